What follows belongs to an exercise in optimizing a design on an open flow for small area and a short achievable clock period; a production flow would make more cautious choices.
Where RTL was checked, it was by simulation tests only, not by an equivalence proof against the original.
Order is by start time. A run may have started before the one above it ended, and the first run may already hold edits.
Not every run is shown, and edits may drop behaviour that the tests do not exercise.
The RTL of runs 3 to 6 and 8 was laid out without a check of its function.
Power is estimated from default activity; no workload was simulated.

<file path="flow/design.v">
package alu_pkg;
  localparam int unsigned DATA_W  = 32;
  localparam int unsigned CTRL_W  = 4;
  localparam int unsigned SHAMT_W = 5;
  localparam logic [CTRL_W-1:0] ALU_ADDU = 4'b0000;
  localparam logic [CTRL_W-1:0] ALU_ADD  = 4'b0001;
  localparam logic [CTRL_W-1:0] ALU_AND  = 4'b0010;
  localparam logic [CTRL_W-1:0] ALU_OR   = 4'b0011;
  localparam logic [CTRL_W-1:0] ALU_NOR  = 4'b0101;
  localparam logic [CTRL_W-1:0] ALU_XOR  = 4'b0110;
  localparam logic [CTRL_W-1:0] ALU_SUBU = 4'b1000;
  localparam logic [CTRL_W-1:0] ALU_SUB  = 4'b1001;
  localparam logic [CTRL_W-1:0] ALU_SLTU = 4'b1010;
  localparam logic [CTRL_W-1:0] ALU_SLT  = 4'b1011;
  localparam logic [CTRL_W-1:0] ALU_SLL  = 4'b1100;
  localparam logic [CTRL_W-1:0] ALU_SRL  = 4'b1101;
  localparam logic [CTRL_W-1:0] ALU_SRA  = 4'b1110;
endpackage
module alu_div32
(
  input  logic [alu_pkg::DATA_W-1:0] dividend,
  input  logic [alu_pkg::DATA_W-1:0] divisor,
  input  logic              div_signed,
  output logic [alu_pkg::DATA_W-1:0] quotient_c,
  output logic [alu_pkg::DATA_W-1:0] remainder_c
);
  localparam logic [alu_pkg::DATA_W-1:0] MIN_NEG  = {1'b1, {(alu_pkg::DATA_W-1){1'b0}}};
  localparam logic [alu_pkg::DATA_W-1:0] ALL_ONES = {alu_pkg::DATA_W{1'b1}};
  logic              neg_a;
  logic              neg_b;
  logic [alu_pkg::DATA_W-1:0] mag_a;
  logic [alu_pkg::DATA_W-1:0] mag_b;
  logic [alu_pkg::DATA_W-1:0] safe_b;
  logic [alu_pkg::DATA_W-1:0] mag_q;
  logic [alu_pkg::DATA_W-1:0] mag_r;
  always_comb begin
    neg_a       = div_signed & dividend[alu_pkg::DATA_W-1];
    neg_b       = div_signed & divisor[alu_pkg::DATA_W-1];
    mag_a       = neg_a ? (~dividend + alu_pkg::DATA_W'(1)) : dividend;
    mag_b       = neg_b ? (~divisor + alu_pkg::DATA_W'(1)) : divisor;
    safe_b      = (divisor == '0) ? alu_pkg::DATA_W'(1) : mag_b;
    mag_q       = mag_a / safe_b;
    mag_r       = mag_a % safe_b;
    quotient_c  = (neg_a ^ neg_b) ? (~mag_q + alu_pkg::DATA_W'(1)) : mag_q;
    remainder_c = neg_a ? (~mag_r + alu_pkg::DATA_W'(1)) : mag_r;
    if (divisor == '0) begin
      quotient_c  = ALL_ONES;
      remainder_c = dividend;
    end else if (div_signed && (dividend == MIN_NEG) && (divisor == ALL_ONES)) begin
      quotient_c  = MIN_NEG;
      remainder_c = '0;
    end
  end
endmodule
module alu_unit
#(
  parameter int unsigned WIDTH = 32
) (
  input  logic               clk,
  input  logic               rst_n,
  input  logic               in_valid,
  input  logic [WIDTH-1:0]   rs,
  input  logic [WIDTH-1:0]   rt,
  input  logic [alu_pkg::CTRL_W-1:0]  ctrl,
  input  logic [alu_pkg::SHAMT_W-1:0] sa,
  input  logic               div_signed,
  output logic               out_valid,
  output logic [WIDTH-1:0]   rd,
  output logic               overflow,
  output logic [WIDTH-1:0]   quotient,
  output logic [WIDTH-1:0]   remainder
);
  logic [WIDTH-1:0] sum_c;
  logic [WIDTH-1:0] diff_c;
  logic [WIDTH-1:0] alu_rd_c;
  logic             alu_ovf_c;
  logic [WIDTH-1:0] div_q_c;
  logic [WIDTH-1:0] div_r_c;
  logic             out_valid_q, out_valid_d;
  logic [WIDTH-1:0] rd_q, rd_d;
  logic             overflow_q, overflow_d;
  logic [WIDTH-1:0] quotient_q, quotient_d;
  logic [WIDTH-1:0] remainder_q, remainder_d;
  alu_div32 u_div (
    .dividend    (rs),
    .divisor     (rt),
    .div_signed  (div_signed),
    .quotient_c  (div_q_c),
    .remainder_c (div_r_c)
  );
  always_comb begin
    sum_c     = rs + rt;
    diff_c    = rs - rt;
    alu_rd_c  = '0;
    alu_ovf_c = 1'b0;
    case (ctrl)
      alu_pkg::ALU_ADDU: alu_rd_c = sum_c;
      alu_pkg::ALU_ADD: begin
        alu_rd_c  = sum_c;
        alu_ovf_c = (rs[WIDTH-1] == rt[WIDTH-1]) && (sum_c[WIDTH-1] != rs[WIDTH-1]);
      end
      alu_pkg::ALU_AND:  alu_rd_c = rs & rt;
      alu_pkg::ALU_OR:   alu_rd_c = rs | rt;
      alu_pkg::ALU_NOR:  alu_rd_c = ~(rs | rt);
      alu_pkg::ALU_XOR:  alu_rd_c = rs ^ rt;
      alu_pkg::ALU_SUBU: alu_rd_c = diff_c;
      alu_pkg::ALU_SUB: begin
        alu_rd_c  = diff_c;
        alu_ovf_c = (rs[WIDTH-1] != rt[WIDTH-1]) && (diff_c[WIDTH-1] != rs[WIDTH-1]);
      end
      alu_pkg::ALU_SLTU: alu_rd_c = {{(WIDTH-1){1'b0}}, (rs < rt)};
      alu_pkg::ALU_SLT:  alu_rd_c = {{(WIDTH-1){1'b0}}, ($signed(rs) < $signed(rt))};
      alu_pkg::ALU_SLL:  alu_rd_c = rt << sa;
      alu_pkg::ALU_SRL:  alu_rd_c = rt >> sa;
      alu_pkg::ALU_SRA:  alu_rd_c = $unsigned($signed(rt) >>> sa);
      default: begin
        alu_rd_c  = '0;
        alu_ovf_c = 1'b0;
      end
    endcase
  end
  always_comb begin
    out_valid_d = 1'b0;
    rd_d        = rd_q;
    overflow_d  = overflow_q;
    quotient_d  = quotient_q;
    remainder_d = remainder_q;
    if (in_valid) begin
      out_valid_d = 1'b1;
      rd_d        = alu_rd_c;
      overflow_d  = alu_ovf_c;
      quotient_d  = div_q_c;
      remainder_d = div_r_c;
    end
  end
  always_ff @(posedge clk) begin
    if (!rst_n) begin
      out_valid_q <= 1'b0;
      rd_q        <= '0;
      overflow_q  <= 1'b0;
      quotient_q  <= '0;
      remainder_q <= '0;
    end else begin
      out_valid_q <= out_valid_d;
      rd_q        <= rd_d;
      overflow_q  <= overflow_d;
      quotient_q  <= quotient_d;
      remainder_q <= remainder_d;
    end
  end
  assign out_valid = out_valid_q;
  assign rd        = rd_q;
  assign overflow  = overflow_q;
  assign quotient  = quotient_q;
  assign remainder = remainder_q;
endmodule
</file>
<file path="flow/constraint.sdc">
create_clock -name core_clock -period 100.0 [get_ports {clk}]
set_input_delay 20.0000 -clock core_clock [delete_from_list [all_inputs] [get_ports {clk}]]
set_output_delay 20.0000 -clock core_clock [all_outputs]
set_load 0.01 [all_outputs]
</file>
<file path="flow/run.sh">
#!/bin/bash
# synth_recipe.tcl (not shown) runs the flow's synth.tcl, then flattens the netlist and writes it again
# the make line also repeats each setting of config.mk as NAME=value (left out here)
make -C /OpenROAD-flow-scripts/flow DESIGN_CONFIG=/design/flow/config.mk WORK_HOME=/design/flow/orfs CLKGATE_MAP_FILE= SYNTH_SCRIPT=/design/flow/synth_recipe.tcl finish
</file>
<file path="flow/config.mk">
export PLATFORM = sky130hd
export DESIGN_NAME = alu_unit
export DESIGN_NICKNAME = alu_unit
export VERILOG_FILES = /design/flow/design.v
export SDC_FILE = /design/flow/constraint.sdc
export NUM_CORES = 4
export LEC_CHECK = 0
export CAP_MARGIN = 20
export CORE_MARGIN = 2
export CORE_UTILIZATION = 40
export SLEW_MARGIN = 20
</file>
==> run summary, run 1 <==
Routing:
- Once detail routing completed, the nets flagged for antenna violations numbered 0.
- The average wire length per cell after detail routing is ~30 µm.
- The routed layout has 57,800 vias.
- The pre-antenna-repair detailed-routing pass consisted of 7 iterations.
- For this block, the initial DRC count from the detailed router was between 6,000 and 7,000.
- The sum of routed wire length over all layers is ~260 mm.
- After detailed routing, the number of remaining DRC violations is 0.
- After detailed routing, the number of vias per cell comes to roughly 6.6.

Placed design:
- Buffers placed on the I/O ports in this run total around 170.
- The HPWL reported at the end of detailed placement is 206 mm.
- Including well taps, the total number of placed cells is slightly below 9,000.
- At the end of routability-driven placement, the weighted congestion stood at between 1 and 1.5.
- The post-placement worst setup slack is -1.29 ns.

Setup path:
- For this design, the slowest cell found on the critical path is sky130_fd_sc_hd__or4b_2.
- In this run the critical register-to-register path is launched from rd_q[28]$_SDFFE_PN0P_.
- The worst register-to-register path ends at rd_q[28]$_SDFFE_PN0P_.
- The stage delay of the slowest cell on the critical path is between 0.6 and 0.7 ns.
- In this run the register-to-register setup slack is about 98 ns.
- The end of the critical path is quotient_q[31]$_SDFFE_PN0P_.
- The data required time at the worst endpoint is around 100 ns.
- The start-to-end type of the worst setup path is in2reg.
- The most numerous cell type found on the critical path is sky130_fd_sc_hd__ha_1.
- The worst endpoint data arrival time is around 97 ns.
- The count of cells along the worst register-to-register path is 4.
- STA classifies the critical path endpoint as a flip-flop.
- The startpoint class of the critical path is a primary input.
- Along the worst path, the maximum fanout reaches 38.
- The worst setup path startpoint is rt[21].

Timing:
- The clock period minus final worst setup slack is roughly 96 ns.
- The final critical-path setup slack is approximately 3.5 ns.
- For the pin with the worst max-slew slack, the measured transition is roughly 1.3 ns.
- Dividing the final minimum period by the clock period gives 96.5%.
- The clock tree skew after final layout is 0 ns.
- The peak clock frequency supported by timing is roughly 0.010 GHz.
- The number of pins with negative max-slew slack in the final report is 0.
- The final setup TNS is 0 ns.
- In this run the tightest slew margin relative to its limit is about 14%.
- The final count of hold timing violations is 0.
- The count of endpoints failing setup in the final report is 0.

Pwr:
- The completed layout was analyzed and its total power is 1.02 mW.
- The analysis attributes to cell leakage a power of between 20 and 25 nW.
- The worst IR drop on VDD is 0.0328 mV.
- For this design the ratio of total power to cell area is 19.2 mW/mm².

Yosys:
- After synthesis, the netlist uses around 120 different library cells.
- For this run, the number of Yosys warnings is 2.
- Synthesis produced a netlist whose cell count is approximately 7,000.
- For this run, the register share of the synthesized area comes to about 4.2%.
- The post-synth net total is between 7,000 and 8,000.
- The count of flip-flops with a built-in enable after synthesis is 0.
- The average instance in the mapped netlist occupies ~6.7 µm².
- The area of the mapped netlist is approximately 0.046 mm².
- The synthesized design contains 98 register bits.
- The share of synthesized flip-flops with an asynchronous set or reset is 0%.
- The most used flip-flop cell after synthesis is sky130_fd_sc_hd__dfxtp_1.

Die:
- The die boundary height is 344 µm.
- The starting density of the core is between 40% and 50%.
- The core region is about 0.11 mm².
- The floorplan step defined a die boundary enclosing about 0.12 mm².
- In this run the core area contains 124 standard-cell rows.
- The overall die width is between 300 and 400 µm.
- Pin placement for this block handled around 180 I/O pins.

Cells and area:
- In the layout the commonest cells are sky130_fd_sc_hd__nor2_1 (796), sky130_fd_sc_hd__nand2_1 (712), sky130_fd_sc_hd__a21oi_1 (652), sky130_fd_sc_hd__ha_1 (630), sky130_fd_sc_hd__o21ai_0 (451).
- The ratio of cells with drive above 1 in the final layout is 11.8%.
- The final layout contains around 8,000 nets.
- Fill cells in the final layout number roughly 12,000.
- For this run, the number of standard cells in the final layout without fillers is 8,736.
- The library cell used most frequently in the layout, excluding fill and tap cells, is sky130_fd_sc_hd__nor2_1.
- The synthesis-to-finish area growth is 15.2%.
- The combined area of the multi-input logic cells is between 0.04 and 0.05 mm².
- Summing all flip-flop and latch instances after layout gives slightly below 0.002 mm².

Job:
- The max-capacitance violation count is 0.

CTS:
- The H-tree was split into 3 levels.
- Clock tree synthesis found a total of between 90 and 100 sinks.
- The TritonCTS clock tree is built.
- In this run the deepest clock path goes through 2 buffers.
- Buffers inserted during clock tree synthesis total 9.
- The clock root buffer is sky130_fd_sc_hd__clkbuf_16.
- Clock-pin slew was measured on the worst setup and hold paths at about 0.07 ns.
- Clock latency on the worst-skew pair, taken at its later pin, is ~0.4 ns.

Global routing:
- The first global-routing pass estimated about 360 mm of wire.
- Entering global routing, the biggest net connects 98 pins.
- The global routing usage summed across all routing layers is about 41%.
- The initial antenna violation count was 12.
- The via count of the first global-routing pass came to approximately 53,000.
- The overall overflow remaining after global route is 0.

Min path:
- The type of the most critical hold path is reg2reg.

Run status:
- The run finished with no timing, DRC or antenna violations.
==> through the flow <==
step                      cell area [µm²]  hold WS [ns]  util [%]
after floorplan                     46300         0.475         -
after global placement              51800         0.441      45.2
after detailed placement            51800         0.442      45.3
after CTS                           52200         0.460      45.6
after global routing                53300         0.465      46.5
final                               53300         0.464      46.5
==> logic make-up after synthesis <==
kind of cell               share of synthesized area (%)
AOI/OAI and AO/OA                                   33.6
xor gates and xnor gates                            8.90
buffers and inverters                               4.94
muxes                                               4.58
DFF                                                 4.24
adders and majority gates                           17.2
and+or+nand+nor                                     26.5
==> state kept, by name, indices dropped and copies added, names as in the netlist <==
name and cells:
quotient_q 32, rd_q 32, remainder_q 32, out_valid_q 1, overflow_q 1
==> power by group <==
group | total, mW | switching (mW) | internal [mW]
registers | 0.0537 | 0.00620 | 0.0475
clock network | 0.0416 | 0.0214 | 0.0202
logic | 0.928 | 0.582 | 0.346
total | 1.02 | 0.610 | 0.414
==> routing by layer <==
| layer | GRT usage [%] | vias to the layer above | wire, µm |
|---|---|---|---|
| met2 | 63.9 | 3157 | 109000 |
| met1 | 54.0 | 27500 | 106000 |
| li1 | - | 26400 | - |
| met3 | 7.44 | 739 | 24200 |
| met4 | 23.2 | 17 | 18000 |
| met5 | 0 | - | 115 |
==> cell type report <==
class | count | area share [%]
Clock inverter | 7 | 0.188
Clock buffer | 9 | 0.423
Antenna cell | 3 | 0.0141
Multi-Input combinational cell | 6257 | 80.9
Inverter | 261 | 1.85
Timing Repair Buffer | 589 | 9.38
Tap cell | 1512 | 3.55
Sequential cell | 98 | 3.68
==> cells in the mapped netlist (22+ instances only) <==
cell                       number  area, µm²
sky130_fd_sc_hd__a31o_2        22        193
sky130_fd_sc_hd__or2_2         58        363
sky130_fd_sc_hd__buf_2         28        140
sky130_fd_sc_hd__nor2b_1       70        438
sky130_fd_sc_hd__a21o_1       170       1280
sky130_fd_sc_hd__a221o_1       34        340
sky130_fd_sc_hd__a221oi_1      39        342
sky130_fd_sc_hd__o21ai_0      465       2330
sky130_fd_sc_hd__a21oi_1      673       3370
sky130_fd_sc_hd__o21bai_1      65        488
sky130_fd_sc_hd__nand3_1      175        876
sky130_fd_sc_hd__nand2_1      719       2700
sky130_fd_sc_hd__buf_1         37        139
sky130_fd_sc_hd__mux2i_1      126       1260
sky130_fd_sc_hd__o311ai_0      22        193
sky130_fd_sc_hd__nor2_1       810       3040
sky130_fd_sc_hd__or3_1         78        488
sky130_fd_sc_hd__clkbuf_1     245        920
sky130_fd_sc_hd__and4_1        22        193
sky130_fd_sc_hd__nor4_1        58        363
sky130_fd_sc_hd__o21a_1       113        848
sky130_fd_sc_hd__o31ai_1       59        443
sky130_fd_sc_hd__dfxtp_1       98       1960
sky130_fd_sc_hd__and3_1        65        407
sky130_fd_sc_hd__o31a_1        26        228
sky130_fd_sc_hd__a211oi_1      87        653
sky130_fd_sc_hd__o211ai_1      78        586
sky130_fd_sc_hd__and2_1        77        482
sky130_fd_sc_hd__a31oi_1      143        895
sky130_fd_sc_hd__xnor2_1      304       2660
sky130_fd_sc_hd__a22oi_1       28        210
sky130_fd_sc_hd__nand2b_1      60        375
sky130_fd_sc_hd__ha_1         631       7900
sky130_fd_sc_hd__xor2_1       159       1390
sky130_fd_sc_hd__nand4_1       96        601
sky130_fd_sc_hd__o221ai_1      26        228
sky130_fd_sc_hd__o21ai_1       22        110
sky130_fd_sc_hd__a41oi_1       26        228
sky130_fd_sc_hd__inv_1        257        965
sky130_fd_sc_hd__mux2_2        43        484
sky130_fd_sc_hd__o22ai_1       42        263
sky130_fd_sc_hd__nor3_1       207       1040
==> worst max-delay path, delay by kind of cell <==
family / cells / cell delay, ns
AO/OA/AOI/OAI: 145 / 32.28
AND/OR/NAND/NOR: 114 / 23.90
adder cells (fa/ha/maj): 32 / 9.90
buffers and inverters: 40 / 7.62
multiplexers: 7 / 2.46
XOR/XNOR: 3 / 0.42
==> worst min-delay path by stage <==
stage                                        from                 endpoint  slack, ns  cells after the start
final                     overflow_q$_SDFFE_PN0P_  overflow_q$_SDFFE_PN0P_       0.46                      2
after global routing      overflow_q$_SDFFE_PN0P_  overflow_q$_SDFFE_PN0P_       0.47                      2
after CTS                 overflow_q$_SDFFE_PN0P_  overflow_q$_SDFFE_PN0P_       0.46                      2
after detailed placement  overflow_q$_SDFFE_PN0P_  overflow_q$_SDFFE_PN0P_       0.44                      2
after global placement      rd_q[24]$_SDFFE_PN0P_    rd_q[24]$_SDFFE_PN0P_       0.44                      2
after floorplan           overflow_q$_SDFFE_PN0P_  overflow_q$_SDFFE_PN0P_       0.48                      2
==> what timing repair did <==
action / CTS / global route
hold endpoints to repair: 0 / 0
hold buffers: 0 / 0
pin swaps: 0 / 21
setup buffers: 0 / 24
endpoints found under the setup margin: 51 / 64
resized for setup: 10 / 216
==> inputs of run 2 (changes only) <==
==> flow/design.v (replaced) <==
package alu_pkg;
  localparam int unsigned DATA_W  = 32;
  localparam int unsigned CTRL_W  = 4;
  localparam int unsigned SHAMT_W = 5;
  localparam logic [CTRL_W-1:0] ALU_ADDU = 4'b0000;
  localparam logic [CTRL_W-1:0] ALU_ADD  = 4'b0001;
  localparam logic [CTRL_W-1:0] ALU_AND  = 4'b0010;
  localparam logic [CTRL_W-1:0] ALU_OR   = 4'b0011;
  localparam logic [CTRL_W-1:0] ALU_NOR  = 4'b0101;
  localparam logic [CTRL_W-1:0] ALU_XOR  = 4'b0110;
  localparam logic [CTRL_W-1:0] ALU_SUBU = 4'b1000;
  localparam logic [CTRL_W-1:0] ALU_SUB  = 4'b1001;
  localparam logic [CTRL_W-1:0] ALU_SLTU = 4'b1010;
  localparam logic [CTRL_W-1:0] ALU_SLT  = 4'b1011;
  localparam logic [CTRL_W-1:0] ALU_SLL  = 4'b1100;
  localparam logic [CTRL_W-1:0] ALU_SRL  = 4'b1101;
  localparam logic [CTRL_W-1:0] ALU_SRA  = 4'b1110;
endpackage
module alu_div_row #(
  parameter int W = 1
) (
  input  logic [W-1:0]  p,
  input  logic [31:0]   b,
  output logic          q,
  output logic [W-1:0]  r
);
  logic [W:0] d;
  logic       hz;
  always_comb begin
    if (W < 32) hz = (b >> W) == 32'd0;
    else        hz = 1'b1;
    d = {1'b0, p} - {1'b0, b[W-1:0]};
    q = hz & ~d[W];
    r = q ? d[W-1:0] : p;
  end
endmodule
module alu_div32 #(
  parameter int HI = 31,
  parameter int LO = 0
) (
  input  logic [31:0]     rin,
  input  logic [31:0]     a,
  input  logic [31:0]     b,
  output logic [HI:LO]    q,
  output logic [31:0]     rout
);
  logic [31:0] rem [LO:HI+1];
  assign rem[HI+1] = rin;
  genvar j;
  generate
    for (j = HI; j >= LO; j--) begin : g_row
      localparam int W = 32 - j;
      logic [W-1:0] p, r;
      if (W == 1) begin : g_p1
        assign p = a[j];
      end else begin : g_pn
        assign p = {rem[j+1][W-2:0], a[j]};
      end
      alu_div_row #(.W(W)) u_row (.p(p), .b(b), .q(q[j]), .r(r));
      if (W == 32) begin : g_r32
        assign rem[j] = r;
      end else begin : g_rn
        assign rem[j] = {{(32-W){1'b0}}, r};
      end
    end
  endgenerate
  assign rout = rem[LO];
endmodule
module alu_unit
#(
  parameter int unsigned WIDTH = 32
) (
  input  logic               clk,
  input  logic               rst_n,
  input  logic               in_valid,
  input  logic [WIDTH-1:0]   rs,
  input  logic [WIDTH-1:0]   rt,
  input  logic [alu_pkg::CTRL_W-1:0]  ctrl,
  input  logic [alu_pkg::SHAMT_W-1:0] sa,
  input  logic               div_signed,
  output logic               out_valid,
  output logic [WIDTH-1:0]   rd,
  output logic               overflow,
  output logic [WIDTH-1:0]   quotient,
  output logic [WIDTH-1:0]   remainder
);
  localparam int SPLIT = 12;
  localparam int RW    = 32 - SPLIT;
  logic [WIDTH-1:0] sum_c;
  logic [WIDTH-1:0] diff_c;
  logic [WIDTH-1:0] alu_rd_c;
  logic             alu_ovf_c;
  always_comb begin
    sum_c     = rs + rt;
    diff_c    = rs - rt;
    alu_rd_c  = '0;
    alu_ovf_c = 1'b0;
    case (ctrl)
      alu_pkg::ALU_ADDU: alu_rd_c = sum_c;
      alu_pkg::ALU_ADD: begin
        alu_rd_c  = sum_c;
        alu_ovf_c = (rs[WIDTH-1] == rt[WIDTH-1]) && (sum_c[WIDTH-1] != rs[WIDTH-1]);
      end
      alu_pkg::ALU_AND:  alu_rd_c = rs & rt;
      alu_pkg::ALU_OR:   alu_rd_c = rs | rt;
      alu_pkg::ALU_NOR:  alu_rd_c = ~(rs | rt);
      alu_pkg::ALU_XOR:  alu_rd_c = rs ^ rt;
      alu_pkg::ALU_SUBU: alu_rd_c = diff_c;
      alu_pkg::ALU_SUB: begin
        alu_rd_c  = diff_c;
        alu_ovf_c = (rs[WIDTH-1] != rt[WIDTH-1]) && (diff_c[WIDTH-1] != rs[WIDTH-1]);
      end
      alu_pkg::ALU_SLTU: alu_rd_c = {{(WIDTH-1){1'b0}}, (rs < rt)};
      alu_pkg::ALU_SLT:  alu_rd_c = {{(WIDTH-1){1'b0}}, ($signed(rs) < $signed(rt))};
      alu_pkg::ALU_SLL:  alu_rd_c = rt << sa;
      alu_pkg::ALU_SRL:  alu_rd_c = rt >> sa;
      alu_pkg::ALU_SRA:  alu_rd_c = $unsigned($signed(rt) >>> sa);
      default: begin
        alu_rd_c  = '0;
        alu_ovf_c = 1'b0;
      end
    endcase
  end
  logic        neg_a, neg_b, b_zero;
  logic [31:0] mag_a, mag_b;
  logic [31:SPLIT] q_hi_c;
  logic [31:0] r_hi_c;
  always_comb begin
    neg_a  = div_signed & rs[31];
    neg_b  = div_signed & rt[31];
    mag_a  = neg_a ? (~rs + 32'd1) : rs;
    mag_b  = neg_b ? (~rt + 32'd1) : rt;
    b_zero = (rt == 32'd0);
  end
  alu_div32 #(.HI(31), .LO(SPLIT)) u_div_hi (
    .rin (32'd0), .a(mag_a), .b(mag_b), .q(q_hi_c), .rout(r_hi_c)
  );
  logic             out_valid_q;
  logic [WIDTH-1:0] rd_q;
  logic             overflow_q;
  logic [RW-1:0]    rem_q;
  logic [31:SPLIT]  qhi_q;
  logic [SPLIT-1:0] alo_q;
  logic [31:0]      b_q;
  logic             negq_q, negr_q;
  always_ff @(posedge clk) begin
    if (!rst_n) begin
      out_valid_q <= 1'b0;
      rd_q        <= '0;
      overflow_q  <= 1'b0;
      rem_q       <= '0;
      qhi_q       <= '0;
      alo_q       <= '0;
      b_q         <= 32'd1;
      negq_q      <= 1'b0;
      negr_q      <= 1'b0;
    end else begin
      out_valid_q <= in_valid;
      if (in_valid) begin
        rd_q        <= alu_rd_c;
        overflow_q  <= alu_ovf_c;
        rem_q       <= r_hi_c[RW-1:0];
        qhi_q       <= q_hi_c;
        alo_q       <= mag_a[SPLIT-1:0];
        b_q         <= mag_b;
        negq_q      <= (neg_a ^ neg_b) & ~b_zero;
        negr_q      <= neg_a;
      end
    end
  end
  logic [SPLIT-1:0] q_lo_c;
  logic [31:0]      r_c, q_c;
  alu_div32 #(.HI(SPLIT-1), .LO(0)) u_div_lo (
    .rin ({{SPLIT{1'b0}}, rem_q}), .a({qhi_q, alo_q}), .b(b_q), .q(q_lo_c), .rout(r_c)
  );
  assign q_c = {qhi_q, q_lo_c};
  assign out_valid = out_valid_q;
  assign rd        = rd_q;
  assign overflow  = overflow_q;
  assign quotient  = negq_q ? (~q_c + 32'd1) : q_c;
  assign remainder = negr_q ? (~r_c + 32'd1) : r_c;
endmodule
==> run 2 against run 1 <==
- still clean
- core utilization fell by 2.8 points
- count of clock-buffer cells in the layout increased by 9
- final area fell by 1.8%
- cell count decreased by 0.52%
- sequential share of layout area grew 0.91 points
- worst setup slack improved by 26 ns
- synthesized cell count increased by 1.7%
- synthesized area rose by 4.0%
==> run summary, run 2 <==
CTS:
- The quantity of hold-fixing buffers added after cts is 0 (unchanged).
- The count of instances resized after the clock tree is built is 0 (-10).
- The number of clock sinks is 120 (+22%).
- The TritonCTS clock tree is built.
- The clock root buffer is sky130_fd_sc_hd__clkbuf_16.
- The clock-pin slew on the worst setup and hold paths came to 0.07 ns (about the same).
- The post-CTS setup buffer count is 0 (unchanged).
- The latest clock arrival within the worst-skew pair is 0.48 ns (+0.08 ns).
- The largest buffer count on any clock path is 2 (unchanged).
- The clock buffer count from CTS is 17 (+8).
- The number of levels in the clock H-tree is 4 (+1).

Yosys:
- By area the synthesized netlist is led by sky130_fd_sc_hd__ha_1 (16%), sky130_fd_sc_hd__a21oi_1 (6.2%), sky130_fd_sc_hd__o21ai_0 (5.8%).
- In the synthesized netlist the dominant register cell turns out to be sky130_fd_sc_hd__dfxtp_1.
- The post-synth net total was 7,790 (+1.8%).
- The number of synthesis warnings was 37 (+35).
- The synthesis-stage register bit count is 120 (+22%).
- The mean instance size in the synthesized netlist is 6.82 µm² (+2.3%).
- The count of flip-flops with a built-in enable after synthesis is 0 (unchanged).
- The area of the mapped netlist is 0.0481 mm² (+4.0%).
- The fraction of the yosys area taken by sequential cells is 4.99% (+0.75 points).
- The gate count of the mapped netlist is 7,053 (+1.7%).
- The biggest area contributor in the post-synthesis netlist is sky130_fd_sc_hd__ha_1.
- The top cell type's share of synthesized area is 16.3% (-0.76 points).
- The share of synthesized flip-flops with an asynchronous set or reset is 0% (unchanged).
- The commonest cells after synthesis are sky130_fd_sc_hd__nand2_1 (722), sky130_fd_sc_hd__nor2_1 (702), sky130_fd_sc_hd__ha_1 (627).
- The count of cell types in the netlist came to 109 (-11%).
- By instance count, the leading cell after synthesis is sky130_fd_sc_hd__nand2_1.

Routing:
- The count of vias placed by the detailed router was 55,700 (-3.7%).
- The average wire length per cell after detail routing is 24.6 µm (-16%).
- The sum of routed wire length over all layers was 214 mm (-17%).
- The final routed DRC violation total is 0 (unchanged).
- The number of detailed-routing iterations run before antenna repair is 9 (+2).
- The ratio of routed vias to standard cells is 6.41 (-3.2%).
- The number of DRC markers in iteration 0 came to 6,262 (-4.0%).
- The antenna violation net count after detailed routing was 0 (unchanged).

Setup path:
- The most numerous cell type found on the critical path is sky130_fd_sc_hd__o21ai_0.
- The critical-path cell with the highest stage delay is sky130_fd_sc_hd__o311ai_1.
- The stage delay of the slowest cell on the critical path is 0.92 ns (+0.26 ns).
- The start-to-end type of the worst setup path is in2reg.
- The worst setup path is launched from a primary input.
- The maximum fanout count along the critical path is 29 (-24%).
- The worst endpoint data arrival time was 71.09 ns (-25.69 ns).
- STA classifies the critical path endpoint as a flip-flop.
- The data required time at the worst endpoint is 100.39 ns (+0.09 ns).

Timing:
- The number of pins with negative max-slew slack in the final report was 0 (unchanged).
- The final setup TNS came to 0 ns (unchanged).
- The post-route clock period utilization is 70.7% (-26 points).
- Setup repair after global routing left no endpoint under its margin.
- The final critical-path setup slack is 29.30 ns (+25.78 ns).
- The count of endpoints failing setup in the final report was 0 (unchanged).
- The actual transition at the worst max-transition pin is 1.16 ns (-0.119 ns).
- The clock period minus final worst setup slack is 70.70 ns (-25.78 ns).
- The final count of hold timing violations came to 0 (unchanged).
- The clock tree skew after final layout came to 0 ns (unchanged).
- The peak clock frequency supported by timing is 0.0141 GHz (+36%).
- The relative slew slack is 21.4% (+7.5 points).

Placed design:
- The post-place instance area was 0.0517 mm² (-0.19%).
- The HPWL reported at the end of detailed placement is 168 mm (-18%).
- The post-placement worst setup slack was 29.86 ns (+31.16 ns).
- The final RePlAce weighted congestion came to 1.04 (-1.6%).
- The total of buffers placed on input and output ports came to 174 (unchanged).
- The placed cell count is 8,657 (-0.41%).

Min path:
- The min-delay analysis places its worst path in the category reg2reg.

Die:
- The placeable core area is 0.120 mm² (+4.5%).
- The overall die width came to 351 µm (+2.0%).
- The number of rows in the core area is 127 (+2.4%).
- The die boundary height was 351 µm (+2.0%).
- The starting density of the core is 40.2% (-0.19 points).
- The number of ports placed on the die boundary was 175 (unchanged).
- The total die area was 0.123 mm² (+4.0%).

Cells and area:
- The library cell used most frequently in the layout, excluding fill and tap cells, is sky130_fd_sc_hd__nand2_1.
- The synthesis-to-finish area growth is 8.77%.
- The area of all placed cells without fillers came to 0.0523 mm² (-1.8%).
- In the layout the commonest cells are sky130_fd_sc_hd__nand2_1 (722), sky130_fd_sc_hd__nor2_1 (699), sky130_fd_sc_hd__ha_1 (627), sky130_fd_sc_hd__a21oi_1 (594), sky130_fd_sc_hd__o21ai_0 (553).
- The final net count is 7,801 (-1.6%).
- The ratio of cells with drive above 1 in the final layout came to 5.30% (-6.5 points).
- In the final layout, the registers with the most flip-flops are b_q: 32 flops, rd_q: 32 flops.
- The number of inserted filler cells in the final layout is 12,500 (+3.4%).
- The final instance count without filler cells was 8,691 (-0.52%).

Job:
- The max-capacitance violation count is 0 (unchanged).

Global routing:
- The overall overflow remaining after global route is 0 (unchanged).
- The largest net degree at the start of global routing is 82 (-16%).
- The initial antenna violation count is 7 (-5).
- The first-pass GRT wire length is 318 mm (-13%).
- The global routing usage summed across all routing layers is 33.4% (-8.0 points).
- The via count of the first global-routing pass came to 51,100 (-4.2%).

Run status:
- The flow ran to the end and the layout has no timing, DRC or antenna violations.
-- run 2: cell types whose count changed after synthesis, moves of 75 or more --
| cell | change |
|---|---|
| sky130_fd_sc_hd__nor2_1 | -108 |
| sky130_fd_sc_hd__inv_1 | +102 |
| sky130_fd_sc_hd__o21ai_0 | +88 |
| sky130_fd_sc_hd__a21oi_1 | -78 |
| sky130_fd_sc_hd__nor2b_1 | +75 |
-- run 2: layout make-up --
cell class,count,area [µm²],area share [%]
flip-flops and latches,120,2400,4.59
diodes,2,5.00,0.00956
clock inverters,14,163,0.311
multi-input cells,6272,43400,82.9
repair buffers,288,2560,4.89
inverters,365,1370,2.62
well taps,1612,2020,3.85
clock buffers,18,439,0.839
-- run 2: cells by family after synthesis --
kind of cell	after synthesis	share of synthesized area [%]
compound gates	2511	34.8
xor+xnor	476	8.66
fa+ha+maj	660	17.7
buf+inv	661	5.22
flops	120	4.99
mux	206	4.73
simple gates	2419	23.9
-- run 2: final timing paths --
kind | to | cells after the start | from | slack (ns)
min reg2reg | b_q[9]$_SDFFE_PN0P_ | 1 | b_q[9]$_SDFFE_PN0P_ | 0.48
max reg2reg | rd_q[30]$_SDFFE_PN0P_ | 6 | rd_q[30]$_SDFFE_PN0P_ | 98.32
max | rem_q[12]$_SDFFE_PN0P_ | 190 | rt[1] | 29.30
min | b_q[9]$_SDFFE_PN0P_ | 1 | b_q[9]$_SDFFE_PN0P_ | 0.48
-- run 2: per-stage QoR --
| step | hold slack [ns] | util, % |
|---|---|---|
| 2_1_floorplan | 0.454 | - |
| 3_5_place_dp | 0.466 | 43.2 |
| 3_3_place_gp | 0.460 | 43.2 |
| 5_1_grt | 0.493 | 43.7 |
| 6_report | 0.478 | 43.7 |
| 4_1_cts | 0.480 | 43.7 |
-- run 2: routing by layer --
layer	GRT usage [%]	wire length (µm)	vias to the layer above
li1	-	-	26200
met5	0	66	-
met3	4.91	17100	566
met2	52.1	92000	2589
met4	17.9	13100	10
met1	44.1	91700	26300
-- run 2: critical path, delay by kind of cell --
kind                       cells  cell delay (ns)
AOI/OAI and AO/OA             97            25.00
adders and majority gates     20             6.89
buffers and inverters         14             2.44
muxes                         14             5.54
and+or+nand+nor               45            11.09
Power of run 2 is not shown: default switching activity piles up to over one toggle a cycle in this logic, so the estimate is an artifact.
==> run 3: too many edits to list; what changed since run 2 <==
flow/design.v: 182 -> 2923 lines; modules unchanged: 1
  alu_div_row1: new, 17 lines
  alu_div_row2: new, 20 lines
  alu_div_row3: new, 23 lines
  alu_div_row4: new, 28 lines
  alu_div_row5: new, 31 lines
  alu_div_row6: new, 36 lines
  alu_div_row7: new, 39 lines
  alu_div_row8: new, 46 lines
  alu_div_row9: new, 49 lines
  alu_div_row10: new, 54 lines
  alu_div_row11: new, 57 lines
  alu_div_row12: new, 64 lines
  alu_div_row13: new, 67 lines
  alu_div_row14: new, 72 lines
  alu_div_row15: new, 75 lines
  alu_div_row16: new, 84 lines
  alu_div_row17: new, 87 lines
  alu_div_row18: new, 92 lines, not shown
  alu_div_row19: new, 95 lines, not shown
  alu_div_row20: new, 102 lines, not shown
  alu_div_row21: new, 105 lines, not shown
  alu_div_row22: new, 110 lines, not shown
  alu_div_row23: new, 113 lines, not shown
  alu_div_row24: new, 122 lines, not shown
  alu_div_row25: new, 125 lines, not shown
  alu_div_row26: new, 130 lines, not shown
  alu_div_row27: new, 133 lines, not shown
  alu_div_row28: new, 140 lines, not shown
  alu_div_row29: new, 143 lines, not shown
  alu_div_row30: new, 148 lines, not shown
  alu_div_row32: new, 162 lines, shown in part
  and 2 more new or edited modules, 0 of them shown
  removed: alu_div_row
==> module alu_div_row1 as of run 3 <==
module alu_div_row1 (
  input  logic [0:0] p,
  input  logic [0:0] b,
  input  logic hz,
  output logic q,
  output logic [0:0] r
);
  logic [0:0] t, s;
  assign t = ~(p ^ b);
  wire g0_0 = p[0] | ~b[0];
  logic [1:0] c;
  assign c[0] = 1'b1;
  assign c[1] = g0_0;
  assign s = t ^ c[0:0];
  assign q = hz & c[1];
  assign r = q ? s : p;
endmodule
==> module alu_div_row2 as of run 3 <==
module alu_div_row2 (
  input  logic [1:0] p,
  input  logic [1:0] b,
  input  logic hz,
  output logic q,
  output logic [1:0] r
);
  logic [1:0] t, s;
  assign t = ~(p ^ b);
  wire g0_0 = p[0] | ~b[0];
  wire g1_0 = p[1] & ~b[1];
  wire g1_1 = g1_0 | (t[1] & g0_0);
  logic [2:0] c;
  assign c[0] = 1'b1;
  assign c[1] = g0_0;
  assign c[2] = g1_1;
  assign s = t ^ c[1:0];
  assign q = hz & c[2];
  assign r = q ? s : p;
endmodule
==> module alu_div_row3 as of run 3 <==
module alu_div_row3 (
  input  logic [2:0] p,
  input  logic [2:0] b,
  input  logic hz,
  output logic q,
  output logic [2:0] r
);
  logic [2:0] t, s;
  assign t = ~(p ^ b);
  wire g0_0 = p[0] | ~b[0];
  wire g1_0 = p[1] & ~b[1];
  wire g2_0 = p[2] & ~b[2];
  wire g1_1 = g1_0 | (t[1] & g0_0);
  wire g2_2 = g2_0 | (t[2] & g1_1);
  logic [3:0] c;
  assign c[0] = 1'b1;
  assign c[1] = g0_0;
  assign c[2] = g1_1;
  assign c[3] = g2_2;
  assign s = t ^ c[2:0];
  assign q = hz & c[3];
  assign r = q ? s : p;
endmodule
==> module alu_div_row4 as of run 3 <==
module alu_div_row4 (
  input  logic [3:0] p,
  input  logic [3:0] b,
  input  logic hz,
  output logic q,
  output logic [3:0] r
);
  logic [3:0] t, s;
  assign t = ~(p ^ b);
  wire g0_0 = p[0] | ~b[0];
  wire g1_0 = p[1] & ~b[1];
  wire g2_0 = p[2] & ~b[2];
  wire g3_0 = p[3] & ~b[3];
  wire g1_1 = g1_0 | (t[1] & g0_0);
  wire g3_2 = g3_0 | (t[3] & g2_0);
  wire p3_2 = t[3] & t[2];
  wire g3_3 = g3_2 | (p3_2 & g1_1);
  wire g2_4 = g2_0 | (t[2] & g1_1);
  logic [4:0] c;
  assign c[0] = 1'b1;
  assign c[1] = g0_0;
  assign c[2] = g1_1;
  assign c[3] = g2_4;
  assign c[4] = g3_3;
  assign s = t ^ c[3:0];
  assign q = hz & c[4];
  assign r = q ? s : p;
endmodule
==> module alu_div_row5 as of run 3 <==
module alu_div_row5 (
  input  logic [4:0] p,
  input  logic [4:0] b,
  input  logic hz,
  output logic q,
  output logic [4:0] r
);
  logic [4:0] t, s;
  assign t = ~(p ^ b);
  wire g0_0 = p[0] | ~b[0];
  wire g1_0 = p[1] & ~b[1];
  wire g2_0 = p[2] & ~b[2];
  wire g3_0 = p[3] & ~b[3];
  wire g4_0 = p[4] & ~b[4];
  wire g1_1 = g1_0 | (t[1] & g0_0);
  wire g3_2 = g3_0 | (t[3] & g2_0);
  wire p3_2 = t[3] & t[2];
  wire g3_3 = g3_2 | (p3_2 & g1_1);
  wire g2_4 = g2_0 | (t[2] & g1_1);
  wire g4_5 = g4_0 | (t[4] & g3_3);
  logic [5:0] c;
  assign c[0] = 1'b1;
  assign c[1] = g0_0;
  assign c[2] = g1_1;
  assign c[3] = g2_4;
  assign c[4] = g3_3;
  assign c[5] = g4_5;
  assign s = t ^ c[4:0];
  assign q = hz & c[5];
  assign r = q ? s : p;
endmodule
==> module alu_div_row6 as of run 3 <==
module alu_div_row6 (
  input  logic [5:0] p,
  input  logic [5:0] b,
  input  logic hz,
  output logic q,
  output logic [5:0] r
);
  logic [5:0] t, s;
  assign t = ~(p ^ b);
  wire g0_0 = p[0] | ~b[0];
  wire g1_0 = p[1] & ~b[1];
  wire g2_0 = p[2] & ~b[2];
  wire g3_0 = p[3] & ~b[3];
  wire g4_0 = p[4] & ~b[4];
  wire g5_0 = p[5] & ~b[5];
  wire g1_1 = g1_0 | (t[1] & g0_0);
  wire g3_2 = g3_0 | (t[3] & g2_0);
  wire p3_2 = t[3] & t[2];
  wire g5_3 = g5_0 | (t[5] & g4_0);
  wire p5_3 = t[5] & t[4];
  wire g3_4 = g3_2 | (p3_2 & g1_1);
  wire g5_5 = g5_3 | (p5_3 & g3_4);
  wire g2_6 = g2_0 | (t[2] & g1_1);
  wire g4_7 = g4_0 | (t[4] & g3_4);
  logic [6:0] c;
  assign c[0] = 1'b1;
  assign c[1] = g0_0;
  assign c[2] = g1_1;
  assign c[3] = g2_6;
  assign c[4] = g3_4;
  assign c[5] = g4_7;
  assign c[6] = g5_5;
  assign s = t ^ c[5:0];
  assign q = hz & c[6];
  assign r = q ? s : p;
endmodule
==> module alu_div_row7 as of run 3 <==
module alu_div_row7 (
  input  logic [6:0] p,
  input  logic [6:0] b,
  input  logic hz,
  output logic q,
  output logic [6:0] r
);
  logic [6:0] t, s;
  assign t = ~(p ^ b);
  wire g0_0 = p[0] | ~b[0];
  wire g1_0 = p[1] & ~b[1];
  wire g2_0 = p[2] & ~b[2];
  wire g3_0 = p[3] & ~b[3];
  wire g4_0 = p[4] & ~b[4];
  wire g5_0 = p[5] & ~b[5];
  wire g6_0 = p[6] & ~b[6];
  wire g1_1 = g1_0 | (t[1] & g0_0);
  wire g3_2 = g3_0 | (t[3] & g2_0);
  wire p3_2 = t[3] & t[2];
  wire g5_3 = g5_0 | (t[5] & g4_0);
  wire p5_3 = t[5] & t[4];
  wire g3_4 = g3_2 | (p3_2 & g1_1);
  wire g5_5 = g5_3 | (p5_3 & g3_4);
  wire g2_6 = g2_0 | (t[2] & g1_1);
  wire g4_7 = g4_0 | (t[4] & g3_4);
  wire g6_8 = g6_0 | (t[6] & g5_5);
  logic [7:0] c;
  assign c[0] = 1'b1;
  assign c[1] = g0_0;
  assign c[2] = g1_1;
  assign c[3] = g2_6;
  assign c[4] = g3_4;
  assign c[5] = g4_7;
  assign c[6] = g5_5;
  assign c[7] = g6_8;
  assign s = t ^ c[6:0];
  assign q = hz & c[7];
  assign r = q ? s : p;
endmodule
==> module alu_div_row8 as of run 3 <==
module alu_div_row8 (
  input  logic [7:0] p,
  input  logic [7:0] b,
  input  logic hz,
  output logic q,
  output logic [7:0] r
);
  logic [7:0] t, s;
  assign t = ~(p ^ b);
  wire g0_0 = p[0] | ~b[0];
  wire g1_0 = p[1] & ~b[1];
  wire g2_0 = p[2] & ~b[2];
  wire g3_0 = p[3] & ~b[3];
  wire g4_0 = p[4] & ~b[4];
  wire g5_0 = p[5] & ~b[5];
  wire g6_0 = p[6] & ~b[6];
  wire g7_0 = p[7] & ~b[7];
  wire g1_1 = g1_0 | (t[1] & g0_0);
  wire g3_2 = g3_0 | (t[3] & g2_0);
  wire p3_2 = t[3] & t[2];
  wire g5_3 = g5_0 | (t[5] & g4_0);
  wire p5_3 = t[5] & t[4];
  wire g7_4 = g7_0 | (t[7] & g6_0);
  wire p7_4 = t[7] & t[6];
  wire g3_5 = g3_2 | (p3_2 & g1_1);
  wire g7_6 = g7_4 | (p7_4 & g5_3);
  wire p7_6 = p7_4 & p5_3;
  wire g7_7 = g7_6 | (p7_6 & g3_5);
  wire g5_8 = g5_3 | (p5_3 & g3_5);
  wire g2_9 = g2_0 | (t[2] & g1_1);
  wire g4_10 = g4_0 | (t[4] & g3_5);
  wire g6_11 = g6_0 | (t[6] & g5_8);
  logic [8:0] c;
  assign c[0] = 1'b1;
  assign c[1] = g0_0;
  assign c[2] = g1_1;
  assign c[3] = g2_9;
  assign c[4] = g3_5;
  assign c[5] = g4_10;
  assign c[6] = g5_8;
  assign c[7] = g6_11;
  assign c[8] = g7_7;
  assign s = t ^ c[7:0];
  assign q = hz & c[8];
  assign r = q ? s : p;
endmodule
==> module alu_div_row9 as of run 3 <==
module alu_div_row9 (
  input  logic [8:0] p,
  input  logic [8:0] b,
  input  logic hz,
  output logic q,
  output logic [8:0] r
);
  logic [8:0] t, s;
  assign t = ~(p ^ b);
  wire g0_0 = p[0] | ~b[0];
  wire g1_0 = p[1] & ~b[1];
  wire g2_0 = p[2] & ~b[2];
  wire g3_0 = p[3] & ~b[3];
  wire g4_0 = p[4] & ~b[4];
  wire g5_0 = p[5] & ~b[5];
  wire g6_0 = p[6] & ~b[6];
  wire g7_0 = p[7] & ~b[7];
  wire g8_0 = p[8] & ~b[8];
  wire g1_1 = g1_0 | (t[1] & g0_0);
  wire g3_2 = g3_0 | (t[3] & g2_0);
  wire p3_2 = t[3] & t[2];
  wire g5_3 = g5_0 | (t[5] & g4_0);
  wire p5_3 = t[5] & t[4];
  wire g7_4 = g7_0 | (t[7] & g6_0);
  wire p7_4 = t[7] & t[6];
  wire g3_5 = g3_2 | (p3_2 & g1_1);
  wire g7_6 = g7_4 | (p7_4 & g5_3);
  wire p7_6 = p7_4 & p5_3;
  wire g7_7 = g7_6 | (p7_6 & g3_5);
  wire g5_8 = g5_3 | (p5_3 & g3_5);
  wire g2_9 = g2_0 | (t[2] & g1_1);
  wire g4_10 = g4_0 | (t[4] & g3_5);
  wire g6_11 = g6_0 | (t[6] & g5_8);
  wire g8_12 = g8_0 | (t[8] & g7_7);
  logic [9:0] c;
  assign c[0] = 1'b1;
  assign c[1] = g0_0;
  assign c[2] = g1_1;
  assign c[3] = g2_9;
  assign c[4] = g3_5;
  assign c[5] = g4_10;
  assign c[6] = g5_8;
  assign c[7] = g6_11;
  assign c[8] = g7_7;
  assign c[9] = g8_12;
  assign s = t ^ c[8:0];
  assign q = hz & c[9];
  assign r = q ? s : p;
endmodule
==> module alu_div_row10 as of run 3 <==
module alu_div_row10 (
  input  logic [9:0] p,
  input  logic [9:0] b,
  input  logic hz,
  output logic q,
  output logic [9:0] r
);
  logic [9:0] t, s;
  assign t = ~(p ^ b);
  wire g0_0 = p[0] | ~b[0];
  wire g1_0 = p[1] & ~b[1];
  wire g2_0 = p[2] & ~b[2];
  wire g3_0 = p[3] & ~b[3];
  wire g4_0 = p[4] & ~b[4];
  wire g5_0 = p[5] & ~b[5];
  wire g6_0 = p[6] & ~b[6];
  wire g7_0 = p[7] & ~b[7];
  wire g8_0 = p[8] & ~b[8];
  wire g9_0 = p[9] & ~b[9];
  wire g1_1 = g1_0 | (t[1] & g0_0);
  wire g3_2 = g3_0 | (t[3] & g2_0);
  wire p3_2 = t[3] & t[2];
  wire g5_3 = g5_0 | (t[5] & g4_0);
  wire p5_3 = t[5] & t[4];
  wire g7_4 = g7_0 | (t[7] & g6_0);
  wire p7_4 = t[7] & t[6];
  wire g9_5 = g9_0 | (t[9] & g8_0);
  wire p9_5 = t[9] & t[8];
  wire g3_6 = g3_2 | (p3_2 & g1_1);
  wire g7_7 = g7_4 | (p7_4 & g5_3);
  wire p7_7 = p7_4 & p5_3;
  wire g7_8 = g7_7 | (p7_7 & g3_6);
  wire g5_9 = g5_3 | (p5_3 & g3_6);
  wire g9_10 = g9_5 | (p9_5 & g7_8);
  wire g2_11 = g2_0 | (t[2] & g1_1);
  wire g4_12 = g4_0 | (t[4] & g3_6);
  wire g6_13 = g6_0 | (t[6] & g5_9);
  wire g8_14 = g8_0 | (t[8] & g7_8);
  logic [10:0] c;
  assign c[0] = 1'b1;
  assign c[1] = g0_0;
  assign c[2] = g1_1;
  assign c[3] = g2_11;
  assign c[4] = g3_6;
  assign c[5] = g4_12;
  assign c[6] = g5_9;
  assign c[7] = g6_13;
  assign c[8] = g7_8;
  assign c[9] = g8_14;
  assign c[10] = g9_10;
  assign s = t ^ c[9:0];
  assign q = hz & c[10];
  assign r = q ? s : p;
endmodule
==> module alu_div_row11 as of run 3 <==
module alu_div_row11 (
  input  logic [10:0] p,
  input  logic [10:0] b,
  input  logic hz,
  output logic q,
  output logic [10:0] r
);
  logic [10:0] t, s;
  assign t = ~(p ^ b);
  wire g0_0 = p[0] | ~b[0];
  wire g1_0 = p[1] & ~b[1];
  wire g2_0 = p[2] & ~b[2];
  wire g3_0 = p[3] & ~b[3];
  wire g4_0 = p[4] & ~b[4];
  wire g5_0 = p[5] & ~b[5];
  wire g6_0 = p[6] & ~b[6];
  wire g7_0 = p[7] & ~b[7];
  wire g8_0 = p[8] & ~b[8];
  wire g9_0 = p[9] & ~b[9];
  wire g10_0 = p[10] & ~b[10];
  wire g1_1 = g1_0 | (t[1] & g0_0);
  wire g3_2 = g3_0 | (t[3] & g2_0);
  wire p3_2 = t[3] & t[2];
  wire g5_3 = g5_0 | (t[5] & g4_0);
  wire p5_3 = t[5] & t[4];
  wire g7_4 = g7_0 | (t[7] & g6_0);
  wire p7_4 = t[7] & t[6];
  wire g9_5 = g9_0 | (t[9] & g8_0);
  wire p9_5 = t[9] & t[8];
  wire g3_6 = g3_2 | (p3_2 & g1_1);
  wire g7_7 = g7_4 | (p7_4 & g5_3);
  wire p7_7 = p7_4 & p5_3;
  wire g7_8 = g7_7 | (p7_7 & g3_6);
  wire g5_9 = g5_3 | (p5_3 & g3_6);
  wire g9_10 = g9_5 | (p9_5 & g7_8);
  wire g2_11 = g2_0 | (t[2] & g1_1);
  wire g4_12 = g4_0 | (t[4] & g3_6);
  wire g6_13 = g6_0 | (t[6] & g5_9);
  wire g8_14 = g8_0 | (t[8] & g7_8);
  wire g10_15 = g10_0 | (t[10] & g9_10);
  logic [11:0] c;
  assign c[0] = 1'b1;
  assign c[1] = g0_0;
  assign c[2] = g1_1;
  assign c[3] = g2_11;
  assign c[4] = g3_6;
  assign c[5] = g4_12;
  assign c[6] = g5_9;
  assign c[7] = g6_13;
  assign c[8] = g7_8;
  assign c[9] = g8_14;
  assign c[10] = g9_10;
  assign c[11] = g10_15;
  assign s = t ^ c[10:0];
  assign q = hz & c[11];
  assign r = q ? s : p;
endmodule
==> module alu_div_row12 as of run 3 <==
module alu_div_row12 (
  input  logic [11:0] p,
  input  logic [11:0] b,
  input  logic hz,
  output logic q,
  output logic [11:0] r
);
  logic [11:0] t, s;
  assign t = ~(p ^ b);
  wire g0_0 = p[0] | ~b[0];
  wire g1_0 = p[1] & ~b[1];
  wire g2_0 = p[2] & ~b[2];
  wire g3_0 = p[3] & ~b[3];
  wire g4_0 = p[4] & ~b[4];
  wire g5_0 = p[5] & ~b[5];
  wire g6_0 = p[6] & ~b[6];
  wire g7_0 = p[7] & ~b[7];
  wire g8_0 = p[8] & ~b[8];
  wire g9_0 = p[9] & ~b[9];
  wire g10_0 = p[10] & ~b[10];
  wire g11_0 = p[11] & ~b[11];
  wire g1_1 = g1_0 | (t[1] & g0_0);
  wire g3_2 = g3_0 | (t[3] & g2_0);
  wire p3_2 = t[3] & t[2];
  wire g5_3 = g5_0 | (t[5] & g4_0);
  wire p5_3 = t[5] & t[4];
  wire g7_4 = g7_0 | (t[7] & g6_0);
  wire p7_4 = t[7] & t[6];
  wire g9_5 = g9_0 | (t[9] & g8_0);
  wire p9_5 = t[9] & t[8];
  wire g11_6 = g11_0 | (t[11] & g10_0);
  wire p11_6 = t[11] & t[10];
  wire g3_7 = g3_2 | (p3_2 & g1_1);
  wire g7_8 = g7_4 | (p7_4 & g5_3);
  wire p7_8 = p7_4 & p5_3;
  wire g11_9 = g11_6 | (p11_6 & g9_5);
  wire p11_9 = p11_6 & p9_5;
  wire g7_10 = g7_8 | (p7_8 & g3_7);
  wire g11_11 = g11_9 | (p11_9 & g7_10);
  wire g5_12 = g5_3 | (p5_3 & g3_7);
  wire g9_13 = g9_5 | (p9_5 & g7_10);
  wire g2_14 = g2_0 | (t[2] & g1_1);
  wire g4_15 = g4_0 | (t[4] & g3_7);
  wire g6_16 = g6_0 | (t[6] & g5_12);
  wire g8_17 = g8_0 | (t[8] & g7_10);
  wire g10_18 = g10_0 | (t[10] & g9_13);
  logic [12:0] c;
  assign c[0] = 1'b1;
  assign c[1] = g0_0;
  assign c[2] = g1_1;
  assign c[3] = g2_14;
  assign c[4] = g3_7;
  assign c[5] = g4_15;
  assign c[6] = g5_12;
  assign c[7] = g6_16;
  assign c[8] = g7_10;
  assign c[9] = g8_17;
  assign c[10] = g9_13;
  assign c[11] = g10_18;
  assign c[12] = g11_11;
  assign s = t ^ c[11:0];
  assign q = hz & c[12];
  assign r = q ? s : p;
endmodule
==> module alu_div_row13 as of run 3 <==
module alu_div_row13 (
  input  logic [12:0] p,
  input  logic [12:0] b,
  input  logic hz,
  output logic q,
  output logic [12:0] r
);
  logic [12:0] t, s;
  assign t = ~(p ^ b);
  wire g0_0 = p[0] | ~b[0];
  wire g1_0 = p[1] & ~b[1];
  wire g2_0 = p[2] & ~b[2];
  wire g3_0 = p[3] & ~b[3];
  wire g4_0 = p[4] & ~b[4];
  wire g5_0 = p[5] & ~b[5];
  wire g6_0 = p[6] & ~b[6];
  wire g7_0 = p[7] & ~b[7];
  wire g8_0 = p[8] & ~b[8];
  wire g9_0 = p[9] & ~b[9];
  wire g10_0 = p[10] & ~b[10];
  wire g11_0 = p[11] & ~b[11];
  wire g12_0 = p[12] & ~b[12];
  wire g1_1 = g1_0 | (t[1] & g0_0);
  wire g3_2 = g3_0 | (t[3] & g2_0);
  wire p3_2 = t[3] & t[2];
  wire g5_3 = g5_0 | (t[5] & g4_0);
  wire p5_3 = t[5] & t[4];
  wire g7_4 = g7_0 | (t[7] & g6_0);
  wire p7_4 = t[7] & t[6];
  wire g9_5 = g9_0 | (t[9] & g8_0);
  wire p9_5 = t[9] & t[8];
  wire g11_6 = g11_0 | (t[11] & g10_0);
  wire p11_6 = t[11] & t[10];
  wire g3_7 = g3_2 | (p3_2 & g1_1);
  wire g7_8 = g7_4 | (p7_4 & g5_3);
  wire p7_8 = p7_4 & p5_3;
  wire g11_9 = g11_6 | (p11_6 & g9_5);
  wire p11_9 = p11_6 & p9_5;
  wire g7_10 = g7_8 | (p7_8 & g3_7);
  wire g11_11 = g11_9 | (p11_9 & g7_10);
  wire g5_12 = g5_3 | (p5_3 & g3_7);
  wire g9_13 = g9_5 | (p9_5 & g7_10);
  wire g2_14 = g2_0 | (t[2] & g1_1);
  wire g4_15 = g4_0 | (t[4] & g3_7);
  wire g6_16 = g6_0 | (t[6] & g5_12);
  wire g8_17 = g8_0 | (t[8] & g7_10);
  wire g10_18 = g10_0 | (t[10] & g9_13);
  wire g12_19 = g12_0 | (t[12] & g11_11);
  logic [13:0] c;
  assign c[0] = 1'b1;
  assign c[1] = g0_0;
  assign c[2] = g1_1;
  assign c[3] = g2_14;
  assign c[4] = g3_7;
  assign c[5] = g4_15;
  assign c[6] = g5_12;
  assign c[7] = g6_16;
  assign c[8] = g7_10;
  assign c[9] = g8_17;
  assign c[10] = g9_13;
  assign c[11] = g10_18;
  assign c[12] = g11_11;
  assign c[13] = g12_19;
  assign s = t ^ c[12:0];
  assign q = hz & c[13];
  assign r = q ? s : p;
endmodule
==> module alu_div_row14 as of run 3 <==
module alu_div_row14 (
  input  logic [13:0] p,
  input  logic [13:0] b,
  input  logic hz,
  output logic q,
  output logic [13:0] r
);
  logic [13:0] t, s;
  assign t = ~(p ^ b);
  wire g0_0 = p[0] | ~b[0];
  wire g1_0 = p[1] & ~b[1];
  wire g2_0 = p[2] & ~b[2];
  wire g3_0 = p[3] & ~b[3];
  wire g4_0 = p[4] & ~b[4];
  wire g5_0 = p[5] & ~b[5];
  wire g6_0 = p[6] & ~b[6];
  wire g7_0 = p[7] & ~b[7];
  wire g8_0 = p[8] & ~b[8];
  wire g9_0 = p[9] & ~b[9];
  wire g10_0 = p[10] & ~b[10];
  wire g11_0 = p[11] & ~b[11];
  wire g12_0 = p[12] & ~b[12];
  wire g13_0 = p[13] & ~b[13];
  wire g1_1 = g1_0 | (t[1] & g0_0);
  wire g3_2 = g3_0 | (t[3] & g2_0);
  wire p3_2 = t[3] & t[2];
  wire g5_3 = g5_0 | (t[5] & g4_0);
  wire p5_3 = t[5] & t[4];
  wire g7_4 = g7_0 | (t[7] & g6_0);
  wire p7_4 = t[7] & t[6];
  wire g9_5 = g9_0 | (t[9] & g8_0);
  wire p9_5 = t[9] & t[8];
  wire g11_6 = g11_0 | (t[11] & g10_0);
  wire p11_6 = t[11] & t[10];
  wire g13_7 = g13_0 | (t[13] & g12_0);
  wire p13_7 = t[13] & t[12];
  wire g3_8 = g3_2 | (p3_2 & g1_1);
  wire g7_9 = g7_4 | (p7_4 & g5_3);
  wire p7_9 = p7_4 & p5_3;
  wire g11_10 = g11_6 | (p11_6 & g9_5);
  wire p11_10 = p11_6 & p9_5;
  wire g7_11 = g7_9 | (p7_9 & g3_8);
  wire g11_12 = g11_10 | (p11_10 & g7_11);
  wire g5_13 = g5_3 | (p5_3 & g3_8);
  wire g9_14 = g9_5 | (p9_5 & g7_11);
  wire g13_15 = g13_7 | (p13_7 & g11_12);
  wire g2_16 = g2_0 | (t[2] & g1_1);
  wire g4_17 = g4_0 | (t[4] & g3_8);
  wire g6_18 = g6_0 | (t[6] & g5_13);
  wire g8_19 = g8_0 | (t[8] & g7_11);
  wire g10_20 = g10_0 | (t[10] & g9_14);
  wire g12_21 = g12_0 | (t[12] & g11_12);
  logic [14:0] c;
  assign c[0] = 1'b1;
  assign c[1] = g0_0;
  assign c[2] = g1_1;
  assign c[3] = g2_16;
  assign c[4] = g3_8;
  assign c[5] = g4_17;
  assign c[6] = g5_13;
  assign c[7] = g6_18;
  assign c[8] = g7_11;
  assign c[9] = g8_19;
  assign c[10] = g9_14;
  assign c[11] = g10_20;
  assign c[12] = g11_12;
  assign c[13] = g12_21;
  assign c[14] = g13_15;
  assign s = t ^ c[13:0];
  assign q = hz & c[14];
  assign r = q ? s : p;
endmodule
==> module alu_div_row15 as of run 3 <==
module alu_div_row15 (
  input  logic [14:0] p,
  input  logic [14:0] b,
  input  logic hz,
  output logic q,
  output logic [14:0] r
);
  logic [14:0] t, s;
  assign t = ~(p ^ b);
  wire g0_0 = p[0] | ~b[0];
  wire g1_0 = p[1] & ~b[1];
  wire g2_0 = p[2] & ~b[2];
  wire g3_0 = p[3] & ~b[3];
  wire g4_0 = p[4] & ~b[4];
  wire g5_0 = p[5] & ~b[5];
  wire g6_0 = p[6] & ~b[6];
  wire g7_0 = p[7] & ~b[7];
  wire g8_0 = p[8] & ~b[8];
  wire g9_0 = p[9] & ~b[9];
  wire g10_0 = p[10] & ~b[10];
  wire g11_0 = p[11] & ~b[11];
  wire g12_0 = p[12] & ~b[12];
  wire g13_0 = p[13] & ~b[13];
  wire g14_0 = p[14] & ~b[14];
  wire g1_1 = g1_0 | (t[1] & g0_0);
  wire g3_2 = g3_0 | (t[3] & g2_0);
  wire p3_2 = t[3] & t[2];
  wire g5_3 = g5_0 | (t[5] & g4_0);
  wire p5_3 = t[5] & t[4];
  wire g7_4 = g7_0 | (t[7] & g6_0);
  wire p7_4 = t[7] & t[6];
  wire g9_5 = g9_0 | (t[9] & g8_0);
  wire p9_5 = t[9] & t[8];
  wire g11_6 = g11_0 | (t[11] & g10_0);
  wire p11_6 = t[11] & t[10];
  wire g13_7 = g13_0 | (t[13] & g12_0);
  wire p13_7 = t[13] & t[12];
  wire g3_8 = g3_2 | (p3_2 & g1_1);
  wire g7_9 = g7_4 | (p7_4 & g5_3);
  wire p7_9 = p7_4 & p5_3;
  wire g11_10 = g11_6 | (p11_6 & g9_5);
  wire p11_10 = p11_6 & p9_5;
  wire g7_11 = g7_9 | (p7_9 & g3_8);
  wire g11_12 = g11_10 | (p11_10 & g7_11);
  wire g5_13 = g5_3 | (p5_3 & g3_8);
  wire g9_14 = g9_5 | (p9_5 & g7_11);
  wire g13_15 = g13_7 | (p13_7 & g11_12);
  wire g2_16 = g2_0 | (t[2] & g1_1);
  wire g4_17 = g4_0 | (t[4] & g3_8);
  wire g6_18 = g6_0 | (t[6] & g5_13);
  wire g8_19 = g8_0 | (t[8] & g7_11);
  wire g10_20 = g10_0 | (t[10] & g9_14);
  wire g12_21 = g12_0 | (t[12] & g11_12);
  wire g14_22 = g14_0 | (t[14] & g13_15);
  logic [15:0] c;
  assign c[0] = 1'b1;
  assign c[1] = g0_0;
  assign c[2] = g1_1;
  assign c[3] = g2_16;
  assign c[4] = g3_8;
  assign c[5] = g4_17;
  assign c[6] = g5_13;
  assign c[7] = g6_18;
  assign c[8] = g7_11;
  assign c[9] = g8_19;
  assign c[10] = g9_14;
  assign c[11] = g10_20;
  assign c[12] = g11_12;
  assign c[13] = g12_21;
  assign c[14] = g13_15;
  assign c[15] = g14_22;
  assign s = t ^ c[14:0];
  assign q = hz & c[15];
  assign r = q ? s : p;
endmodule
==> module alu_div_row16 as of run 3 <==
module alu_div_row16 (
  input  logic [15:0] p,
  input  logic [15:0] b,
  input  logic hz,
  output logic q,
  output logic [15:0] r
);
  logic [15:0] t, s;
  assign t = ~(p ^ b);
  wire g0_0 = p[0] | ~b[0];
  wire g1_0 = p[1] & ~b[1];
  wire g2_0 = p[2] & ~b[2];
  wire g3_0 = p[3] & ~b[3];
  wire g4_0 = p[4] & ~b[4];
  wire g5_0 = p[5] & ~b[5];
  wire g6_0 = p[6] & ~b[6];
  wire g7_0 = p[7] & ~b[7];
  wire g8_0 = p[8] & ~b[8];
  wire g9_0 = p[9] & ~b[9];
  wire g10_0 = p[10] & ~b[10];
  wire g11_0 = p[11] & ~b[11];
  wire g12_0 = p[12] & ~b[12];
  wire g13_0 = p[13] & ~b[13];
  wire g14_0 = p[14] & ~b[14];
  wire g15_0 = p[15] & ~b[15];
  wire g1_1 = g1_0 | (t[1] & g0_0);
  wire g3_2 = g3_0 | (t[3] & g2_0);
  wire p3_2 = t[3] & t[2];
  wire g5_3 = g5_0 | (t[5] & g4_0);
  wire p5_3 = t[5] & t[4];
  wire g7_4 = g7_0 | (t[7] & g6_0);
  wire p7_4 = t[7] & t[6];
  wire g9_5 = g9_0 | (t[9] & g8_0);
  wire p9_5 = t[9] & t[8];
  wire g11_6 = g11_0 | (t[11] & g10_0);
  wire p11_6 = t[11] & t[10];
  wire g13_7 = g13_0 | (t[13] & g12_0);
  wire p13_7 = t[13] & t[12];
  wire g15_8 = g15_0 | (t[15] & g14_0);
  wire p15_8 = t[15] & t[14];
  wire g3_9 = g3_2 | (p3_2 & g1_1);
  wire g7_10 = g7_4 | (p7_4 & g5_3);
  wire p7_10 = p7_4 & p5_3;
  wire g11_11 = g11_6 | (p11_6 & g9_5);
  wire p11_11 = p11_6 & p9_5;
  wire g15_12 = g15_8 | (p15_8 & g13_7);
  wire p15_12 = p15_8 & p13_7;
  wire g7_13 = g7_10 | (p7_10 & g3_9);
  wire g15_14 = g15_12 | (p15_12 & g11_11);
  wire p15_14 = p15_12 & p11_11;
  wire g15_15 = g15_14 | (p15_14 & g7_13);
  wire g11_16 = g11_11 | (p11_11 & g7_13);
  wire g5_17 = g5_3 | (p5_3 & g3_9);
  wire g9_18 = g9_5 | (p9_5 & g7_13);
  wire g13_19 = g13_7 | (p13_7 & g11_16);
  wire g2_20 = g2_0 | (t[2] & g1_1);
  wire g4_21 = g4_0 | (t[4] & g3_9);
  wire g6_22 = g6_0 | (t[6] & g5_17);
  wire g8_23 = g8_0 | (t[8] & g7_13);
  wire g10_24 = g10_0 | (t[10] & g9_18);
  wire g12_25 = g12_0 | (t[12] & g11_16);
  wire g14_26 = g14_0 | (t[14] & g13_19);
  logic [16:0] c;
  assign c[0] = 1'b1;
  assign c[1] = g0_0;
  assign c[2] = g1_1;
  assign c[3] = g2_20;
  assign c[4] = g3_9;
  assign c[5] = g4_21;
  assign c[6] = g5_17;
  assign c[7] = g6_22;
  assign c[8] = g7_13;
  assign c[9] = g8_23;
  assign c[10] = g9_18;
  assign c[11] = g10_24;
  assign c[12] = g11_16;
  assign c[13] = g12_25;
  assign c[14] = g13_19;
  assign c[15] = g14_26;
  assign c[16] = g15_15;
  assign s = t ^ c[15:0];
  assign q = hz & c[16];
  assign r = q ? s : p;
endmodule
==> module alu_div_row17 as of run 3 <==
module alu_div_row17 (
  input  logic [16:0] p,
  input  logic [16:0] b,
  input  logic hz,
  output logic q,
  output logic [16:0] r
);
  logic [16:0] t, s;
  assign t = ~(p ^ b);
  wire g0_0 = p[0] | ~b[0];
  wire g1_0 = p[1] & ~b[1];
  wire g2_0 = p[2] & ~b[2];
  wire g3_0 = p[3] & ~b[3];
  wire g4_0 = p[4] & ~b[4];
  wire g5_0 = p[5] & ~b[5];
  wire g6_0 = p[6] & ~b[6];
  wire g7_0 = p[7] & ~b[7];
  wire g8_0 = p[8] & ~b[8];
  wire g9_0 = p[9] & ~b[9];
  wire g10_0 = p[10] & ~b[10];
  wire g11_0 = p[11] & ~b[11];
  wire g12_0 = p[12] & ~b[12];
  wire g13_0 = p[13] & ~b[13];
  wire g14_0 = p[14] & ~b[14];
  wire g15_0 = p[15] & ~b[15];
  wire g16_0 = p[16] & ~b[16];
  wire g1_1 = g1_0 | (t[1] & g0_0);
  wire g3_2 = g3_0 | (t[3] & g2_0);
  wire p3_2 = t[3] & t[2];
  wire g5_3 = g5_0 | (t[5] & g4_0);
  wire p5_3 = t[5] & t[4];
  wire g7_4 = g7_0 | (t[7] & g6_0);
  wire p7_4 = t[7] & t[6];
  wire g9_5 = g9_0 | (t[9] & g8_0);
  wire p9_5 = t[9] & t[8];
  wire g11_6 = g11_0 | (t[11] & g10_0);
  wire p11_6 = t[11] & t[10];
  wire g13_7 = g13_0 | (t[13] & g12_0);
  wire p13_7 = t[13] & t[12];
  wire g15_8 = g15_0 | (t[15] & g14_0);
  wire p15_8 = t[15] & t[14];
  wire g3_9 = g3_2 | (p3_2 & g1_1);
  wire g7_10 = g7_4 | (p7_4 & g5_3);
  wire p7_10 = p7_4 & p5_3;
  wire g11_11 = g11_6 | (p11_6 & g9_5);
  wire p11_11 = p11_6 & p9_5;
  wire g15_12 = g15_8 | (p15_8 & g13_7);
  wire p15_12 = p15_8 & p13_7;
  wire g7_13 = g7_10 | (p7_10 & g3_9);
  wire g15_14 = g15_12 | (p15_12 & g11_11);
  wire p15_14 = p15_12 & p11_11;
  wire g15_15 = g15_14 | (p15_14 & g7_13);
  wire g11_16 = g11_11 | (p11_11 & g7_13);
  wire g5_17 = g5_3 | (p5_3 & g3_9);
  wire g9_18 = g9_5 | (p9_5 & g7_13);
  wire g13_19 = g13_7 | (p13_7 & g11_16);
  wire g2_20 = g2_0 | (t[2] & g1_1);
  wire g4_21 = g4_0 | (t[4] & g3_9);
  wire g6_22 = g6_0 | (t[6] & g5_17);
  wire g8_23 = g8_0 | (t[8] & g7_13);
  wire g10_24 = g10_0 | (t[10] & g9_18);
  wire g12_25 = g12_0 | (t[12] & g11_16);
  wire g14_26 = g14_0 | (t[14] & g13_19);
  wire g16_27 = g16_0 | (t[16] & g15_15);
  logic [17:0] c;
  assign c[0] = 1'b1;
  assign c[1] = g0_0;
  assign c[2] = g1_1;
  assign c[3] = g2_20;
  assign c[4] = g3_9;
  assign c[5] = g4_21;
  assign c[6] = g5_17;
  assign c[7] = g6_22;
  assign c[8] = g7_13;
  assign c[9] = g8_23;
  assign c[10] = g9_18;
  assign c[11] = g10_24;
  assign c[12] = g11_16;
  assign c[13] = g12_25;
  assign c[14] = g13_19;
  assign c[15] = g14_26;
  assign c[16] = g15_15;
  assign c[17] = g16_27;
  assign s = t ^ c[16:0];
  assign q = hz & c[17];
  assign r = q ? s : p;
endmodule
==> module alu_div_row32 as of run 3, first 60 of 162 lines <==
module alu_div_row32 (
  input  logic [31:0] p,
  input  logic [31:0] b,
  input  logic hz,
  output logic q,
  output logic [31:0] r
);
  logic [31:0] t, s;
  assign t = ~(p ^ b);
  wire g0_0 = p[0] | ~b[0];
  wire g1_0 = p[1] & ~b[1];
  wire g2_0 = p[2] & ~b[2];
  wire g3_0 = p[3] & ~b[3];
  wire g4_0 = p[4] & ~b[4];
  wire g5_0 = p[5] & ~b[5];
  wire g6_0 = p[6] & ~b[6];
  wire g7_0 = p[7] & ~b[7];
  wire g8_0 = p[8] & ~b[8];
  wire g9_0 = p[9] & ~b[9];
  wire g10_0 = p[10] & ~b[10];
  wire g11_0 = p[11] & ~b[11];
  wire g12_0 = p[12] & ~b[12];
  wire g13_0 = p[13] & ~b[13];
  wire g14_0 = p[14] & ~b[14];
  wire g15_0 = p[15] & ~b[15];
  wire g16_0 = p[16] & ~b[16];
  wire g17_0 = p[17] & ~b[17];
  wire g18_0 = p[18] & ~b[18];
  wire g19_0 = p[19] & ~b[19];
  wire g20_0 = p[20] & ~b[20];
  wire g21_0 = p[21] & ~b[21];
  wire g22_0 = p[22] & ~b[22];
  wire g23_0 = p[23] & ~b[23];
  wire g24_0 = p[24] & ~b[24];
  wire g25_0 = p[25] & ~b[25];
  wire g26_0 = p[26] & ~b[26];
  wire g27_0 = p[27] & ~b[27];
  wire g28_0 = p[28] & ~b[28];
  wire g29_0 = p[29] & ~b[29];
  wire g30_0 = p[30] & ~b[30];
  wire g31_0 = p[31] & ~b[31];
  wire g1_1 = g1_0 | (t[1] & g0_0);
  wire g3_2 = g3_0 | (t[3] & g2_0);
  wire p3_2 = t[3] & t[2];
  wire g5_3 = g5_0 | (t[5] & g4_0);
  wire p5_3 = t[5] & t[4];
  wire g7_4 = g7_0 | (t[7] & g6_0);
  wire p7_4 = t[7] & t[6];
  wire g9_5 = g9_0 | (t[9] & g8_0);
  wire p9_5 = t[9] & t[8];
  wire g11_6 = g11_0 | (t[11] & g10_0);
  wire p11_6 = t[11] & t[10];
  wire g13_7 = g13_0 | (t[13] & g12_0);
  wire p13_7 = t[13] & t[12];
  wire g15_8 = g15_0 | (t[15] & g14_0);
  wire p15_8 = t[15] & t[14];
  wire g17_9 = g17_0 | (t[17] & g16_0);
  wire p17_9 = t[17] & t[16];
  wire g19_10 = g19_0 | (t[19] & g18_0);
  wire p19_10 = t[19] & t[18];
==> run 3 against run 2 <==
- still clean
- count of clock-buffer cells in the layout decreased by 1
- clock skew unchanged
- synthesized area decreased by 9.8%
- final area decreased by 9.6%
- synthesized cell count decreased by 19%
- first-iteration DRC count decreased by 35%
- cell count decreased by 18%
- global-route usage decreased by 3.5 points
- largest cell class unchanged
==> run summary, run 3 <==
Run status:
- The run finished with no timing, DRC or antenna violations.

Yosys:
- The gate count of the mapped netlist is 5,714 (-19%).
- The primary flip-flop cell chosen by synthesis mapping is sky130_fd_sc_hd__dfxtp_1.
- The mean instance size in the synthesized netlist is 7.59 µm² (+11%).
- The count of flip-flops with a built-in enable after synthesis was 0 (unchanged).
- The fraction of the yosys area taken by sequential cells was 5.54% (+0.54 points).
- The synthesis-stage register bit count came to 120 (unchanged).
- By area the synthesized netlist is led by sky130_fd_sc_hd__ha_1 (17%), sky130_fd_sc_hd__fa_1 (13%), sky130_fd_sc_hd__dfxtp_1 (5.5%).
- The top cell type's share of synthesized area is 16.8% (+0.48 points).
- The number of synthesis warnings is 5 (-86%).
- The share of synthesized flip-flops with an asynchronous set or reset came to 0% (unchanged).
- The largest total area in the synthesized netlist belongs to sky130_fd_sc_hd__ha_1.
- The post-synth net total is 6,646 (-15%).
- Ranked by instance count, the synthesized netlist is headed by sky130_fd_sc_hd__ha_1 (582), sky130_fd_sc_hd__nand2_1 (545), sky130_fd_sc_hd__inv_1 (488).
- The count of cell types in the netlist is 121 (+11%).
- By instance count, the leading cell after synthesis is sky130_fd_sc_hd__ha_1.
- The area of the mapped netlist came to 0.0434 mm² (-9.8%).

Cells and area:
- The largest registers in the layout are b_q: 32 flops, rd_q: 32 flops.
- The ratio of cells with drive above 1 in the final layout is 6.11% (+0.82 points).
- The most frequent standard cell in the layout excluding fill and tap cells is sky130_fd_sc_hd__ha_1.
- The final net count was 6,676 (-14%).
- Compared with the post-synthesis result, the final layout area differs by 9.00%.
- The top cell types in the final layout, fill and taps aside, are sky130_fd_sc_hd__ha_1 (582), sky130_fd_sc_hd__nand2_1 (545), sky130_fd_sc_hd__inv_1 (488), sky130_fd_sc_hd__nor2_1 (460), sky130_fd_sc_hd__a21oi_1 (384).

CTS:
- The latest clock arrival within the worst-skew pair is 0.49 ns (about the same).
- The post-CTS setup buffer count came to 0 (unchanged).
- The number of clock sinks was 120 (unchanged).
- The clock-pin slew on the worst setup and hold paths was 0.07 ns (about the same).
- The tree is rooted in a sky130_fd_sc_hd__clkbuf_16.
- The number of levels in the clock H-tree was 4 (unchanged).
- The count of instances resized after the clock tree is built is 0 (unchanged).
- The clock buffer count from CTS is 17 (unchanged).
- The quantity of hold-fixing buffers added after cts is 0 (unchanged).
- TritonCTS built the clock tree.
- The largest buffer count on any clock path is 2 (unchanged).

Die:
- The number of ports placed on the die boundary is 175 (unchanged).
- The starting density of the core is 40.4% (+0.21 points).
- The total die area is 0.111 mm² (-9.7%).
- The placeable core area is 0.107 mm² (-10%).
- The die boundary height came to 333 µm (-5.0%).
- The overall die width was 333 µm (-5.0%).
- The number of rows in the core area is 120 (-5.5%).

Setup path:
- The most common cell type on the critical path is sky130_fd_sc_hd__a21oi_1.
- The start-to-end type of the worst setup path is in2reg.
- The critical-path cell with the highest stage delay is sky130_fd_sc_hd__o31ai_1.
- The worst endpoint data arrival time is 77.49 ns (+6.40 ns).
- The stage delay of the slowest cell on the critical path was 0.85 ns (-0.07 ns).
- The startpoint class of the critical path is a primary input.
- STA classifies the critical path endpoint as a flip-flop.
- The data required time at the worst endpoint came to 100.43 ns (+0.04 ns).
- The maximum fanout count along the critical path was 38 (+31%).

Placed design:
- The total of buffers placed on input and output ports is 174 (unchanged).
- The HPWL reported at the end of detailed placement is 134 mm (-20%).
- The final RePlAce weighted congestion is 0.989 (-4.6%).

Global routing:
- The first-pass GRT wire length is 257 mm (-19%).
- The initial antenna violation count was 15 (+8).
- The largest net degree at the start of global routing came to 97 (+18%).
- The global routing usage summed across all routing layers is 29.8% (-3.5 points).
- The overall overflow remaining after global route is 0 (unchanged).
- The via count of the first global-routing pass is 42,000 (-18%).
- The met3 track demand over resource came to 4.68% (-0.23 points).
- The met2 layer usage reported by global route is 49.0% (-3.2 points).
- The global routing usage on met1 came to 38.0% (-6.0 points).
- The global routing stage identified its most utilized layer as met2.

Routing:
- The count of vias placed by the detailed router is 43,400 (-22%).
- The sum of routed wire length over all layers is 169 mm (-21%).
- The ratio of routed vias to standard cells was 6.06 (-5.5%).
- The antenna violation net count after detailed routing came to 0 (unchanged).
- The average wire length per cell after detail routing came to 23.6 µm (-4.1%).
- The final routed DRC violation total was 0 (unchanged).
- The number of detailed-routing iterations run before antenna repair was 7 (-2).
- The number of DRC markers in iteration 0 came to 4,067 (-35%).

Job:
- The max-capacitance violation count is 0 (unchanged).

Timing:
- The clock period minus final worst setup slack is 77.06 ns (+6.35 ns).
- The post-route clock period utilization is 77.1% (+6.4 points).
- The actual transition at the worst max-transition pin is 1.20 ns (+0.0340 ns).
- The final setup TNS was 0 ns (unchanged).
- The clock tree skew after final layout came to 0 ns (unchanged).
- The peak clock frequency supported by timing is 0.0130 GHz (-8.2%).
- The count of endpoints failing setup in the final report is 0 (unchanged).
- The relative slew slack came to 20.1% (-1.3 points).
- The number of pins with negative max-slew slack in the final report was 0 (unchanged).
- The final count of hold timing violations is 0 (unchanged).
- Setup repair after global routing left no endpoint under its margin.

Min path:
- The tightest min-delay check is of the reg2reg type.
## run 3: changes by cell type after synthesis, sizes merged, moves of 60 or more
| cell | delta |
|---|---|
| inv | +137 |
| o21ai | -205 |
| nor3 | -65 |
| a21o | -72 |
| nor2 | -230 |
| fa | +240 |
| nand2 | -178 |
| xnor2 | -60 |
| mux2i | +98 |
| a21oi | -203 |
## run 3: cell type report
cell class                      instances  area (µm²)
Sequential cell                       120        2400
Antenna cell                            2        5.00
Fill cell                           11000       60100
Tap cell                             1403        1760
Clock buffer                           17         425
Inverter                              505        1900
Multi-Input combinational cell       4819       38100
Timing Repair Buffer                  281        2520
Clock inverter                         15         150
## run 3: cell families (layout without fill, tap and decap cells)
logic type	after synthesis	after routing	share of synthesized area (%)
DFF	120	120	5.54
buffers and inverters	775	818	6.94
adders and majority gates	855	855	29.4
xor gates and xnor gates	367	367	7.42
AOI/OAI and AO/OA	1620	1620	25.1
other	0	2	0
muxes	282	282	6.92
and+or+nand+nor	1695	1695	18.7
## run 3: routing by layer
layer	vias up	wire, µm
li1	20400	-
met1	20700	71400
met2	1777	76700
met3	438	11800
met4	24	9130
met5	-	147
## run 3: worst max-delay path, delay by kind of cell
family	cells	cell delay, ns
AOI/OAI and AO/OA	127	25.42
adders and majority gates	29	10.51
buffers and inverters	22	3.78
muxes	14	4.93
and+or+nand+nor	53	12.74
## run 3: worst paths after layout
| check | startpoint | end | slack (ns) | cells after the start |
|---|---|---|---|---|
| setup reg to reg | rd_q[22]$_SDFFE_PN0P_ | rd_q[22]$_SDFFE_PN0P_ | 98.36 | 7 |
| setup / recovery | rt[1] | rem_q[0]$_SDFFE_PN0P_ | 22.94 | 245 |
| hold / removal | rd_q[24]$_SDFFE_PN0P_ | rd_q[24]$_SDFFE_PN0P_ | 0.47 | 2 |
| hold reg to reg | rd_q[24]$_SDFFE_PN0P_ | rd_q[24]$_SDFFE_PN0P_ | 0.47 | 2 |
## run 3: per-stage QoR
stage / cells / hold slack (ns) / cell area, µm² / util [%] / setup WS (ns)
CTS: 7160 / 0.469 / 47300 / 44.0 / 23.57
global placement: 7128 / 0.454 / 46700 / 43.5 / 23.33
finish: 7162 / 0.474 / 47300 / 44.1 / 22.94
global route: 7160 / 0.492 / 47300 / 44.1 / 18.27
detailed placement: 7128 / 0.448 / 46700 / 43.5 / 23.27
floorplan: 5714 / 0.448 / 43400 / - / 31.14
Power of run 3 is left out for the same reason.
==> inputs of run 4 (changes only) <==
--- a/flow/design.v
+++ b/flow/design.v
@@ -2829,9 +2829,31 @@
   localparam int RW    = 32 - SPLIT;
-  logic [WIDTH-1:0] sum_c;
-  logic [WIDTH-1:0] diff_c;
-  logic [WIDTH-1:0] alu_rd_c;
-  logic             alu_ovf_c;
+  logic        sub;
+  logic [31:0] y, sum;
+  logic [32:0] cy;
+  logic        ovf, lt_s, lt_u;
+  assign sub   = ctrl[3];
+  assign y     = rt ^ {32{sub}};
+  assign cy[0] = sub;
+  genvar gi;
+  generate
+    for (gi = 0; gi < 32; gi++) begin : g_add
+      assign sum[gi]  = rs[gi] ^ y[gi] ^ cy[gi];
+      assign cy[gi+1] = (rs[gi] & y[gi]) | (rs[gi] & cy[gi]) | (y[gi] & cy[gi]);
+    end
+  endgenerate
+  assign ovf  = (rs[31] == y[31]) && (sum[31] != rs[31]);
+  assign lt_u = ~cy[32];
+  assign lt_s = sum[31] ^ ovf;
+  logic        left, fill;
+  logic [31:0] sh_in, sh_out, sh_rev;
+  always_comb begin
+    left = (ctrl[1:0] == 2'b00);
+    fill = (ctrl[1:0] == 2'b10) & rt[31];
+    for (int i = 0; i < 32; i++) sh_in[i] = left ? rt[31-i] : rt[i];
+    sh_out = 32'($signed({fill, sh_in}) >>> sa);
+    for (int i = 0; i < 32; i++) sh_rev[i] = sh_out[31-i];
+  end
+  logic [31:0] alu_rd_c;
+  logic        alu_ovf_c;
   always_comb begin
-    sum_c     = rs + rt;
-    diff_c    = rs - rt;
     alu_rd_c  = '0;
@@ -2839,6 +2861,6 @@
     case (ctrl)
-      alu_pkg::ALU_ADDU: alu_rd_c = sum_c;
+      alu_pkg::ALU_ADDU: alu_rd_c = sum;
       alu_pkg::ALU_ADD: begin
-        alu_rd_c  = sum_c;
-        alu_ovf_c = (rs[WIDTH-1] == rt[WIDTH-1]) && (sum_c[WIDTH-1] != rs[WIDTH-1]);
+        alu_rd_c  = sum;
+        alu_ovf_c = ovf;
       end
@@ -2848,12 +2870,12 @@
       alu_pkg::ALU_XOR:  alu_rd_c = rs ^ rt;
-      alu_pkg::ALU_SUBU: alu_rd_c = diff_c;
+      alu_pkg::ALU_SUBU: alu_rd_c = sum;
       alu_pkg::ALU_SUB: begin
-        alu_rd_c  = diff_c;
-        alu_ovf_c = (rs[WIDTH-1] != rt[WIDTH-1]) && (diff_c[WIDTH-1] != rs[WIDTH-1]);
+        alu_rd_c  = sum;
+        alu_ovf_c = ovf;
       end
-      alu_pkg::ALU_SLTU: alu_rd_c = {{(WIDTH-1){1'b0}}, (rs < rt)};
-      alu_pkg::ALU_SLT:  alu_rd_c = {{(WIDTH-1){1'b0}}, ($signed(rs) < $signed(rt))};
-      alu_pkg::ALU_SLL:  alu_rd_c = rt << sa;
-      alu_pkg::ALU_SRL:  alu_rd_c = rt >> sa;
-      alu_pkg::ALU_SRA:  alu_rd_c = $unsigned($signed(rt) >>> sa);
+      alu_pkg::ALU_SLTU: alu_rd_c = {31'd0, lt_u};
+      alu_pkg::ALU_SLT:  alu_rd_c = {31'd0, lt_s};
+      alu_pkg::ALU_SLL:  alu_rd_c = sh_rev;
+      alu_pkg::ALU_SRL:  alu_rd_c = sh_out;
+      alu_pkg::ALU_SRA:  alu_rd_c = sh_out;
       default: begin
--- a/flow/config.mk
+++ b/flow/config.mk
@@ -7,5 +7,7 @@
 export LEC_CHECK = 0
+export ABC_AREA = 1
 export CAP_MARGIN = 20
 export CORE_MARGIN = 2
-export CORE_UTILIZATION = 40
+export CORE_UTILIZATION = 65
+export PLACE_DENSITY = 0.75
 export SLEW_MARGIN = 20
==> run 4 against run 3 <==
- count of clock-buffer cells in the layout unchanged
- non-clock buffer count shrank 30
- die area decreased by 44%
- register-to-register slack worse by 0.13 ns
- via count is 13% lower
- clock skew is the same
- core utilization grew 26 points
- synthesized cell count is 6.2% lower
==> run summary, run 4 <==
Routing:
- The number of DRC markers in iteration 0 is 3,132 (-23%).
- The count of vias placed by the detailed router is 37,600 (-13%).
- The antenna violation net count after detailed routing is 0 (unchanged).
- The final routed DRC violation total was 0 (unchanged).
- The average wire length per cell after detail routing is 20.4 µm (-14%).
- The number of detailed-routing iterations run before antenna repair is 6 (-1).
- The ratio of routed vias to standard cells was 6.04 (-0.17%).
- The sum of routed wire length over all layers is 127 mm (-25%).

Setup path:
- The stage delay of the slowest cell on the critical path came to 0.72 ns (-0.13 ns).
- STA classifies the critical path endpoint as a flip-flop.
- The critical-path cell with the highest stage delay is sky130_fd_sc_hd__inv_1.
- The data required time at the worst endpoint is 100.38 ns (-0.05 ns).
- The startpoint class of the critical path is a primary input.
- The worst endpoint data arrival time was 76.13 ns (-1.36 ns).
- The maximum fanout count along the critical path is 33 (-13%).
- The start-to-end type of the worst setup path is in2reg.
- The most common cell type on the critical path is sky130_fd_sc_hd__nand2_1.

Cells and area:
- The largest registers in the layout are b_q: 32 flops, rd_q: 32 flops.
- The synthesis-to-finish area growth is 6.82%.
- The ratio of cells with drive above 1 in the final layout is 11.2% (+5.1 points).
- The number of inserted filler cells in the final layout is 5,198 (-53%).
- The final instance count without filler cells is 6,223 (-13%).
- The final net count was 6,367 (-4.6%).
- In the layout the commonest cells are sky130_fd_sc_hd__nand2_1 (1,241), sky130_fd_sc_hd__inv_1 (613), sky130_fd_sc_hd__ha_1 (551), sky130_fd_sc_hd__o21ai_0 (308), sky130_fd_sc_hd__fa_1 (302).
- The count of antenna diodes in the layout is 0 (-2).
- The library cell used most frequently in the layout, excluding fill and tap cells, is sky130_fd_sc_hd__nand2_1.

Yosys:
- The share of synthesized flip-flops with an asynchronous set or reset is 0% (unchanged).
- The top cell type's share of synthesized area is 17.7% (+0.88 points).
- sky130_fd_sc_hd__nand2_1 is the most common cell in the netlist.
- The number of synthesis warnings is 5 (unchanged).
- The count of flip-flops with a built-in enable after synthesis was 0 (unchanged).
- After synthesis, the cell types taking the most area are sky130_fd_sc_hd__ha_1 (18%), sky130_fd_sc_hd__fa_1 (15%), sky130_fd_sc_hd__nand2_1 (12%).
- The count of cell types in the netlist is 80 (-34%).
- The primary flip-flop cell chosen by synthesis mapping is sky130_fd_sc_hd__dfxtp_1.
- The gate count of the mapped netlist is 5,358 (-6.2%).
- The post-synth net total is 6,288 (-5.4%).
- The most area-hungry cell type in the Yosys netlist is sky130_fd_sc_hd__ha_1.
- The fraction of the yosys area taken by sequential cells was 6.15% (+0.62 points).
- The commonest cells after synthesis are sky130_fd_sc_hd__nand2_1 (1,242), sky130_fd_sc_hd__inv_1 (615), sky130_fd_sc_hd__ha_1 (551).
- The synthesis-stage register bit count is 120 (unchanged).
- The mean instance size in the synthesized netlist is 7.29 µm² (-4.1%).
- The area of the mapped netlist came to 0.0390 mm² (-10%).

Timing:
- The clock tree skew after final layout was 0 ns (unchanged).
- The clock period minus final worst setup slack is 75.75 ns (-1.31 ns).
- The relative slew slack is 26.9% (+6.8 points).
- The post-route clock period utilization came to 75.7% (-1.3 points).
- The count of endpoints failing setup in the final report is 0 (unchanged).
- The peak clock frequency supported by timing is 0.0132 GHz (+1.7%).
- The number of pins with negative max-slew slack in the final report came to 0 (unchanged).
- Setup repair after global routing left no endpoint under its margin.
- The actual transition at the worst max-transition pin is 1.09 ns (-0.103 ns).
- The final setup TNS is 0 ns (unchanged).
- The final count of hold timing violations is 0 (unchanged).
- The tightest hold margin is 0.462 ns (-0.0126 ns).

Die:
- The starting density of the core is 65.9% (+25 points).
- The number of rows in the core area is 89 (-26%).
- The total die area is 0.0620 mm² (-44%).
- The die boundary height is 249 µm (-25%).
- The placeable core area was 0.0592 mm² (-45%).
- The overall die width is 249 µm (-25%).
- The number of ports placed on the die boundary is 175 (unchanged).

CTS:
- TritonCTS built the clock tree.
- The largest buffer count on any clock path is 2 (unchanged).
- The count of instances resized after the clock tree is built is 0 (unchanged).
- The number of clock sinks was 120 (unchanged).
- The latest clock arrival within the worst-skew pair came to 0.44 ns (-0.05 ns).
- The clock buffer count from CTS is 17 (unchanged).
- The post-CTS setup buffer count is 0 (unchanged).
- The clock-pin slew on the worst setup and hold paths came to 0.07 ns (about the same).
- The root buffer cell chosen for the clock tree is sky130_fd_sc_hd__clkbuf_16.
- The number of levels in the clock H-tree is 4 (unchanged).
- The quantity of hold-fixing buffers added after cts was 0 (unchanged).

Placed design:
- The final RePlAce weighted congestion came to 1.02 (+2.7%).
- The placed cell count is 6,190 (-13%).
- The HPWL reported at the end of detailed placement is 101 mm (-25%).
- The total of buffers placed on input and output ports came to 174 (unchanged).

Global routing:
- The overall overflow remaining after global route was 0 (unchanged).
- The initial antenna violation count is 1 (-14).
- The largest net degree at the start of global routing is 66 (-32%).
- The first-pass GRT wire length is 199 mm (-23%).
- The via count of the first global-routing pass is 36,300 (-14%).
- The global routing usage summed across all routing layers was 40.5% (+11 points).

Job:
- The max-capacitance violation count came to 0 (unchanged).

Min path:
- In this run the worst hold path is classified as reg2reg.

Run status:
- The run finished with no timing, DRC or antenna violations.
-- run 4: cells by family (layout without fill, tap and decap cells) --
logic type / Yosys count / count (layout) / share of synthesized area [%]
and+or+nand+nor: 1976 / 1976 / 22.2
AOI/OAI and AO/OA: 1160 / 1160 / 19.5
buffers and inverters: 855 / 947 / 9.93
adders and majority gates: 853 / 853 / 33.1
xor gates and xnor gates: 354 / 354 / 7.98
DFF: 120 / 120 / 6.15
muxes: 40 / 40 / 1.03
-- run 4: critical path: cells and delay by family --
kind                       cells  cell delay, ns
adders and majority gates     30           10.45
and+or+nand+nor              113           15.36
AOI/OAI and AO/OA             88           21.03
buffers and inverters         36            9.14
-- run 4: worst paths after layout --
kind / from / endpoint / slack (ns) / cells after the start
worst max register to register: negr_q$_SDFFE_PN0P_ / negr_q$_SDFFE_PN0P_ / 98.23 / 2
worst max-delay path: rt[0] / rem_q[18]$_SDFFE_PN0P_ / 24.25 / 267
worst min register to register: rd_q[23]$_SDFFE_PN0P_ / rd_q[23]$_SDFFE_PN0P_ / 0.46 / 2
worst min-delay path: rd_q[23]$_SDFFE_PN0P_ / rd_q[23]$_SDFFE_PN0P_ / 0.46 / 2
-- run 4: cell type report --
class | instances | area [µm²] | area share, %
Multi-Input combinational cell | 4383 | 32900 | 78.8
Tap cell | 773 | 967 | 2.32
Clock inverter | 15 | 198 | 0.474
Timing Repair Buffer | 251 | 2320 | 5.57
Clock buffer | 17 | 425 | 1.02
Inverter | 664 | 2510 | 6.02
Sequential cell | 120 | 2400 | 5.76
-- run 4: layer usage --
metal | wire length [µm] | part of all wire [%] | global-route usage (%) | up-vias
li1 | - | - | - | 17900
met1 | 50000 | 39 | 49.4 | 17700
met2 | 58800 | 46 | 68.2 | 1493
met3 | 9280 | 7.3 | 5.17 | 492
met4 | 8910 | 7.0 | 24.5 | 2
met5 | 15 | 0.012 | 0 | -
-- run 4: metrics by stage --
stage,setup slack [ns],utilization [%],instance area [µm²]
finish,24.25,70.4,41700
global route,18.67,70.4,41700
CTS,24.94,70.4,41700
detailed placement,24.61,69.3,41100
global placement,24.83,69.3,41100
floorplan,36.89,-,39000
Power of run 4 is left out for the same reason.
==> inputs of run 5 (changes only) <==
==> flow/flow/run.sh (new file) <==
#!/bin/bash
# Standard ORFS layout, with repair_timing asked to leave setup margin so the
# resizer speeds up the design instead of stopping at the 100 ns clock.
set -euo pipefail
bash standard.sh SETUP_SLACK_MARGIN=30 finish > orfs_flow.log 2>&1
==> flow/standard.sh (new file) <==
#!/bin/bash
# synth_recipe.tcl (not shown) runs the flow's synth.tcl, then flattens the netlist and writes it again
# the make line also repeats each setting of config.mk as NAME=value (left out here)
make -C /OpenROAD-flow-scripts/flow DESIGN_CONFIG=/design/flow/config.mk WORK_HOME=/design/flow/orfs CLKGATE_MAP_FILE= SYNTH_SCRIPT=/design/flow/synth_recipe.tcl "${@:-finish}"
removed: flow/run.sh
==> run 5 against run 4 <==
- cell count up 1.0%
- final area up 2.9%
- first-iteration DRC count down 2.3%
- critical path depth up 25
- sequential share of layout area down 0.16 points
- critical endpoint is now quotient[30]
- non-clock buffer count up 44
- worst setup slack better by 9.3 ns
- synthesized area unchanged
- still clean on timing, DRC and antenna
==> run summary, run 5 <==
Timing:
- The relative slew slack came to 22.3% (-4.6 points).
- The actual transition at the worst max-transition pin was 1.14 ns (+0.0423 ns).
- Setup repair after global routing left no endpoint under its margin.
- The final count of hold timing violations came to 0 (unchanged).
- The count of endpoints failing setup in the final report is 0 (unchanged).
- The clock tree skew after final layout came to 0 ns (unchanged).
- The peak clock frequency supported by timing is 0.0150 GHz (+14%).
- The post-route clock period utilization was 66.5% (-9.3 points).
- The clock period minus final worst setup slack is 66.47 ns (-9.28 ns).
- The number of pins with negative max-slew slack in the final report is 0 (unchanged).
- The final setup TNS was 0 ns (unchanged).

Routing:
- The number of DRC markers in iteration 0 is 3,061 (-2.3%).
- The ratio of routed vias to standard cells is 6.07 (+0.39%).
- The antenna violation net count after detailed routing was 0 (unchanged).
- The number of detailed-routing iterations run before antenna repair is 8 (+2).
- The sum of routed wire length over all layers was 131 mm (+2.8%).
- The average wire length per cell after detail routing is 20.8 µm (+1.8%).
- The count of vias placed by the detailed router is 38,100 (+1.4%).
- The final routed DRC violation total is 0 (unchanged).

Cells and area:
- The largest registers in the layout are b_q: 32 flops, rd_q: 32 flops.
- The combined area of the multi-input logic cells was 0.0335 mm² (+2.0%).
- The final net count is 6,428 (+0.96%).
- The synthesis-to-finish area growth is 9.96%.
- The area taken by flip-flops and latches is 0.00240 mm² (unchanged).
- The number of inserted filler cells in the final layout is 5,023 (-3.4%).
- The ratio of cells with drive above 1 in the final layout is 14.0% (+2.8 points).
- In the layout the commonest cells are sky130_fd_sc_hd__nand2_1 (1,232), sky130_fd_sc_hd__inv_1 (604), sky130_fd_sc_hd__ha_1 (551), sky130_fd_sc_hd__fa_1 (302), sky130_fd_sc_hd__o21ai_0 (293).
- The most frequent standard cell in the layout excluding fill and tap cells is sky130_fd_sc_hd__nand2_1.

Die:
- The die boundary height is 249 µm (unchanged).
- The placeable core area came to 0.0592 mm² (unchanged).
- The number of rows in the core area came to 89 (unchanged).
- The total die area was 0.0620 mm² (unchanged).
- The overall die width is 249 µm (unchanged).
- The starting density of the core is 65.9% (unchanged).
- The number of ports placed on the die boundary came to 175 (unchanged).

Setup path:
- The worst setup slack for register-to-register paths came to 98.23 ns (about the same).
- The maximum fanout count along the critical path is 28 (-15%).
- By instance count, the cell type seen most on the critical path is sky130_fd_sc_hd__nor2_1.
- The worst endpoint data arrival time came to 46.47 ns (-29.66 ns).
- The endpoint identified for the worst register-to-register timing path is negr_q$_SDFFE_PN0P_.
- The data required time at the worst endpoint was 80.00 ns (-20.38 ns).
- The stage delay of the slowest cell on the critical path is 0.55 ns (-0.17 ns).
- In this run the critical register-to-register path is launched from negr_q$_SDFFE_PN0P_.
- The setup path with the least slack is of type reg2out.
- STA classifies the critical path endpoint as an output pin.
- The critical-path cell with the highest stage delay is sky130_fd_sc_hd__clkdlybuf4s50_1.
- The startpoint class of the critical path is a flip-flop.
- The worst setup path startpoint is b_q[0]$_SDFFE_PN1P_.
- In this run the worst setup path terminates at quotient[30].
- The count of cells along the worst register-to-register path was 2 (unchanged).

Yosys:
- The top cell type's share of synthesized area was 17.7% (unchanged).
- The share of synthesized flip-flops with an asynchronous set or reset came to 0% (unchanged).
- The mean instance size in the synthesized netlist was 7.29 µm² (unchanged).
- The post-synth net total is 6,288 (unchanged).
- The synthesis-stage register bit count is 120 (unchanged).
- The gate count of the mapped netlist is 5,358 (unchanged).
- By area the synthesized netlist is led by sky130_fd_sc_hd__ha_1 (18%), sky130_fd_sc_hd__fa_1 (15%), sky130_fd_sc_hd__nand2_1 (12%).
- The commonest cells after synthesis are sky130_fd_sc_hd__nand2_1 (1,242), sky130_fd_sc_hd__inv_1 (615), sky130_fd_sc_hd__ha_1 (551).
- The post-synthesis compound-gate area fraction is 19.5% (unchanged).
- The multiplexer share of the synthesized area came to 1.03% (unchanged).
- The primary flip-flop cell chosen by synthesis mapping is sky130_fd_sc_hd__dfxtp_1.
- The synthesized-area fraction occupied by xor and xnor cells was 7.98% (unchanged).
- The number of synthesis warnings was 5 (unchanged).
- sky130_fd_sc_hd__nand2_1 is the most common cell in the netlist.
- After synthesis, the largest family of logic cells by area is adder cells.
- The post-synthesis simple-gate area fraction is 22.2% (unchanged).
- The area share of fa/ha/maj cells after synthesis is 33.1% (unchanged).
- The count of flip-flops with a built-in enable after synthesis came to 0 (unchanged).
- Summed over all instances, the cell type with the most area after synthesis is sky130_fd_sc_hd__ha_1.
- The count of cell types in the netlist is 80 (unchanged).
- The fraction of the yosys area taken by sequential cells came to 6.15% (unchanged).
- The area of the mapped netlist is 0.0390 mm² (unchanged).

CTS:
- The clock buffer count from CTS is 17 (unchanged).
- The largest buffer count on any clock path is 2 (unchanged).
- The number of levels in the clock H-tree is 4 (unchanged).
- The latest clock arrival within the worst-skew pair was 0.43 ns (about the same).
- The quantity of hold-fixing buffers added after cts was 0 (unchanged).
- The number of clock sinks came to 120 (unchanged).
- TritonCTS built the clock tree.
- The clock-pin slew on the worst setup and hold paths is 0.07 ns (about the same).
- The clock root buffer is sky130_fd_sc_hd__clkbuf_16.

Global routing:
- The largest net degree at the start of global routing came to 66 (unchanged).
- The first-pass GRT wire length is 200 mm (+0.70%).
- The overall overflow remaining after global route is 0 (unchanged).
- The via count of the first global-routing pass is 36,600 (+0.76%).
- The initial antenna violation count is 3 (+2).
- The global routing usage summed across all routing layers is 40.8% (+0.30 points).

Min path:
- The path class of the tightest hold or removal check is reg2reg.
- The number of cells on the worst hold path was 2 (unchanged).

Placed design:
- The total of buffers placed on input and output ports came to 174 (unchanged).
- The HPWL reported at the end of detailed placement is 101 mm (unchanged).
- The final RePlAce weighted congestion is 1.02 (unchanged).

Run status:
- The flow ran to the end and the layout has no timing, DRC or antenna violations.

Job:
- The max-capacitance violation count is 0 (unchanged).
## run 5: cell counts after synthesis
Identical to the previous run, type by type.
## run 5: timing repair
item | CTS | global route
setup buffers | 4 | 39
resized for setup | 55 | 118
cloned | 8 | 10
pin swaps | 3 | 12
hold endpoints to repair | 0 | 0
setup endpoints to repair | 86 | 86
## run 5: worst min path at each step
stage,endpoint,start,slack [ns]
2_1_floorplan,qhi_q[31]$_SDFFE_PN0P_,qhi_q[31]$_SDFFE_PN0P_,0.45
3_5_place_dp,rd_q[20]$_SDFFE_PN0P_,rd_q[20]$_SDFFE_PN0P_,0.45
6_report,rd_q[27]$_SDFFE_PN0P_,rd_q[27]$_SDFFE_PN0P_,0.46
4_1_cts,rd_q[17]$_SDFFE_PN0P_,rd_q[17]$_SDFFE_PN0P_,0.46
3_3_place_gp,rd_q[28]$_SDFFE_PN0P_,rd_q[28]$_SDFFE_PN0P_,0.44
5_1_grt,rd_q[3]$_SDFFE_PN0P_,rd_q[3]$_SDFFE_PN0P_,0.48
## run 5: kinds of logic after synthesis
kind of cell,count (synthesis)
adder cells (fa/ha/maj),853
AND/OR/NAND/NOR,1976
XOR/XNOR,354
buffers and inverters,855
multiplexers,40
AO/OA/AOI/OAI,1160
flip-flops,120
## run 5: per-layer routing
metal,up-vias,wire [µm],global-route usage (%)
li1,18100,-,-
met1,17800,50500,49.7
met2,1741,60300,68.5
met3,530,10500,5.44
met4,4,9400,25.1
met5,-,20,0
## run 5: stage by stage
step | util, % | instance area, µm² | hold WS (ns) | worst slack [ns] | instances
after detailed placement | 69.3 | 41100 | 0.445 | 24.61 | 6190
after global placement | 69.3 | 41100 | 0.440 | 24.83 | 6190
after global routing | 72.4 | 42900 | 0.485 | 29.69 | 6284
after CTS | 70.9 | 42000 | 0.462 | 30.00 | 6234
after floorplan | - | 39000 | 0.448 | 36.89 | 5358
final | 72.5 | 42900 | 0.461 | 33.53 | 6286
## run 5: layout make-up
type	count	area share (%)
clock inverters	15	0.461
repair buffers	295	6.37
diodes	2	0.0117
well taps	773	2.25
multi-input cells	4390	78.1
clock buffers	17	0.991
repair inverters	10	0.125
inverters	664	6.10
flip-flops and latches	120	5.60
## run 5: critical path: cells and delay by family (launching register included)
kind / cells / cell delay [ns]
AND/OR/NAND/NOR: 107 / 11.01
AO/OA/AOI/OAI: 125 / 23.05
flip-flops: 1 / 0.32
adder cells (fa/ha/maj): 20 / 6.23
buffers and inverters: 39 / 5.20
XOR/XNOR: 1 / 0.16
Power of run 5 is left out for the same reason.
==> inputs of run 6 (changes only) <==
--- a/flow/design.v
+++ b/flow/design.v
@@ -2827,3 +2827,3 @@
 );
-  localparam int SPLIT = 12;
+  localparam int SPLIT = 13;
   localparam int RW    = 32 - SPLIT;
--- a/flow/flow/run.sh
+++ b/flow/flow/run.sh
@@ -4,2 +4,2 @@
 set -euo pipefail
-bash standard.sh SETUP_SLACK_MARGIN=30 finish > orfs_flow.log 2>&1
+bash standard.sh SETUP_SLACK_MARGIN=40 finish > orfs_flow.log 2>&1
==> run 6 against run 5 <==
- the run now fails in 5_1_grt
- synthesized area down 1.4%
- synthesized cell count grew 4.4%
==> run summary, run 6 <==
CTS:
- The number of levels in the clock H-tree is 4 (unchanged).
- The tree is rooted in a sky130_fd_sc_hd__clkbuf_16.
- The clock buffer count from CTS is 17 (unchanged).
- The largest buffer count on any clock path is 2 (unchanged).
- The quantity of hold-fixing buffers added after cts is 0 (unchanged).
- The number of clock sinks is 119 (-0.83%).

Die:
- The die boundary height is 247 µm (-0.71%).
- The starting density of the core is 65.4% (-0.46 points).
- The number of ports placed on the die boundary is 175 (unchanged).
- The number of rows in the core area is 89 (unchanged).
- The overall die width is 247 µm (-0.71%).

Yosys:
- The count of cell types in the netlist is 71 (-11%).
- The fraction of the yosys area taken by sequential cells is 6.19% (+0.038 points).
- The mean instance size in the synthesized netlist was 6.88 µm² (-5.6%).
- The number of synthesis warnings came to 5 (unchanged).
- The synthesis-stage register bit count was 119 (-0.83%).
- The primary flip-flop cell chosen by synthesis mapping is sky130_fd_sc_hd__dfxtp_1.
- The most area-hungry cell type in the Yosys netlist is sky130_fd_sc_hd__ha_1.
- The share of synthesized flip-flops with an asynchronous set or reset is 0% (unchanged).
- After synthesis, the most frequently instantiated cells are sky130_fd_sc_hd__nand2_1 (1,444), sky130_fd_sc_hd__inv_1 (647), sky130_fd_sc_hd__ha_1 (551).
- After synthesis, the cell types taking the most area are sky130_fd_sc_hd__ha_1 (18%), sky130_fd_sc_hd__fa_1 (16%), sky130_fd_sc_hd__nand2_1 (14%).
- The count of flip-flops with a built-in enable after synthesis came to 0 (unchanged).
- The most common cell in the synthesized netlist is sky130_fd_sc_hd__nand2_1.
- The gate count of the mapped netlist is 5,592 (+4.4%).
- The area of the mapped netlist was 0.0385 mm² (-1.4%).
- The post-synth net total is 6,522 (+3.7%).
- The top cell type's share of synthesized area is 17.9% (+0.26 points).

Global routing:
- The overall overflow remaining after global route is between 300 and 400.
- The global routing usage summed across all routing layers is just under 90%.
- The largest net degree at the start of global routing is 65.

Placed design:
- The final RePlAce weighted congestion is 1.05 (+3.2%).
- The HPWL reported at the end of detailed placement is 104 mm (+2.7%).
- The total of buffers placed on input and output ports came to 174 (unchanged).

Run status:
- The flow did not finish.
- The first error in the log reads "[ERROR GRT-0232] Routing congestion too high. Check the congestion heatmap in the GUI".
- The failing step is 5_1_grt.

Timing:
- The type of pin the worst path ends at is an output port.
- In the global-route stage, repair_timing last flagged the worst endpoint as quotient[30].
[run 6: through the flow]
| stage | area (µm²) | utilization (%) | cells | hold slack (ns) | setup WS (ns) |
|---|---|---|---|---|---|
| after floorplan | 39500 | - | 5592 | 0.444 | 39.35 |
| after detailed placement | 41600 | 70.8 | 6412 | 0.449 | 28.48 |
| after global placement | 41600 | 70.8 | 6412 | 0.438 | 30.07 |
| after CTS | 48000 | 81.7 | 6923 | 0.459 | 36.83 |
[run 6: cell families after synthesis]
family | count (synthesis) | share of synthesized area (%)
AO/OA/AOI/OAI | 1022 | 16.3
XOR/XNOR | 349 | 7.96
adder cells (fa/ha/maj) | 853 | 33.6
buffers and inverters | 874 | 9.00
flip-flops | 119 | 6.19
multiplexers | 11 | 0.286
AND/OR/NAND/NOR | 2364 | 26.7
[run 6: worst max path at each step]
stage | endpoint | slack, ns | startpoint
after CTS | quotient[26] | 36.83 | alo_q[12]$_SDFFE_PN0P_
after floorplan | quotient[30] | 39.35 | b_q[2]$_SDFFE_PN0P_
after detailed placement | quotient[30] | 28.48 | b_q[30]$_SDFFE_PN0P_
after global placement | quotient[30] | 30.07 | b_q[30]$_SDFFE_PN0P_
[run 6: timing repair]
| item | CTS |
|---|---|
| setup buffers | 440 |
| cloned | 39 |
| resized for setup | 792 |
| setup endpoints to repair | 86 |
| pin swaps | 299 |
| hold endpoints to repair | 0 |
[run 6: per-layer routing]
metal  track usage (%)  GRT overflow
met1              87.5            56
met2              96.7           170
met3              80.8            50
met4              84.4            97
met5              66.7             8
==> run 7: too many edits to list; what changed since run 6 <==
flow/design.v: 2945 -> 3409 lines; modules unchanged: 4
  alu_div_row4: edited, 28 -> 28 lines
  alu_div_row5: edited, 31 -> 31 lines
  alu_div_row6: edited, 36 -> 36 lines
  alu_div_row7: edited, 39 -> 41 lines
  alu_div_row8: edited, 46 -> 48 lines
  alu_div_row9: edited, 49 -> 51 lines
  alu_div_row10: edited, 54 -> 56 lines
  alu_div_row11: edited, 57 -> 61 lines
  alu_div_row12: edited, 64 -> 68 lines
  alu_div_row13: edited, 67 -> 73 lines
  alu_div_row14: edited, 72 -> 80 lines
  alu_div_row15: edited, 75 -> 87 lines
  alu_div_row16: edited, 84 -> 96 lines
  alu_div_row17: edited, 87 -> 99 lines
  alu_div_row18: edited, 92 -> 104 lines, not shown
  alu_div_row19: edited, 95 -> 109 lines, not shown
  alu_div_row20: edited, 102 -> 116 lines, not shown
  alu_div_row21: edited, 105 -> 121 lines, not shown
  alu_div_row22: edited, 110 -> 128 lines, not shown
  alu_div_row23: edited, 113 -> 135 lines, not shown
  alu_div_row24: edited, 122 -> 144 lines, not shown
  alu_div_row25: edited, 125 -> 149 lines, not shown
  alu_div_row26: edited, 130 -> 156 lines, not shown
  alu_div_row27: edited, 133 -> 163 lines, not shown
  alu_div_row28: edited, 140 -> 172 lines, not shown
  alu_div_row29: edited, 143 -> 179 lines, not shown
  alu_div_row30: edited, 148 -> 188 lines, not shown
  alu_div_row31: edited, 151 -> 197 lines, not shown
  alu_div_row32: edited, 162 -> 208 lines, shown in part
  alu_unit: edited, 136 -> 136 lines
==> module alu_div_row4, changes in run 7 <==
@@ -16,4 +16,4 @@
   wire p3_2 = t[3] & t[2];
-  wire g3_3 = g3_2 | (p3_2 & g1_1);
-  wire g2_4 = g2_0 | (t[2] & g1_1);
+  wire g2_3 = g2_0 | (t[2] & g1_1);
+  wire g3_4 = g3_2 | (p3_2 & g1_1);
   logic [4:0] c;
@@ -22,4 +22,4 @@
   assign c[2] = g1_1;
-  assign c[3] = g2_4;
-  assign c[4] = g3_3;
+  assign c[3] = g2_3;
+  assign c[4] = g3_4;
   assign s = t ^ c[3:0];
==> module alu_div_row5, changes in run 7 <==
@@ -17,5 +17,5 @@
   wire p3_2 = t[3] & t[2];
-  wire g3_3 = g3_2 | (p3_2 & g1_1);
-  wire g2_4 = g2_0 | (t[2] & g1_1);
-  wire g4_5 = g4_0 | (t[4] & g3_3);
+  wire g2_3 = g2_0 | (t[2] & g1_1);
+  wire g3_4 = g3_2 | (p3_2 & g1_1);
+  wire g4_5 = g4_0 | (t[4] & g3_4);
   logic [5:0] c;
@@ -24,4 +24,4 @@
   assign c[2] = g1_1;
-  assign c[3] = g2_4;
-  assign c[4] = g3_3;
+  assign c[3] = g2_3;
+  assign c[4] = g3_4;
   assign c[5] = g4_5;
==> module alu_div_row6, changes in run 7 <==
@@ -20,6 +20,6 @@
   wire p5_3 = t[5] & t[4];
-  wire g3_4 = g3_2 | (p3_2 & g1_1);
-  wire g5_5 = g5_3 | (p5_3 & g3_4);
-  wire g2_6 = g2_0 | (t[2] & g1_1);
-  wire g4_7 = g4_0 | (t[4] & g3_4);
+  wire g2_4 = g2_0 | (t[2] & g1_1);
+  wire g3_5 = g3_2 | (p3_2 & g1_1);
+  wire g4_6 = g4_0 | (t[4] & g3_5);
+  wire g5_7 = g5_3 | (p5_3 & g3_5);
   logic [6:0] c;
@@ -28,6 +28,6 @@
   assign c[2] = g1_1;
-  assign c[3] = g2_6;
-  assign c[4] = g3_4;
-  assign c[5] = g4_7;
-  assign c[6] = g5_5;
+  assign c[3] = g2_4;
+  assign c[4] = g3_5;
+  assign c[5] = g4_6;
+  assign c[6] = g5_7;
   assign s = t ^ c[5:0];
==> module alu_div_row7 as of run 7 <==
module alu_div_row7 (
  input  logic [6:0] p,
  input  logic [6:0] b,
  input  logic hz,
  output logic q,
  output logic [6:0] r
);
  logic [6:0] t, s;
  assign t = ~(p ^ b);
  wire g0_0 = p[0] | ~b[0];
  wire g1_0 = p[1] & ~b[1];
  wire g2_0 = p[2] & ~b[2];
  wire g3_0 = p[3] & ~b[3];
  wire g4_0 = p[4] & ~b[4];
  wire g5_0 = p[5] & ~b[5];
  wire g6_0 = p[6] & ~b[6];
  wire g1_1 = g1_0 | (t[1] & g0_0);
  wire g3_2 = g3_0 | (t[3] & g2_0);
  wire p3_2 = t[3] & t[2];
  wire g5_3 = g5_0 | (t[5] & g4_0);
  wire p5_3 = t[5] & t[4];
  wire g2_4 = g2_0 | (t[2] & g1_1);
  wire g3_5 = g3_2 | (p3_2 & g1_1);
  wire g6_6 = g6_0 | (t[6] & g5_3);
  wire p6_6 = t[6] & p5_3;
  wire g4_7 = g4_0 | (t[4] & g3_5);
  wire g5_8 = g5_3 | (p5_3 & g3_5);
  wire g6_9 = g6_6 | (p6_6 & g3_5);
  logic [7:0] c;
  assign c[0] = 1'b1;
  assign c[1] = g0_0;
  assign c[2] = g1_1;
  assign c[3] = g2_4;
  assign c[4] = g3_5;
  assign c[5] = g4_7;
  assign c[6] = g5_8;
  assign c[7] = g6_9;
  assign s = t ^ c[6:0];
  assign q = hz & c[7];
  assign r = q ? s : p;
endmodule
==> module alu_div_row8 as of run 7 <==
module alu_div_row8 (
  input  logic [7:0] p,
  input  logic [7:0] b,
  input  logic hz,
  output logic q,
  output logic [7:0] r
);
  logic [7:0] t, s;
  assign t = ~(p ^ b);
  wire g0_0 = p[0] | ~b[0];
  wire g1_0 = p[1] & ~b[1];
  wire g2_0 = p[2] & ~b[2];
  wire g3_0 = p[3] & ~b[3];
  wire g4_0 = p[4] & ~b[4];
  wire g5_0 = p[5] & ~b[5];
  wire g6_0 = p[6] & ~b[6];
  wire g7_0 = p[7] & ~b[7];
  wire g1_1 = g1_0 | (t[1] & g0_0);
  wire g3_2 = g3_0 | (t[3] & g2_0);
  wire p3_2 = t[3] & t[2];
  wire g5_3 = g5_0 | (t[5] & g4_0);
  wire p5_3 = t[5] & t[4];
  wire g7_4 = g7_0 | (t[7] & g6_0);
  wire p7_4 = t[7] & t[6];
  wire g2_5 = g2_0 | (t[2] & g1_1);
  wire g3_6 = g3_2 | (p3_2 & g1_1);
  wire g6_7 = g6_0 | (t[6] & g5_3);
  wire p6_7 = t[6] & p5_3;
  wire g7_8 = g7_4 | (p7_4 & g5_3);
  wire p7_8 = p7_4 & p5_3;
  wire g4_9 = g4_0 | (t[4] & g3_6);
  wire g5_10 = g5_3 | (p5_3 & g3_6);
  wire g6_11 = g6_7 | (p6_7 & g3_6);
  wire g7_12 = g7_8 | (p7_8 & g3_6);
  logic [8:0] c;
  assign c[0] = 1'b1;
  assign c[1] = g0_0;
  assign c[2] = g1_1;
  assign c[3] = g2_5;
  assign c[4] = g3_6;
  assign c[5] = g4_9;
  assign c[6] = g5_10;
  assign c[7] = g6_11;
  assign c[8] = g7_12;
  assign s = t ^ c[7:0];
  assign q = hz & c[8];
  assign r = q ? s : p;
endmodule
==> module alu_div_row9 as of run 7 <==
module alu_div_row9 (
  input  logic [8:0] p,
  input  logic [8:0] b,
  input  logic hz,
  output logic q,
  output logic [8:0] r
);
  logic [8:0] t, s;
  assign t = ~(p ^ b);
  wire g0_0 = p[0] | ~b[0];
  wire g1_0 = p[1] & ~b[1];
  wire g2_0 = p[2] & ~b[2];
  wire g3_0 = p[3] & ~b[3];
  wire g4_0 = p[4] & ~b[4];
  wire g5_0 = p[5] & ~b[5];
  wire g6_0 = p[6] & ~b[6];
  wire g7_0 = p[7] & ~b[7];
  wire g8_0 = p[8] & ~b[8];
  wire g1_1 = g1_0 | (t[1] & g0_0);
  wire g3_2 = g3_0 | (t[3] & g2_0);
  wire p3_2 = t[3] & t[2];
  wire g5_3 = g5_0 | (t[5] & g4_0);
  wire p5_3 = t[5] & t[4];
  wire g7_4 = g7_0 | (t[7] & g6_0);
  wire p7_4 = t[7] & t[6];
  wire g2_5 = g2_0 | (t[2] & g1_1);
  wire g3_6 = g3_2 | (p3_2 & g1_1);
  wire g6_7 = g6_0 | (t[6] & g5_3);
  wire p6_7 = t[6] & p5_3;
  wire g7_8 = g7_4 | (p7_4 & g5_3);
  wire p7_8 = p7_4 & p5_3;
  wire g4_9 = g4_0 | (t[4] & g3_6);
  wire g5_10 = g5_3 | (p5_3 & g3_6);
  wire g6_11 = g6_7 | (p6_7 & g3_6);
  wire g7_12 = g7_8 | (p7_8 & g3_6);
  wire g8_13 = g8_0 | (t[8] & g7_12);
  logic [9:0] c;
  assign c[0] = 1'b1;
  assign c[1] = g0_0;
  assign c[2] = g1_1;
  assign c[3] = g2_5;
  assign c[4] = g3_6;
  assign c[5] = g4_9;
  assign c[6] = g5_10;
  assign c[7] = g6_11;
  assign c[8] = g7_12;
  assign c[9] = g8_13;
  assign s = t ^ c[8:0];
  assign q = hz & c[9];
  assign r = q ? s : p;
endmodule
==> module alu_div_row10 as of run 7 <==
module alu_div_row10 (
  input  logic [9:0] p,
  input  logic [9:0] b,
  input  logic hz,
  output logic q,
  output logic [9:0] r
);
  logic [9:0] t, s;
  assign t = ~(p ^ b);
  wire g0_0 = p[0] | ~b[0];
  wire g1_0 = p[1] & ~b[1];
  wire g2_0 = p[2] & ~b[2];
  wire g3_0 = p[3] & ~b[3];
  wire g4_0 = p[4] & ~b[4];
  wire g5_0 = p[5] & ~b[5];
  wire g6_0 = p[6] & ~b[6];
  wire g7_0 = p[7] & ~b[7];
  wire g8_0 = p[8] & ~b[8];
  wire g9_0 = p[9] & ~b[9];
  wire g1_1 = g1_0 | (t[1] & g0_0);
  wire g3_2 = g3_0 | (t[3] & g2_0);
  wire p3_2 = t[3] & t[2];
  wire g5_3 = g5_0 | (t[5] & g4_0);
  wire p5_3 = t[5] & t[4];
  wire g7_4 = g7_0 | (t[7] & g6_0);
  wire p7_4 = t[7] & t[6];
  wire g9_5 = g9_0 | (t[9] & g8_0);
  wire p9_5 = t[9] & t[8];
  wire g2_6 = g2_0 | (t[2] & g1_1);
  wire g3_7 = g3_2 | (p3_2 & g1_1);
  wire g6_8 = g6_0 | (t[6] & g5_3);
  wire p6_8 = t[6] & p5_3;
  wire g7_9 = g7_4 | (p7_4 & g5_3);
  wire p7_9 = p7_4 & p5_3;
  wire g4_10 = g4_0 | (t[4] & g3_7);
  wire g5_11 = g5_3 | (p5_3 & g3_7);
  wire g6_12 = g6_8 | (p6_8 & g3_7);
  wire g7_13 = g7_9 | (p7_9 & g3_7);
  wire g8_14 = g8_0 | (t[8] & g7_13);
  wire g9_15 = g9_5 | (p9_5 & g7_13);
  logic [10:0] c;
  assign c[0] = 1'b1;
  assign c[1] = g0_0;
  assign c[2] = g1_1;
  assign c[3] = g2_6;
  assign c[4] = g3_7;
  assign c[5] = g4_10;
  assign c[6] = g5_11;
  assign c[7] = g6_12;
  assign c[8] = g7_13;
  assign c[9] = g8_14;
  assign c[10] = g9_15;
  assign s = t ^ c[9:0];
  assign q = hz & c[10];
  assign r = q ? s : p;
endmodule
==> module alu_div_row11 as of run 7 <==
module alu_div_row11 (
  input  logic [10:0] p,
  input  logic [10:0] b,
  input  logic hz,
  output logic q,
  output logic [10:0] r
);
  logic [10:0] t, s;
  assign t = ~(p ^ b);
  wire g0_0 = p[0] | ~b[0];
  wire g1_0 = p[1] & ~b[1];
  wire g2_0 = p[2] & ~b[2];
  wire g3_0 = p[3] & ~b[3];
  wire g4_0 = p[4] & ~b[4];
  wire g5_0 = p[5] & ~b[5];
  wire g6_0 = p[6] & ~b[6];
  wire g7_0 = p[7] & ~b[7];
  wire g8_0 = p[8] & ~b[8];
  wire g9_0 = p[9] & ~b[9];
  wire g10_0 = p[10] & ~b[10];
  wire g1_1 = g1_0 | (t[1] & g0_0);
  wire g3_2 = g3_0 | (t[3] & g2_0);
  wire p3_2 = t[3] & t[2];
  wire g5_3 = g5_0 | (t[5] & g4_0);
  wire p5_3 = t[5] & t[4];
  wire g7_4 = g7_0 | (t[7] & g6_0);
  wire p7_4 = t[7] & t[6];
  wire g9_5 = g9_0 | (t[9] & g8_0);
  wire p9_5 = t[9] & t[8];
  wire g2_6 = g2_0 | (t[2] & g1_1);
  wire g3_7 = g3_2 | (p3_2 & g1_1);
  wire g6_8 = g6_0 | (t[6] & g5_3);
  wire p6_8 = t[6] & p5_3;
  wire g7_9 = g7_4 | (p7_4 & g5_3);
  wire p7_9 = p7_4 & p5_3;
  wire g10_10 = g10_0 | (t[10] & g9_5);
  wire p10_10 = t[10] & p9_5;
  wire g4_11 = g4_0 | (t[4] & g3_7);
  wire g5_12 = g5_3 | (p5_3 & g3_7);
  wire g6_13 = g6_8 | (p6_8 & g3_7);
  wire g7_14 = g7_9 | (p7_9 & g3_7);
  wire g8_15 = g8_0 | (t[8] & g7_14);
  wire g9_16 = g9_5 | (p9_5 & g7_14);
  wire g10_17 = g10_10 | (p10_10 & g7_14);
  logic [11:0] c;
  assign c[0] = 1'b1;
  assign c[1] = g0_0;
  assign c[2] = g1_1;
  assign c[3] = g2_6;
  assign c[4] = g3_7;
  assign c[5] = g4_11;
  assign c[6] = g5_12;
  assign c[7] = g6_13;
  assign c[8] = g7_14;
  assign c[9] = g8_15;
  assign c[10] = g9_16;
  assign c[11] = g10_17;
  assign s = t ^ c[10:0];
  assign q = hz & c[11];
  assign r = q ? s : p;
endmodule
==> module alu_div_row12 as of run 7 <==
module alu_div_row12 (
  input  logic [11:0] p,
  input  logic [11:0] b,
  input  logic hz,
  output logic q,
  output logic [11:0] r
);
  logic [11:0] t, s;
  assign t = ~(p ^ b);
  wire g0_0 = p[0] | ~b[0];
  wire g1_0 = p[1] & ~b[1];
  wire g2_0 = p[2] & ~b[2];
  wire g3_0 = p[3] & ~b[3];
  wire g4_0 = p[4] & ~b[4];
  wire g5_0 = p[5] & ~b[5];
  wire g6_0 = p[6] & ~b[6];
  wire g7_0 = p[7] & ~b[7];
  wire g8_0 = p[8] & ~b[8];
  wire g9_0 = p[9] & ~b[9];
  wire g10_0 = p[10] & ~b[10];
  wire g11_0 = p[11] & ~b[11];
  wire g1_1 = g1_0 | (t[1] & g0_0);
  wire g3_2 = g3_0 | (t[3] & g2_0);
  wire p3_2 = t[3] & t[2];
  wire g5_3 = g5_0 | (t[5] & g4_0);
  wire p5_3 = t[5] & t[4];
  wire g7_4 = g7_0 | (t[7] & g6_0);
  wire p7_4 = t[7] & t[6];
  wire g9_5 = g9_0 | (t[9] & g8_0);
  wire p9_5 = t[9] & t[8];
  wire g11_6 = g11_0 | (t[11] & g10_0);
  wire p11_6 = t[11] & t[10];
  wire g2_7 = g2_0 | (t[2] & g1_1);
  wire g3_8 = g3_2 | (p3_2 & g1_1);
  wire g6_9 = g6_0 | (t[6] & g5_3);
  wire p6_9 = t[6] & p5_3;
  wire g7_10 = g7_4 | (p7_4 & g5_3);
  wire p7_10 = p7_4 & p5_3;
  wire g10_11 = g10_0 | (t[10] & g9_5);
  wire p10_11 = t[10] & p9_5;
  wire g11_12 = g11_6 | (p11_6 & g9_5);
  wire p11_12 = p11_6 & p9_5;
  wire g4_13 = g4_0 | (t[4] & g3_8);
  wire g5_14 = g5_3 | (p5_3 & g3_8);
  wire g6_15 = g6_9 | (p6_9 & g3_8);
  wire g7_16 = g7_10 | (p7_10 & g3_8);
  wire g8_17 = g8_0 | (t[8] & g7_16);
  wire g9_18 = g9_5 | (p9_5 & g7_16);
  wire g10_19 = g10_11 | (p10_11 & g7_16);
  wire g11_20 = g11_12 | (p11_12 & g7_16);
  logic [12:0] c;
  assign c[0] = 1'b1;
  assign c[1] = g0_0;
  assign c[2] = g1_1;
  assign c[3] = g2_7;
  assign c[4] = g3_8;
  assign c[5] = g4_13;
  assign c[6] = g5_14;
  assign c[7] = g6_15;
  assign c[8] = g7_16;
  assign c[9] = g8_17;
  assign c[10] = g9_18;
  assign c[11] = g10_19;
  assign c[12] = g11_20;
  assign s = t ^ c[11:0];
  assign q = hz & c[12];
  assign r = q ? s : p;
endmodule
==> module alu_div_row13 as of run 7 <==
module alu_div_row13 (
  input  logic [12:0] p,
  input  logic [12:0] b,
  input  logic hz,
  output logic q,
  output logic [12:0] r
);
  logic [12:0] t, s;
  assign t = ~(p ^ b);
  wire g0_0 = p[0] | ~b[0];
  wire g1_0 = p[1] & ~b[1];
  wire g2_0 = p[2] & ~b[2];
  wire g3_0 = p[3] & ~b[3];
  wire g4_0 = p[4] & ~b[4];
  wire g5_0 = p[5] & ~b[5];
  wire g6_0 = p[6] & ~b[6];
  wire g7_0 = p[7] & ~b[7];
  wire g8_0 = p[8] & ~b[8];
  wire g9_0 = p[9] & ~b[9];
  wire g10_0 = p[10] & ~b[10];
  wire g11_0 = p[11] & ~b[11];
  wire g12_0 = p[12] & ~b[12];
  wire g1_1 = g1_0 | (t[1] & g0_0);
  wire g3_2 = g3_0 | (t[3] & g2_0);
  wire p3_2 = t[3] & t[2];
  wire g5_3 = g5_0 | (t[5] & g4_0);
  wire p5_3 = t[5] & t[4];
  wire g7_4 = g7_0 | (t[7] & g6_0);
  wire p7_4 = t[7] & t[6];
  wire g9_5 = g9_0 | (t[9] & g8_0);
  wire p9_5 = t[9] & t[8];
  wire g11_6 = g11_0 | (t[11] & g10_0);
  wire p11_6 = t[11] & t[10];
  wire g2_7 = g2_0 | (t[2] & g1_1);
  wire g3_8 = g3_2 | (p3_2 & g1_1);
  wire g6_9 = g6_0 | (t[6] & g5_3);
  wire p6_9 = t[6] & p5_3;
  wire g7_10 = g7_4 | (p7_4 & g5_3);
  wire p7_10 = p7_4 & p5_3;
  wire g10_11 = g10_0 | (t[10] & g9_5);
  wire p10_11 = t[10] & p9_5;
  wire g11_12 = g11_6 | (p11_6 & g9_5);
  wire p11_12 = p11_6 & p9_5;
  wire g4_13 = g4_0 | (t[4] & g3_8);
  wire g5_14 = g5_3 | (p5_3 & g3_8);
  wire g6_15 = g6_9 | (p6_9 & g3_8);
  wire g7_16 = g7_10 | (p7_10 & g3_8);
  wire g12_17 = g12_0 | (t[12] & g11_12);
  wire p12_17 = t[12] & p11_12;
  wire g8_18 = g8_0 | (t[8] & g7_16);
  wire g9_19 = g9_5 | (p9_5 & g7_16);
  wire g10_20 = g10_11 | (p10_11 & g7_16);
  wire g11_21 = g11_12 | (p11_12 & g7_16);
  wire g12_22 = g12_17 | (p12_17 & g7_16);
  logic [13:0] c;
  assign c[0] = 1'b1;
  assign c[1] = g0_0;
  assign c[2] = g1_1;
  assign c[3] = g2_7;
  assign c[4] = g3_8;
  assign c[5] = g4_13;
  assign c[6] = g5_14;
  assign c[7] = g6_15;
  assign c[8] = g7_16;
  assign c[9] = g8_18;
  assign c[10] = g9_19;
  assign c[11] = g10_20;
  assign c[12] = g11_21;
  assign c[13] = g12_22;
  assign s = t ^ c[12:0];
  assign q = hz & c[13];
  assign r = q ? s : p;
endmodule
==> module alu_div_row14 as of run 7 <==
module alu_div_row14 (
  input  logic [13:0] p,
  input  logic [13:0] b,
  input  logic hz,
  output logic q,
  output logic [13:0] r
);
  logic [13:0] t, s;
  assign t = ~(p ^ b);
  wire g0_0 = p[0] | ~b[0];
  wire g1_0 = p[1] & ~b[1];
  wire g2_0 = p[2] & ~b[2];
  wire g3_0 = p[3] & ~b[3];
  wire g4_0 = p[4] & ~b[4];
  wire g5_0 = p[5] & ~b[5];
  wire g6_0 = p[6] & ~b[6];
  wire g7_0 = p[7] & ~b[7];
  wire g8_0 = p[8] & ~b[8];
  wire g9_0 = p[9] & ~b[9];
  wire g10_0 = p[10] & ~b[10];
  wire g11_0 = p[11] & ~b[11];
  wire g12_0 = p[12] & ~b[12];
  wire g13_0 = p[13] & ~b[13];
  wire g1_1 = g1_0 | (t[1] & g0_0);
  wire g3_2 = g3_0 | (t[3] & g2_0);
  wire p3_2 = t[3] & t[2];
  wire g5_3 = g5_0 | (t[5] & g4_0);
  wire p5_3 = t[5] & t[4];
  wire g7_4 = g7_0 | (t[7] & g6_0);
  wire p7_4 = t[7] & t[6];
  wire g9_5 = g9_0 | (t[9] & g8_0);
  wire p9_5 = t[9] & t[8];
  wire g11_6 = g11_0 | (t[11] & g10_0);
  wire p11_6 = t[11] & t[10];
  wire g13_7 = g13_0 | (t[13] & g12_0);
  wire p13_7 = t[13] & t[12];
  wire g2_8 = g2_0 | (t[2] & g1_1);
  wire g3_9 = g3_2 | (p3_2 & g1_1);
  wire g6_10 = g6_0 | (t[6] & g5_3);
  wire p6_10 = t[6] & p5_3;
  wire g7_11 = g7_4 | (p7_4 & g5_3);
  wire p7_11 = p7_4 & p5_3;
  wire g10_12 = g10_0 | (t[10] & g9_5);
  wire p10_12 = t[10] & p9_5;
  wire g11_13 = g11_6 | (p11_6 & g9_5);
  wire p11_13 = p11_6 & p9_5;
  wire g4_14 = g4_0 | (t[4] & g3_9);
  wire g5_15 = g5_3 | (p5_3 & g3_9);
  wire g6_16 = g6_10 | (p6_10 & g3_9);
  wire g7_17 = g7_11 | (p7_11 & g3_9);
  wire g12_18 = g12_0 | (t[12] & g11_13);
  wire p12_18 = t[12] & p11_13;
  wire g13_19 = g13_7 | (p13_7 & g11_13);
  wire p13_19 = p13_7 & p11_13;
  wire g8_20 = g8_0 | (t[8] & g7_17);
  wire g9_21 = g9_5 | (p9_5 & g7_17);
  wire g10_22 = g10_12 | (p10_12 & g7_17);
  wire g11_23 = g11_13 | (p11_13 & g7_17);
  wire g12_24 = g12_18 | (p12_18 & g7_17);
  wire g13_25 = g13_19 | (p13_19 & g7_17);
  logic [14:0] c;
  assign c[0] = 1'b1;
  assign c[1] = g0_0;
  assign c[2] = g1_1;
  assign c[3] = g2_8;
  assign c[4] = g3_9;
  assign c[5] = g4_14;
  assign c[6] = g5_15;
  assign c[7] = g6_16;
  assign c[8] = g7_17;
  assign c[9] = g8_20;
  assign c[10] = g9_21;
  assign c[11] = g10_22;
  assign c[12] = g11_23;
  assign c[13] = g12_24;
  assign c[14] = g13_25;
  assign s = t ^ c[13:0];
  assign q = hz & c[14];
  assign r = q ? s : p;
endmodule
==> module alu_div_row15 as of run 7 <==
module alu_div_row15 (
  input  logic [14:0] p,
  input  logic [14:0] b,
  input  logic hz,
  output logic q,
  output logic [14:0] r
);
  logic [14:0] t, s;
  assign t = ~(p ^ b);
  wire g0_0 = p[0] | ~b[0];
  wire g1_0 = p[1] & ~b[1];
  wire g2_0 = p[2] & ~b[2];
  wire g3_0 = p[3] & ~b[3];
  wire g4_0 = p[4] & ~b[4];
  wire g5_0 = p[5] & ~b[5];
  wire g6_0 = p[6] & ~b[6];
  wire g7_0 = p[7] & ~b[7];
  wire g8_0 = p[8] & ~b[8];
  wire g9_0 = p[9] & ~b[9];
  wire g10_0 = p[10] & ~b[10];
  wire g11_0 = p[11] & ~b[11];
  wire g12_0 = p[12] & ~b[12];
  wire g13_0 = p[13] & ~b[13];
  wire g14_0 = p[14] & ~b[14];
  wire g1_1 = g1_0 | (t[1] & g0_0);
  wire g3_2 = g3_0 | (t[3] & g2_0);
  wire p3_2 = t[3] & t[2];
  wire g5_3 = g5_0 | (t[5] & g4_0);
  wire p5_3 = t[5] & t[4];
  wire g7_4 = g7_0 | (t[7] & g6_0);
  wire p7_4 = t[7] & t[6];
  wire g9_5 = g9_0 | (t[9] & g8_0);
  wire p9_5 = t[9] & t[8];
  wire g11_6 = g11_0 | (t[11] & g10_0);
  wire p11_6 = t[11] & t[10];
  wire g13_7 = g13_0 | (t[13] & g12_0);
  wire p13_7 = t[13] & t[12];
  wire g2_8 = g2_0 | (t[2] & g1_1);
  wire g3_9 = g3_2 | (p3_2 & g1_1);
  wire g6_10 = g6_0 | (t[6] & g5_3);
  wire p6_10 = t[6] & p5_3;
  wire g7_11 = g7_4 | (p7_4 & g5_3);
  wire p7_11 = p7_4 & p5_3;
  wire g10_12 = g10_0 | (t[10] & g9_5);
  wire p10_12 = t[10] & p9_5;
  wire g11_13 = g11_6 | (p11_6 & g9_5);
  wire p11_13 = p11_6 & p9_5;
  wire g14_14 = g14_0 | (t[14] & g13_7);
  wire p14_14 = t[14] & p13_7;
  wire g4_15 = g4_0 | (t[4] & g3_9);
  wire g5_16 = g5_3 | (p5_3 & g3_9);
  wire g6_17 = g6_10 | (p6_10 & g3_9);
  wire g7_18 = g7_11 | (p7_11 & g3_9);
  wire g12_19 = g12_0 | (t[12] & g11_13);
  wire p12_19 = t[12] & p11_13;
  wire g13_20 = g13_7 | (p13_7 & g11_13);
  wire p13_20 = p13_7 & p11_13;
  wire g14_21 = g14_14 | (p14_14 & g11_13);
  wire p14_21 = p14_14 & p11_13;
  wire g8_22 = g8_0 | (t[8] & g7_18);
  wire g9_23 = g9_5 | (p9_5 & g7_18);
  wire g10_24 = g10_12 | (p10_12 & g7_18);
  wire g11_25 = g11_13 | (p11_13 & g7_18);
  wire g12_26 = g12_19 | (p12_19 & g7_18);
  wire g13_27 = g13_20 | (p13_20 & g7_18);
  wire g14_28 = g14_21 | (p14_21 & g7_18);
  logic [15:0] c;
  assign c[0] = 1'b1;
  assign c[1] = g0_0;
  assign c[2] = g1_1;
  assign c[3] = g2_8;
  assign c[4] = g3_9;
  assign c[5] = g4_15;
  assign c[6] = g5_16;
  assign c[7] = g6_17;
  assign c[8] = g7_18;
  assign c[9] = g8_22;
  assign c[10] = g9_23;
  assign c[11] = g10_24;
  assign c[12] = g11_25;
  assign c[13] = g12_26;
  assign c[14] = g13_27;
  assign c[15] = g14_28;
  assign s = t ^ c[14:0];
  assign q = hz & c[15];
  assign r = q ? s : p;
endmodule
==> module alu_div_row16 as of run 7 <==
module alu_div_row16 (
  input  logic [15:0] p,
  input  logic [15:0] b,
  input  logic hz,
  output logic q,
  output logic [15:0] r
);
  logic [15:0] t, s;
  assign t = ~(p ^ b);
  wire g0_0 = p[0] | ~b[0];
  wire g1_0 = p[1] & ~b[1];
  wire g2_0 = p[2] & ~b[2];
  wire g3_0 = p[3] & ~b[3];
  wire g4_0 = p[4] & ~b[4];
  wire g5_0 = p[5] & ~b[5];
  wire g6_0 = p[6] & ~b[6];
  wire g7_0 = p[7] & ~b[7];
  wire g8_0 = p[8] & ~b[8];
  wire g9_0 = p[9] & ~b[9];
  wire g10_0 = p[10] & ~b[10];
  wire g11_0 = p[11] & ~b[11];
  wire g12_0 = p[12] & ~b[12];
  wire g13_0 = p[13] & ~b[13];
  wire g14_0 = p[14] & ~b[14];
  wire g15_0 = p[15] & ~b[15];
  wire g1_1 = g1_0 | (t[1] & g0_0);
  wire g3_2 = g3_0 | (t[3] & g2_0);
  wire p3_2 = t[3] & t[2];
  wire g5_3 = g5_0 | (t[5] & g4_0);
  wire p5_3 = t[5] & t[4];
  wire g7_4 = g7_0 | (t[7] & g6_0);
  wire p7_4 = t[7] & t[6];
  wire g9_5 = g9_0 | (t[9] & g8_0);
  wire p9_5 = t[9] & t[8];
  wire g11_6 = g11_0 | (t[11] & g10_0);
  wire p11_6 = t[11] & t[10];
  wire g13_7 = g13_0 | (t[13] & g12_0);
  wire p13_7 = t[13] & t[12];
  wire g15_8 = g15_0 | (t[15] & g14_0);
  wire p15_8 = t[15] & t[14];
  wire g2_9 = g2_0 | (t[2] & g1_1);
  wire g3_10 = g3_2 | (p3_2 & g1_1);
  wire g6_11 = g6_0 | (t[6] & g5_3);
  wire p6_11 = t[6] & p5_3;
  wire g7_12 = g7_4 | (p7_4 & g5_3);
  wire p7_12 = p7_4 & p5_3;
  wire g10_13 = g10_0 | (t[10] & g9_5);
  wire p10_13 = t[10] & p9_5;
  wire g11_14 = g11_6 | (p11_6 & g9_5);
  wire p11_14 = p11_6 & p9_5;
  wire g14_15 = g14_0 | (t[14] & g13_7);
  wire p14_15 = t[14] & p13_7;
  wire g15_16 = g15_8 | (p15_8 & g13_7);
  wire p15_16 = p15_8 & p13_7;
  wire g4_17 = g4_0 | (t[4] & g3_10);
  wire g5_18 = g5_3 | (p5_3 & g3_10);
  wire g6_19 = g6_11 | (p6_11 & g3_10);
  wire g7_20 = g7_12 | (p7_12 & g3_10);
  wire g12_21 = g12_0 | (t[12] & g11_14);
  wire p12_21 = t[12] & p11_14;
  wire g13_22 = g13_7 | (p13_7 & g11_14);
  wire p13_22 = p13_7 & p11_14;
  wire g14_23 = g14_15 | (p14_15 & g11_14);
  wire p14_23 = p14_15 & p11_14;
  wire g15_24 = g15_16 | (p15_16 & g11_14);
  wire p15_24 = p15_16 & p11_14;
  wire g8_25 = g8_0 | (t[8] & g7_20);
  wire g9_26 = g9_5 | (p9_5 & g7_20);
  wire g10_27 = g10_13 | (p10_13 & g7_20);
  wire g11_28 = g11_14 | (p11_14 & g7_20);
  wire g12_29 = g12_21 | (p12_21 & g7_20);
  wire g13_30 = g13_22 | (p13_22 & g7_20);
  wire g14_31 = g14_23 | (p14_23 & g7_20);
  wire g15_32 = g15_24 | (p15_24 & g7_20);
  logic [16:0] c;
  assign c[0] = 1'b1;
  assign c[1] = g0_0;
  assign c[2] = g1_1;
  assign c[3] = g2_9;
  assign c[4] = g3_10;
  assign c[5] = g4_17;
  assign c[6] = g5_18;
  assign c[7] = g6_19;
  assign c[8] = g7_20;
  assign c[9] = g8_25;
  assign c[10] = g9_26;
  assign c[11] = g10_27;
  assign c[12] = g11_28;
  assign c[13] = g12_29;
  assign c[14] = g13_30;
  assign c[15] = g14_31;
  assign c[16] = g15_32;
  assign s = t ^ c[15:0];
  assign q = hz & c[16];
  assign r = q ? s : p;
endmodule
==> module alu_div_row17 as of run 7 <==
module alu_div_row17 (
  input  logic [16:0] p,
  input  logic [16:0] b,
  input  logic hz,
  output logic q,
  output logic [16:0] r
);
  logic [16:0] t, s;
  assign t = ~(p ^ b);
  wire g0_0 = p[0] | ~b[0];
  wire g1_0 = p[1] & ~b[1];
  wire g2_0 = p[2] & ~b[2];
  wire g3_0 = p[3] & ~b[3];
  wire g4_0 = p[4] & ~b[4];
  wire g5_0 = p[5] & ~b[5];
  wire g6_0 = p[6] & ~b[6];
  wire g7_0 = p[7] & ~b[7];
  wire g8_0 = p[8] & ~b[8];
  wire g9_0 = p[9] & ~b[9];
  wire g10_0 = p[10] & ~b[10];
  wire g11_0 = p[11] & ~b[11];
  wire g12_0 = p[12] & ~b[12];
  wire g13_0 = p[13] & ~b[13];
  wire g14_0 = p[14] & ~b[14];
  wire g15_0 = p[15] & ~b[15];
  wire g16_0 = p[16] & ~b[16];
  wire g1_1 = g1_0 | (t[1] & g0_0);
  wire g3_2 = g3_0 | (t[3] & g2_0);
  wire p3_2 = t[3] & t[2];
  wire g5_3 = g5_0 | (t[5] & g4_0);
  wire p5_3 = t[5] & t[4];
  wire g7_4 = g7_0 | (t[7] & g6_0);
  wire p7_4 = t[7] & t[6];
  wire g9_5 = g9_0 | (t[9] & g8_0);
  wire p9_5 = t[9] & t[8];
  wire g11_6 = g11_0 | (t[11] & g10_0);
  wire p11_6 = t[11] & t[10];
  wire g13_7 = g13_0 | (t[13] & g12_0);
  wire p13_7 = t[13] & t[12];
  wire g15_8 = g15_0 | (t[15] & g14_0);
  wire p15_8 = t[15] & t[14];
  wire g2_9 = g2_0 | (t[2] & g1_1);
  wire g3_10 = g3_2 | (p3_2 & g1_1);
  wire g6_11 = g6_0 | (t[6] & g5_3);
  wire p6_11 = t[6] & p5_3;
  wire g7_12 = g7_4 | (p7_4 & g5_3);
  wire p7_12 = p7_4 & p5_3;
  wire g10_13 = g10_0 | (t[10] & g9_5);
  wire p10_13 = t[10] & p9_5;
  wire g11_14 = g11_6 | (p11_6 & g9_5);
  wire p11_14 = p11_6 & p9_5;
  wire g14_15 = g14_0 | (t[14] & g13_7);
  wire p14_15 = t[14] & p13_7;
  wire g15_16 = g15_8 | (p15_8 & g13_7);
  wire p15_16 = p15_8 & p13_7;
  wire g4_17 = g4_0 | (t[4] & g3_10);
  wire g5_18 = g5_3 | (p5_3 & g3_10);
  wire g6_19 = g6_11 | (p6_11 & g3_10);
  wire g7_20 = g7_12 | (p7_12 & g3_10);
  wire g12_21 = g12_0 | (t[12] & g11_14);
  wire p12_21 = t[12] & p11_14;
  wire g13_22 = g13_7 | (p13_7 & g11_14);
  wire p13_22 = p13_7 & p11_14;
  wire g14_23 = g14_15 | (p14_15 & g11_14);
  wire p14_23 = p14_15 & p11_14;
  wire g15_24 = g15_16 | (p15_16 & g11_14);
  wire p15_24 = p15_16 & p11_14;
  wire g8_25 = g8_0 | (t[8] & g7_20);
  wire g9_26 = g9_5 | (p9_5 & g7_20);
  wire g10_27 = g10_13 | (p10_13 & g7_20);
  wire g11_28 = g11_14 | (p11_14 & g7_20);
  wire g12_29 = g12_21 | (p12_21 & g7_20);
  wire g13_30 = g13_22 | (p13_22 & g7_20);
  wire g14_31 = g14_23 | (p14_23 & g7_20);
  wire g15_32 = g15_24 | (p15_24 & g7_20);
  wire g16_33 = g16_0 | (t[16] & g15_32);
  logic [17:0] c;
  assign c[0] = 1'b1;
  assign c[1] = g0_0;
  assign c[2] = g1_1;
  assign c[3] = g2_9;
  assign c[4] = g3_10;
  assign c[5] = g4_17;
  assign c[6] = g5_18;
  assign c[7] = g6_19;
  assign c[8] = g7_20;
  assign c[9] = g8_25;
  assign c[10] = g9_26;
  assign c[11] = g10_27;
  assign c[12] = g11_28;
  assign c[13] = g12_29;
  assign c[14] = g13_30;
  assign c[15] = g14_31;
  assign c[16] = g15_32;
  assign c[17] = g16_33;
  assign s = t ^ c[16:0];
  assign q = hz & c[17];
  assign r = q ? s : p;
endmodule
==> module alu_div_row32 as of run 7, first 60 of 208 lines <==
module alu_div_row32 (
  input  logic [31:0] p,
  input  logic [31:0] b,
  input  logic hz,
  output logic q,
  output logic [31:0] r
);
  logic [31:0] t, s;
  assign t = ~(p ^ b);
  wire g0_0 = p[0] | ~b[0];
  wire g1_0 = p[1] & ~b[1];
  wire g2_0 = p[2] & ~b[2];
  wire g3_0 = p[3] & ~b[3];
  wire g4_0 = p[4] & ~b[4];
  wire g5_0 = p[5] & ~b[5];
  wire g6_0 = p[6] & ~b[6];
  wire g7_0 = p[7] & ~b[7];
  wire g8_0 = p[8] & ~b[8];
  wire g9_0 = p[9] & ~b[9];
  wire g10_0 = p[10] & ~b[10];
  wire g11_0 = p[11] & ~b[11];
  wire g12_0 = p[12] & ~b[12];
  wire g13_0 = p[13] & ~b[13];
  wire g14_0 = p[14] & ~b[14];
  wire g15_0 = p[15] & ~b[15];
  wire g16_0 = p[16] & ~b[16];
  wire g17_0 = p[17] & ~b[17];
  wire g18_0 = p[18] & ~b[18];
  wire g19_0 = p[19] & ~b[19];
  wire g20_0 = p[20] & ~b[20];
  wire g21_0 = p[21] & ~b[21];
  wire g22_0 = p[22] & ~b[22];
  wire g23_0 = p[23] & ~b[23];
  wire g24_0 = p[24] & ~b[24];
  wire g25_0 = p[25] & ~b[25];
  wire g26_0 = p[26] & ~b[26];
  wire g27_0 = p[27] & ~b[27];
  wire g28_0 = p[28] & ~b[28];
  wire g29_0 = p[29] & ~b[29];
  wire g30_0 = p[30] & ~b[30];
  wire g31_0 = p[31] & ~b[31];
  wire g1_1 = g1_0 | (t[1] & g0_0);
  wire g3_2 = g3_0 | (t[3] & g2_0);
  wire p3_2 = t[3] & t[2];
  wire g5_3 = g5_0 | (t[5] & g4_0);
  wire p5_3 = t[5] & t[4];
  wire g7_4 = g7_0 | (t[7] & g6_0);
  wire p7_4 = t[7] & t[6];
  wire g9_5 = g9_0 | (t[9] & g8_0);
  wire p9_5 = t[9] & t[8];
  wire g11_6 = g11_0 | (t[11] & g10_0);
  wire p11_6 = t[11] & t[10];
  wire g13_7 = g13_0 | (t[13] & g12_0);
  wire p13_7 = t[13] & t[12];
  wire g15_8 = g15_0 | (t[15] & g14_0);
  wire p15_8 = t[15] & t[14];
  wire g17_9 = g17_0 | (t[17] & g16_0);
  wire p17_9 = t[17] & t[16];
  wire g19_10 = g19_0 | (t[19] & g18_0);
  wire p19_10 = t[19] & t[18];
==> module alu_unit, changes in run 7 <==
@@ -18,3 +18,3 @@
 );
-  localparam int SPLIT = 13;
+  localparam int SPLIT = 14;
   localparam int RW    = 32 - SPLIT;
--- a/flow/flow/run.sh
+++ b/flow/flow/run.sh
@@ -4,2 +4,2 @@
 set -euo pipefail
-bash standard.sh SETUP_SLACK_MARGIN=40 finish > orfs_flow.log 2>&1
+bash standard.sh SETUP_SLACK_MARGIN=35 finish > orfs_flow.log 2>&1
--- a/flow/config.mk
+++ b/flow/config.mk
@@ -10,4 +10,4 @@
 export CORE_MARGIN = 2
-export CORE_UTILIZATION = 65
-export PLACE_DENSITY = 0.75
+export CORE_UTILIZATION = 70
+export PLACE_DENSITY = 0.78
 export SLEW_MARGIN = 20
==> run 7 against run 6 <==
- now clean on timing, DRC and antenna
- synthesized area increased by 0.26%
- synthesized cell count increased by 3.3%
==> run summary, run 7 <==
Setup path:
- The most common cell type on the critical path is sky130_fd_sc_hd__nand2_1.
- The critical path is of the reg2out type.
- The setup check on the worst reg-to-reg path leaves a slack of 98.11 ns.
- The critical path starts at b_q[30]$_SDFFE_PN0P_.
- The stage delay of the slowest cell on the critical path is approximately 0.45 ns.
- The count of cells along the worst register-to-register path is 2.
- The end of the critical path is quotient[28].
- The worst setup path is launched from a flip-flop.
- The reg-to-reg critical path startpoint is negr_q$_SDFFE_PN0P_.
- Data on the critical path is required at its endpoint by about 80 ns.
- In this run the critical register-to-register path is captured at negr_q$_SDFFE_PN0P_.
- STA puts the critical path data arrival time at ~42 ns.
- Among all stages on the critical path, the largest delay is contributed by sky130_fd_sc_hd__fa_1.
- The type of destination of the critical path is an output pin.
- In this run the worst path has a maximum fanout of 28.

Routing:
- After detailed routing, the average wire length per cell comes to roughly 20 µm.
- Dividing the detail-routed via count by the number of cells gives 6.22.
- The final route contains 41,300 vias.
- The first detailed-routing pass took 6 iterations.
- For this run, design rule violations remaining after detail routing come to 0.
- After detailed routing, the total wire length is approximately 130 mm.
- In this run the remaining antenna-violating nets after routing total 0.
- In this run, the number of DRC markers left after iteration 0 of detailed routing was 3,908.

Yosys:
- The primary flip-flop cell chosen by synthesis mapping is sky130_fd_sc_hd__dfxtp_1.
- The gate count of the mapped netlist is 5,774 (+3.3%).
- The top cell type's share of synthesized area is 18.2% (+0.31 points).
- The synthesis-stage register bit count came to 118 (-0.84%).
- The count of flip-flops with a built-in enable after synthesis is 0 (unchanged).
- The count of cell types in the netlist is 76 (+7.0%).
- Ranked by instance count, the synthesized netlist is headed by sky130_fd_sc_hd__nand2_1 (1,538), sky130_fd_sc_hd__inv_1 (611), sky130_fd_sc_hd__ha_1 (562).
- In the post-synthesis netlist, the biggest area contributors are sky130_fd_sc_hd__ha_1 (18%), sky130_fd_sc_hd__nand2_1 (15%), sky130_fd_sc_hd__fa_1 (8.3%).
- The largest total area in the synthesized netlist belongs to sky130_fd_sc_hd__ha_1.
- The number of synthesis warnings is 5 (unchanged).
- The fraction of the yosys area taken by sequential cells is 6.12% (-0.068 points).
- The area of the mapped netlist is 0.0386 mm² (+0.26%).
- The post-synth net total was 6,573 (+0.78%).
- The mean instance size in the synthesized netlist is 6.68 µm² (-2.9%).
- Yosys instantiated no cell more often than sky130_fd_sc_hd__nand2_1.
- The share of synthesized flip-flops with an asynchronous set or reset is 0% (unchanged).

Cells and area:
- The most frequent standard cell in the layout excluding fill and tap cells is sky130_fd_sc_hd__nand2_1.
- Leaving out fill and tap cells, the most frequent cells in the layout are sky130_fd_sc_hd__nand2_1 (1,518), sky130_fd_sc_hd__inv_1 (600), sky130_fd_sc_hd__ha_1 (560), sky130_fd_sc_hd__nand3_1 (367), sky130_fd_sc_hd__o21ai_0 (340).
- Relative to the synthesized area, the layout overhead comes to 10.2%.
- The multi-input combinational cells in the finished layout cover a total of approximately 0.033 mm².
- Cells with a size suffix above 1 make up 14.3% of the layout.
- Counting the fill cells in the layout gives about 4,400.
- In the final layout, the registers with the most flip-flops are b_q: 32 flops, rd_q: 32 flops.
- The final net count is slightly below 7,000.
- The area taken by flip-flops and latches is about 0.0024 mm².

Timing:
- The number of pins with negative max-slew slack in the final report is 0.
- After layout, the minimum clock period comes to between 60 and 70 ns.
- The final count of hold timing violations is 0.
- Of the available clock period, the critical path in the final layout requires around 62%.
- The final setup TNS is 0 ns.
- Setup violations remaining at the end of the flow were counted as 0.
- At the pin with the least slew margin, the transition time is 1.12 ns.
- Setup repair after global routing left no endpoint under its margin.
- The peak clock frequency supported by timing is 0.0160 GHz.
- Across the routed clock network, the largest skew measured is 0 ns.
- The relative slew slack is a little under a quarter.

Run status:
- The run finished with no timing, DRC or antenna violations.

Placed design:
- The total of buffers placed on input and output ports is 174 (unchanged).
- The final RePlAce weighted congestion came to 1.01 (-3.2%).
- The HPWL reported at the end of detailed placement is 99.9 mm (-3.9%).

CTS:
- The TritonCTS clock tree is built.
- The number of clock sinks came to 118 (-0.84%).
- The clock-pin slew on the worst setup and hold paths is approximately 0.06 ns.
- The number of levels in the clock H-tree is 4 (unchanged).
- The cell sitting at the root of the clock tree is a sky130_fd_sc_hd__clkbuf_16.
- The clock buffer count from CTS is 17 (unchanged).
- The largest buffer count on any clock path is 2 (unchanged).
- At the later pin of the worst-skew pair, clock insertion delay measures between 0.4 and 0.5 ns.
- The quantity of hold-fixing buffers added after cts is 0 (unchanged).

Global routing:
- The global routing usage summed across all routing layers is around 44%.
- Global routing consumed, on the met3 layer, roughly 6.6% of the routing resources.
- In the global route stage, met2 resource usage came out at a little under three quarters.
- The largest net degree at the start of global routing is between 60 and 70.
- The busiest metal layer after global routing is met2.
- The initial antenna violation count was 2.
- The via count of the first global-routing pass is between 30,000 and 40,000.
- For this run the aggregate overflow at the end of global routing stands at 0.
- The first global-routing pass estimated 198 mm of wire.
- The global routing usage on met1 is 53.0%.

Job:
- The max-capacitance violation count is 0.

Die:
- The starting density of the core is 70.4% (+5.0 points).
- The die boundary height came to 239 µm (-3.5%).
- The overall die width is 239 µm (-3.5%).
- The floorplan step defined a core boundary enclosing approximately 0.055 mm².
- The die covers 0.0570 mm².
- The number of rows in the core area is 86 (-3.4%).
- The number of ports placed on the die boundary is 175 (unchanged).

Min path:
- In this run the worst hold path is classified as reg2reg.
-- run 7: metal layers --
| metal | vias to the layer above | routed length (µm) |
|---|---|---|
| met2 | 2202 | 58600 |
| li1 | 19500 | - |
| met1 | 19000 | 48700 |
| met4 | 0 | 11300 |
| met3 | 670 | 12700 |
| met5 | - | 0 |
-- run 7: layout make-up --
| type | count | share of cell area, % |
|---|---|---|
| Clock inverter | 14 | 0.244 |
| Timing Repair Buffer | 321 | 7.29 |
| Antenna cell | 1 | 0.00589 |
| Inverter | 660 | 6.05 |
| Clock buffer | 17 | 1.00 |
| Tap cell | 704 | 2.07 |
| Timing Repair inverter | 8 | 0.118 |
| Multi-Input combinational cell | 4807 | 77.6 |
| Sequential cell | 118 | 5.57 |
-- run 7: kinds of logic (layout without fill, tap and decap cells) --
family	after synthesis	after routing	share of synthesized area (%)
AOI/OAI and AO/OA	1066	1066	17.2
xor gates and xnor gates	381	381	8.69
adders and majority gates	722	722	26.5
buffers and inverters	855	1020	9.84
DFF	118	118	6.12
muxes	10	10	0.259
other	0	1	0
and+or+nand+nor	2622	2628	31.3
-- run 7: worst min-delay path by stage --
stage / start / endpoint / slack [ns] / cells past startpoint
global placement: rd_q[18]$_SDFFE_PN0P_ / rd_q[18]$_SDFFE_PN0P_ / 0.44 / 2
global route: rd_q[0]$_SDFFE_PN0P_ / rd_q[0]$_SDFFE_PN0P_ / 0.47 / 2
detailed placement: rd_q[18]$_SDFFE_PN0P_ / rd_q[18]$_SDFFE_PN0P_ / 0.44 / 2
floorplan: rem_q[16]$_SDFFE_PN0P_ / rem_q[16]$_SDFFE_PN0P_ / 0.45 / 2
finish: rd_q[9]$_SDFFE_PN0P_ / rd_q[9]$_SDFFE_PN0P_ / 0.46 / 2
CTS: rd_q[9]$_SDFFE_PN0P_ / rd_q[9]$_SDFFE_PN0P_ / 0.46 / 2
-- run 7: timing repair --
action                                  CTS  global route
pin swaps                                 1            39
cloned                                    4            16
setup buffers                             6            72
resized for setup                        22           160
endpoints found under the setup margin   57            83
-- run 7: through the flow --
step	area [µm²]	hold slack, ns	utilization (%)	instances	setup slack [ns]
final	42500	0.457	77.6	6650	37.62
after global routing	42500	0.467	77.6	6649	34.38
after CTS	41100	0.458	75.0	6560	35.08
after detailed placement	40400	0.444	73.8	6519	33.88
after global placement	40400	0.438	73.7	6518	35.55
after floorplan	38600	0.446	-	5774	42.36
-- run 7: worst max-delay path, delay by kind of cell, from the launching register on --
kind | cells | cell delay, ns
compound gates | 79 | 12.58
xor+xnor | 1 | 0.18
fa+ha+maj | 14 | 4.71
buf+inv | 22 | 3.38
flops | 1 | 0.42
simple gates | 213 | 20.52
Power of run 7 is left out for the same reason.
==> inputs of run 8 (changes only) <==
--- a/flow/design.v
+++ b/flow/design.v
@@ -3316,3 +3316,5 @@
     for (int i = 0; i < 32; i++) sh_in[i] = left ? rt[31-i] : rt[i];
-    sh_out = 32'($signed({fill, sh_in}) >>> sa);
+    sh_out = sh_in;
+    for (int k = 0; k < 5; k++)
+      if (sa[k]) sh_out = (sh_out >> (1 << k)) | ({32{fill}} << (32 - (1 << k)));
     for (int i = 0; i < 32; i++) sh_rev[i] = sh_out[31-i];
@@ -3321,30 +3323,22 @@
   logic        alu_ovf_c;
+  logic [3:0]  tt;
+  logic        is_arith, is_srl, is_sll;
   always_comb begin
-    alu_rd_c  = '0;
-    alu_ovf_c = 1'b0;
     case (ctrl)
-      alu_pkg::ALU_ADDU: alu_rd_c = sum;
-      alu_pkg::ALU_ADD: begin
-        alu_rd_c  = sum;
-        alu_ovf_c = ovf;
-      end
-      alu_pkg::ALU_AND:  alu_rd_c = rs & rt;
-      alu_pkg::ALU_OR:   alu_rd_c = rs | rt;
-      alu_pkg::ALU_NOR:  alu_rd_c = ~(rs | rt);
-      alu_pkg::ALU_XOR:  alu_rd_c = rs ^ rt;
-      alu_pkg::ALU_SUBU: alu_rd_c = sum;
-      alu_pkg::ALU_SUB: begin
-        alu_rd_c  = sum;
-        alu_ovf_c = ovf;
-      end
-      alu_pkg::ALU_SLTU: alu_rd_c = {31'd0, lt_u};
-      alu_pkg::ALU_SLT:  alu_rd_c = {31'd0, lt_s};
-      alu_pkg::ALU_SLL:  alu_rd_c = sh_rev;
-      alu_pkg::ALU_SRL:  alu_rd_c = sh_out;
-      alu_pkg::ALU_SRA:  alu_rd_c = sh_out;
-      default: begin
-        alu_rd_c  = '0;
-        alu_ovf_c = 1'b0;
-      end
+      alu_pkg::ALU_AND: tt = 4'b1000;
+      alu_pkg::ALU_OR:  tt = 4'b1110;
+      alu_pkg::ALU_NOR: tt = 4'b0001;
+      alu_pkg::ALU_XOR: tt = 4'b0110;
+      default:          tt = 4'b0000;
     endcase
+    is_arith = (ctrl == alu_pkg::ALU_ADDU) | (ctrl == alu_pkg::ALU_ADD) |
+               (ctrl == alu_pkg::ALU_SUBU) | (ctrl == alu_pkg::ALU_SUB);
+    is_srl   = (ctrl == alu_pkg::ALU_SRL) | (ctrl == alu_pkg::ALU_SRA);
+    is_sll   = (ctrl == alu_pkg::ALU_SLL);
+    for (int i = 0; i < 32; i++)
+      alu_rd_c[i] = tt[{rs[i], rt[i]}] | (is_arith & sum[i]) |
+                    (is_srl & sh_out[i]) | (is_sll & sh_rev[i]);
+    alu_rd_c[0] = alu_rd_c[0] | ((ctrl == alu_pkg::ALU_SLTU) & lt_u) |
+                  ((ctrl == alu_pkg::ALU_SLT) & lt_s);
+    alu_ovf_c = ((ctrl == alu_pkg::ALU_ADD) | (ctrl == alu_pkg::ALU_SUB)) & ovf;
   end
--- a/flow/flow/run.sh
+++ b/flow/flow/run.sh
@@ -4,2 +4,2 @@
 set -euo pipefail
-bash standard.sh SETUP_SLACK_MARGIN=35 finish > orfs_flow.log 2>&1
+bash standard.sh SETUP_SLACK_MARGIN=38 finish > orfs_flow.log 2>&1
==> run 8 against run 7 <==
- still clean
- via count rose by 7.9%
- non-clock buffer count rose by 116
- cell count rose by 3.5%
- largest cell class unchanged
- highest routed layer is now met5
==> run summary, run 8 <==
CTS:
- The clock-pin slew on the worst setup and hold paths is 0.06 ns (about the same).
- The latest clock arrival within the worst-skew pair is 0.45 ns (about the same).
- The clock buffer count from CTS is 17 (unchanged).
- The quantity of hold-fixing buffers added after cts was 0 (unchanged).
- The number of levels in the clock H-tree came to 4 (unchanged).
- The largest buffer count on any clock path came to 2 (unchanged).
- The number of clock sinks is 118 (unchanged).
- TritonCTS built the clock tree.
- The clock root buffer is sky130_fd_sc_hd__clkbuf_16.

Die:
- The number of ports placed on the die boundary was 175 (unchanged).
- The overall die width is 238 µm (-0.46%).
- The placeable core area is 0.0539 mm² (-1.6%).
- The total die area is 0.0565 mm² (-0.92%).
- The die boundary height is 238 µm (-0.46%).
- The number of rows in the core area is 85 (-1.2%).
- The starting density of the core is 70.9% (+0.44 points).

Yosys:
- The share of synthesized flip-flops with an asynchronous set or reset came to 0% (unchanged).
- The count of cell types in the netlist is 75 (-1.3%).
- The area of the mapped netlist is 0.0382 mm² (-0.93%).
- The most common cell in the synthesized netlist is sky130_fd_sc_hd__nand2_1.
- The primary flip-flop cell chosen by synthesis mapping is sky130_fd_sc_hd__dfxtp_1.
- In the post-synthesis netlist, the biggest area contributors are sky130_fd_sc_hd__ha_1 (16%), sky130_fd_sc_hd__nand2_1 (15%), sky130_fd_sc_hd__fa_1 (8.4%).
- The number of synthesis warnings was 5 (unchanged).
- The synthesis-stage register bit count is 118 (unchanged).
- The biggest area contributor in the post-synthesis netlist is sky130_fd_sc_hd__ha_1.
- The gate count of the mapped netlist is 5,906 (+2.3%).
- The post-synth net total was 6,641 (+1.0%).
- The top cell type's share of synthesized area is 16.3% (-1.9 points).
- The count of flip-flops with a built-in enable after synthesis came to 0 (unchanged).
- Sorting the synthesized cells by how often they occur yields sky130_fd_sc_hd__nand2_1 (1,496), sky130_fd_sc_hd__inv_1 (623), sky130_fd_sc_hd__ha_1 (498).
- The mean instance size in the synthesized netlist was 6.47 µm² (-3.1%).
- The fraction of the yosys area taken by sequential cells came to 6.18% (+0.058 points).

Setup path:
- The worst setup path startpoint is b_q[30]$_SDFFE_PN0P_.
- In this run the critical register-to-register path is captured at b_q[23]$_SDFFE_PN0P_.
- The worst endpoint data arrival time is 43.34 ns (+0.96 ns).
- The critical-path cell with the highest stage delay is sky130_fd_sc_hd__ha_1.
- The end of the critical path is quotient[30].
- The data required time at the worst endpoint was 80.00 ns (about the same).
- The startpoint class of the critical path is a flip-flop.
- The stage delay of the slowest cell on the critical path is 0.53 ns (+0.08 ns).
- The type of destination of the critical path is an output pin.
- The most common cell type on the critical path is sky130_fd_sc_hd__nand2_1.
- The maximum fanout count along the critical path is 21 (-25%).
- The worst setup slack for register-to-register paths is 98.25 ns (+0.14 ns).
- The count of cells along the worst register-to-register path was 2 (unchanged).
- The start-to-end type of the worst setup path is reg2out.
- The startpoint identified for the worst register-to-register timing path is b_q[23]$_SDFFE_PN0P_.

Global routing:
- The global routing usage summed across all routing layers is 44.2% (+0.28 points).
- The largest net degree at the start of global routing is 82 (+26%).
- The first-pass GRT wire length came to 201 mm (+1.4%).
- The initial antenna violation count was 6 (+4).
- The via count of the first global-routing pass was 39,100 (+2.6%).
- The overall overflow remaining after global route came to 0 (unchanged).

Cells and area:
- In the layout the commonest cells are sky130_fd_sc_hd__nand2_1 (1,422), sky130_fd_sc_hd__inv_1 (609), sky130_fd_sc_hd__ha_1 (485), sky130_fd_sc_hd__nand3_1 (416), sky130_fd_sc_hd__o21ai_0 (346).
- The ratio of cells with drive above 1 in the final layout is 18.1% (+3.7 points).
- The number of inserted filler cells in the final layout is 3,667 (-16%).
- The area growth from synthesis to layout is 15.9%.
- The largest registers in the layout are b_q: 32 flops, rd_q: 32 flops.
- Leaving out fill and tap cells, the most frequent cell in the layout is sky130_fd_sc_hd__nand2_1.
- The final net count is 6,906 (+2.6%).

Job:
- The max-capacitance violation count is 0 (unchanged).

Min path:
- The number of cells on the worst hold path came to 2 (unchanged).
- The min-delay analysis places its worst path in the category reg2reg.

Timing:
- The actual transition at the worst max-transition pin is 1.14 ns (+0.0236 ns).
- The final count of hold timing violations is 0 (unchanged).
- The relative slew slack is 23.7% (+0.27 points).
- The post-route clock period utilization was 63.3% (+0.96 points).
- Setup repair after global routing could not meet its margin everywhere.
- The clock period minus final worst setup slack is 63.34 ns (+0.960 ns).
- The peak clock frequency supported by timing was 0.0158 GHz (-1.5%).
- The final setup TNS came to 0 ns (unchanged).
- The count of endpoints failing setup in the final report was 0 (unchanged).
- The clock tree skew after final layout is 0 ns (unchanged).
- The number of pins with negative max-slew slack in the final report is 0 (unchanged).

Routing:
- The ratio of routed vias to standard cells was 6.48 (+4.3%).
- The number of detailed-routing iterations run before antenna repair came to 9 (+3).
- The number of DRC markers in iteration 0 is 5,424 (+39%).
- The count of vias placed by the detailed router is 44,600 (+7.9%).
- The final routed DRC violation total is 0 (unchanged).
- The sum of routed wire length over all layers came to 146 mm (+11%).
- The average wire length per cell after detail routing is 21.2 µm (+7.5%).
- The antenna violation net count after detailed routing came to 0 (unchanged).

Placed design:
- The total of buffers placed on input and output ports came to 174 (unchanged).
- The final RePlAce weighted congestion came to 1.04 (+3.0%).
- The HPWL reported at the end of detailed placement is 98.0 mm (-1.9%).

Run status:
- The flow ran to the end and the layout has no timing, DRC or antenna violations.
-- run 8: changes by cell type in the layout (fill, tap and decap cells not counted), sizes merged, moves of 32 or more --
cell and delta:
buf +119, a21oi +96, ha -64, nor2 +46, nand3 +43, nand2 -32
-- run 8: layout make-up --
cell class | instances | area [µm²] | share of cell area (%)
antenna | 4 | 10.0 | 0.0226
clock buffer | 17 | 425 | 0.961
clock inverter | 15 | 134 | 0.302
inverter | 674 | 2740 | 6.19
multi-input combinational | 4913 | 33700 | 76.0
sequential | 118 | 2370 | 5.35
tap | 696 | 871 | 1.97
timing repair buffer | 437 | 3990 | 9.00
timing repair inverter | 10 | 82.6 | 0.187
-- run 8: critical path, delay by kind of cell, from the launching register on --
family / cells / cell delay, ns
xor gates and xnor gates: 1 / 0.13
buffers and inverters: 27 / 3.30
AOI/OAI and AO/OA: 63 / 10.99
adders and majority gates: 14 / 4.38
DFF: 1 / 0.34
and+or+nand+nor: 229 / 23.50
-- run 8: stage by stage --
step | instance area (µm²) | instances | util (%) | setup WS, ns | hold slack (ns)
2_1_floorplan | 38200 | 5906 | - | 43.41 | 0.452
3_3_place_gp | 40200 | 6615 | 74.5 | 32.79 | 0.462
3_5_place_dp | 40200 | 6615 | 74.5 | 31.85 | 0.468
4_1_cts | 41400 | 6671 | 76.8 | 38.01 | 0.481
5_1_grt | 44300 | 6883 | 82.1 | 34.32 | 0.491
6_report | 44300 | 6884 | 82.1 | 36.66 | 0.481
-- run 8: what timing repair did --
| action | CTS | global route |
|---|---|---|
| gates cloned | 13 | 24 |
| resized for setup | 90 | 315 |
| setup buffers | 11 | 184 |
| setup endpoints to repair | 83 | 83 |
| pin swaps | 7 | 155 |
-- run 8: worst min path at each step --
| stage | startpoint | endpoint | slack, ns |
|---|---|---|---|
| global placement | rd_q[30]$_SDFFE_PN0P_ | rd_q[30]$_SDFFE_PN0P_ | 0.46 |
| CTS | rem_q[8]$_SDFFE_PN0P_ | rem_q[8]$_SDFFE_PN0P_ | 0.48 |
| global route | rem_q[11]$_SDFFE_PN0P_ | rem_q[11]$_SDFFE_PN0P_ | 0.49 |
| detailed placement | rd_q[24]$_SDFFE_PN0P_ | rd_q[24]$_SDFFE_PN0P_ | 0.47 |
| floorplan | rem_q[11]$_SDFFE_PN0P_ | rem_q[11]$_SDFFE_PN0P_ | 0.45 |
| finish | rem_q[8]$_SDFFE_PN0P_ | rem_q[8]$_SDFFE_PN0P_ | 0.48 |
-- run 8: logic make-up (layout without fill, tap and decap cells) --
logic type	after synthesis	count (layout)	share of synthesized area, %
other	0	4	0
XOR/XNOR	378	378	8.66
buffers and inverters	895	1153	9.68
AND/OR/NAND/NOR	2725	2745	33.0
multiplexers	10	10	0.262
flip-flops	118	118	6.18
adder cells (fa/ha/maj)	658	658	24.7
AO/OA/AOI/OAI	1122	1122	17.6
-- run 8: metal layers --
| layer | GRT usage, % | part of all wire [%] | wire, µm |
|---|---|---|---|
| met5 | 0 | 0.082 | 120 |
| met4 | 29.0 | 9.5 | 13900 |
| met3 | 7.82 | 13 | 19100 |
| met2 | 72.7 | 43 | 62500 |
| met1 | 53.2 | 35 | 50400 |
Power of run 8 is left out for the same reason.
==> inputs of run 9 (changes only) <==
--- a/flow/design.v
+++ b/flow/design.v
@@ -3215,2 +3215,9 @@
   assign rem[HI+1] = rin;
+  logic [31:0] sor;
+  always_comb begin
+    sor = b;
+    for (int d = 1; d < 32; d = d * 2)
+      for (int i = 31; i >= 0; i--)
+        if (((31 - i) / d) % 2 == 1) sor[i] = sor[i] | sor[31 - (((31 - i) / d) * d - 1)];
+  end
   assign hz[32] = 1'b1;
@@ -3219,3 +3226,3 @@
     for (j = 31; j >= 1; j--) begin : g_hz
-      assign hz[j] = hz[j+1] & ~b[j];
+      assign hz[j] = ~sor[j];
     end
@@ -3291,4 +3298,13 @@
 );
-  localparam int SPLIT = 14;
+  localparam int SPLIT = 15;
   localparam int RW    = 32 - SPLIT;
+  function automatic logic [31:0] cneg(input logic [31:0] x, input logic neg);
+    logic [31:0] o;
+    o = x;
+    for (int d = 1; d < 32; d = d * 2)
+      for (int i = 0; i < 32; i++)
+        if ((i / d) % 2 == 1) o[i] = o[i] | o[(i / d) * d - 1];
+    cneg[0] = x[0];
+    for (int i = 1; i < 32; i++) cneg[i] = x[i] ^ (neg & o[i-1]);
+  endfunction
   logic        sub;
@@ -3351,4 +3367,4 @@
     neg_b  = div_signed & rt[31];
-    mag_a  = neg_a ? (~rs + 32'd1) : rs;
-    mag_b  = neg_b ? (~rt + 32'd1) : rt;
+    mag_a  = cneg(rs, neg_a);
+    mag_b  = cneg(rt, neg_b);
     b_zero = (rt == 32'd0);
@@ -3400,4 +3416,4 @@
   assign overflow  = overflow_q;
-  assign quotient  = negq_q ? (~q_c + 32'd1) : q_c;
-  assign remainder = negr_q ? (~r_c + 32'd1) : r_c;
+  assign quotient  = cneg(q_c, negq_q);
+  assign remainder = cneg(r_c, negr_q);
 endmodule
--- a/flow/flow/run.sh
+++ b/flow/flow/run.sh
@@ -4,2 +4,2 @@
 set -euo pipefail
-bash standard.sh SETUP_SLACK_MARGIN=38 finish > orfs_flow.log 2>&1
+bash standard.sh SETUP_SLACK_MARGIN=41 finish > orfs_flow.log 2>&1
==> run 9 against run 8 <==
- non-clock buffer count fell by 165
- still clean
- sequential share of layout area grew 0.10 points
- via count decreased by 2.6%
- critical path depth is 137 lower
- maximum frequency grew 12%
- first-iteration DRC count is 17% lower
- clock skew unchanged
- core utilization shrank 5.7 points
==> run summary, run 9 <==
Run status:
- The run finished with no timing, DRC or antenna violations.

Cells and area:
- The count of antenna diodes in the layout is 0 (-4).
- The area growth from synthesis to layout is 8.21%.
- The final net count was 7,022 (+1.7%).
- The library cells used most frequently in the layout, excluding fill and tap cells, are sky130_fd_sc_hd__nand2_1 (1,521), sky130_fd_sc_hd__inv_1 (730), sky130_fd_sc_hd__nand3_1 (574), sky130_fd_sc_hd__ha_1 (494), sky130_fd_sc_hd__a21oi_1 (359).
- The ratio of cells with drive above 1 in the final layout is 9.99% (-8.1 points).
- The largest registers in the layout are b_q: 32 flops, rd_q: 32 flops.
- The most frequent standard cell in the layout excluding fill and tap cells is sky130_fd_sc_hd__nand2_1.
- The number of inserted filler cells in the final layout was 4,640 (+27%).

Yosys:
- The area share of fa/ha/maj cells after synthesis is 23.6% (-1.1 points).
- The primary flip-flop cell chosen by synthesis mapping is sky130_fd_sc_hd__dfxtp_1.
- The mean instance size in the synthesized netlist is 6.41 µm² (-0.99%).
- The area of the mapped netlist came to 0.0397 mm² (+4.0%).
- The dominant combinational cell family by area after synthesis is simple AND/OR/NAND/NOR gates.
- The post-synthesis compound-gate area fraction is 16.3% (-1.2 points).
- The post-synthesis simple-gate area fraction is 34.3% (+1.3 points).
- The top cell type's share of synthesized area was 15.6% (-0.75 points).
- The count of flip-flops with a built-in enable after synthesis came to 0 (unchanged).
- The biggest area contributor in the post-synthesis netlist is sky130_fd_sc_hd__ha_1.
- The synthesized-area fraction occupied by xor and xnor cells is 8.22% (-0.44 points).
- The count of cell types in the netlist was 77 (+2.7%).
- In the synthesized netlist, the cells that appear most often are sky130_fd_sc_hd__nand2_1 (1,536), sky130_fd_sc_hd__inv_1 (742), sky130_fd_sc_hd__nand3_1 (578).
- The number of synthesis warnings came to 5 (unchanged).
- The share of synthesized flip-flops with an asynchronous set or reset is 0% (unchanged).
- The fraction of the yosys area taken by sequential cells is 5.89% (-0.29 points).
- Ranked by total cell area, the synthesized netlist is headed by sky130_fd_sc_hd__ha_1 (16%), sky130_fd_sc_hd__nand2_1 (15%), sky130_fd_sc_hd__fa_1 (8.1%).
- The library cell with the highest instance count after synthesis is sky130_fd_sc_hd__nand2_1.
- The gate count of the mapped netlist is 6,202 (+5.0%).
- The post-synth net total was 6,933 (+4.4%).
- The multiplexer share of the synthesized area is 0.781% (+0.52 points).
- The synthesis-stage register bit count was 117 (-0.85%).

Setup path:
- The stage delay of the slowest cell on the critical path is 0.83 ns (+0.30 ns).
- The worst setup slack for register-to-register paths is 97.99 ns (-0.26 ns).
- By startpoint and endpoint, the worst setup path is classified as in2reg.
- The slowest stage of the critical path is the sky130_fd_sc_hd__clkdlybuf4s50_1 cell.
- The worst path buffer plus inverter count is 12 (-56%).
- Counting stages on the worst path, the most repeated cell is sky130_fd_sc_hd__a21o_1.
- Broken down by cell family, the worst path's largest delay share belongs to compound AO/OA/AOI/OAI gates.
- The worst endpoint data arrival time was 56.86 ns (+13.52 ns).
- The startpoint class of the critical path is a primary input.
- The type of destination of the critical path is a flip-flop.
- The data required time at the worst endpoint is 100.39 ns (+20.39 ns).
- The maximum fanout count along the critical path is 28 (+33%).
- The worst register-to-register path begins at negr_q$_SDFFE_PN0P_.
- The critical path starts at rs[31].

Routing:
- The average wire length per cell after detail routing is 19.2 µm (-9.4%).
- The antenna violation net count after detailed routing is 0 (unchanged).
- The ratio of routed vias to standard cells was 6.15 (-5.0%).
- The sum of routed wire length over all layers is 136 mm (-7.1%).
- The count of vias placed by the detailed router was 43,500 (-2.6%).
- The number of detailed-routing iterations run before antenna repair was 7 (-2).
- The final routed DRC violation total is 0 (unchanged).
- The number of DRC markers in iteration 0 came to 4,482 (-17%).

CTS:
- The largest buffer count on any clock path was 2 (unchanged).
- The clock buffer count from CTS is 17 (unchanged).
- The latest clock arrival within the worst-skew pair came to 0.44 ns (about the same).
- TritonCTS built the clock tree.
- The clock-pin slew on the worst setup and hold paths came to 0.06 ns (about the same).
- The cell sitting at the root of the clock tree is a sky130_fd_sc_hd__clkbuf_16.
- The number of clock sinks was 117 (-0.85%).
- The number of levels in the clock H-tree is 4 (unchanged).

Timing:
- The peak clock frequency supported by timing is 0.0177 GHz (+12%).
- The clock tree skew after final layout came to 0 ns (unchanged).
- The actual transition at the worst max-transition pin is 1.11 ns (-0.0308 ns).
- The count of endpoints failing setup in the final report is 0 (unchanged).
- The final setup TNS is 0 ns (unchanged).
- Setup repair after global routing left no endpoint under its margin.
- The clock period minus final worst setup slack is 56.47 ns (-6.87 ns).
- The number of pins with negative max-slew slack in the final report was 0 (unchanged).
- The post-route clock period utilization is 56.5% (-6.9 points).
- The final count of hold timing violations is 0 (unchanged).
- The relative slew slack is 25.6% (+1.9 points).

Global routing:
- The global routing usage summed across all routing layers is 44.1% (-0.11 points).
- The largest net degree at the start of global routing is 65 (-21%).
- The initial antenna violation count is 5 (-1).
- The via count of the first global-routing pass was 41,000 (+4.8%).
- The first-pass GRT wire length is 211 mm (+4.7%).
- The overall overflow remaining after global route was 0 (unchanged).

Placed design:
- The final RePlAce weighted congestion was 1.07 (+2.0%).
- The HPWL reported at the end of detailed placement is 106 mm (+7.7%).
- The total of buffers placed on input and output ports is 174 (unchanged).

Die:
- The placeable core area came to 0.0563 mm² (+4.4%).
- The starting density of the core is 70.6% (-0.27 points).
- The total die area was 0.0587 mm² (+3.9%).
- The die boundary height was 242 µm (+1.9%).
- The overall die width came to 242 µm (+1.9%).
- The number of ports placed on the die boundary is 175 (unchanged).
- The number of rows in the core area is 87 (+2.4%).

Min path:
- The tightest min-delay check is of the reg2reg type.
- The launch point of the worst hold path is rd_q[1]$_SDFFE_PN0P_.

Job:
- The max-capacitance violation count is 0 (unchanged).
==> run 9: cell count changes after synthesis, sizes merged, moves of 23 or more <==
cell    change
a21oi      +34
and2       +39
inv        +99
nand3     +170
nor2       +42
o21ai     -109
o21bai     +23
o22ai      +23
or2        -53
xnor2      -29
xor2       +23
==> run 9: layer usage <==
| metal | routed length [µm] | vias to the layer above | GRT usage (%) |
|---|---|---|---|
| met1 | 52500 | 19800 | 54.0 |
| met2 | 60000 | 2287 | 72.2 |
| met4 | 9750 | 10 | 27.7 |
| met5 | 72 | - | 0 |
| met3 | 13400 | 667 | 7.57 |
| li1 | - | 20700 | - |
==> run 9: path summary, 6_finish.rpt <==
path | endpoint | cells past startpoint
max | rem_q[11]$_SDFFE_PN0P_ | 197
min | rd_q[1]$_SDFFE_PN0P_ | 2
max reg2reg | negr_q$_SDFFE_PN0P_ | 2
min reg2reg | rd_q[1]$_SDFFE_PN0P_ | 2
==> run 9: cell families (layout without fill, tap and decap cells) <==
logic type | count (synthesis) | in the layout
AO/OA/AOI/OAI | 1096 | 1096
XOR/XNOR | 372 | 372
adder cells (fa/ha/maj) | 654 | 654
buffers and inverters | 986 | 1079
flip-flops | 117 | 117
multiplexers | 31 | 31
AND/OR/NAND/NOR | 2946 | 2955
==> run 9: timing repair <==
action,CTS,global route
pin swaps,0,14
endpoints found under the setup margin,80,82
setup buffers,5,35
resized for setup,26,118
hold buffers,0,0
gates cloned,5,11
==> run 9: tightest hold or removal path, stage by stage (launching register included) <==
cell                       delay (ns)
sky130_fd_sc_hd__dfxtp_1         0.33
sky130_fd_sc_hd__o211ai_1        0.08
sky130_fd_sc_hd__inv_1           0.05
==> run 9: cell type report <==
class | count | area (µm²) | share of cell area, %
Clock inverter | 14 | 141 | 0.329
Timing Repair Buffer | 272 | 2530 | 5.88
Timing Repair inverter | 7 | 47.5 | 0.111
Sequential cell | 117 | 2340 | 5.45
Inverter | 768 | 2960 | 6.89
Clock buffer | 18 | 429 | 0.998
Tap cell | 756 | 946 | 2.20
Multi-Input combinational cell | 5108 | 33600 | 78.1
==> run 9: per-stage QoR <==
stage	std cells	area, µm²	util (%)	hold WS [ns]	worst slack [ns]
finish	7060	43000	76.4	0.487	43.53
global route	7060	43000	76.4	0.506	40.80
CTS	7014	42200	75.0	0.489	41.03
detailed placement	6972	41500	73.7	0.471	37.42
global placement	6972	41500	73.7	0.464	38.01
floorplan	6202	39700	-	0.449	47.62
Power of run 9 is left out for the same reason.
==> inputs of run 10 (changes only) <==
==> flow/flow/run.sh (replaced) <==
#!/bin/bash
# Standard ORFS layout, with two changes to how it is made:
# - repair_timing is asked to leave setup margin, so the resizer speeds up the
#   design instead of stopping as soon as the 100 ns clock is met;
# - the port buffers that buffer_ports inserts are sky130_fd_sc_hd__buf_1.
# make's full output goes to orfs_flow.log; ORFS keeps each step's log under orfs/logs.
set -euo pipefail
bash standard.sh SETUP_SLACK_MARGIN=44 "BUFFER_PORTS_ARGS=-buffer_cell sky130_fd_sc_hd__buf_1" finish > orfs_flow.log 2>&1
--- a/flow/config.mk
+++ b/flow/config.mk
@@ -10,4 +10,4 @@
 export CORE_MARGIN = 2
-export CORE_UTILIZATION = 70
-export PLACE_DENSITY = 0.78
+export CORE_UTILIZATION = 72
+export PLACE_DENSITY = 0.8
 export SLEW_MARGIN = 20
==> run 10 against run 9 <==
- still clean
- register-to-register slack hardly changed
- sequential share of layout area hardly changed
- largest cell class unchanged
- maximum frequency up 1.7%
- count of clock-buffer cells in the layout stayed put
- wire length is 7.1% higher
- critical endpoint is now rem_q[16]$_SDFFE_PN0P_
- final area up 0.11%
- die area is 2.7% lower
- worst setup slack better by 0.96 ns
- first-iteration DRC count is 16% higher
==> run summary, run 10 <==
Run status:
- The run finished with no timing, DRC or antenna violations.

Yosys:
- The most area-hungry cell type in the Yosys netlist is sky130_fd_sc_hd__ha_1.
- The number of synthesis warnings was 5 (unchanged).
- In the post-synthesis netlist, the biggest area contributors are sky130_fd_sc_hd__ha_1 (16%), sky130_fd_sc_hd__nand2_1 (15%), sky130_fd_sc_hd__fa_1 (8.1%).
- The share of synthesized flip-flops with an asynchronous set or reset was 0% (unchanged).
- The most used flip-flop cell after synthesis is sky130_fd_sc_hd__dfxtp_1.
- The library cell with the highest instance count after synthesis is sky130_fd_sc_hd__nand2_1.
- The top cell type's share of synthesized area is 15.6% (unchanged).
- The count of flip-flops with a built-in enable after synthesis is 0 (unchanged).
- The count of cell types in the netlist was 77 (unchanged).
- The post-synth net total is 6,933 (unchanged).
- The area of the mapped netlist is 0.0397 mm² (unchanged).
- The gate count of the mapped netlist is 6,202 (unchanged).
- The mean instance size in the synthesized netlist is 6.41 µm² (unchanged).
- The fraction of the yosys area taken by sequential cells is 5.89% (unchanged).
- Sorting the synthesized cells by how often they occur yields sky130_fd_sc_hd__nand2_1 (1,536), sky130_fd_sc_hd__inv_1 (742), sky130_fd_sc_hd__nand3_1 (578).
- The synthesis-stage register bit count was 117 (unchanged).

CTS:
- The TritonCTS clock tree is built.
- The largest buffer count on any clock path came to 2 (unchanged).
- The number of levels in the clock H-tree is 4 (unchanged).
- The quantity of hold-fixing buffers added after cts was 0 (unchanged).
- The clock buffer count from CTS is 17 (unchanged).
- The latest clock arrival within the worst-skew pair is 0.45 ns (about the same).
- Clock tree synthesis selected as its root buffer the cell sky130_fd_sc_hd__clkbuf_16.
- The clock-pin slew on the worst setup and hold paths came to 0.06 ns (about the same).
- The number of clock sinks is 117 (unchanged).

Routing:
- The sum of routed wire length over all layers came to 145 mm (+7.1%).
- The final routed DRC violation total is 0 (unchanged).
- The number of detailed-routing iterations run before antenna repair came to 10 (+3).
- The count of vias placed by the detailed router is 45,400 (+4.4%).
- The ratio of routed vias to standard cells is 6.40 (+4.0%).
- The antenna violation net count after detailed routing is 0 (unchanged).
- The number of DRC markers in iteration 0 is 5,190 (+16%).
- The average wire length per cell after detail routing is 20.5 µm (+6.7%).

Cells and area:
- The area of all placed cells without fillers is 0.0430 mm² (+0.11%).
- The ratio of cells with drive above 1 in the final layout is 12.5% (+2.5 points).
- The synthesis-to-finish area growth is 8.33%.
- The number of inserted filler cells in the final layout is 4,192 (-9.7%).
- The final net count came to 7,098 (+1.1%).
- In the final layout, the registers with the most flip-flops are b_q: 32 flops, rd_q: 32 flops.
- Leaving out fill and tap cells, the most frequent cells in the layout are sky130_fd_sc_hd__nand2_1 (1,500), sky130_fd_sc_hd__inv_1 (723), sky130_fd_sc_hd__nand3_1 (569), sky130_fd_sc_hd__ha_1 (494), sky130_fd_sc_hd__a21oi_1 (342).
- The most frequent standard cell in the layout excluding fill and tap cells is sky130_fd_sc_hd__nand2_1.

Setup path:
- The slowest stage of the critical path is the sky130_fd_sc_hd__buf_1 cell.
- The data required time at the worst endpoint came to 100.37 ns (-0.02 ns).
- The maximum fanout count along the critical path is 28 (unchanged).
- The count of cells along the worst register-to-register path is 3 (+1).
- The stage delay of the slowest cell on the critical path came to 0.49 ns (-0.34 ns).
- The type of destination of the critical path is a flip-flop.
- The worst setup path is launched from a primary input.
- The most common cell type on the critical path is sky130_fd_sc_hd__a21o_1.
- The worst endpoint data arrival time was 55.88 ns (-0.98 ns).
- The worst setup path is of the in2reg kind.

Die:
- The starting density of the core was 72.4% (+1.8 points).
- The number of rows in the core area came to 86 (-1.1%).
- The overall die width is 239 µm (-1.4%).
- The number of ports placed on the die boundary is 175 (unchanged).
- The die boundary height is 239 µm (-1.4%).
- The total die area is 0.0571 mm² (-2.7%).
- The placeable core area came to 0.0549 mm² (-2.5%).

Timing:
- The final critical-path setup slack is 44.49 ns (+0.956 ns).
- The post-route clock period utilization was 55.5% (-0.96 points).
- The final setup TNS was 0 ns (unchanged).
- The final count of hold timing violations is 0 (unchanged).
- The actual transition at the worst max-transition pin came to 1.22 ns (+0.103 ns).
- The peak clock frequency supported by timing is 0.0180 GHz (+1.7%).
- The relative slew slack is 18.4% (-7.2 points).
- The count of endpoints failing setup in the final report was 0 (unchanged).
- The clock period minus final worst setup slack is 55.51 ns (-0.956 ns).
- The clock tree skew after final layout is 0 ns (unchanged).
- Setup repair after global routing left no endpoint under its margin.
- The number of pins with negative max-slew slack in the final report is 0 (unchanged).

Job:
- The max-capacitance violation count is 0 (unchanged).

Global routing:
- The first-pass GRT wire length is 215 mm (+2.2%).
- The via count of the first global-routing pass is 41,600 (+1.5%).
- The initial antenna violation count is 4 (-1).
- The overall overflow remaining after global route is 0 (unchanged).
- The global routing usage summed across all routing layers was 47.2% (+3.1 points).
- The largest net degree at the start of global routing is 66 (+1.5%).

Min path:
- The number of cells on the worst hold path came to 2 (unchanged).
- The type of the most critical hold path is reg2reg.

Placed design:
- The total of buffers placed on input and output ports is 174 (unchanged).
- The HPWL reported at the end of detailed placement was 105 mm (-0.34%).
- The post-place instance area came to 0.0403 mm² (-2.7%).
- The final RePlAce weighted congestion is 1.03 (-3.5%).
- The post-placement worst setup slack is 36.39 ns (-1.04 ns).
[run 10: cell types whose count changed in the layout (fill, tap and decap cells not counted), moves of 13 or more]
cell	change
sky130_fd_sc_hd__clkdlybuf4s50_1	-166
sky130_fd_sc_hd__buf_1	+165
sky130_fd_sc_hd__buf_4	+59
sky130_fd_sc_hd__nand2_1	-21
sky130_fd_sc_hd__a21oi_1	-17
sky130_fd_sc_hd__o21ai_0	-16
sky130_fd_sc_hd__nand2_4	+15
sky130_fd_sc_hd__a21oi_2	+13
[run 10: layer usage]
layer / track usage [%] / vias to the layer above / part of all wire, %
li1: - / 20900 / -
met1: 57.8 / 20400 / 37
met2: 75.5 / 3090 / 43
met3: 8.66 / 986 / 12
met4: 32.3 / 2 / 8.5
met5: 0 / - / 0.0069
[run 10: worst paths after layout]
kind | from | endpoint | slack, ns
setup / recovery | rt[12] | rem_q[16]$_SDFFE_PN0P_ | 44.49
hold / removal | overflow_q$_SDFFE_PN0P_ | overflow_q$_SDFFE_PN0P_ | 0.47
setup reg to reg | negq_q$_SDFFE_PN0P_ | negq_q$_SDFFE_PN0P_ | 98.00
hold reg to reg | overflow_q$_SDFFE_PN0P_ | overflow_q$_SDFFE_PN0P_ | 0.47
[run 10: kinds of logic after synthesis]
family / share of synthesized area [%]
adders and majority gates: 23.6
AOI/OAI and AO/OA: 16.3
DFF: 5.89
xor gates and xnor gates: 8.22
muxes: 0.781
buffers and inverters: 10.9
and+or+nand+nor: 34.3
[run 10: area by class of cell]
type                    count  area (µm²)  share of cell area (%)
multi-input cells        5117       34200                    79.4
inverters                 768        2990                    6.94
flip-flops and latches    117        2340                    5.44
repair buffers            336        1990                    4.62
well taps                 704         881                    2.05
clock buffers              18         439                    1.02
clock inverters            14         143                   0.331
repair inverters           10        68.8                   0.160
diodes                      2        5.00                  0.0116
[run 10: worst max-delay path, delay by kind of cell]
kind,cells,cell delay [ns]
simple gates,80,11.14
fa+ha+maj,20,8.10
buf+inv,10,1.81
compound gates,87,14.75
[run 10: what timing repair did]
item                       4_1_cts  5_1_grt
resized for setup              102      181
setup buffers                   33       71
pin swaps                       13       44
setup endpoints to repair       82       82
cloned                          16       12
[run 10: stage by stage]
stage	cells	hold slack (ns)	utilization (%)
floorplan	6202	0.449	-
global placement	6920	0.453	73.5
detailed placement	6920	0.453	73.5
CTS	7001	0.469	76.0
global route	7085	0.486	78.4
finish	7086	0.472	78.4
Power of run 10 is left out for the same reason.
==> inputs of run 11 (changes only) <==
--- a/flow/flow/run.sh
+++ b/flow/flow/run.sh
@@ -7,2 +7,2 @@
 set -euo pipefail
-bash standard.sh SETUP_SLACK_MARGIN=44 "BUFFER_PORTS_ARGS=-buffer_cell sky130_fd_sc_hd__buf_1" finish > orfs_flow.log 2>&1
+bash standard.sh SETUP_SLACK_MARGIN=41 "BUFFER_PORTS_ARGS=-buffer_cell sky130_fd_sc_hd__buf_1" finish > orfs_flow.log 2>&1
--- a/flow/config.mk
+++ b/flow/config.mk
@@ -10,4 +10,4 @@
 export CORE_MARGIN = 2
-export CORE_UTILIZATION = 72
-export PLACE_DENSITY = 0.8
+export CORE_UTILIZATION = 70
+export PLACE_DENSITY = 0.78
 export SLEW_MARGIN = 20
==> run 11 against run 10 <==
- synthesized area stayed put
- still clean
- non-clock buffer count down 76
- critical endpoint is now rem_q[9]$_SDFFE_PN0P_
- highest routed layer unchanged
- critical path type unchanged
- critical path depth up 7
==> run summary, run 11 <==
Timing:
- The final setup TNS is 0 ns (unchanged).
- The clock period minus final worst setup slack is 56.58 ns (+1.07 ns).
- The relative slew slack is 25.5% (+7.1 points).
- The number of pins with negative max-slew slack in the final report was 0 (unchanged).
- The final count of hold timing violations is 0 (unchanged).
- The post-route clock period utilization is 56.6% (+1.1 points).
- The clock tree skew after final layout is 0 ns (unchanged).
- The final critical-path setup slack came to 43.42 ns (-1.07 ns).
- The peak clock frequency supported by timing is 0.0177 GHz (-1.9%).
- Setup repair after global routing left no endpoint under its margin.
- The actual transition at the worst max-transition pin is 1.11 ns (-0.102 ns).
- The count of endpoints failing setup in the final report is 0 (unchanged).

Yosys:
- sky130_fd_sc_hd__nand2_1 is the most common cell in the netlist.
- The most used flip-flop cell after synthesis is sky130_fd_sc_hd__dfxtp_1.
- The area share of fa/ha/maj cells after synthesis is 23.6% (unchanged).
- By area the synthesized netlist is led by sky130_fd_sc_hd__ha_1 (16%), sky130_fd_sc_hd__nand2_1 (15%), sky130_fd_sc_hd__fa_1 (8.1%).
- The top cell type's share of synthesized area was 15.6% (unchanged).
- The dominant combinational cell family by area after synthesis is simple AND/OR/NAND/NOR gates.
- Sorting the synthesized cells by how often they occur yields sky130_fd_sc_hd__nand2_1 (1,536), sky130_fd_sc_hd__inv_1 (742), sky130_fd_sc_hd__nand3_1 (578).
- The count of cell types in the netlist is 77 (unchanged).
- The gate count of the mapped netlist is 6,202 (unchanged).
- The synthesis-stage register bit count was 117 (unchanged).
- The post-synth net total was 6,933 (unchanged).
- The share of synthesized flip-flops with an asynchronous set or reset was 0% (unchanged).
- Of all cell types, the one taking the most synthesized area is sky130_fd_sc_hd__ha_1.
- The synthesized-area fraction occupied by xor and xnor cells is 8.22% (unchanged).
- The multiplexer share of the synthesized area is 0.781% (unchanged).
- The post-synthesis compound-gate area fraction is 16.3% (unchanged).
- The number of synthesis warnings is 5 (unchanged).
- The count of flip-flops with a built-in enable after synthesis came to 0 (unchanged).
- The post-synthesis simple-gate area fraction is 34.3% (unchanged).
- The area of the mapped netlist is 0.0397 mm² (unchanged).
- The mean instance size in the synthesized netlist came to 6.41 µm² (unchanged).
- The fraction of the yosys area taken by sequential cells came to 5.89% (unchanged).

Die:
- The die boundary height is 242 µm (+1.4%).
- The total die area is 0.0587 mm² (+2.8%).
- The number of ports placed on the die boundary is 175 (unchanged).
- The overall die width is 242 µm (+1.4%).
- The starting density of the core is 70.6% (-1.8 points).
- The placeable core area is 0.0563 mm² (+2.6%).
- The number of rows in the core area is 87 (+1.2%).

Routing:
- The antenna violation net count after detailed routing is 0 (unchanged).
- The number of detailed-routing iterations run before antenna repair was 9 (-1).
- The sum of routed wire length over all layers is 137 mm (-6.1%).
- The average wire length per cell after detail routing is 19.3 µm (-5.7%).
- The ratio of routed vias to standard cells is 6.16 (-3.8%).
- The number of DRC markers in iteration 0 came to 4,466 (-14%).
- The count of vias placed by the detailed router came to 43,500 (-4.2%).
- The final routed DRC violation total was 0 (unchanged).

Setup path:
- The stage delay of the slowest cell on the critical path came to 0.45 ns (-0.04 ns).
- The critical path in this run is classified as in2reg.
- The critical path starts at rt[0].
- The worst setup path is launched from a primary input.
- The critical-path cell with the highest stage delay is sky130_fd_sc_hd__fa_1.
- The worst endpoint data arrival time is 56.95 ns (+1.07 ns).
- STA classifies the critical path endpoint as a flip-flop.
- The data required time at the worst endpoint is 100.37 ns (about the same).
- The count of cells along the worst register-to-register path is 2 (-1).
- The maximum fanout count along the critical path was 28 (unchanged).
- The reg-to-reg critical path startpoint is negr_q$_SDFFE_PN0P_.

Global routing:
- The largest net degree at the start of global routing is 66 (unchanged).
- The overall overflow remaining after global route is 0 (unchanged).
- The first-pass GRT wire length is 211 mm (-2.1%).
- The via count of the first global-routing pass was 40,400 (-2.8%).
- The global routing usage summed across all routing layers was 44.4% (-2.8 points).
- The initial antenna violation count is 4 (unchanged).

Cells and area:
- The utilization after layout is 74.6% (-3.8 points).
- In the final layout, the registers with the most flip-flops are b_q: 32 flops, rd_q: 32 flops.
- The final net count is 7,014 (-1.2%).
- The library cells used most frequently in the layout, excluding fill and tap cells, are sky130_fd_sc_hd__nand2_1 (1,518), sky130_fd_sc_hd__inv_1 (726), sky130_fd_sc_hd__nand3_1 (573), sky130_fd_sc_hd__ha_1 (494), sky130_fd_sc_hd__a21oi_1 (359).
- Relative to the synthesized area, the layout overhead comes to 5.73%.
- The ratio of cells with drive above 1 in the final layout is 9.91% (-2.6 points).
- Leaving out fill and tap cells, the most frequent cell in the layout is sky130_fd_sc_hd__nand2_1.

Min path:
- The number of cells on the worst hold path is 2 (unchanged).
- In this run the worst hold path is classified as reg2reg.
- The launch point of the worst hold path is rd_q[9]$_SDFFE_PN0P_.

CTS:
- The largest buffer count on any clock path was 2 (unchanged).
- The quantity of hold-fixing buffers added after cts was 0 (unchanged).
- TritonCTS built the clock tree.
- The clock-pin slew on the worst setup and hold paths is 0.07 ns (about the same).
- The clock buffer count from CTS was 17 (unchanged).
- The clock root buffer is sky130_fd_sc_hd__clkbuf_16.
- The number of levels in the clock H-tree was 4 (unchanged).
- The latest clock arrival within the worst-skew pair is 0.44 ns (about the same).
- The number of clock sinks is 117 (unchanged).

Placed design:
- The HPWL reported at the end of detailed placement is 105 mm (-0.26%).
- The final RePlAce weighted congestion is 1.05 (+2.4%).
- The post-placement worst setup slack is 35.83 ns (-0.560 ns).
- The total of buffers placed on input and output ports is 174 (unchanged).

Job:
- The max-capacitance violation count is 0 (unchanged).

Run status:
- The run finished with no timing, DRC or antenna violations.
-- run 11: metal layers --
| layer | wire, µm | up-vias | GRT usage, % |
|---|---|---|---|
| li1 | - | 20700 | - |
| met1 | 52400 | 19800 | 54.2 |
| met2 | 60400 | 2277 | 72.6 |
| met3 | 13700 | 637 | 7.73 |
| met4 | 9820 | 8 | 27.7 |
| met5 | 128 | - | 0 |
-- run 11: kinds of logic after synthesis --
family / count (synthesis)
simple gates: 2946
flops: 117
fa+ha+maj: 654
buf+inv: 986
xor+xnor: 372
compound gates: 1096
mux: 31
-- run 11: what timing repair did --
item                                    in CTS  in global routing
endpoints found under the setup margin      80                 82
cloned                                       6                 14
pin swaps                                    0                 17
endpoints found under the hold margin        0                  0
setup buffers                                3                 28
gates resized for setup                     36                 99
-- run 11: final cells by class --
class                      instances  area, µm²
multi-input combinational       5111      33700
fill                            4919      14300
inverter                         768       2970
sequential                       117       2340
timing repair buffer             260       1390
tap                              756        946
clock buffer                      17        425
clock inverter                    15        206
timing repair inverter             8       47.5
antenna                            5       12.5
-- run 11: per-stage QoR --
stage / hold slack, ns / cell area, µm² / cells
floorplan: 0.449 / 39700 / 6202
global placement: 0.460 / 40400 / 6968
detailed placement: 0.468 / 40400 / 6968
CTS: 0.488 / 41200 / 7009
global route: 0.510 / 42000 / 7052
finish: 0.490 / 42000 / 7057
-- run 11: final timing paths --
check | to | slack (ns)
hold / removal | rd_q[9]$_SDFFE_PN0P_ | 0.49
hold reg to reg | rd_q[9]$_SDFFE_PN0P_ | 0.49
setup reg to reg | negr_q$_SDFFE_PN0P_ | 98.11
setup / recovery | rem_q[9]$_SDFFE_PN0P_ | 43.42
-- run 11: critical path, delay by kind of cell --
family	cells	cell delay [ns]
compound gates	87	16.74
fa+ha+maj	20	7.50
buf+inv	14	1.97
simple gates	83	10.60
Power of run 11 is left out for the same reason.
==> inputs of run 12 (changes only) <==
--- a/flow/flow/run.sh
+++ b/flow/flow/run.sh
@@ -7,2 +7,2 @@
 set -euo pipefail
-bash standard.sh SETUP_SLACK_MARGIN=41 "BUFFER_PORTS_ARGS=-buffer_cell sky130_fd_sc_hd__buf_1" finish > orfs_flow.log 2>&1
+bash standard.sh SETUP_SLACK_MARGIN=43 "BUFFER_PORTS_ARGS=-buffer_cell sky130_fd_sc_hd__buf_1" finish > orfs_flow.log 2>&1
==> run 12 against run 11 <==
- worst hold slack worse by 0.0018 ns
- core utilization is 1.4 points higher
- sequential share of layout area is 0.11 points lower
- die area stayed put
- highest routed layer unchanged
- critical path depth is 3 lower
- wire length is 1.8% higher
- global-route usage is 0.60 points higher
- first-iteration DRC count is 0.52% lower
- maximum frequency is 2.7% higher
- largest cell class unchanged
==> run summary, run 12 <==
Die:
- The total die area is 0.0587 mm² (unchanged).
- The number of rows in the core area came to 87 (unchanged).
- The starting density of the core is 70.6% (unchanged).
- The number of ports placed on the die boundary is 175 (unchanged).
- The overall die width is 242 µm (unchanged).
- The die boundary height is 242 µm (unchanged).
- The placeable core area is 0.0563 mm² (unchanged).

Yosys:
- The commonest cells after synthesis are sky130_fd_sc_hd__nand2_1 (1,536), sky130_fd_sc_hd__inv_1 (742), sky130_fd_sc_hd__nand3_1 (578).
- The share of synthesized flip-flops with an asynchronous set or reset is 0% (unchanged).
- The top cell type's share of synthesized area came to 15.6% (unchanged).
- The fraction of the yosys area taken by sequential cells is 5.89% (unchanged).
- The mean instance size in the synthesized netlist is 6.41 µm² (unchanged).
- The post-synth net total was 6,933 (unchanged).
- The number of synthesis warnings came to 5 (unchanged).
- The count of cell types in the netlist was 77 (unchanged).
- The synthesis-stage register bit count is 117 (unchanged).
- The count of flip-flops with a built-in enable after synthesis is 0 (unchanged).
- The gate count of the mapped netlist is 6,202 (unchanged).
- The most area-hungry cell type in the Yosys netlist is sky130_fd_sc_hd__ha_1.
- In the post-synthesis netlist, the biggest area contributors are sky130_fd_sc_hd__ha_1 (16%), sky130_fd_sc_hd__nand2_1 (15%), sky130_fd_sc_hd__fa_1 (8.1%).
- The library cell with the highest instance count after synthesis is sky130_fd_sc_hd__nand2_1.
- The area of the mapped netlist is 0.0397 mm² (unchanged).
- The most used flip-flop cell after synthesis is sky130_fd_sc_hd__dfxtp_1.

Cells and area:
- The final instance count without filler cells was 7,112 (+0.78%).
- The area growth from synthesis to layout is 7.76%.
- The final net count is 7,070 (+0.80%).
- The number of inserted filler cells in the final layout is 4,764 (-3.2%).
- The top cell types in the final layout, fill and taps aside, are sky130_fd_sc_hd__nand2_1 (1,508), sky130_fd_sc_hd__inv_1 (725), sky130_fd_sc_hd__nand3_1 (571), sky130_fd_sc_hd__ha_1 (494), sky130_fd_sc_hd__a21oi_1 (353).
- The combined area of the multi-input logic cells came to 0.0340 mm² (+0.98%).
- The area taken by flip-flops and latches is 0.00234 mm² (unchanged).
- The most frequent standard cell in the layout excluding fill and tap cells is sky130_fd_sc_hd__nand2_1.
- The largest registers in the layout are b_q: 32 flops, rd_q: 32 flops.
- The ratio of cells with drive above 1 in the final layout is 11.4% (+1.5 points).

Setup path:
- The worst setup path is of the in2reg kind.
- The worst setup path is launched from a primary input.
- The data required time at the worst endpoint is 100.34 ns (-0.03 ns).
- STA classifies the critical path endpoint as a flip-flop.
- The stage delay of the slowest cell on the critical path is 0.45 ns (about the same).
- The worst endpoint data arrival time came to 55.40 ns (-1.55 ns).
- The slowest stage of the critical path belongs to the cell sky130_fd_sc_hd__fa_1.
- The maximum fanout count along the critical path is 28 (unchanged).

Routing:
- The antenna violation net count after detailed routing is 0 (unchanged).
- The number of DRC markers in iteration 0 is 4,443 (-0.52%).
- The ratio of routed vias to standard cells is 6.20 (+0.61%).
- The final routed DRC violation total is 0 (unchanged).
- The average wire length per cell after detail routing came to 19.5 µm (+0.99%).
- The number of detailed-routing iterations run before antenna repair is 8 (-1).
- The count of vias placed by the detailed router came to 44,100 (+1.4%).
- The sum of routed wire length over all layers is 139 mm (+1.8%).

CTS:
- The clock-pin slew on the worst setup and hold paths was 0.07 ns (about the same).
- The latest clock arrival within the worst-skew pair is 0.45 ns (about the same).
- The number of clock sinks is 117 (unchanged).
- The clock buffer count from CTS is 17 (unchanged).
- The TritonCTS clock tree is built.
- The largest buffer count on any clock path is 2 (unchanged).
- The tree is rooted in a sky130_fd_sc_hd__clkbuf_16.
- The number of levels in the clock H-tree came to 4 (unchanged).

Timing:
- The final critical-path setup slack is 44.93 ns (+1.51 ns).
- The clock period minus final worst setup slack is 55.07 ns (-1.51 ns).
- The relative slew slack is 17.2% (-8.3 points).
- The final setup TNS is 0 ns (unchanged).
- The number of pins with negative max-slew slack in the final report was 0 (unchanged).
- The peak clock frequency supported by timing is 0.0182 GHz (+2.7%).
- The actual transition at the worst max-transition pin is 1.23 ns (+0.121 ns).
- The post-route clock period utilization is 55.1% (-1.5 points).
- The clock tree skew after final layout is 0 ns (unchanged).
- Setup repair after global routing left no endpoint under its margin.
- The count of endpoints failing setup in the final report is 0 (unchanged).
- The final count of hold timing violations is 0 (unchanged).

Run status:
- The run finished with no timing, DRC or antenna violations.

Placed design:
- The post-placement worst setup slack is 35.83 ns (unchanged).
- The HPWL reported at the end of detailed placement is 105 mm (unchanged).
- The final RePlAce weighted congestion is 1.05 (unchanged).
- The total of buffers placed on input and output ports is 174 (unchanged).
- The placed cell count is 6,968 (unchanged).

Min path:
- In this run the worst hold path is classified as reg2reg.

Job:
- The max-capacitance violation count is 0 (unchanged).

Global routing:
- The largest net degree at the start of global routing is 66 (unchanged).
- The overall overflow remaining after global route is 0 (unchanged).
- The first-pass GRT wire length is 213 mm (+1.2%).
- The via count of the first global-routing pass is 40,800 (+0.95%).
- The global routing usage summed across all routing layers is 45.0% (+0.60 points).
- The initial antenna violation count was 4 (unchanged).
## run 12: changes by cell type in the layout (fill, tap and decap cells not counted), sizes merged
cell / before / now
buf: 257 / 305
clkbuf: 20 / 23
clkinv: 12 / 13
clkinvlp: 21 / 20
diode: 5 / 4
nand2: 1641 / 1645
nand3: 657 / 658
## run 12: final cells by class
cell class	instances	share of cell area, %
clock buffer	17	0.994
sequential	117	5.47
timing repair buffer	311	4.25
inverter	768	7.04
tap	756	2.21
antenna	4	0.0234
multi-input combinational	5116	79.4
timing repair inverter	8	0.129
clock inverter	15	0.482
## run 12: worst max-delay path: cells and delay by family
kind / cells / cell delay [ns]
AO/OA/AOI/OAI: 87 / 15.25
adder cells (fa/ha/maj): 20 / 7.25
AND/OR/NAND/NOR: 83 / 11.22
buffers and inverters: 11 / 1.58
## run 12: cell families after synthesis
kind of cell | synth area share [%]
buf+inv | 10.9
simple gates | 34.3
mux | 0.781
flops | 5.89
compound gates | 16.3
xor+xnor | 8.22
fa+ha+maj | 23.6
## run 12: metrics by stage
stage | hold WS [ns] | instance area [µm²] | util [%]
after detailed placement | 0.468 | 40400 | 71.7
after global routing | 0.510 | 42800 | 76.1
final | 0.488 | 42800 | 76.1
after CTS | 0.488 | 41500 | 73.8
after floorplan | 0.449 | 39700 | -
after global placement | 0.460 | 40400 | 71.7
## run 12: worst paths after layout
check / start / to / slack, ns / depth (start not counted)
min reg2reg: rd_q[10]$_SDFFE_PN0P_ / rd_q[10]$_SDFFE_PN0P_ / 0.49 / 2
max reg2reg: negr_q$_SDFFE_PN0P_ / negr_q$_SDFFE_PN0P_ / 98.08 / 2
max: rt[5] / rem_q[2]$_SDFFE_PN0P_ / 44.93 / 201
min: rd_q[10]$_SDFFE_PN0P_ / rd_q[10]$_SDFFE_PN0P_ / 0.49 / 2
## run 12: layer usage
layer,part of all wire [%],GRT usage [%],vias up
met5,0.033,0,-
met4,7.6,28.8,6
met3,11,8.06,707
met2,44,73.0,2515
met1,38,55.0,20000
li1,-,-,20800
## run 12: what timing repair did
item	in CTS	in global routing
setup buffers	14	68
resized for setup	77	153
hold buffers	0	0
pin swaps	8	29
gates cloned	12	13
setup endpoints to repair	82	82
Power of run 12 is left out for the same reason.

[afterwards: timing with drivers on the ports]
No port has a modelled driver above. Below, the same layouts with a new extraction and two added sets of constraints.
Step 1, drivers: a clkbuf_16 drives clk and a buf_2 each remaining input, both assumed.
Step 2 times the ports against the registers' clock, not the clock port: input delays grow and output delays shrink by t, the midpoint of the rising clock arrivals with the driver on.
Slacks: ideal / step 1 / step 2; pairs: ideal / step 1.
run | t, ns | slack for setup (ns) | hold WS [ns] | clock arrival spread, ns | cell pins on the clock port's net
run 1 | 0.477 | 3.511 / 3.549 / 3.072 | 0.464 / 0.464 / 0.464 | 0.030 / 0.030 | 1
run 2 | 0.550 | 29.296 / 29.305 / 28.755 | 0.478 / 0.478 / 0.478 | 0.019 / 0.019 | 1
run 3 | 0.557 | 22.943 / 22.938 / 22.380 | 0.474 / 0.474 / 0.474 | 0.025 / 0.025 | 1
run 4 | 0.502 | 24.251 / 24.284 / 23.782 | 0.462 / 0.462 / 0.462 | 0.024 / 0.025 | 1
run 5 | 0.499 | 33.534 / 33.482 / 33.487 | 0.461 / 0.461 / 0.461 | 0.024 / 0.024 | 1
run 7 | 0.503 | 37.620 / 37.565 / 37.907 | 0.457 / 0.457 / 0.457 | 0.012 / 0.012 | 1
run 8 | 0.504 | 36.660 / 36.607 / 37.111 | 0.481 / 0.481 / 0.481 | 0.012 / 0.012 | 1
run 9 | 0.506 | 43.530 / 43.499 / 43.062 | 0.487 / 0.487 / 0.487 | 0.015 / 0.015 | 1
run 10 | 0.506 | 44.486 / 44.510 / 44.004 | 0.472 / 0.472 / 0.472 | 0.019 / 0.019 | 1
run 11 | 0.506 | 43.418 / 43.443 / 42.937 | 0.490 / 0.490 / 0.490 | 0.021 / 0.022 | 1
run 12 | 0.512 | 44.933 / 44.971 / 44.459 | 0.488 / 0.488 / 0.488 | 0.027 / 0.027 | 1
After both steps every run listed still meets setup and hold. The setup slack of run 3, which loses most, moves by -0.005 ns with the drivers and by -0.563 ns with both steps.
